Context: an optimization exercise on an open-source flow, tuned for small area, a short achievable clock period and few clock cycles per item. The choices shown serve that exercise and are no tape-out recipe.
RTL that was checked went through simulation tests only; none was proved equivalent to the original.
The runs stand in the order in which they began. Some may have run side by side, so a run need not build on the results above it, and the first need not be the original design.
Not every run is shown, and edits may drop behaviour that the tests do not exercise.
Only the layout flow was run in runs 2 to 5 and 7; the RTL was not checked for function there.
Power figures rest on the tool's default switching activity, not on a simulated workload.

`design.v`:
```
`timescale 1ns/1ps
module AhbSlaveController
(
  input logic HCLK,
  input logic HRESET,
  input logic HSEL,
  input logic [31:0] HADDR,
  input logic [1:0] HTRANS,
  input logic HWRITE,
  input logic [2:0] HSIZE,
  input logic [2:0] HBURST,
  input logic HMASTLOCK,
  input logic HREADY,
  input logic [63:0] HWDATA,
  output logic [63:0] HRDATA,
  output logic HREADYOUT,
  output logic HRESP,
  output logic reqValid,
  input logic reqReady,
  output logic [63:0] reqBlock,
  output logic reqDir,
  output logic [63:0] reqKey1,
  output logic [63:0] reqKey2,
  output logic [63:0] reqKey3,
  input logic reqResultValid,
  output logic reqResultReady,
  input logic [63:0] reqResult
);
  localparam logic [1:0] TransIdle = 2'b00;
  localparam logic [1:0] TransBusy = 2'b01;
  localparam logic [1:0] TransNonSeq = 2'b10;
  localparam logic [1:0] TransSeq = 2'b11;
  localparam logic [2:0] RegMode = 3'd0;
  localparam logic [2:0] RegKey1 = 3'd1;
  localparam logic [2:0] RegKey2 = 3'd2;
  localparam logic [2:0] RegKey3 = 3'd3;
  localparam logic [2:0] RegDataIn = 3'd4;
  localparam logic [2:0] RegResult = 3'd5;
  localparam logic [2:0] RegNone = 3'd7;
  logic [2:0] addrReg;
  logic [2:0] phaseReg;
  logic transfer;
  logic illegal;
  logic phaseActive;
  logic phaseWrite;
  logic phaseError;
  logic errLate;
  logic writeNow;
  logic resultRead;
  logic resultDone;
  logic resultFull;
  logic [63:0] modeReg;
  logic [63:0] key1Reg;
  logic [63:0] key2Reg;
  logic [63:0] key3Reg;
  logic [63:0] dataReg;
  logic [63:0] resultReg;
  always_comb
  begin
    case (HADDR)
      (32'hAAAAAAA0 + 32'h00): addrReg = RegMode;
      (32'hAAAAAAA0 + 32'h08): addrReg = RegKey1;
      (32'hAAAAAAA0 + 32'h10): addrReg = RegKey2;
      (32'hAAAAAAA0 + 32'h18): addrReg = RegKey3;
      (32'hAAAAAAA0 + 32'h20): addrReg = RegDataIn;
      (32'hAAAAAAA0 + 32'h28): addrReg = RegResult;
      default: addrReg = RegNone;
    endcase
  end
  assign transfer = HSEL && HREADY &&
                    (HTRANS == TransNonSeq || HTRANS == TransSeq);
  assign illegal = (HSIZE != 3'b011) || (HBURST != 3'b000) || HMASTLOCK ||
                   (addrReg == RegNone) ||
                   (HWRITE && addrReg == RegResult);
  assign writeNow = phaseActive && !phaseError && phaseWrite && HREADYOUT;
  assign resultRead = phaseActive && !phaseError && !phaseWrite &&
                      (phaseReg == RegResult);
  assign resultDone = resultRead && HREADYOUT;
  always_ff @(posedge HCLK, negedge HRESET)
  begin
    if (!HRESET)
    begin
      phaseActive <= 1'b0;
      phaseWrite <= 1'b0;
      phaseError <= 1'b0;
      phaseReg <= RegNone;
      errLate <= 1'b0;
      resultFull <= 1'b0;
      modeReg <= '0;
    end
    else
    begin
      errLate <= phaseActive && phaseError && !errLate;
      if (HREADY)
      begin
        phaseActive <= transfer;
        phaseWrite <= HWRITE;
        phaseError <= transfer && illegal;
        phaseReg <= addrReg;
      end
      if (writeNow && phaseReg == RegMode)
        modeReg <= HWDATA;
      if (resultDone)
        resultFull <= 1'b0;
      else if (reqResultValid && reqResultReady)
        resultFull <= 1'b1;
    end
  end
  always_ff @(posedge HCLK)
  begin
    if (writeNow)
    begin
      case (phaseReg)
        RegKey1: key1Reg <= HWDATA;
        RegKey2: key2Reg <= HWDATA;
        RegKey3: key3Reg <= HWDATA;
        RegDataIn: dataReg <= HWDATA;
        default: ;
      endcase
    end
    if (reqResultValid && reqResultReady && !resultDone)
      resultReg <= reqResult;
  end
  always_comb
  begin
    HRESP = 1'b0;
    HREADYOUT = 1'b1;
    HRDATA = '0;
    if (phaseActive && phaseError)
    begin
      HRESP = 1'b1;
      HREADYOUT = errLate;
    end
    else if (phaseActive && phaseWrite)
    begin
      if (phaseReg == RegDataIn)
        HREADYOUT = reqReady;
    end
    else if (phaseActive)
    begin
      case (phaseReg)
        RegMode: HRDATA = modeReg;
        RegKey1: HRDATA = key1Reg;
        RegKey2: HRDATA = key2Reg;
        RegKey3: HRDATA = key3Reg;
        RegDataIn: HRDATA = dataReg;
        RegResult:
        begin
          HREADYOUT = resultFull || reqResultValid;
          HRDATA = resultFull ? resultReg : reqResult;
        end
        default: HRDATA = '0;
      endcase
    end
  end
  assign reqValid = phaseActive && !phaseError && phaseWrite &&
                    (phaseReg == RegDataIn);
  assign reqBlock = HWDATA;
  assign reqDir = modeReg[0];
  assign reqKey1 = key1Reg;
  assign reqKey2 = key2Reg;
  assign reqKey3 = key3Reg;
  assign reqResultReady = !resultFull;
endmodule
`timescale 1ns/1ps
module TripleDesSequencer
(
  input logic HCLK,
  input logic HRESET,
  input logic reqValid,
  output logic reqReady,
  input logic [63:0] reqBlock,
  input logic reqDir,
  input logic [63:0] reqKey1,
  input logic [63:0] reqKey2,
  input logic [63:0] reqKey3,
  output logic reqResultValid,
  input logic reqResultReady,
  output logic [63:0] reqResult,
  output logic passValid,
  input logic passReady,
  output logic [63:0] passBlock,
  output logic [63:0] passKey,
  output logic passDir,
  input logic passResultValid,
  output logic passResultReady,
  input logic [63:0] passResult
);
  localparam logic [1:0] SeqIdle = 2'd0;
  localparam logic [1:0] SeqIssue = 2'd1;
  localparam logic [1:0] SeqWait = 2'd2;
  localparam logic [1:0] SeqDone = 2'd3;
  localparam logic Encrypt = 1'b0;
  localparam logic Decrypt = 1'b1;
  logic [1:0] state;
  logic [1:0] passCnt;
  logic dir;
  logic [63:0] key1;
  logic [63:0] key2;
  logic [63:0] key3;
  logic [63:0] block;
  always_ff @(posedge HCLK, negedge HRESET)
  begin
    if (!HRESET)
    begin
      state <= SeqIdle;
      passCnt <= '0;
    end
    else
    begin
      case (state)
        SeqIdle:
          if (reqValid)
          begin
            state <= SeqIssue;
            passCnt <= '0;
          end
        SeqIssue:
          if (passReady)
            state <= SeqWait;
        SeqWait:
          if (passResultValid)
          begin
            if (passCnt == 2'd2)
              state <= SeqDone;
            else
            begin
              state <= SeqIssue;
              passCnt <= passCnt + 2'd1;
            end
          end
        default:
          if (reqResultReady)
            state <= SeqIdle;
      endcase
    end
  end
  always_ff @(posedge HCLK)
  begin
    if (state == SeqIdle && reqValid)
    begin
      block <= reqBlock;
      dir <= reqDir;
      key1 <= reqKey1;
      key2 <= reqKey2;
      key3 <= reqKey3;
    end
    else if (state == SeqWait && passResultValid)
      block <= passResult;
  end
  always_comb
  begin
    if (passCnt == 2'd1)
      passDir = (dir == Encrypt) ? Decrypt : Encrypt;
    else
      passDir = dir;
    case (passCnt)
      2'd0: passKey = (dir == Encrypt) ? key1 : key3;
      2'd1: passKey = key2;
      default: passKey = (dir == Encrypt) ? key3 : key1;
    endcase
  end
  assign passValid = (state == SeqIssue);
  assign passBlock = block;
  assign passResultReady = (state == SeqWait);
  assign reqReady = (state == SeqIdle);
  assign reqResultValid = (state == SeqDone);
  assign reqResult = block;
endmodule
`timescale 1ns/1ps
module DesEngine
(
  input logic HCLK,
  input logic HRESET,
  input logic passValid,
  output logic passReady,
  input logic [63:0] passBlock,
  input logic [63:0] passKey,
  input logic passDir,
  input logic passResultReady,
  output logic passResultValid,
  output logic [63:0] passResult
);
  localparam logic [1:0] EngIdle = 2'd0;
  localparam logic [1:0] EngRound = 2'd1;
  localparam logic [1:0] EngFinal = 2'd2;
  localparam logic [1:0] EngDone = 2'd3;
  localparam logic Encrypt = 1'b0;
  localparam logic Decrypt = 1'b1;
  localparam logic [511:0] IpTable = {
    8'd58, 8'd50, 8'd42, 8'd34, 8'd26, 8'd18, 8'd10, 8'd2, 8'd60, 8'd52, 8'd44, 8'd36,
    8'd28, 8'd20, 8'd12, 8'd4, 8'd62, 8'd54, 8'd46, 8'd38, 8'd30, 8'd22, 8'd14, 8'd6,
    8'd64, 8'd56, 8'd48, 8'd40, 8'd32, 8'd24, 8'd16, 8'd8, 8'd57, 8'd49, 8'd41, 8'd33,
    8'd25, 8'd17, 8'd9, 8'd1, 8'd59, 8'd51, 8'd43, 8'd35, 8'd27, 8'd19, 8'd11, 8'd3,
    8'd61, 8'd53, 8'd45, 8'd37, 8'd29, 8'd21, 8'd13, 8'd5, 8'd63, 8'd55, 8'd47, 8'd39,
    8'd31, 8'd23, 8'd15, 8'd7};
  localparam logic [383:0] ExpTable = {
    8'd32, 8'd1, 8'd2, 8'd3, 8'd4, 8'd5, 8'd4, 8'd5, 8'd6, 8'd7, 8'd8, 8'd9,
    8'd8, 8'd9, 8'd10, 8'd11, 8'd12, 8'd13, 8'd12, 8'd13, 8'd14, 8'd15, 8'd16, 8'd17,
    8'd16, 8'd17, 8'd18, 8'd19, 8'd20, 8'd21, 8'd20, 8'd21, 8'd22, 8'd23, 8'd24, 8'd25,
    8'd24, 8'd25, 8'd26, 8'd27, 8'd28, 8'd29, 8'd28, 8'd29, 8'd30, 8'd31, 8'd32, 8'd1};
  localparam logic [255:0] PTable = {
    8'd16, 8'd7, 8'd20, 8'd21, 8'd29, 8'd12, 8'd28, 8'd17, 8'd1, 8'd15, 8'd23, 8'd26,
    8'd5, 8'd18, 8'd31, 8'd10, 8'd2, 8'd8, 8'd24, 8'd14, 8'd32, 8'd27, 8'd3, 8'd9,
    8'd19, 8'd13, 8'd30, 8'd6, 8'd22, 8'd11, 8'd4, 8'd25};
  localparam logic [447:0] Pc1Table = {
    8'd57, 8'd49, 8'd41, 8'd33, 8'd25, 8'd17, 8'd9, 8'd1, 8'd58, 8'd50, 8'd42, 8'd34,
    8'd26, 8'd18, 8'd10, 8'd2, 8'd59, 8'd51, 8'd43, 8'd35, 8'd27, 8'd19, 8'd11, 8'd3,
    8'd60, 8'd52, 8'd44, 8'd36, 8'd63, 8'd55, 8'd47, 8'd39, 8'd31, 8'd23, 8'd15, 8'd7,
    8'd62, 8'd54, 8'd46, 8'd38, 8'd30, 8'd22, 8'd14, 8'd6, 8'd61, 8'd53, 8'd45, 8'd37,
    8'd29, 8'd21, 8'd13, 8'd5, 8'd28, 8'd20, 8'd12, 8'd4};
  localparam logic [383:0] Pc2Table = {
    8'd14, 8'd17, 8'd11, 8'd24, 8'd1, 8'd5, 8'd3, 8'd28, 8'd15, 8'd6, 8'd21, 8'd10,
    8'd23, 8'd19, 8'd12, 8'd4, 8'd26, 8'd8, 8'd16, 8'd7, 8'd27, 8'd20, 8'd13, 8'd2,
    8'd41, 8'd52, 8'd31, 8'd37, 8'd47, 8'd55, 8'd30, 8'd40, 8'd51, 8'd45, 8'd33, 8'd48,
    8'd44, 8'd49, 8'd39, 8'd56, 8'd34, 8'd53, 8'd46, 8'd42, 8'd50, 8'd36, 8'd29, 8'd32};
  localparam logic [2047:0] SBoxes = {
    256'hE4D12FB83A6C5907_0F74E2D1A6CB9538_41E8D62BFC973A50_FC8249175B3EA06D,
    256'hF18E6B34972DC05A_3D47F28EC01A69B5_0E7BA4D158C6932F_D8A13F42B67C05E9,
    256'hA09E63F51DC7B428_D709346A285ECBF1_D6498F30B12C5AE7_1AD069874FE3B52C,
    256'h7DE3069A1285BC4F_D8B56F03472C1AE9_A690CB7DF13E5284_3F06A1D8945BC72E,
    256'h2C417AB6853FD0E9_EB2C47D150FA3986_421BAD78F9C5630E_B8C71E2D6F09A453,
    256'hC1AF92680D34E75B_AF427C9561DE0B38_9EF528C3704A1DB6_432C95FABE17608D,
    256'h4B2EF08D3C975A61_D0B7491AE35C2F86_14BDC37EAF680592_6BD814A7950FE23C,
    256'hD2846FB1A93E50C7_1FD8A374C56B0E92_7B419CE206ADF358_21E74A8DFC90356B};
  logic [1:0] state;
  logic [3:0] roundCnt;
  logic dir;
  logic [63:0] data;
  logic [63:0] nextData;
  logic [55:0] cd;
  logic [55:0] nextCd;
  function automatic logic [63:0] initialPerm(input logic [63:0] x);
    logic [63:0] y;
    for (int i = 0; i < 64; i++)
      y[63 - i] = x[64 - IpTable[(63 - i) * 8 +: 8]];
    initialPerm = y;
  endfunction
  function automatic logic [63:0] finalPerm(input logic [63:0] x);
    logic [63:0] y;
    for (int i = 0; i < 64; i++)
      y[64 - IpTable[(63 - i) * 8 +: 8]] = x[63 - i];
    finalPerm = y;
  endfunction
  function automatic logic [55:0] pc1(input logic [63:0] key);
    logic [55:0] y;
    for (int i = 0; i < 56; i++)
      y[55 - i] = key[64 - Pc1Table[(55 - i) * 8 +: 8]];
    pc1 = y;
  endfunction
  function automatic logic [47:0] pc2(input logic [55:0] k);
    logic [47:0] y;
    for (int i = 0; i < 48; i++)
      y[47 - i] = k[56 - Pc2Table[(47 - i) * 8 +: 8]];
    pc2 = y;
  endfunction
  function automatic logic [55:0] rotateKey(input logic [55:0] k, input logic d,
                                            input logic [3:0] round);
    logic [27:0] c;
    logic [27:0] e;
    logic [1:0] amount;
    c = k[55:28];
    e = k[27:0];
    if (round == 4'd0 || round == 4'd1 || round == 4'd8 || round == 4'd15)
      amount = 2'd1;
    else
      amount = 2'd2;
    if (d == Decrypt && round == 4'd0)
      amount = 2'd0;
    for (int s = 0; s < 2; s++)
    begin
      if (s < amount && d == Encrypt)
      begin
        c = {c[26:0], c[27]};
        e = {e[26:0], e[27]};
      end
      else if (s < amount)
      begin
        c = {c[0], c[27:1]};
        e = {e[0], e[27:1]};
      end
    end
    rotateKey = {c, e};
  endfunction
  function automatic logic [31:0] feistel(input logic [31:0] r, input logic [47:0] subKey);
    logic [47:0] x;
    logic [31:0] s;
    logic [31:0] y;
    logic [5:0] chunk;
    logic [5:0] idx;
    for (int i = 0; i < 48; i++)
      x[47 - i] = r[32 - ExpTable[(47 - i) * 8 +: 8]];
    x = x ^ subKey;
    for (int n = 0; n < 8; n++)
    begin
      chunk = x[47 - 6 * n -: 6];
      idx = {chunk[5], chunk[0], chunk[4:1]};
      s[31 - 4 * n -: 4] = SBoxes[2047 - 256 * n - 4 * idx -: 4];
    end
    for (int i = 0; i < 32; i++)
      y[31 - i] = s[32 - PTable[(31 - i) * 8 +: 8]];
    feistel = y;
  endfunction
  always_comb
  begin
    nextCd = rotateKey(cd, dir, roundCnt);
    nextData[63:32] = data[31:0];
    nextData[31:0] = data[63:32] ^ feistel(data[31:0], pc2(nextCd));
  end
  always_ff @(posedge HCLK, negedge HRESET)
  begin
    if (!HRESET)
    begin
      state <= EngIdle;
      roundCnt <= '0;
    end
    else
    begin
      case (state)
        EngIdle:
          if (passValid)
          begin
            state <= EngRound;
            roundCnt <= '0;
          end
        EngRound:
        begin
          roundCnt <= roundCnt + 4'd1;
          if (roundCnt == 4'(16 - 1))
            state <= EngFinal;
        end
        EngFinal: state <= EngDone;
        default:
          if (passResultReady)
            state <= EngIdle;
      endcase
    end
  end
  always_ff @(posedge HCLK)
  begin
    case (state)
      EngIdle:
        if (passValid)
        begin
          data <= initialPerm(passBlock);
          cd <= pc1(passKey);
          dir <= passDir;
        end
      EngRound:
      begin
        data <= nextData;
        cd <= nextCd;
      end
      EngFinal: data <= finalPerm({data[31:0], data[63:32]});
      default: ;
    endcase
  end
  assign passReady = (state == EngIdle);
  assign passResultValid = (state == EngDone);
  assign passResult = data;
endmodule
`timescale 1ns/1ps
module TripleDesTop
(
  input logic HCLK,
  input logic HRESET,
  input logic HSEL,
  input logic [31:0] HADDR,
  input logic [1:0] HTRANS,
  input logic HWRITE,
  input logic [2:0] HSIZE,
  input logic [2:0] HBURST,
  input logic HMASTLOCK,
  input logic HREADY,
  input logic [63:0] HWDATA,
  output logic [63:0] HRDATA,
  output logic HREADYOUT,
  output logic HRESP
);
  logic reqValid;
  logic reqReady;
  logic [63:0] reqBlock;
  logic reqDir;
  logic [63:0] reqKey1;
  logic [63:0] reqKey2;
  logic [63:0] reqKey3;
  logic reqResultValid;
  logic reqResultReady;
  logic [63:0] reqResult;
  logic passValid;
  logic passReady;
  logic [63:0] passBlock;
  logic [63:0] passKey;
  logic passDir;
  logic passResultValid;
  logic passResultReady;
  logic [63:0] passResult;
  AhbSlaveController controller
  (
    .HCLK(HCLK),
    .HRESET(HRESET),
    .HSEL(HSEL),
    .HADDR(HADDR),
    .HTRANS(HTRANS),
    .HWRITE(HWRITE),
    .HSIZE(HSIZE),
    .HBURST(HBURST),
    .HMASTLOCK(HMASTLOCK),
    .HREADY(HREADY),
    .HWDATA(HWDATA),
    .HRDATA(HRDATA),
    .HREADYOUT(HREADYOUT),
    .HRESP(HRESP),
    .reqValid(reqValid),
    .reqReady(reqReady),
    .reqBlock(reqBlock),
    .reqDir(reqDir),
    .reqKey1(reqKey1),
    .reqKey2(reqKey2),
    .reqKey3(reqKey3),
    .reqResultValid(reqResultValid),
    .reqResultReady(reqResultReady),
    .reqResult(reqResult)
  );
  TripleDesSequencer sequencer
  (
    .HCLK(HCLK),
    .HRESET(HRESET),
    .reqValid(reqValid),
    .reqReady(reqReady),
    .reqBlock(reqBlock),
    .reqDir(reqDir),
    .reqKey1(reqKey1),
    .reqKey2(reqKey2),
    .reqKey3(reqKey3),
    .reqResultValid(reqResultValid),
    .reqResultReady(reqResultReady),
    .reqResult(reqResult),
    .passValid(passValid),
    .passReady(passReady),
    .passBlock(passBlock),
    .passKey(passKey),
    .passDir(passDir),
    .passResultValid(passResultValid),
    .passResultReady(passResultReady),
    .passResult(passResult)
  );
  DesEngine engine
  (
    .HCLK(HCLK),
    .HRESET(HRESET),
    .passValid(passValid),
    .passReady(passReady),
    .passBlock(passBlock),
    .passKey(passKey),
    .passDir(passDir),
    .passResultValid(passResultValid),
    .passResultReady(passResultReady),
    .passResult(passResult)
  );
endmodule
```
`run.sh`:
```
#!/bin/bash
# synth_recipe.tcl (not shown) runs the flow's synth.tcl, then flattens the netlist and writes it again
# the make line also repeats each setting of config.mk as NAME=value (left out here)
make -C /OpenROAD-flow-scripts/flow DESIGN_CONFIG=/design/flow/config.mk WORK_HOME=/design/flow/orfs CLKGATE_MAP_FILE= SYNTH_SCRIPT=/design/flow/synth_recipe.tcl finish
```
`config.mk`:
```
export PLATFORM = sky130hd
export DESIGN_NAME = TripleDesTop
export DESIGN_NICKNAME = TripleDesTop
export VERILOG_FILES = /design/flow/design.v
export SDC_FILE = /design/flow/constraint.sdc
export NUM_CORES = 4
export LEC_CHECK = 0
export CAP_MARGIN = 20
export CORE_MARGIN = 2
export CORE_UTILIZATION = 40
export SLEW_MARGIN = 20
```
`constraint.sdc`:
```
create_clock -name core_clock -period 7.0 [get_ports {HCLK}]
set_input_delay 1.4000 -clock core_clock [delete_from_list [all_inputs] [get_ports {HCLK}]]
set_output_delay 1.4000 -clock core_clock [all_outputs]
set_load 0.01 [all_outputs]
```
==> results of run 1 <==
==> cells by family (layout without fill, tap and decap cells) <==
group                      count (synthesis)  count (layout)  share of synthesized area
other                                      0               1                          0
AOI/OAI and AO/OA                       1072            1072                      0.186
adders and majority gates                 76              76                     0.0242
buffers and inverters                    312             468                     0.0320
xor gates and xnor gates                 108             108                     0.0279
muxes                                    253             253                     0.0784
DFF                                      756             756                      0.566
and+or+nand+nor                          754             754                     0.0850
==> metal layers <==
layer	vias up	wire length, um	global-route usage
li1	13197	-	-
met1	15172	55100	0.356
met2	1460	60800	0.400
met3	220	11300	0.0427
met4	4	5360	0.103
met5	-	26	0
==> layout by cell type, fill, tap and decap left out, types with 53 or more instances in the layout <==
cell	n
edfxtp_1	674
o21ai_0	142
mux2i_1	111
nor2_1	182
a22oi_1	178
ha_1	72
clkbuf_16	81
mux2_2	102
a221oi_1	123
buf_4	75
dfrtp_1	78
clkdlybuf4s50_1	173
a21oi_1	294
inv_1	53
a211oi_1	54
nand2_1	344
==> final cells by class <==
class / count / area [um^2]
Sequential cell: 756 / 22300
Inverter: 63 / 245
Clock buffer: 116 / 2270
Antenna cell: 1 / 2.50
Fill cell: 8898 / 52800
Clock inverter: 33 / 383
Tap cell: 1287 / 1610
Multi-Input combinational cell: 2263 / 15900
Timing Repair Buffer: 256 / 2450
==> stage by stage <==
step / hold WS (ns) / setup slack (ns) / instance area, um^2 / util / std cells
after global placement: 0.413 / 1.39 / 42500 / 0.434 / 4625
after detailed placement: 0.421 / 1.37 / 42500 / 0.434 / 4625
after floorplan: 0.402 / 0.0563 / 39400 / - / 3331
final: 0.429 / 1.33 / 45200 / 0.461 / 4775
after CTS: 0.422 / 1.40 / 45200 / 0.461 / 4774
after global routing: 0.439 / 1.02 / 45200 / 0.461 / 4774
==> cells in the mapped netlist, types with 8 or more instances <==
cell and count:
xnor2_1 49, o311ai_0 14, o211ai_1 45, dfrtp_1 79, mux2i_1 111, mux2_2 102, inv_1 57, and2_1 8
mux4_2 33, nor4_1 9, ha_1 76, a22oi_1 178, nand2_1 347, a311oi_1 8, clkbuf_1 192, edfxtp_1 674
a31oi_1 21, o22ai_1 14, nor2_1 187, nor2b_1 8, xor2_1 40, buf_1 24, o211a_1 14, and3_1 22
buf_2 22, nand4_1 12, xnor2_2 11, a21oi_1 294, nand2b_1 23, o31ai_1 20, a221oi_1 123, a211oi_1 54
a2111oi_0 13, a221o_1 8, a211o_1 8, o21ai_1 17, o21ai_0 143, o2111ai_1 10, o221ai_1 19, nand3_1 48
nor3_1 46
==> path summary, 6_finish.rpt <==
| check | start | endpoint | slack [ns] |
|---|---|---|---|
| min in group asynchronous | HRESET | controller.modeReg[32] | 0.59 |
| min reg2reg | controller.key3Reg[20] | sequencer.key3[20] | 0.43 |
| max in group asynchronous | HRESET | engine.roundCnt[0] | 5.37 |
| max | engine.roundCnt[0] | engine.data[2] | 1.33 |
| min | controller.key3Reg[20] | sequencer.key3[20] | 0.43 |
| max reg2reg | engine.roundCnt[0] | engine.data[2] | 1.33 |
==> registers in the layout, indices dropped and copies added (netlist names), 2 cells and up <==
register	flops
controller.dataReg	64
controller.key1Reg	64
controller.key2Reg	64
controller.key3Reg	64
controller.modeReg	64
controller.resultReg	64
engine.data	64
sequencer.block	64
engine.cd	56
sequencer.key1	56
sequencer.key2	56
sequencer.key3	56
engine.roundCnt	4
controller.phaseReg	3
engine.state	2
sequencer.passCnt	2
sequencer.state	2
==> metrics.md, run 1 <==
| Metric | Value |
|---|---|
| Hold-fix buffers, CTS | 0 |
| WP buf/inv | 2 |
| Fin. max-slew vios | 0 |
| Crit share post-route | 0.810 |
| GRT Overall Usage | 0.256 |
| Post-CTS setup buffers | 0 |
| Unrepaired setup endpoints after global routing | false |
| Worst Hold Depth | 0 |
| Status | timing/DRC/antenna clean |
| Clock Skews | 0.0470 ns |
| Max clock buf depth | 3 |
| Synth top area share | 0.514 |
| Syn Nets | 3517 |
| Worst EP required | 7.36 ns |
| DRC | 0 |
| First-pass GRT wire length | 195000 um |
| WL final | 133000 um |
| Port Buffers | 174 |
| YS warnings | 3 |
| Worst Max-Slew Pin Slew | 1.07 ns |
| I/O pin count | 176 |
| CTS Sinks | 756 |
| Reg2Reg Depth | 14 |
| H-tree depth | 3 |
| DP HPWL | 88700 um |
| Synth cell types | 97 |
| Placeable Area | 0.0980 mm^2 |
| Hold Crit Class | register to register |
| EDFF count, synth | 674 |
| Cts bufs inserted | 81 |
| Area Growth Syn to Fin | 14.8% |
| CP Class | register to register |
| F_max | 176 MHz |
| CP arrival | 6.03 ns |
| CP Launch Type | register |
| Vias in the first global route | 28645 |
| Grt ovf | 0 |
| Critical Path, Cell by Cell | inv_1, ha_1, or2_2, o21ai_4, buf_4, mux2i_1, mux2_2, nor2_1, ha_1, and2_0, o311ai_0, a2111oi_0, nor3_1, o31ai_1 |
| Crit-path max FO | 25 |
| Initial core utilization | 0.402 |
| Post-synthesis sequential area ratio | 0.566 |
| Nets | 3607 |
| Crit path depth | 14 |
| Top post-synthesis cells by area | edfxtp_1, dfrtp_1, a21oi_1 |
| Setup_tns | 0 ns |
| WL per Instance | 27.8 um |
| Fin crit period | 5.67 ns |
| Final Hold Vio Count | 0 |
| Ys flop type | edfxtp_1 |
| Gpl congestion | 0.965 |
| Final setup viols | 0 |
| Row count | 115 |
| Crit-path max cell delay | 0.65 ns |
| Slew headroom | 0.284 |
| Die Y | 318 um |
| CTS resizes | 0 |
| Synth area leader | edfxtp_1 |
| Initial antenna violation count | 3 |
| Clk Latency, worst-skew pair | 0.67 ns |
| Post-Syn Area | 0.0394 mm^2 |
| Routed via count | 30053 |
| Avg Cell Area, Syn | 11.8 um^2 |
| Antenna Nets Post-Route | 0 |
| Share of cells above drive strength 1 | 0.118 |
| Critical path capture point type | register |
| DR vias/cell | 6.29 |
| TritonCTS clock tree | built |
| Ys async rst share | 0.108 |
| Die X | 318 um |
| Critical path's top delay family | simple AND/OR/NAND/NOR gates |
| Clk pin slew, worst setup/hold paths | 0.06 ns |
| Cell mode on critical path | ha_1 |
| Max stage delay cell, worst path | nor2_1 |
| Maxcap violations | 0 |
| Mapped Cells | 3331 |
| Post-synthesis register bit count | 756 |
| DR iter-0 viols | 3349 |
| Largest net degree at the start of global routing | 145 |
| Root Driver | clkbuf_16 |
| Die area | 0.101 mm^2 |
| First-pass DRT Iterations | 6 |
Testbench counts, summed over its fixed seeds: cycles 18,920, items 320.
Power of run 1 is not shown: the default activity estimate is doubtful for this run.
==> run 2, diff against run 1 <==
==> design.v (replaced) <==
`timescale 1ns/1ps
module AhbSlaveController
(
  input logic HCLK,
  input logic HRESET,
  input logic HSEL,
  input logic [31:0] HADDR,
  input logic [1:0] HTRANS,
  input logic HWRITE,
  input logic [2:0] HSIZE,
  input logic [2:0] HBURST,
  input logic HMASTLOCK,
  input logic HREADY,
  input logic [63:0] HWDATA,
  output logic [63:0] HRDATA,
  output logic HREADYOUT,
  output logic HRESP,
  output logic reqValid,
  input logic reqReady,
  output logic reqDir,
  output logic [63:0] reqKey1,
  output logic [63:0] reqKey2,
  output logic [63:0] reqKey3,
  input logic [2:0] keyBusy,
  output logic resultDone,
  input logic resultValid,
  input logic [63:0] result
);
  localparam logic [31:0] Base = 32'hAAAAAAA0;
  logic [5:0] addrSel;
  logic [5:0] phaseSel;
  logic illegal;
  logic transfer;
  logic phaseOk;
  logic phaseError;
  logic phaseWrite;
  logic errLate;
  logic stall;
  logic writeNow;
  logic [63:0] modeReg;
  logic [63:0] key1Reg;
  logic [63:0] key2Reg;
  logic [63:0] key3Reg;
  logic [63:0] dataReg;
  always_comb
    for (int i = 0; i < 6; i++)
      addrSel[i] = (HADDR == Base + 32'(8 * i));
  assign transfer = HSEL && HREADY && HTRANS[1];
  assign illegal = (HSIZE != 3'b011) || (HBURST != 3'b000) || HMASTLOCK ||
                   (addrSel == 6'd0) || (HWRITE && addrSel[5]);
  always_ff @(posedge HCLK, negedge HRESET)
  begin
    if (!HRESET)
    begin
      phaseOk <= 1'b0;
      phaseError <= 1'b0;
      errLate <= 1'b0;
      modeReg <= '0;
    end
    else
    begin
      errLate <= phaseError && !errLate;
      if (HREADY)
      begin
        phaseOk <= transfer && !illegal;
        phaseError <= transfer && illegal;
      end
      if (writeNow && phaseSel[0])
        modeReg <= HWDATA;
    end
  end
  always_ff @(posedge HCLK)
  begin
    if (HREADY)
    begin
      phaseWrite <= HWRITE;
      phaseSel <= addrSel;
    end
    if (writeNow && phaseSel[1])
      key1Reg <= HWDATA;
    if (writeNow && phaseSel[2])
      key2Reg <= HWDATA;
    if (writeNow && phaseSel[3])
      key3Reg <= HWDATA;
    if (writeNow && phaseSel[4])
      dataReg <= HWDATA;
  end
  assign stall = phaseOk &&
                 (phaseWrite ? ((phaseSel[4] && !reqReady) ||
                                (|(phaseSel[3:1] & keyBusy)))
                             : (phaseSel[5] && !resultValid));
  assign HRESP = phaseError;
  assign HREADYOUT = phaseError ? errLate : !stall;
  assign writeNow = phaseOk && phaseWrite && !stall;
  assign resultDone = phaseOk && !phaseWrite && phaseSel[5] && resultValid;
  always_comb
  begin
    HRDATA = '0;
    if (phaseSel[0]) HRDATA = HRDATA | modeReg;
    if (phaseSel[1]) HRDATA = HRDATA | key1Reg;
    if (phaseSel[2]) HRDATA = HRDATA | key2Reg;
    if (phaseSel[3]) HRDATA = HRDATA | key3Reg;
    if (phaseSel[4]) HRDATA = HRDATA | dataReg;
    if (phaseSel[5]) HRDATA = HRDATA | result;
  end
  assign reqValid = writeNow && phaseSel[4];
  assign reqDir = modeReg[0];
  assign reqKey1 = key1Reg;
  assign reqKey2 = key2Reg;
  assign reqKey3 = key3Reg;
endmodule
`timescale 1ns/1ps
module TripleDesSequencer
(
  input logic HCLK,
  input logic HRESET,
  input logic reqValid,
  output logic reqReady,
  input logic [63:0] reqBlock,
  input logic reqDir,
  input logic [63:0] reqKey1,
  input logic [63:0] reqKey2,
  input logic [63:0] reqKey3,
  output logic [2:0] keyBusy,
  input logic resultDone,
  output logic resultValid,
  output logic [63:0] result
);
  logic nxt;
  logic old;
  logic [1:0] occ;
  logic [1:0] busy;
  logic [1:0] start;
  logic [2:0] keyNeeded0;
  logic [2:0] keyNeeded1;
  logic [63:0] result0;
  logic [63:0] result1;
  assign start[0] = reqValid && !nxt;
  assign start[1] = reqValid && nxt;
  always_ff @(posedge HCLK, negedge HRESET)
  begin
    if (!HRESET)
    begin
      nxt <= 1'b0;
      old <= 1'b0;
      occ <= 2'b00;
    end
    else
    begin
      if (reqValid)
        nxt <= !nxt;
      if (resultDone)
        old <= !old;
      for (int e = 0; e < 2; e++)
        if (start[e])
          occ[e] <= 1'b1;
        else if (resultDone && old == e[0])
          occ[e] <= 1'b0;
    end
  end
  DesEngine engine0
  (
    .HCLK(HCLK),
    .HRESET(HRESET),
    .start(start[0]),
    .startDir(reqDir),
    .startBlock(reqBlock),
    .key1(reqKey1),
    .key2(reqKey2),
    .key3(reqKey3),
    .busy(busy[0]),
    .keyNeeded(keyNeeded0),
    .result(result0)
  );
  DesEngine engine1
  (
    .HCLK(HCLK),
    .HRESET(HRESET),
    .start(start[1]),
    .startDir(reqDir),
    .startBlock(reqBlock),
    .key1(reqKey1),
    .key2(reqKey2),
    .key3(reqKey3),
    .busy(busy[1]),
    .keyNeeded(keyNeeded1),
    .result(result1)
  );
  assign reqReady = !occ[nxt];
  assign keyBusy = keyNeeded0 | keyNeeded1;
  assign resultValid = occ[old] && !busy[old];
  assign result = old ? result1 : result0;
endmodule
`timescale 1ns/1ps
module DesEngine
(
  input logic HCLK,
  input logic HRESET,
  input logic start,
  input logic startDir,
  input logic [63:0] startBlock,
  input logic [63:0] key1,
  input logic [63:0] key2,
  input logic [63:0] key3,
  output logic busy,
  output logic [2:0] keyNeeded,
  output logic [63:0] result
);
  logic [1:0] pass;
  logic [2:0] cyc;
  logic dir;
  logic [63:0] data;
  logic [55:0] cd;
  logic passEnd;
  logic pdir;
  logic [63:0] loadKey;
  logic loadDir;
  logic [55:0] loadCd;
  logic [55:0] pc1Key;
  logic [55:0] nextCd;
  logic [63:0] roundOut;
  logic [55:0] kk0;
  logic [47:0] sk0;
  logic [55:0] kk1;
  logic [47:0] sk1;
  function automatic logic [3:0] sbox1(input logic [5:0] x);
    case (x)
      6'd0: sbox1 = 4'd14;
      6'd1: sbox1 = 4'd0;
      6'd2: sbox1 = 4'd4;
      6'd3: sbox1 = 4'd15;
      6'd4: sbox1 = 4'd13;
      6'd5: sbox1 = 4'd7;
      6'd6: sbox1 = 4'd1;
      6'd7: sbox1 = 4'd4;
      6'd8: sbox1 = 4'd2;
      6'd9: sbox1 = 4'd14;
      6'd10: sbox1 = 4'd15;
      6'd11: sbox1 = 4'd2;
      6'd12: sbox1 = 4'd11;
      6'd13: sbox1 = 4'd13;
      6'd14: sbox1 = 4'd8;
      6'd15: sbox1 = 4'd1;
      6'd16: sbox1 = 4'd3;
      6'd17: sbox1 = 4'd10;
      6'd18: sbox1 = 4'd10;
      6'd19: sbox1 = 4'd6;
      6'd20: sbox1 = 4'd6;
      6'd21: sbox1 = 4'd12;
      6'd22: sbox1 = 4'd12;
      6'd23: sbox1 = 4'd11;
      6'd24: sbox1 = 4'd5;
      6'd25: sbox1 = 4'd9;
      6'd26: sbox1 = 4'd9;
      6'd27: sbox1 = 4'd5;
      6'd28: sbox1 = 4'd0;
      6'd29: sbox1 = 4'd3;
      6'd30: sbox1 = 4'd7;
      6'd31: sbox1 = 4'd8;
      6'd32: sbox1 = 4'd4;
      6'd33: sbox1 = 4'd15;
      6'd34: sbox1 = 4'd1;
      6'd35: sbox1 = 4'd12;
      6'd36: sbox1 = 4'd14;
      6'd37: sbox1 = 4'd8;
      6'd38: sbox1 = 4'd8;
      6'd39: sbox1 = 4'd2;
      6'd40: sbox1 = 4'd13;
      6'd41: sbox1 = 4'd4;
      6'd42: sbox1 = 4'd6;
      6'd43: sbox1 = 4'd9;
      6'd44: sbox1 = 4'd2;
      6'd45: sbox1 = 4'd1;
      6'd46: sbox1 = 4'd11;
      6'd47: sbox1 = 4'd7;
      6'd48: sbox1 = 4'd15;
      6'd49: sbox1 = 4'd5;
      6'd50: sbox1 = 4'd12;
      6'd51: sbox1 = 4'd11;
      6'd52: sbox1 = 4'd9;
      6'd53: sbox1 = 4'd3;
      6'd54: sbox1 = 4'd7;
      6'd55: sbox1 = 4'd14;
      6'd56: sbox1 = 4'd3;
      6'd57: sbox1 = 4'd10;
      6'd58: sbox1 = 4'd10;
      6'd59: sbox1 = 4'd0;
      6'd60: sbox1 = 4'd5;
      6'd61: sbox1 = 4'd6;
      6'd62: sbox1 = 4'd0;
      6'd63: sbox1 = 4'd13;
    endcase
  endfunction
  function automatic logic [3:0] sbox2(input logic [5:0] x);
    case (x)
      6'd0: sbox2 = 4'd15;
      6'd1: sbox2 = 4'd3;
      6'd2: sbox2 = 4'd1;
      6'd3: sbox2 = 4'd13;
      6'd4: sbox2 = 4'd8;
      6'd5: sbox2 = 4'd4;
      6'd6: sbox2 = 4'd14;
      6'd7: sbox2 = 4'd7;
      6'd8: sbox2 = 4'd6;
      6'd9: sbox2 = 4'd15;
      6'd10: sbox2 = 4'd11;
      6'd11: sbox2 = 4'd2;
      6'd12: sbox2 = 4'd3;
      6'd13: sbox2 = 4'd8;
      6'd14: sbox2 = 4'd4;
      6'd15: sbox2 = 4'd14;
      6'd16: sbox2 = 4'd9;
      6'd17: sbox2 = 4'd12;
      6'd18: sbox2 = 4'd7;
      6'd19: sbox2 = 4'd0;
      6'd20: sbox2 = 4'd2;
      6'd21: sbox2 = 4'd1;
      6'd22: sbox2 = 4'd13;
      6'd23: sbox2 = 4'd10;
      6'd24: sbox2 = 4'd12;
      6'd25: sbox2 = 4'd6;
      6'd26: sbox2 = 4'd0;
      6'd27: sbox2 = 4'd9;
      6'd28: sbox2 = 4'd5;
      6'd29: sbox2 = 4'd11;
      6'd30: sbox2 = 4'd10;
      6'd31: sbox2 = 4'd5;
      6'd32: sbox2 = 4'd0;
      6'd33: sbox2 = 4'd13;
      6'd34: sbox2 = 4'd14;
      6'd35: sbox2 = 4'd8;
      6'd36: sbox2 = 4'd7;
      6'd37: sbox2 = 4'd10;
      6'd38: sbox2 = 4'd11;
      6'd39: sbox2 = 4'd1;
      6'd40: sbox2 = 4'd10;
      6'd41: sbox2 = 4'd3;
      6'd42: sbox2 = 4'd4;
      6'd43: sbox2 = 4'd15;
      6'd44: sbox2 = 4'd13;
      6'd45: sbox2 = 4'd4;
      6'd46: sbox2 = 4'd1;
      6'd47: sbox2 = 4'd2;
      6'd48: sbox2 = 4'd5;
      6'd49: sbox2 = 4'd11;
      6'd50: sbox2 = 4'd8;
      6'd51: sbox2 = 4'd6;
      6'd52: sbox2 = 4'd12;
      6'd53: sbox2 = 4'd7;
      6'd54: sbox2 = 4'd6;
      6'd55: sbox2 = 4'd12;
      6'd56: sbox2 = 4'd9;
      6'd57: sbox2 = 4'd0;
      6'd58: sbox2 = 4'd3;
      6'd59: sbox2 = 4'd5;
      6'd60: sbox2 = 4'd2;
      6'd61: sbox2 = 4'd14;
      6'd62: sbox2 = 4'd15;
      6'd63: sbox2 = 4'd9;
    endcase
  endfunction
  function automatic logic [3:0] sbox3(input logic [5:0] x);
    case (x)
      6'd0: sbox3 = 4'd10;
      6'd1: sbox3 = 4'd13;
      6'd2: sbox3 = 4'd0;
      6'd3: sbox3 = 4'd7;
      6'd4: sbox3 = 4'd9;
      6'd5: sbox3 = 4'd0;
      6'd6: sbox3 = 4'd14;
      6'd7: sbox3 = 4'd9;
      6'd8: sbox3 = 4'd6;
      6'd9: sbox3 = 4'd3;
      6'd10: sbox3 = 4'd3;
      6'd11: sbox3 = 4'd4;
      6'd12: sbox3 = 4'd15;
      6'd13: sbox3 = 4'd6;
      6'd14: sbox3 = 4'd5;
      6'd15: sbox3 = 4'd10;
      6'd16: sbox3 = 4'd1;
      6'd17: sbox3 = 4'd2;
      6'd18: sbox3 = 4'd13;
      6'd19: sbox3 = 4'd8;
      6'd20: sbox3 = 4'd12;
      6'd21: sbox3 = 4'd5;
      6'd22: sbox3 = 4'd7;
      6'd23: sbox3 = 4'd14;
      6'd24: sbox3 = 4'd11;
      6'd25: sbox3 = 4'd12;
      6'd26: sbox3 = 4'd4;
      6'd27: sbox3 = 4'd11;
      6'd28: sbox3 = 4'd2;
      6'd29: sbox3 = 4'd15;
      6'd30: sbox3 = 4'd8;
      6'd31: sbox3 = 4'd1;
      6'd32: sbox3 = 4'd13;
      6'd33: sbox3 = 4'd1;
      6'd34: sbox3 = 4'd6;
      6'd35: sbox3 = 4'd10;
      6'd36: sbox3 = 4'd4;
      6'd37: sbox3 = 4'd13;
      6'd38: sbox3 = 4'd9;
      6'd39: sbox3 = 4'd0;
      6'd40: sbox3 = 4'd8;
      6'd41: sbox3 = 4'd6;
      6'd42: sbox3 = 4'd15;
      6'd43: sbox3 = 4'd9;
      6'd44: sbox3 = 4'd3;
      6'd45: sbox3 = 4'd8;
      6'd46: sbox3 = 4'd0;
      6'd47: sbox3 = 4'd7;
      6'd48: sbox3 = 4'd11;
      6'd49: sbox3 = 4'd4;
      6'd50: sbox3 = 4'd1;
      6'd51: sbox3 = 4'd15;
      6'd52: sbox3 = 4'd2;
      6'd53: sbox3 = 4'd14;
      6'd54: sbox3 = 4'd12;
      6'd55: sbox3 = 4'd3;
      6'd56: sbox3 = 4'd5;
      6'd57: sbox3 = 4'd11;
      6'd58: sbox3 = 4'd10;
      6'd59: sbox3 = 4'd5;
      6'd60: sbox3 = 4'd14;
      6'd61: sbox3 = 4'd2;
      6'd62: sbox3 = 4'd7;
      6'd63: sbox3 = 4'd12;
    endcase
  endfunction
  function automatic logic [3:0] sbox4(input logic [5:0] x);
    case (x)
      6'd0: sbox4 = 4'd7;
      6'd1: sbox4 = 4'd13;
      6'd2: sbox4 = 4'd13;
      6'd3: sbox4 = 4'd8;
      6'd4: sbox4 = 4'd14;
      6'd5: sbox4 = 4'd11;
      6'd6: sbox4 = 4'd3;
      6'd7: sbox4 = 4'd5;
      6'd8: sbox4 = 4'd0;
      6'd9: sbox4 = 4'd6;
      6'd10: sbox4 = 4'd6;
      6'd11: sbox4 = 4'd15;
      6'd12: sbox4 = 4'd9;
      6'd13: sbox4 = 4'd0;
      6'd14: sbox4 = 4'd10;
      6'd15: sbox4 = 4'd3;
      6'd16: sbox4 = 4'd1;
      6'd17: sbox4 = 4'd4;
      6'd18: sbox4 = 4'd2;
      6'd19: sbox4 = 4'd7;
      6'd20: sbox4 = 4'd8;
      6'd21: sbox4 = 4'd2;
      6'd22: sbox4 = 4'd5;
      6'd23: sbox4 = 4'd12;
      6'd24: sbox4 = 4'd11;
      6'd25: sbox4 = 4'd1;
      6'd26: sbox4 = 4'd12;
      6'd27: sbox4 = 4'd10;
      6'd28: sbox4 = 4'd4;
      6'd29: sbox4 = 4'd14;
      6'd30: sbox4 = 4'd15;
      6'd31: sbox4 = 4'd9;
      6'd32: sbox4 = 4'd10;
      6'd33: sbox4 = 4'd3;
      6'd34: sbox4 = 4'd6;
      6'd35: sbox4 = 4'd15;
      6'd36: sbox4 = 4'd9;
      6'd37: sbox4 = 4'd0;
      6'd38: sbox4 = 4'd0;
      6'd39: sbox4 = 4'd6;
      6'd40: sbox4 = 4'd12;
      6'd41: sbox4 = 4'd10;
      6'd42: sbox4 = 4'd11;
      6'd43: sbox4 = 4'd1;
      6'd44: sbox4 = 4'd7;
      6'd45: sbox4 = 4'd13;
      6'd46: sbox4 = 4'd13;
      6'd47: sbox4 = 4'd8;
      6'd48: sbox4 = 4'd15;
      6'd49: sbox4 = 4'd9;
      6'd50: sbox4 = 4'd1;
      6'd51: sbox4 = 4'd4;
      6'd52: sbox4 = 4'd3;
      6'd53: sbox4 = 4'd5;
      6'd54: sbox4 = 4'd14;
      6'd55: sbox4 = 4'd11;
      6'd56: sbox4 = 4'd5;
      6'd57: sbox4 = 4'd12;
      6'd58: sbox4 = 4'd2;
      6'd59: sbox4 = 4'd7;
      6'd60: sbox4 = 4'd8;
      6'd61: sbox4 = 4'd2;
      6'd62: sbox4 = 4'd4;
      6'd63: sbox4 = 4'd14;
    endcase
  endfunction
  function automatic logic [3:0] sbox5(input logic [5:0] x);
    case (x)
      6'd0: sbox5 = 4'd2;
      6'd1: sbox5 = 4'd14;
      6'd2: sbox5 = 4'd12;
      6'd3: sbox5 = 4'd11;
      6'd4: sbox5 = 4'd4;
      6'd5: sbox5 = 4'd2;
      6'd6: sbox5 = 4'd1;
      6'd7: sbox5 = 4'd12;
      6'd8: sbox5 = 4'd7;
      6'd9: sbox5 = 4'd4;
      6'd10: sbox5 = 4'd10;
      6'd11: sbox5 = 4'd7;
      6'd12: sbox5 = 4'd11;
      6'd13: sbox5 = 4'd13;
      6'd14: sbox5 = 4'd6;
      6'd15: sbox5 = 4'd1;
      6'd16: sbox5 = 4'd8;
      6'd17: sbox5 = 4'd5;
      6'd18: sbox5 = 4'd5;
      6'd19: sbox5 = 4'd0;
      6'd20: sbox5 = 4'd3;
      6'd21: sbox5 = 4'd15;
      6'd22: sbox5 = 4'd15;
      6'd23: sbox5 = 4'd10;
      6'd24: sbox5 = 4'd13;
      6'd25: sbox5 = 4'd3;
      6'd26: sbox5 = 4'd0;
      6'd27: sbox5 = 4'd9;
      6'd28: sbox5 = 4'd14;
      6'd29: sbox5 = 4'd8;
      6'd30: sbox5 = 4'd9;
      6'd31: sbox5 = 4'd6;
      6'd32: sbox5 = 4'd4;
      6'd33: sbox5 = 4'd11;
      6'd34: sbox5 = 4'd2;
      6'd35: sbox5 = 4'd8;
      6'd36: sbox5 = 4'd1;
      6'd37: sbox5 = 4'd12;
      6'd38: sbox5 = 4'd11;
      6'd39: sbox5 = 4'd7;
      6'd40: sbox5 = 4'd10;
      6'd41: sbox5 = 4'd1;
      6'd42: sbox5 = 4'd13;
      6'd43: sbox5 = 4'd14;
      6'd44: sbox5 = 4'd7;
      6'd45: sbox5 = 4'd2;
      6'd46: sbox5 = 4'd8;
      6'd47: sbox5 = 4'd13;
      6'd48: sbox5 = 4'd15;
      6'd49: sbox5 = 4'd6;
      6'd50: sbox5 = 4'd9;
      6'd51: sbox5 = 4'd15;
      6'd52: sbox5 = 4'd12;
      6'd53: sbox5 = 4'd0;
      6'd54: sbox5 = 4'd5;
      6'd55: sbox5 = 4'd9;
      6'd56: sbox5 = 4'd6;
      6'd57: sbox5 = 4'd10;
      6'd58: sbox5 = 4'd3;
      6'd59: sbox5 = 4'd4;
      6'd60: sbox5 = 4'd0;
      6'd61: sbox5 = 4'd5;
      6'd62: sbox5 = 4'd14;
      6'd63: sbox5 = 4'd3;
    endcase
  endfunction
  function automatic logic [3:0] sbox6(input logic [5:0] x);
    case (x)
      6'd0: sbox6 = 4'd12;
      6'd1: sbox6 = 4'd10;
      6'd2: sbox6 = 4'd1;
      6'd3: sbox6 = 4'd15;
      6'd4: sbox6 = 4'd10;
      6'd5: sbox6 = 4'd4;
      6'd6: sbox6 = 4'd15;
      6'd7: sbox6 = 4'd2;
      6'd8: sbox6 = 4'd9;
      6'd9: sbox6 = 4'd7;
      6'd10: sbox6 = 4'd2;
      6'd11: sbox6 = 4'd12;
      6'd12: sbox6 = 4'd6;
      6'd13: sbox6 = 4'd9;
      6'd14: sbox6 = 4'd8;
      6'd15: sbox6 = 4'd5;
      6'd16: sbox6 = 4'd0;
      6'd17: sbox6 = 4'd6;
      6'd18: sbox6 = 4'd13;
      6'd19: sbox6 = 4'd1;
      6'd20: sbox6 = 4'd3;
      6'd21: sbox6 = 4'd13;
      6'd22: sbox6 = 4'd4;
      6'd23: sbox6 = 4'd14;
      6'd24: sbox6 = 4'd14;
      6'd25: sbox6 = 4'd0;
      6'd26: sbox6 = 4'd7;
      6'd27: sbox6 = 4'd11;
      6'd28: sbox6 = 4'd5;
      6'd29: sbox6 = 4'd3;
      6'd30: sbox6 = 4'd11;
      6'd31: sbox6 = 4'd8;
      6'd32: sbox6 = 4'd9;
      6'd33: sbox6 = 4'd4;
      6'd34: sbox6 = 4'd14;
      6'd35: sbox6 = 4'd3;
      6'd36: sbox6 = 4'd15;
      6'd37: sbox6 = 4'd2;
      6'd38: sbox6 = 4'd5;
      6'd39: sbox6 = 4'd12;
      6'd40: sbox6 = 4'd2;
      6'd41: sbox6 = 4'd9;
      6'd42: sbox6 = 4'd8;
      6'd43: sbox6 = 4'd5;
      6'd44: sbox6 = 4'd12;
      6'd45: sbox6 = 4'd15;
      6'd46: sbox6 = 4'd3;
      6'd47: sbox6 = 4'd10;
      6'd48: sbox6 = 4'd7;
      6'd49: sbox6 = 4'd11;
      6'd50: sbox6 = 4'd0;
      6'd51: sbox6 = 4'd14;
      6'd52: sbox6 = 4'd4;
      6'd53: sbox6 = 4'd1;
      6'd54: sbox6 = 4'd10;
      6'd55: sbox6 = 4'd7;
      6'd56: sbox6 = 4'd1;
      6'd57: sbox6 = 4'd6;
      6'd58: sbox6 = 4'd13;
      6'd59: sbox6 = 4'd0;
      6'd60: sbox6 = 4'd11;
      6'd61: sbox6 = 4'd8;
      6'd62: sbox6 = 4'd6;
      6'd63: sbox6 = 4'd13;
    endcase
  endfunction
  function automatic logic [3:0] sbox7(input logic [5:0] x);
    case (x)
      6'd0: sbox7 = 4'd4;
      6'd1: sbox7 = 4'd13;
      6'd2: sbox7 = 4'd11;
      6'd3: sbox7 = 4'd0;
      6'd4: sbox7 = 4'd2;
      6'd5: sbox7 = 4'd11;
      6'd6: sbox7 = 4'd14;
      6'd7: sbox7 = 4'd7;
      6'd8: sbox7 = 4'd15;
      6'd9: sbox7 = 4'd4;
      6'd10: sbox7 = 4'd0;
      6'd11: sbox7 = 4'd9;
      6'd12: sbox7 = 4'd8;
      6'd13: sbox7 = 4'd1;
      6'd14: sbox7 = 4'd13;
      6'd15: sbox7 = 4'd10;
      6'd16: sbox7 = 4'd3;
      6'd17: sbox7 = 4'd14;
      6'd18: sbox7 = 4'd12;
      6'd19: sbox7 = 4'd3;
      6'd20: sbox7 = 4'd9;
      6'd21: sbox7 = 4'd5;
      6'd22: sbox7 = 4'd7;
      6'd23: sbox7 = 4'd12;
      6'd24: sbox7 = 4'd5;
      6'd25: sbox7 = 4'd2;
      6'd26: sbox7 = 4'd10;
      6'd27: sbox7 = 4'd15;
      6'd28: sbox7 = 4'd6;
      6'd29: sbox7 = 4'd8;
      6'd30: sbox7 = 4'd1;
      6'd31: sbox7 = 4'd6;
      6'd32: sbox7 = 4'd1;
      6'd33: sbox7 = 4'd6;
      6'd34: sbox7 = 4'd4;
      6'd35: sbox7 = 4'd11;
      6'd36: sbox7 = 4'd11;
      6'd37: sbox7 = 4'd13;
      6'd38: sbox7 = 4'd13;
      6'd39: sbox7 = 4'd8;
      6'd40: sbox7 = 4'd12;
      6'd41: sbox7 = 4'd1;
      6'd42: sbox7 = 4'd3;
      6'd43: sbox7 = 4'd4;
      6'd44: sbox7 = 4'd7;
      6'd45: sbox7 = 4'd10;
      6'd46: sbox7 = 4'd14;
      6'd47: sbox7 = 4'd7;
      6'd48: sbox7 = 4'd10;
      6'd49: sbox7 = 4'd9;
      6'd50: sbox7 = 4'd15;
      6'd51: sbox7 = 4'd5;
      6'd52: sbox7 = 4'd6;
      6'd53: sbox7 = 4'd0;
      6'd54: sbox7 = 4'd8;
      6'd55: sbox7 = 4'd15;
      6'd56: sbox7 = 4'd0;
      6'd57: sbox7 = 4'd14;
      6'd58: sbox7 = 4'd5;
      6'd59: sbox7 = 4'd2;
      6'd60: sbox7 = 4'd9;
      6'd61: sbox7 = 4'd3;
      6'd62: sbox7 = 4'd2;
      6'd63: sbox7 = 4'd12;
    endcase
  endfunction
  function automatic logic [3:0] sbox8(input logic [5:0] x);
    case (x)
      6'd0: sbox8 = 4'd13;
      6'd1: sbox8 = 4'd1;
      6'd2: sbox8 = 4'd2;
      6'd3: sbox8 = 4'd15;
      6'd4: sbox8 = 4'd8;
      6'd5: sbox8 = 4'd13;
      6'd6: sbox8 = 4'd4;
      6'd7: sbox8 = 4'd8;
      6'd8: sbox8 = 4'd6;
      6'd9: sbox8 = 4'd10;
      6'd10: sbox8 = 4'd15;
      6'd11: sbox8 = 4'd3;
      6'd12: sbox8 = 4'd11;
      6'd13: sbox8 = 4'd7;
      6'd14: sbox8 = 4'd1;
      6'd15: sbox8 = 4'd4;
      6'd16: sbox8 = 4'd10;
      6'd17: sbox8 = 4'd12;
      6'd18: sbox8 = 4'd9;
      6'd19: sbox8 = 4'd5;
      6'd20: sbox8 = 4'd3;
      6'd21: sbox8 = 4'd6;
      6'd22: sbox8 = 4'd14;
      6'd23: sbox8 = 4'd11;
      6'd24: sbox8 = 4'd5;
      6'd25: sbox8 = 4'd0;
      6'd26: sbox8 = 4'd0;
      6'd27: sbox8 = 4'd14;
      6'd28: sbox8 = 4'd12;
      6'd29: sbox8 = 4'd9;
      6'd30: sbox8 = 4'd7;
      6'd31: sbox8 = 4'd2;
      6'd32: sbox8 = 4'd7;
      6'd33: sbox8 = 4'd2;
      6'd34: sbox8 = 4'd11;
      6'd35: sbox8 = 4'd1;
      6'd36: sbox8 = 4'd4;
      6'd37: sbox8 = 4'd14;
      6'd38: sbox8 = 4'd1;
      6'd39: sbox8 = 4'd7;
      6'd40: sbox8 = 4'd9;
      6'd41: sbox8 = 4'd4;
      6'd42: sbox8 = 4'd12;
      6'd43: sbox8 = 4'd10;
      6'd44: sbox8 = 4'd14;
      6'd45: sbox8 = 4'd8;
      6'd46: sbox8 = 4'd2;
      6'd47: sbox8 = 4'd13;
      6'd48: sbox8 = 4'd0;
      6'd49: sbox8 = 4'd15;
      6'd50: sbox8 = 4'd6;
      6'd51: sbox8 = 4'd12;
      6'd52: sbox8 = 4'd10;
      6'd53: sbox8 = 4'd9;
      6'd54: sbox8 = 4'd13;
      6'd55: sbox8 = 4'd0;
      6'd56: sbox8 = 4'd15;
      6'd57: sbox8 = 4'd3;
      6'd58: sbox8 = 4'd3;
      6'd59: sbox8 = 4'd5;
      6'd60: sbox8 = 4'd5;
      6'd61: sbox8 = 4'd6;
      6'd62: sbox8 = 4'd8;
      6'd63: sbox8 = 4'd11;
    endcase
  endfunction
  function automatic logic [31:0] feistel(input logic [31:0] r, input logic [47:0] k);
    logic [47:0] x;
    logic [31:0] s;
    x = {r[0], r[31], r[30], r[29], r[28], r[27], r[28], r[27], r[26], r[25], r[24], r[23], r[24], r[23], r[22], r[21], r[20], r[19], r[20], r[19], r[18], r[17], r[16], r[15], r[16], r[15], r[14], r[13], r[12], r[11], r[12], r[11], r[10], r[9], r[8], r[7], r[8], r[7], r[6], r[5], r[4], r[3], r[4], r[3], r[2], r[1], r[0], r[31]} ^ k;
    s[31:28] = sbox1(x[47:42]);
    s[27:24] = sbox2(x[41:36]);
    s[23:20] = sbox3(x[35:30]);
    s[19:16] = sbox4(x[29:24]);
    s[15:12] = sbox5(x[23:18]);
    s[11:8] = sbox6(x[17:12]);
    s[7:4] = sbox7(x[11:6]);
    s[3:0] = sbox8(x[5:0]);
    feistel = {s[16], s[25], s[12], s[11], s[3], s[20], s[4], s[15], s[31], s[17], s[9], s[6], s[27], s[14], s[1], s[22], s[30], s[24], s[8], s[18], s[0], s[5], s[29], s[23], s[13], s[19], s[2], s[26], s[10], s[21], s[28], s[7]};
  endfunction
  assign passEnd = busy && (cyc == 3'd7);
  assign pdir = dir ^ (pass == 2'd1);
  assign kk0 = cd;
  assign sk0 = {kk0[42], kk0[39], kk0[45], kk0[32], kk0[55], kk0[51], kk0[53], kk0[28], kk0[41], kk0[50], kk0[35], kk0[46], kk0[33], kk0[37], kk0[44], kk0[52], kk0[30], kk0[48], kk0[40], kk0[49], kk0[29], kk0[36], kk0[43], kk0[54], kk0[15], kk0[4], kk0[25], kk0[19], kk0[9], kk0[1], kk0[26], kk0[16], kk0[5], kk0[11], kk0[23], kk0[8], kk0[12], kk0[7], kk0[17], kk0[0], kk0[22], kk0[3], kk0[10], kk0[14], kk0[6], kk0[20], kk0[27], kk0[24]};
  always_comb
  begin
    case ({pdir, cyc})
      {1'b0, 3'd0}, {1'b0, 3'd7}: kk1 = {cd[54:28], cd[55:55], cd[26:0], cd[27:27]};
      {1'b0, 3'd1}, {1'b0, 3'd2}, {1'b0, 3'd3}, {1'b0, 3'd4}, {1'b0, 3'd5}, {1'b0, 3'd6}: kk1 = {cd[53:28], cd[55:54], cd[25:0], cd[27:26]};
      {1'b1, 3'd1}, {1'b1, 3'd2}, {1'b1, 3'd3}, {1'b1, 3'd4}, {1'b1, 3'd5}, {1'b1, 3'd6}: kk1 = {cd[29:28], cd[55:30], cd[1:0], cd[27:2]};
      default: kk1 = {cd[28:28], cd[55:29], cd[0:0], cd[27:1]};
    endcase
  end
  assign sk1 = {kk1[42], kk1[39], kk1[45], kk1[32], kk1[55], kk1[51], kk1[53], kk1[28], kk1[41], kk1[50], kk1[35], kk1[46], kk1[33], kk1[37], kk1[44], kk1[52], kk1[30], kk1[48], kk1[40], kk1[49], kk1[29], kk1[36], kk1[43], kk1[54], kk1[15], kk1[4], kk1[25], kk1[19], kk1[9], kk1[1], kk1[26], kk1[16], kk1[5], kk1[11], kk1[23], kk1[8], kk1[12], kk1[7], kk1[17], kk1[0], kk1[22], kk1[3], kk1[10], kk1[14], kk1[6], kk1[20], kk1[27], kk1[24]};
  always_comb
  begin
    logic [63:0] x;
    x = data;
    x = {x[31:0], x[63:32] ^ feistel(x[31:0], sk0)};
    x = {x[31:0], x[63:32] ^ feistel(x[31:0], sk1)};
    roundOut = x;
  end
  always_comb
  begin
    if (start)
    begin
      loadKey = startDir ? key3 : key1;
      loadDir = startDir;
    end
    else if (pass == 2'd0)
    begin
      loadKey = key2;
      loadDir = !dir;
    end
    else
    begin
      loadKey = dir ? key1 : key3;
      loadDir = dir;
    end
  end
  assign pc1Key = {loadKey[7], loadKey[15], loadKey[23], loadKey[31], loadKey[39], loadKey[47], loadKey[55], loadKey[63], loadKey[6], loadKey[14], loadKey[22], loadKey[30], loadKey[38], loadKey[46], loadKey[54], loadKey[62], loadKey[5], loadKey[13], loadKey[21], loadKey[29], loadKey[37], loadKey[45], loadKey[53], loadKey[61], loadKey[4], loadKey[12], loadKey[20], loadKey[28], loadKey[1], loadKey[9], loadKey[17], loadKey[25], loadKey[33], loadKey[41], loadKey[49], loadKey[57], loadKey[2], loadKey[10], loadKey[18], loadKey[26], loadKey[34], loadKey[42], loadKey[50], loadKey[58], loadKey[3], loadKey[11], loadKey[19], loadKey[27], loadKey[35], loadKey[43], loadKey[51], loadKey[59], loadKey[36], loadKey[44], loadKey[52], loadKey[60]};
  assign loadCd = loadDir ? pc1Key : {pc1Key[54:28], pc1Key[55:55], pc1Key[26:0], pc1Key[27:27]};
  always_comb
  begin
    case ({pdir, cyc})
      {1'b0, 3'd0}, {1'b0, 3'd3}: nextCd = {cd[52:28], cd[55:53], cd[24:0], cd[27:25]};
      {1'b0, 3'd1}, {1'b0, 3'd2}, {1'b0, 3'd4}, {1'b0, 3'd5}, {1'b0, 3'd6}: nextCd = {cd[51:28], cd[55:52], cd[23:0], cd[27:24]};
      {1'b1, 3'd1}, {1'b1, 3'd2}, {1'b1, 3'd4}, {1'b1, 3'd5}, {1'b1, 3'd6}: nextCd = {cd[31:28], cd[55:32], cd[3:0], cd[27:4]};
      default: nextCd = {cd[30:28], cd[55:31], cd[2:0], cd[27:3]};
    endcase
  end
  always_ff @(posedge HCLK, negedge HRESET)
  begin
    if (!HRESET)
    begin
      busy <= 1'b0;
      pass <= 2'd0;
      cyc <= 3'd0;
    end
    else if (start)
    begin
      busy <= 1'b1;
      pass <= 2'd0;
      cyc <= 3'd0;
    end
    else if (busy)
    begin
      cyc <= cyc + 3'd1;
      if (passEnd)
      begin
        pass <= pass + 2'd1;
        if (pass == 2'd2)
          busy <= 1'b0;
      end
    end
  end
  always_ff @(posedge HCLK)
  begin
    if (start)
    begin
      data <= {startBlock[6], startBlock[14], startBlock[22], startBlock[30], startBlock[38], startBlock[46], startBlock[54], startBlock[62], startBlock[4], startBlock[12], startBlock[20], startBlock[28], startBlock[36], startBlock[44], startBlock[52], startBlock[60], startBlock[2], startBlock[10], startBlock[18], startBlock[26], startBlock[34], startBlock[42], startBlock[50], startBlock[58], startBlock[0], startBlock[8], startBlock[16], startBlock[24], startBlock[32], startBlock[40], startBlock[48], startBlock[56], startBlock[7], startBlock[15], startBlock[23], startBlock[31], startBlock[39], startBlock[47], startBlock[55], startBlock[63], startBlock[5], startBlock[13], startBlock[21], startBlock[29], startBlock[37], startBlock[45], startBlock[53], startBlock[61], startBlock[3], startBlock[11], startBlock[19], startBlock[27], startBlock[35], startBlock[43], startBlock[51], startBlock[59], startBlock[1], startBlock[9], startBlock[17], startBlock[25], startBlock[33], startBlock[41], startBlock[49], startBlock[57]};
      dir <= startDir;
    end
    else if (busy)
      data <= passEnd ? {roundOut[31:0], roundOut[63:32]} : roundOut;
    if (start || passEnd)
      cd <= loadCd;
    else
      cd <= nextCd;
  end
  assign keyNeeded[1] = busy && pass == 2'd0 && !passEnd;
  assign keyNeeded[0] = busy && dir && pass != 2'd2 && !(pass == 2'd1 && passEnd);
  assign keyNeeded[2] = busy && !dir && pass != 2'd2 && !(pass == 2'd1 && passEnd);
  assign result = {data[24], data[56], data[16], data[48], data[8], data[40], data[0], data[32], data[25], data[57], data[17], data[49], data[9], data[41], data[1], data[33], data[26], data[58], data[18], data[50], data[10], data[42], data[2], data[34], data[27], data[59], data[19], data[51], data[11], data[43], data[3], data[35], data[28], data[60], data[20], data[52], data[12], data[44], data[4], data[36], data[29], data[61], data[21], data[53], data[13], data[45], data[5], data[37], data[30], data[62], data[22], data[54], data[14], data[46], data[6], data[38], data[31], data[63], data[23], data[55], data[15], data[47], data[7], data[39]};
endmodule
`timescale 1ns/1ps
module TripleDesTop
(
  input logic HCLK,
  input logic HRESET,
  input logic HSEL,
  input logic [31:0] HADDR,
  input logic [1:0] HTRANS,
  input logic HWRITE,
  input logic [2:0] HSIZE,
  input logic [2:0] HBURST,
  input logic HMASTLOCK,
  input logic HREADY,
  input logic [63:0] HWDATA,
  output logic [63:0] HRDATA,
  output logic HREADYOUT,
  output logic HRESP
);
  logic reqValid;
  logic reqReady;
  logic reqDir;
  logic [63:0] reqKey1;
  logic [63:0] reqKey2;
  logic [63:0] reqKey3;
  logic [2:0] keyBusy;
  logic resultDone;
  logic resultValid;
  logic [63:0] result;
  AhbSlaveController controller
  (
    .HCLK(HCLK),
    .HRESET(HRESET),
    .HSEL(HSEL),
    .HADDR(HADDR),
    .HTRANS(HTRANS),
    .HWRITE(HWRITE),
    .HSIZE(HSIZE),
    .HBURST(HBURST),
    .HMASTLOCK(HMASTLOCK),
    .HREADY(HREADY),
    .HWDATA(HWDATA),
    .HRDATA(HRDATA),
    .HREADYOUT(HREADYOUT),
    .HRESP(HRESP),
    .reqValid(reqValid),
    .reqReady(reqReady),
    .reqDir(reqDir),
    .reqKey1(reqKey1),
    .reqKey2(reqKey2),
    .reqKey3(reqKey3),
    .keyBusy(keyBusy),
    .resultDone(resultDone),
    .resultValid(resultValid),
    .result(result)
  );
  TripleDesSequencer sequencer
  (
    .HCLK(HCLK),
    .HRESET(HRESET),
    .reqValid(reqValid),
    .reqReady(reqReady),
    .reqBlock(HWDATA),
    .reqDir(reqDir),
    .reqKey1(reqKey1),
    .reqKey2(reqKey2),
    .reqKey3(reqKey3),
    .keyBusy(keyBusy),
    .resultDone(resultDone),
    .resultValid(resultValid),
    .result(result)
  );
endmodule
==> run 2 against run 1 <==
- utilization decreased by 1.5 points
- critical path depth grew 6
- still clean on timing, DRC and antenna
- final cell count grew 94%
- largest cell class is now multi-input gates
- maximum frequency shrank 12%
- highest routed layer unchanged
- global-route usage increased by 8.3 points
- clock skew shrank 0.0029 ns
- critical endpoint is now sequencer.engine1.data[17]
- wire length up 110%
- via count grew 110%
==> metrics.md, run 2 <==
| Metric | Value |
|---|---|
| Reg2Reg Depth | 20 |
| Clk Latency, worst-skew pair | 0.69 ns |
| Worst R2R End | sequencer.engine1.data[17] |
| Leading cell type in the layout, fill and taps excluded | nand2_1 |
| Hold Crit Class | register to register |
| Ys flop type | edfxtp_1 |
| F_max | 156 MHz |
| Fin crit period | 6.42 ns |
| Synth area leader | edfxtp_1 |
| Share of cells above drive strength 1 | 0.118 |
| Most frequent cells in the layout | nand2_1, a21oi_1, nor2_1, o21ai_0, mux2i_1 |
| Grt ovf | 0 |
| CP Class | register to register |
| Post-synthesis register bit count | 588 |
| CP arrival | 6.85 ns |
| Setup_tns | 0 ns |
| Die area | 0.155 mm^2 |
| Placed Area | 0.0648 mm^2 |
| EDFF count, synth | 393 |
| GRT Overall Usage | 0.340 |
| Synth top area share | 0.195 |
| Crit-path max FO | 12 |
| DP HPWL | 201000 um |
| First-pass GRT wire length | 389000 um |
| CTS resizes | 0 |
| Vias in the first global route | 54947 |
| Commonest cells in the netlist | nand2_1, a21oi_1, nor2_1, clkbuf_1, o21ai_0 |
| Port Buffers | 174 |
| DRC | 0 |
| Placeable Area | 0.150 mm^2 |
| TritonCTS clock tree | built |
| R2R Path Start | sequencer.engine1.data[4] |
| Initial core utilization | 0.403 |
| Maxcap violations | 0 |
| DR iter-0 viols | 9409 |
| Busiest grt layer | met2 |
| Post-Syn Area | 0.0606 mm^2 |
| Routed via count | 62040 |
| Clock Skews | 0.0441 ns |
| Worst Hold Depth | 1 |
| GR Util met1 | 0.448 |
| Die X | 393 um |
| CTS Sinks | 588 |
| Cts bufs inserted | 71 |
| Gpl congestion | 1.04 |
| Root Driver | clkbuf_16 |
| Ys async rst share | 0.141 |
| Worst Max-Slew Pin Slew | 1.21 ns |
| Worst slack at placement | 0.701 ns |
| Slew headroom | 0.192 |
| Initial antenna violation count | 23 |
| YS warnings | 3 |
| Post-CTS setup buffers | 0 |
| WL per Instance | 29.4 um |
| Nets | 7550 |
| Hold Crit Endpoint | controller.errLate |
| CP Launch Type | register |
| Met3 usage | 0.100 |
| Hold path startpoint | controller.errLate |
| Worst EP required | 7.42 ns |
| Final Hold Vio Count | 0 |
| Hold-fix buffers, CTS | 0 |
| Area Growth Syn to Fin | 10.7% |
| Avg Cell Area, Syn | 8.27 um^2 |
| I/O pin count | 176 |
| Fin. max-slew vios | 0 |
| H-tree depth | 3 |
| Most frequent cell after synthesis | nand2_1 |
| Max clock buf depth | 3 |
| Largest net degree at the start of global routing | 123 |
| R2R Setup Slk | 0.58 ns |
| Synth cell types | 110 |
| Clk pin slew, worst setup/hold paths | 0.06 ns |
| Worst Setup Slack, final | 0.576 ns |
| Antenna Nets Post-Route | 0 |
| DR vias/cell | 6.68 |
| WL final | 273000 um |
| Final setup viols | 0 |
| Unrepaired setup endpoints after global routing | false |
| Row count | 142 |
| Crit share post-route | 0.918 |
| Syn Nets | 7666 |
| Critical path capture point type | register |
| Mapped Cells | 7326 |
| Grt met2 use | 0.486 |
| First-pass DRT Iterations | 10 |
| Post-Layout Inst Area | 0.0670 mm^2 |
| Die Y | 393 um |
| Top post-synthesis cells by area | edfxtp_1, mux2i_1, nand2_1 |
| Crit path launch | sequencer.engine1.data[4] |
| Status | timing/DRC/antenna clean |
| Post-synthesis sequential area ratio | 0.266 |
run 2: cell type report:
class | instances | area (um^2)
inverter | 200 | 754
antenna | 5 | 12.5
clock inverter | 33 | 328
clock buffer | 95 | 1890
tap | 2016 | 2520
timing repair buffer | 497 | 4210
sequential | 588 | 16100
fill | 14760 | 83100
multi-input combinational | 5852 | 41200
run 2: logic make-up after synthesis:
family,after synthesis,synth area share
simple gates,2224,0.163
mux,730,0.140
flops,588,0.266
xor+xnor,449,0.0742
fa+ha+maj,230,0.0475
compound gates,2219,0.250
buf+inv,886,0.0588
run 2: metrics by stage:
step / utilization / cells / hold slack [ns]
2_1_floorplan: - / 7326 / 0.385
3_3_place_gp: 0.431 / 9152 / 0.392
3_5_place_dp: 0.432 / 9153 / 0.399
4_1_cts: 0.446 / 9281 / 0.407
5_1_grt: 0.446 / 9282 / 0.439
6_report: 0.447 / 9286 / 0.405
run 2: how the worst max path moves through the flow:
stage / to
3_5_place_dp: sequencer.engine1.data[17]
5_1_grt: sequencer.engine1.data[59]
2_1_floorplan: sequencer.engine1.data[0]
3_3_place_gp: sequencer.engine1.data[17]
6_report: sequencer.engine1.data[17]
4_1_cts: sequencer.engine1.data[17]
run 2: metal layers:
layer,part of all wire,up-vias
li1,-,27276
met1,0.38,30035
met2,0.41,4019
met3,0.13,698
met4,0.073,12
met5,0.00025,-
run 2: critical path, cell delays in order, from the launching register on:
cell and delay (ns):
edfxtp_1 0.56, xor2_1 0.68, ha_1 0.44, clkinv_1 0.32, mux4_2 0.53, and2_1 0.17
o21ai_1 0.29, a21boi_0 0.21, or3_1 0.45, and2_1 0.32, inv_1 0.23, ha_1 0.35
nor2_1 0.11, nand2_1 0.11, o2111ai_1 0.11, o311a_1 0.18, mux2i_1 0.50, xor2_1 0.18
o21ai_0 0.21, buf_4 0.16, nand2_1 0.05
Power of run 2 is not shown: default switching activity piles up to over one toggle a cycle in this logic, so the estimate is an artifact.
==> run 3, diff against run 2 <==
--- a/design.v
+++ b/design.v
@@ -18,3 +18,2 @@
   output logic reqValid,
-  input logic reqReady,
   output logic reqDir,
@@ -26,3 +25,5 @@
   input logic resultValid,
-  input logic [63:0] result
+  input logic resultNext,
+  input logic [63:0] result0,
+  input logic [63:0] result1
 );
@@ -31,2 +32,3 @@
   logic [5:0] phaseSel;
+  logic [6:0] readSel;
   logic illegal;
@@ -77,2 +79,3 @@
       phaseSel <= addrSel;
+      readSel <= {addrSel[4:0], addrSel[5] && !resultNext, addrSel[5] && resultNext};
     end
@@ -88,4 +91,3 @@
   assign stall = phaseOk &&
-                 (phaseWrite ? ((phaseSel[4] && !reqReady) ||
-                                (|(phaseSel[3:1] & keyBusy)))
+                 (phaseWrite ? (|(phaseSel[3:1] & keyBusy))
                              : (phaseSel[5] && !resultValid));
@@ -98,10 +100,11 @@
     HRDATA = '0;
-    if (phaseSel[0]) HRDATA = HRDATA | modeReg;
-    if (phaseSel[1]) HRDATA = HRDATA | key1Reg;
-    if (phaseSel[2]) HRDATA = HRDATA | key2Reg;
-    if (phaseSel[3]) HRDATA = HRDATA | key3Reg;
-    if (phaseSel[4]) HRDATA = HRDATA | dataReg;
-    if (phaseSel[5]) HRDATA = HRDATA | result;
+    if (readSel[2]) HRDATA = HRDATA | modeReg;
+    if (readSel[3]) HRDATA = HRDATA | key1Reg;
+    if (readSel[4]) HRDATA = HRDATA | key2Reg;
+    if (readSel[5]) HRDATA = HRDATA | key3Reg;
+    if (readSel[6]) HRDATA = HRDATA | dataReg;
+    if (readSel[1]) HRDATA = HRDATA | result0;
+    if (readSel[0]) HRDATA = HRDATA | result1;
   end
-  assign reqValid = writeNow && phaseSel[4];
+  assign reqValid = phaseOk && phaseWrite && phaseSel[4];
   assign reqDir = modeReg[0];
@@ -117,3 +120,2 @@
   input logic reqValid,
-  output logic reqReady,
   input logic [63:0] reqBlock,
@@ -126,3 +128,5 @@
   output logic resultValid,
-  output logic [63:0] result
+  output logic resultNext,
+  output logic [63:0] result0,
+  output logic [63:0] result1
 );
@@ -130,3 +134,2 @@
   logic old;
-  logic [1:0] occ;
   logic [1:0] busy;
@@ -135,4 +138,2 @@
   logic [2:0] keyNeeded1;
-  logic [63:0] result0;
-  logic [63:0] result1;
   assign start[0] = reqValid && !nxt;
@@ -145,3 +146,2 @@
       old <= 1'b0;
-      occ <= 2'b00;
     end
@@ -153,7 +153,2 @@
         old <= !old;
-      for (int e = 0; e < 2; e++)
-        if (start[e])
-          occ[e] <= 1'b1;
-        else if (resultDone && old == e[0])
-          occ[e] <= 1'b0;
     end
@@ -188,6 +183,5 @@
   );
-  assign reqReady = !occ[nxt];
   assign keyBusy = keyNeeded0 | keyNeeded1;
-  assign resultValid = occ[old] && !busy[old];
-  assign result = old ? result1 : result0;
+  assign resultValid = !busy[old];
+  assign resultNext = old ^ resultDone;
 endmodule
@@ -209,3 +203,3 @@
   logic [1:0] pass;
-  logic [2:0] cyc;
+  logic [3:0] cyc;
   logic dir;
@@ -214,2 +208,3 @@
   logic passEnd;
+  logic last;
   logic pdir;
@@ -221,6 +216,5 @@
   logic [63:0] roundOut;
+  logic [63:0] swapped;
   logic [55:0] kk0;
   logic [47:0] sk0;
-  logic [55:0] kk1;
-  logic [47:0] sk1;
   function automatic logic [3:0] sbox1(input logic [5:0] x);
@@ -783,3 +777,3 @@
   endfunction
-  assign passEnd = busy && (cyc == 3'd7);
+  assign passEnd = last;
   assign pdir = dir ^ (pass == 2'd1);
@@ -789,12 +783,2 @@
   begin
-    case ({pdir, cyc})
-      {1'b0, 3'd0}, {1'b0, 3'd7}: kk1 = {cd[54:28], cd[55:55], cd[26:0], cd[27:27]};
-      {1'b0, 3'd1}, {1'b0, 3'd2}, {1'b0, 3'd3}, {1'b0, 3'd4}, {1'b0, 3'd5}, {1'b0, 3'd6}: kk1 = {cd[53:28], cd[55:54], cd[25:0], cd[27:26]};
-      {1'b1, 3'd1}, {1'b1, 3'd2}, {1'b1, 3'd3}, {1'b1, 3'd4}, {1'b1, 3'd5}, {1'b1, 3'd6}: kk1 = {cd[29:28], cd[55:30], cd[1:0], cd[27:2]};
-      default: kk1 = {cd[28:28], cd[55:29], cd[0:0], cd[27:1]};
-    endcase
-  end
-  assign sk1 = {kk1[42], kk1[39], kk1[45], kk1[32], kk1[55], kk1[51], kk1[53], kk1[28], kk1[41], kk1[50], kk1[35], kk1[46], kk1[33], kk1[37], kk1[44], kk1[52], kk1[30], kk1[48], kk1[40], kk1[49], kk1[29], kk1[36], kk1[43], kk1[54], kk1[15], kk1[4], kk1[25], kk1[19], kk1[9], kk1[1], kk1[26], kk1[16], kk1[5], kk1[11], kk1[23], kk1[8], kk1[12], kk1[7], kk1[17], kk1[0], kk1[22], kk1[3], kk1[10], kk1[14], kk1[6], kk1[20], kk1[27], kk1[24]};
-  always_comb
-  begin
     logic [63:0] x;
@@ -802,5 +786,5 @@
     x = {x[31:0], x[63:32] ^ feistel(x[31:0], sk0)};
-    x = {x[31:0], x[63:32] ^ feistel(x[31:0], sk1)};
     roundOut = x;
   end
+  assign swapped = {roundOut[31:0], roundOut[63:32]};
   always_comb
@@ -828,6 +812,6 @@
     case ({pdir, cyc})
-      {1'b0, 3'd0}, {1'b0, 3'd3}: nextCd = {cd[52:28], cd[55:53], cd[24:0], cd[27:25]};
-      {1'b0, 3'd1}, {1'b0, 3'd2}, {1'b0, 3'd4}, {1'b0, 3'd5}, {1'b0, 3'd6}: nextCd = {cd[51:28], cd[55:52], cd[23:0], cd[27:24]};
-      {1'b1, 3'd1}, {1'b1, 3'd2}, {1'b1, 3'd4}, {1'b1, 3'd5}, {1'b1, 3'd6}: nextCd = {cd[31:28], cd[55:32], cd[3:0], cd[27:4]};
-      default: nextCd = {cd[30:28], cd[55:31], cd[2:0], cd[27:3]};
+      {1'b0, 4'd0}, {1'b0, 4'd7}, {1'b0, 4'd14}: nextCd = {cd[54:28], cd[55:55], cd[26:0], cd[27:27]};
+      {1'b0, 4'd1}, {1'b0, 4'd2}, {1'b0, 4'd3}, {1'b0, 4'd4}, {1'b0, 4'd5}, {1'b0, 4'd6}, {1'b0, 4'd8}, {1'b0, 4'd9}, {1'b0, 4'd10}, {1'b0, 4'd11}, {1'b0, 4'd12}, {1'b0, 4'd13}: nextCd = {cd[53:28], cd[55:54], cd[25:0], cd[27:26]};
+      {1'b1, 4'd1}, {1'b1, 4'd2}, {1'b1, 4'd3}, {1'b1, 4'd4}, {1'b1, 4'd5}, {1'b1, 4'd6}, {1'b1, 4'd8}, {1'b1, 4'd9}, {1'b1, 4'd10}, {1'b1, 4'd11}, {1'b1, 4'd12}, {1'b1, 4'd13}: nextCd = {cd[29:28], cd[55:30], cd[1:0], cd[27:2]};
+      default: nextCd = {cd[28:28], cd[55:29], cd[0:0], cd[27:1]};
     endcase
@@ -840,3 +824,4 @@
       pass <= 2'd0;
-      cyc <= 3'd0;
+      cyc <= 4'd0;
+      last <= 1'b0;
     end
@@ -846,3 +831,4 @@
       pass <= 2'd0;
-      cyc <= 3'd0;
+      cyc <= 4'd0;
+      last <= 1'b0;
     end
@@ -850,3 +836,4 @@
     begin
-      cyc <= cyc + 3'd1;
+      cyc <= cyc + 4'd1;
+      last <= (cyc == 4'd14);
       if (passEnd)
@@ -867,4 +854,4 @@
     else if (busy)
-      data <= passEnd ? {roundOut[31:0], roundOut[63:32]} : roundOut;
-    if (start || passEnd)
+      data <= passEnd ? swapped : roundOut;
+    if (start || (passEnd))
       cd <= loadCd;
@@ -897,3 +884,2 @@
   logic reqValid;
-  logic reqReady;
   logic reqDir;
@@ -905,3 +891,5 @@
   logic resultValid;
-  logic [63:0] result;
+  logic resultNext;
+  logic [63:0] result0;
+  logic [63:0] result1;
   AhbSlaveController controller
@@ -923,3 +911,2 @@
     .reqValid(reqValid),
-    .reqReady(reqReady),
     .reqDir(reqDir),
@@ -931,3 +918,5 @@
     .resultValid(resultValid),
-    .result(result)
+    .resultNext(resultNext),
+    .result0(result0),
+    .result1(result1)
   );
@@ -938,3 +927,2 @@
     .reqValid(reqValid),
-    .reqReady(reqReady),
     .reqBlock(HWDATA),
@@ -947,3 +935,5 @@
     .resultValid(resultValid),
-    .result(result)
+    .resultNext(resultNext),
+    .result0(result0),
+    .result1(result1)
   );
--- a/config.mk
+++ b/config.mk
@@ -10,2 +10,3 @@
 export CORE_UTILIZATION = 40
+export SETUP_SLACK_MARGIN = 3.3
 export SLEW_MARGIN = 20
==> run 3 against run 2 <==
- via count shrank 32%
- clock skew shrank 0.0067 ns
- critical path type is now register to output pin
- wire length shrank 31%
==> metrics.md, run 3 <==
| Metric | Value |
|---|---|
| Status | timing/DRC/antenna clean |
| Commonest cells in the netlist | nand2_1, edfxtp_1, clkbuf_1, a21oi_1, o21ai_0 |
| Initial core utilization | 0.404 |
| Fin crit period | 3.97 ns |
| DR vias/cell | 6.76 |
| Row count | 120 |
| Ys flop type | edfxtp_1 |
| First-pass GRT wire length | 267000 um |
| Cts bufs inserted | 61 |
| Worst Setup Slack, final | 3.03 ns |
| Fin. max-slew vios | 0 |
| CTS Sinks | 592 |
| DR iter-0 viols | 6777 |
| Port Buffers | 174 |
| Placeable Area | 0.107 mm^2 |
| Synth cell types | 89 |
| Post-synthesis sequential area ratio | 0.375 |
| DP HPWL | 126000 um |
| Clk pin slew, worst setup/hold paths | 0.06 ns |
| Worst slack at placement | 2.83 ns |
| Ys async rst share | 0.144 |
| DRC | 0 |
| Synth area leader | edfxtp_1 |
| TritonCTS clock tree | built |
| GRT Overall Usage | 0.325 |
| Antenna Nets Post-Route | 0 |
| Maxcap violations | 0 |
| WL final | 190000 um |
| Leading cell type in the layout, fill and taps excluded | nand2_1 |
| Nets | 5025 |
| Routed via count | 42246 |
| Hold Crit Class | register to register |
| Crit-path max FO | 7 |
| Placed Area | 0.0461 mm^2 |
| Setup_tns | 0 ns |
| Avg Cell Area, Syn | 9.04 um^2 |
| Die area | 0.111 mm^2 |
| F_max | 252 MHz |
| Crit share post-route | 0.567 |
| I/O pin count | 176 |
| Slew headroom | 0.163 |
| H-tree depth | 2 |
| Largest net degree at the start of global routing | 147 |
| Post-Syn Area | 0.0433 mm^2 |
| CP Class | register to output pin |
| Root Driver | clkbuf_16 |
| Gpl congestion | 0.998 |
| Final core occ | 0.470 |
| Initial antenna violation count | 16 |
| Worst EP required | 5.60 ns |
| Hold-fix buffers, CTS | 0 |
| Final setup viols | 0 |
| Die X | 333 um |
| Final Hold Vio Count | 0 |
| EDFF count, synth | 395 |
| Share of cells above drive strength 1 | 0.140 |
| Max clock buf depth | 3 |
| Grt ovf | 0 |
| CP Launch Type | register |
| Most frequent cells in the layout | nand2_1, edfxtp_1, a21oi_1, o21ai_0, nor2_1 |
| Most frequent cell after synthesis | nand2_1 |
| CP arrival | 2.57 ns |
| Worst Max-Slew Pin Slew | 1.25 ns |
| Clk Latency, worst-skew pair | 0.69 ns |
| Syn Nets | 5019 |
| Die Y | 333 um |
| Post-synthesis register bit count | 592 |
| Area Growth Syn to Fin | 16.4% |
| First-pass DRT Iterations | 9 |
| Mapped Cells | 4783 |
| Synth top area share | 0.274 |
| Critical path capture point type | output pin |
| WL per Instance | 30.4 um |
| Unrepaired setup endpoints after global routing | true |
| Clock Skews | 0.0373 ns |
| YS warnings | 3 |
| Top post-synthesis cells by area | edfxtp_1, mux2i_1, dfxtp_1 |
| Vias in the first global route | 37276 |
| Post-Layout Inst Area | 0.0503 mm^2 |
[run 3: kinds of logic (layout without fill, tap and decap cells)]
family                   after synthesis  after routing  share of synthesized area
AO/OA/AOI/OAI                       1515           1516                      0.238
AND/OR/NAND/NOR                     1393           1394                      0.148
flip-flops                           592            592                      0.375
buffers and inverters                534            591                     0.0500
multiplexers                         363            363                     0.0975
XOR/XNOR                             259            259                     0.0549
adder cells (fa/ha/maj)              127            127                     0.0367
other                                  0              5                          0
[run 3: layout make-up]
cell class,count,area (um^2)
Multi-Input combinational cell,3659,25900
Antenna cell,5,12.5
Timing Repair Buffer,385,3960
Clock inverter,30,357
Fill cell,10129,56900
Inverter,90,348
Clock buffer,86,1800
Sequential cell,592,16200
Tap cell,1403,1760
[run 3: metal layers]
| metal | track usage | vias to the layer above | wire length, um |
|---|---|---|---|
| met5 | 0 | - | 88 |
| met1 | 0.439 | 20624 | 72400 |
| met3 | 0.0882 | 462 | 26200 |
| li1 | - | 18221 | - |
| met2 | 0.470 | 2925 | 79400 |
| met4 | 0.175 | 14 | 11800 |
[run 3: repair_timing]
item / in CTS / in global routing
gates cloned: 12 / 7
setup endpoints to repair: 161 / 157
setup buffers: 42 / 32
pin swaps: 92 / 87
resized for setup: 330 / 138
endpoints found under the hold margin: 0 / 0
[run 3: worst max-delay path, stage by stage, from the launching register on]
cell and delay, ns:
edfxtp_1 0.44, buf_12 0.19, buf_8 0.13, buf_16 0.14, a222oi_1 0.48, nand3_1 0.28, buf_2 0.23
[run 3: final timing paths]
check / start / end / slack (ns) / depth (start not counted)
setup reg to reg: sequencer.engine0.data[16] / sequencer.engine0.data[6] / 3.36 / 7
setup / recovery: controller.readSel[5] / HRDATA[58] / 3.03 / 6
max in group asynchronous: HRESET / controller.modeReg[46] / 4.86 / 2
min in group asynchronous: HRESET / controller.modeReg[24] / 0.81 / 1
hold / removal: controller.errLate / controller.errLate / 0.42 / 1
hold reg to reg: controller.errLate / controller.errLate / 0.42 / 1
[run 3: metrics by stage]
step | std cells | hold WS (ns)
CTS | 6205 | 0.423
floorplan | 4783 | 0.389
global placement | 6034 | 0.411
global route | 6248 | 0.460
finish | 6250 | 0.422
detailed placement | 6035 | 0.414
Power of run 3 is not shown: the default activity estimate is doubtful for this run.
==> run 4, diff against run 3 <==
--- a/design.v
+++ b/design.v
@@ -23,4 +23,6 @@
   input logic [2:0] keyBusy,
+  input logic [2:0] keyBusyNext,
   output logic resultDone,
   input logic resultValid,
+  input logic resultValidNext,
   input logic resultNext,
@@ -39,4 +41,9 @@
   logic errLate;
-  logic stall;
   logic writeNow;
+  logic phaseOkNext;
+  logic phaseErrorNext;
+  logic phaseWriteNext;
+  logic [5:0] phaseSelNext;
+  logic readyNext;
+  logic ready;
   logic [63:0] modeReg;
@@ -52,2 +59,17 @@
                    (addrSel == 6'd0) || (HWRITE && addrSel[5]);
+  assign phaseOkNext = HREADY ? (transfer && !illegal) : phaseOk;
+  assign phaseErrorNext = HREADY ? (transfer && illegal) : phaseError;
+  assign phaseWriteNext = HREADY ? HWRITE : phaseWrite;
+  assign phaseSelNext = HREADY ? addrSel : phaseSel;
+  always_comb
+  begin
+    if (phaseErrorNext)
+      readyNext = phaseError && !errLate;
+    else if (phaseOkNext && phaseWriteNext)
+      readyNext = !(|(phaseSelNext[3:1] & keyBusyNext));
+    else if (phaseOkNext && phaseSelNext[5])
+      readyNext = resultValidNext;
+    else
+      readyNext = 1'b1;
+  end
   always_ff @(posedge HCLK, negedge HRESET)
@@ -59,2 +81,3 @@
       errLate <= 1'b0;
+      ready <= 1'b1;
       modeReg <= '0;
@@ -64,7 +87,5 @@
       errLate <= phaseError && !errLate;
-      if (HREADY)
-      begin
-        phaseOk <= transfer && !illegal;
-        phaseError <= transfer && illegal;
-      end
+      phaseOk <= phaseOkNext;
+      phaseError <= phaseErrorNext;
+      ready <= readyNext;
       if (writeNow && phaseSel[0])
@@ -75,8 +96,6 @@
   begin
+    phaseWrite <= phaseWriteNext;
+    phaseSel <= phaseSelNext;
     if (HREADY)
-    begin
-      phaseWrite <= HWRITE;
-      phaseSel <= addrSel;
       readSel <= {addrSel[4:0], addrSel[5] && !resultNext, addrSel[5] && resultNext};
-    end
     if (writeNow && phaseSel[1])
@@ -90,9 +109,6 @@
   end
-  assign stall = phaseOk &&
-                 (phaseWrite ? (|(phaseSel[3:1] & keyBusy))
-                             : (phaseSel[5] && !resultValid));
   assign HRESP = phaseError;
-  assign HREADYOUT = phaseError ? errLate : !stall;
-  assign writeNow = phaseOk && phaseWrite && !stall;
-  assign resultDone = phaseOk && !phaseWrite && phaseSel[5] && resultValid;
+  assign HREADYOUT = ready;
+  assign writeNow = phaseOk && phaseWrite && ready;
+  assign resultDone = phaseOk && !phaseWrite && phaseSel[5] && ready;
   always_comb
@@ -126,4 +142,6 @@
   output logic [2:0] keyBusy,
+  output logic [2:0] keyBusyNext,
   input logic resultDone,
   output logic resultValid,
+  output logic resultValidNext,
   output logic resultNext,
@@ -138,2 +156,5 @@
   logic [2:0] keyNeeded1;
+  logic [1:0] busyNext;
+  logic [2:0] keyNeededNext0;
+  logic [2:0] keyNeededNext1;
   assign start[0] = reqValid && !nxt;
@@ -167,2 +188,4 @@
     .keyNeeded(keyNeeded0),
+    .busyNext(busyNext[0]),
+    .keyNeededNext(keyNeededNext0),
     .result(result0)
@@ -181,2 +204,4 @@
     .keyNeeded(keyNeeded1),
+    .busyNext(busyNext[1]),
+    .keyNeededNext(keyNeededNext1),
     .result(result1)
@@ -186,2 +211,4 @@
   assign resultNext = old ^ resultDone;
+  assign keyBusyNext = keyNeededNext0 | keyNeededNext1;
+  assign resultValidNext = !busyNext[resultNext];
 endmodule
@@ -200,2 +227,4 @@
   output logic [2:0] keyNeeded,
+  output logic busyNext,
+  output logic [2:0] keyNeededNext,
   output logic [63:0] result
@@ -818,2 +847,35 @@
   end
+  logic [1:0] passNext;
+  logic [3:0] cycNext;
+  logic lastNext;
+  logic dirNext;
+  always_comb
+  begin
+    busyNext = busy;
+    passNext = pass;
+    cycNext = cyc;
+    lastNext = last;
+    dirNext = dir;
+    if (start)
+    begin
+      busyNext = 1'b1;
+      passNext = 2'd0;
+      cycNext = 4'd0;
+      lastNext = 1'b0;
+      dirNext = startDir;
+    end
+    else if (busy)
+    begin
+      cycNext = cyc + 4'd1;
+      lastNext = (cyc == 4'd14);
+      if (passEnd)
+      begin
+        passNext = pass + 2'd1;
+        busyNext = (pass != 2'd2);
+      end
+    end
+  end
+  assign keyNeededNext[1] = busyNext && passNext == 2'd0 && !lastNext;
+  assign keyNeededNext[0] = busyNext && dirNext && passNext != 2'd2 && !(passNext == 2'd1 && lastNext);
+  assign keyNeededNext[2] = busyNext && !dirNext && passNext != 2'd2 && !(passNext == 2'd1 && lastNext);
   always_ff @(posedge HCLK, negedge HRESET)
@@ -826,20 +888,11 @@
       last <= 1'b0;
+      keyNeeded <= 3'd0;
     end
-    else if (start)
-    begin
-      busy <= 1'b1;
-      pass <= 2'd0;
-      cyc <= 4'd0;
-      last <= 1'b0;
-    end
-    else if (busy)
+    else
     begin
-      cyc <= cyc + 4'd1;
-      last <= (cyc == 4'd14);
-      if (passEnd)
-      begin
-        pass <= pass + 2'd1;
-        if (pass == 2'd2)
-          busy <= 1'b0;
-      end
+      busy <= busyNext;
+      pass <= passNext;
+      cyc <= cycNext;
+      last <= lastNext;
+      keyNeeded <= keyNeededNext;
     end
@@ -848,2 +901,3 @@
   begin
+    dir <= dirNext;
     if (start)
@@ -851,3 +905,2 @@
       data <= {startBlock[6], startBlock[14], startBlock[22], startBlock[30], startBlock[38], startBlock[46], startBlock[54], startBlock[62], startBlock[4], startBlock[12], startBlock[20], startBlock[28], startBlock[36], startBlock[44], startBlock[52], startBlock[60], startBlock[2], startBlock[10], startBlock[18], startBlock[26], startBlock[34], startBlock[42], startBlock[50], startBlock[58], startBlock[0], startBlock[8], startBlock[16], startBlock[24], startBlock[32], startBlock[40], startBlock[48], startBlock[56], startBlock[7], startBlock[15], startBlock[23], startBlock[31], startBlock[39], startBlock[47], startBlock[55], startBlock[63], startBlock[5], startBlock[13], startBlock[21], startBlock[29], startBlock[37], startBlock[45], startBlock[53], startBlock[61], startBlock[3], startBlock[11], startBlock[19], startBlock[27], startBlock[35], startBlock[43], startBlock[51], startBlock[59], startBlock[1], startBlock[9], startBlock[17], startBlock[25], startBlock[33], startBlock[41], startBlock[49], startBlock[57]};
-      dir <= startDir;
     end
@@ -860,5 +913,2 @@
   end
-  assign keyNeeded[1] = busy && pass == 2'd0 && !passEnd;
-  assign keyNeeded[0] = busy && dir && pass != 2'd2 && !(pass == 2'd1 && passEnd);
-  assign keyNeeded[2] = busy && !dir && pass != 2'd2 && !(pass == 2'd1 && passEnd);
   assign result = {data[24], data[56], data[16], data[48], data[8], data[40], data[0], data[32], data[25], data[57], data[17], data[49], data[9], data[41], data[1], data[33], data[26], data[58], data[18], data[50], data[10], data[42], data[2], data[34], data[27], data[59], data[19], data[51], data[11], data[43], data[3], data[35], data[28], data[60], data[20], data[52], data[12], data[44], data[4], data[36], data[29], data[61], data[21], data[53], data[13], data[45], data[5], data[37], data[30], data[62], data[22], data[54], data[14], data[46], data[6], data[38], data[31], data[63], data[23], data[55], data[15], data[47], data[7], data[39]};
@@ -889,2 +939,4 @@
   logic [2:0] keyBusy;
+  logic [2:0] keyBusyNext;
+  logic resultValidNext;
   logic resultDone;
@@ -916,4 +968,6 @@
     .keyBusy(keyBusy),
+    .keyBusyNext(keyBusyNext),
     .resultDone(resultDone),
     .resultValid(resultValid),
+    .resultValidNext(resultValidNext),
     .resultNext(resultNext),
@@ -933,4 +987,6 @@
     .keyBusy(keyBusy),
+    .keyBusyNext(keyBusyNext),
     .resultDone(resultDone),
     .resultValid(resultValid),
+    .resultValidNext(resultValidNext),
     .resultNext(resultNext),
--- a/config.mk
+++ b/config.mk
@@ -9,3 +9,3 @@
 export CORE_MARGIN = 2
-export CORE_UTILIZATION = 40
+export CORE_UTILIZATION = 30
 export SETUP_SLACK_MARGIN = 3.3
==> run 4 against run 3 <==
- global-route usage shrank 8.3 points
- non-clock buffer count shrank 68
- largest cell class unchanged
- via count shrank 4.6%
- utilization shrank 12 points
- design area grew 0.25%
- critical endpoint is now HRDATA[51]
- wire length shrank 1.1%
- maximum frequency grew 1.5%
- critical path depth shrank 1
- flip-flop and latch count grew 4
- sequential share of layout area is essentially flat
==> metrics.md, run 4 <==
| Metric | Value |
|---|---|
| Largest net degree at the start of global routing | 158 |
| Routed via count | 40302 |
| Placeable Area | 0.144 mm^2 |
| Synth area leader | edfxtp_1 |
| Critical path capture point type | output pin |
| TritonCTS clock tree | built |
| Cell mode on critical path | buf_6 |
| Crit-path max cell delay | 0.51 ns |
| Area Growth Syn to Fin | 16.1% |
| Final Hold Vio Count | 0 |
| H-tree depth | 3 |
| Max clock buf depth | 3 |
| PwrDens | 159 mW/mm^2 |
| Grt ovf | 0 |
| Post-synthesis sequential area ratio | 0.374 |
| WL per Instance | 28.6 um |
| Reg2Reg Depth | 7 |
| Ys async rst share | 0.144 |
| Final setup viols | 0 |
| EDFF count, synth | 391 |
| Final Total Pwr | 8.00 mW |
| Die area | 0.148 mm^2 |
| Synth cell types | 90 |
| Worst R2R End | sequencer.engine0.data[0] |
| First-pass DRT Iterations | 8 |
| Nets | 4839 |
| Ys flop type | edfxtp_1 |
| GRT Overall Usage | 0.242 |
| CP Class | register to output pin |
| F_max | 256 MHz |
| Commonest cells in the netlist | nand2_1, edfxtp_1, a21oi_1, mux2i_1, nor2_1 |
| I/O pin count | 176 |
| Critical path's top delay family | buffers and inverters |
| DRC | 0 |
| Share of cells above drive strength 1 | 0.154 |
| Leading cell type in the layout, fill and taps excluded | nand2_1 |
| Worst Max-Slew Pin Slew | 1.14 ns |
| Vias in the first global route | 36599 |
| Clk Latency, worst-skew pair | 0.66 ns |
| CTS Sinks | 596 |
| Clock Skews | 0.0369 ns |
| Hold Crit Class | register to register |
| Worst hold margin | 0.408 ns |
| Hold Crit Endpoint | controller.errLate |
| Mapped Cells | 4627 |
| Avg Cell Area, Syn | 9.40 um^2 |
| Fin. max-slew vios | 0 |
| Post-synthesis register bit count | 596 |
| Crit-path max FO | 8 |
| Most frequent cells in the layout | nand2_1, edfxtp_1, a21oi_1, mux2i_1, nor2_1 |
| DR iter-0 viols | 6446 |
| Hold-fix buffers, CTS | 0 |
| Initial core utilization | 0.302 |
| Most frequent cell after synthesis | nand2_1 |
| Setup_tns | 0 ns |
| WP buf/inv | 3 |
| Die X | 385 um |
| CP arrival | 2.51 ns |
| First-pass GRT wire length | 264000 um |
| R2R Setup Slk | 3.31 ns |
| Unrepaired setup endpoints after global routing | true |
| CP Launch Type | register |
| Status | timing/DRC/antenna clean |
| Cts bufs inserted | 69 |
| Worst EP required | 5.60 ns |
| Top post-synthesis cells by area | edfxtp_1, mux2i_1, dfxtp_1 |
| Critical Path, Cell by Cell | buf_6, bufbuf_16, a222oi_1, nand3_2, buf_6 |
| Worst Setup Slack, final | 3.09 ns |
| Gpl congestion | 0.940 |
| Antenna Nets Post-Route | 0 |
| Syn Nets | 4862 |
| Placed Area | 0.0469 mm^2 |
| DR vias/cell | 6.14 |
| Post-Syn Area | 0.0435 mm^2 |
| Peak VDD IR | 0.170 mV |
| Synth top area share | 0.270 |
| Die Y | 385 um |
| Hold path startpoint | controller.errLate |
| Placed Cells | 6382 |
| DP HPWL | 119000 um |
| Pleak | 17.5 nW |
| Fin cells | 6565 |
| Max stage delay cell, worst path | a222oi_1 |
| Port Buffers | 174 |
| WL final | 188000 um |
| Root Driver | clkbuf_16 |
| Fin crit period | 3.91 ns |
| Initial antenna violation count | 18 |
| Post-Layout Inst Area | 0.0505 mm^2 |
| Worst Hold Depth | 1 |
| Clk pin slew, worst setup/hold paths | 0.06 ns |
| YS warnings | 3 |
| Crit share post-route | 0.558 |
| Worst slack at placement | 2.77 ns |
| Row count | 139 |
| Final core occ | 0.351 |
| Fillers | 14359 |
| R2R Path Start | controller.readSel[6] |
| Maxcap violations | 0 |
| Slew headroom | 0.239 |
run 4: cell count changes after synthesis, moves of 34 or more:
cell | previous run | this run
a211oi_1 | 173 | 102
clkbuf_1 | 332 | 285
o21ai_0 | 301 | 207
nand2_1 | 556 | 590
mux2_2 | 79 | 161
mux2i_1 | 246 | 309
mux4_2 | 35 | 87
o211ai_1 | 96 | 48
a21oi_1 | 324 | 385
nor2b_1 | 63 | 8
run 4: final cells by class:
| cell class | count | area (um^2) | area share |
|---|---|---|---|
| diodes | 3 | 7.51 | 0.000149 |
| flip-flops and latches | 596 | 16300 | 0.323 |
| clock buffers | 88 | 1870 | 0.0370 |
| well taps | 1903 | 2380 | 0.0472 |
| repair buffers | 317 | 3240 | 0.0642 |
| clock inverters | 38 | 409 | 0.00811 |
| inverters | 118 | 450 | 0.00892 |
| multi-input cells | 3502 | 25800 | 0.512 |
run 4: worst max path at each step:
| stage | to | slack (ns) | cells past startpoint | from |
|---|---|---|---|---|
| after floorplan | sequencer.engine0.data[0] | 3.35 | 4 | sequencer.engine0.last |
| after global placement | sequencer.engine1.data[31] | 2.85 | 6 | controller.readSel[6] |
| after detailed placement | sequencer.engine1.data[48] | 2.77 | 9 | sequencer.engine1.data[20] |
| after CTS | HRDATA[53] | 3.08 | 5 | controller.readSel[2] |
| after global routing | HRDATA[48] | 3.06 | 5 | controller.readSel[2] |
| final | HRDATA[51] | 3.09 | 5 | controller.readSel[2] |
run 4: what timing repair did:
item | 4_1_cts | 5_1_grt
setup endpoints to repair | 229 | 140
pin swaps | 89 | 74
gates resized for setup | 248 | 110
setup buffers | 12 | 24
cloned | 12 | 5
run 4: cells by family after synthesis:
kind of cell / after synthesis / synth area share
AND/OR/NAND/NOR: 1295 / 0.130
buffers and inverters: 530 / 0.0486
AO/OA/AOI/OAI: 1272 / 0.194
adder cells (fa/ha/maj): 125 / 0.0360
flip-flops: 596 / 0.374
multiplexers: 559 / 0.159
XOR/XNOR: 250 / 0.0585
run 4: metal layers:
metal  up-vias  GRT usage  part of all wire  wire length [um]
met1     19805      0.321              0.39             73100
met2      2662      0.356              0.42             79200
met5         -          0           0.00064               120
met3       524     0.0634              0.12             23100
met4        20      0.135             0.066             12300
li1      17291          -                 -                 -
run 4: power by group:
group	total (mW)	switching, mW	internal (mW)
combinational	0.470	0.287	0.183
clock	3.76	1.66	2.10
sequential	3.77	0.0156	3.76
==> run 5, diff against run 4 <==
--- a/design.v
+++ b/design.v
@@ -18,2 +18,3 @@
   output logic reqValid,
+  output logic reqNext,
   output logic reqDir,
@@ -125,2 +126,3 @@
   assign reqValid = phaseOk && phaseWrite && phaseSel[4];
+  assign reqNext = transfer && !illegal && HWRITE && addrSel[4];
   assign reqDir = modeReg[0];
@@ -136,2 +138,3 @@
   input logic reqValid,
+  input logic reqNext,
   input logic [63:0] reqBlock,
@@ -159,4 +162,4 @@
   logic [2:0] keyNeededNext1;
-  assign start[0] = reqValid && !nxt;
-  assign start[1] = reqValid && nxt;
+  logic nxtNext;
+  assign nxtNext = nxt ^ reqValid;
   always_ff @(posedge HCLK, negedge HRESET)
@@ -167,2 +170,3 @@
       old <= 1'b0;
+      start <= 2'b00;
     end
@@ -170,4 +174,5 @@
     begin
-      if (reqValid)
-        nxt <= !nxt;
+      start[0] <= reqNext && !nxtNext;
+      start[1] <= reqNext && nxtNext;
+      nxt <= nxtNext;
       if (resultDone)
@@ -810,10 +815,7 @@
   assign sk0 = {kk0[42], kk0[39], kk0[45], kk0[32], kk0[55], kk0[51], kk0[53], kk0[28], kk0[41], kk0[50], kk0[35], kk0[46], kk0[33], kk0[37], kk0[44], kk0[52], kk0[30], kk0[48], kk0[40], kk0[49], kk0[29], kk0[36], kk0[43], kk0[54], kk0[15], kk0[4], kk0[25], kk0[19], kk0[9], kk0[1], kk0[26], kk0[16], kk0[5], kk0[11], kk0[23], kk0[8], kk0[12], kk0[7], kk0[17], kk0[0], kk0[22], kk0[3], kk0[10], kk0[14], kk0[6], kk0[20], kk0[27], kk0[24]};
-  always_comb
-  begin
-    logic [63:0] x;
-    x = data;
-    x = {x[31:0], x[63:32] ^ feistel(x[31:0], sk0)};
-    roundOut = x;
-  end
-  assign swapped = {roundOut[31:0], roundOut[63:32]};
+  logic [31:0] f0;
+  logic swapSel;
+  assign f0 = feistel(data[31:0], sk0);
+  assign roundOut = {data[31:0], data[63:32] ^ f0};
+  assign swapped = {data[63:32] ^ (f0 & {32{busy}}), data[31:0]};
   always_comb
@@ -889,2 +891,3 @@
       keyNeeded <= 3'd0;
+      swapSel <= 1'b1;
     end
@@ -892,2 +895,3 @@
     begin
+      swapSel <= lastNext || !busyNext;
       busy <= busyNext;
@@ -906,4 +910,4 @@
     end
-    else if (busy)
-      data <= passEnd ? swapped : roundOut;
+    else
+      data <= swapSel ? swapped : roundOut;
     if (start || (passEnd))
@@ -934,2 +938,3 @@
   logic reqValid;
+  logic reqNext;
   logic reqDir;
@@ -963,2 +968,3 @@
     .reqValid(reqValid),
+    .reqNext(reqNext),
     .reqDir(reqDir),
@@ -981,2 +987,3 @@
     .reqValid(reqValid),
+    .reqNext(reqNext),
     .reqBlock(HWDATA),
==> run 5 against run 4 <==
- die area up 0.49%
- sequential share of layout area down 1.3 points
- power down 0.18%
- design area up 0.67%
- worst setup slack better by 0.0097 ns
- non-clock buffer count up 43
- clock power about the same
- final cell count up 1.4%
- register-to-register slack better by 0.03 ns
==> metrics.md, run 5 <==
| Metric | Value |
|---|---|
| Status | timing/DRC/antenna clean |
| Placed Area | 0.0471 mm^2 |
| Final Hold Vio Count | 0 |
| First-pass GRT wire length | 261000 um |
| TritonCTS clock tree | built |
| Largest net degree at the start of global routing | 96 |
| Synth cell types | 90 |
| CP Class | register to output pin |
| Footprint of the multi-input gates | 0.0264 mm^2 |
| CP Launch Type | register |
| Grt ovf | 0 |
| Ys flop type | edfxtp_1 |
| Post-synthesis simple-gate area fraction | 0.120 |
| Clk Latency, worst-skew pair | 0.69 ns |
| Peak VDD IR | 0.174 mV |
| Vias in the first global route | 37207 |
| Initial antenna violation count | 15 |
| Initial core utilization | 0.301 |
| Die area | 0.149 mm^2 |
| Post-synthesis register bit count | 600 |
| Cts bufs inserted | 67 |
| Fin. max-slew vios | 0 |
| H-tree depth | 3 |
| Crit path launch | controller.readSel[2] |
| GRT Overall Usage | 0.236 |
| CTS Sinks | 600 |
| CP arrival | 2.50 ns |
| Leading cell type in the layout, fill and taps excluded | nand2_1 |
| PwrDens | 157 mW/mm^2 |
| DP HPWL | 117000 um |
| Post-synthesis sequential area ratio | 0.360 |
| F_max | 257 MHz |
| Antenna Nets Post-Route | 0 |
| Crit share post-route | 0.557 |
| Ys async rst share | 0.150 |
| Avg Cell Area, Syn | 9.32 um^2 |
| Xor/xnor cell area share of the yosys netlist | 0.0603 |
| Die Y | 386 um |
| Worst Max-Slew Pin Slew | 1.11 ns |
| Row count | 140 |
| Commonest cells in the netlist | nand2_1, a21oi_1, edfxtp_1, clkbuf_1 |
| Synth area leader | edfxtp_1 |
| Max clock buf depth | 3 |
| Die X | 386 um |
| DR iter-0 viols | 5888 |
| Largest family of logic cells by synthesized area | compound AO/OA/AOI/OAI gates |
| R2R Path Start | sequencer.engine1.data[15] |
| Post-Layout Inst Area | 0.0508 mm^2 |
| Crit-path max cell delay | 0.50 ns |
| Placeable Area | 0.145 mm^2 |
| DRC | 0 |
| Slew headroom | 0.254 |
| Area Growth Syn to Fin | 16.3% |
| Clk pin slew, worst setup/hold paths | 0.06 ns |
| WL per Instance | 27.7 um |
| Cell mode on critical path | buf_6 |
| Adder-cell share of the synthesized area | 0.0358 |
| Hold path startpoint | sequencer.nxt |
| GR Util met1 | 0.316 |
| WL final | 184000 um |
| YS warnings | 3 |
| Compound-Gate Fraction of Synth Area | 0.209 |
| Post-Syn Area | 0.0437 mm^2 |
| Fillers | 14498 |
| Top post-synthesis cells by area | edfxtp_1, dfxtp_1, mux2i_1 |
| Synth top area share | 0.225 |
| Unrepaired setup endpoints after global routing | true |
| Nets | 4918 |
| Grt met2 use | 0.355 |
| Crit-path max FO | 8 |
| I/O pin count | 176 |
| Critical Path, Cell by Cell | buf_6, buf_16, buf_12, a222oi_1, nand3_4, buf_6 |
| Hold Crit Class | register to register |
| FF+latch area | 0.0158 mm^2 |
| Fin crit period | 3.90 ns |
| WP buf/inv | 4 |
| EDFF count, synth | 327 |
| Pleak | 17.8 nW |
| Mux cell area share after synthesis | 0.163 |
| Critical path's top delay family | buffers and inverters |
| Port Buffers | 174 |
| Critical path capture point type | output pin |
| Routed via count | 40415 |
| Busiest grt layer | met2 |
| First-pass DRT Iterations | 9 |
| Most frequent cells in the layout | nand2_1, a21oi_1, edfxtp_1, mux2i_1, nor2_1 |
| Worst EP required | 5.60 ns |
| Setup_tns | 0 ns |
| DR vias/cell | 6.07 |
| Clock Skews | 0.0430 ns |
| Gpl congestion | 0.925 |
| Share of cells above drive strength 1 | 0.169 |
| Root Driver | clkbuf_16 |
| Met3 usage | 0.0494 |
| Mapped Cells | 4691 |
| Max stage delay cell, worst path | a222oi_1 |
| Final setup viols | 0 |
| Syn Nets | 4926 |
| Most frequent cell after synthesis | nand2_1 |
| Final core occ | 0.350 |
| Maxcap violations | 0 |
[run 5: through the flow]
stage / std cells / setup WS (ns) / power [mW] / hold slack (ns)
global route: 6656 / 3.01 / 8.15 / 0.523
finish: 6659 / 3.10 / 7.99 / 0.482
detailed placement: 6448 / 2.91 / 4.19 / 0.473
floorplan: 4691 / 3.86 / 3.94 / 0.456
global placement: 6448 / 2.93 / 4.18 / 0.478
CTS: 6618 / 3.09 / 7.97 / 0.486
[run 5: what timing repair did]
| action | 4_1_cts | 5_1_grt |
|---|---|---|
| setup endpoints to repair | 82 | 84 |
| resized for setup | 315 | 77 |
| hold buffers | 0 | 0 |
| setup buffers | 36 | 31 |
| cloned | 10 | 6 |
| pin swaps | 97 | 80 |
[run 5: power breakdown]
part / switching, mW / internal, mW / leakage [nW]
combinational: 0.293 / 0.202 / 11.2
sequential: 0.0157 / 3.73 / 5.50
clock: 1.62 / 2.13 / 1.10
total: 1.93 / 6.06 / 17.8
[run 5: worst paths after layout]
path,depth (start not counted),slack (ns),endpoint
hold reg to reg,1,0.48,sequencer.nxt
setup / recovery,6,3.10,HRDATA[24]
hold / removal,1,0.48,sequencer.nxt
max in group asynchronous,2,4.63,controller.modeReg[0]
min in group asynchronous,1,0.80,controller.modeReg[50]
setup reg to reg,9,3.34,sequencer.engine1.data[6]
[run 5: logic make-up (layout without fill, tap and decap cells)]
logic type               after synthesis  after routing
AO/OA/AOI/OAI                       1341           1341
XOR/XNOR                             282            282
adder cells (fa/ha/maj)              125            125
buffers and inverters                553            600
flip-flops                           600            600
multiplexers                         587            587
other                                  0              4
AND/OR/NAND/NOR                     1203           1203
[run 5: final cells by class]
type	instances	area share
Antenna cell	4	0.000197
Clock buffer	84	0.0361
Clock inverter	40	0.00803
Inverter	116	0.00857
Multi-Input combinational cell	3538	0.519
Sequential cell	600	0.310
Tap cell	1917	0.0472
Timing Repair Buffer	360	0.0709
[run 5: worst reg2reg max path: stages, from the launching register on]
cell      delay (ns)
edfxtp_1        0.35
buf_4           0.19
xor2_1          0.55
inv_1           0.31
ha_1            0.32
mux4_2          0.46
a211o_1         0.31
o21ai_1         0.56
xnor2_1         0.22
o31ai_1         0.09
[run 5: per-layer routing]
metal  part of all wire  up-vias
li1                   -    17611
met1               0.40    19843
met2               0.43     2489
met3               0.11      458
met4              0.058       14
met5            0.00050        -
==> run 6, diff against run 5 <==
--- a/design.v
+++ b/design.v
@@ -54,2 +54,3 @@
   logic [63:0] dataReg;
+  logic [63:0] readData;
   always_comb
@@ -70,4 +71,6 @@
       readyNext = !(|(phaseSelNext[3:1] & keyBusyNext));
-    else if (phaseOkNext && phaseSelNext[5])
-      readyNext = resultValidNext;
+    else if (phaseOkNext && HREADY)
+      readyNext = 1'b0;
+    else if (phaseOkNext && phaseSel[5])
+      readyNext = resultValid;
     else
@@ -116,11 +119,13 @@
   begin
-    HRDATA = '0;
-    if (readSel[2]) HRDATA = HRDATA | modeReg;
-    if (readSel[3]) HRDATA = HRDATA | key1Reg;
-    if (readSel[4]) HRDATA = HRDATA | key2Reg;
-    if (readSel[5]) HRDATA = HRDATA | key3Reg;
-    if (readSel[6]) HRDATA = HRDATA | dataReg;
-    if (readSel[1]) HRDATA = HRDATA | result0;
-    if (readSel[0]) HRDATA = HRDATA | result1;
+    readData = '0;
+    if (readSel[2]) readData = readData | modeReg;
+    if (readSel[3]) readData = readData | key1Reg;
+    if (readSel[4]) readData = readData | key2Reg;
+    if (readSel[5]) readData = readData | key3Reg;
+    if (readSel[6]) readData = readData | dataReg;
+    if (readSel[1]) readData = readData | result0;
+    if (readSel[0]) readData = readData | result1;
   end
+  always_ff @(posedge HCLK)
+    HRDATA <= readData;
   assign reqValid = phaseOk && phaseWrite && phaseSel[4];
==> run 6 against run 5 <==
- utilization shrank 0.49 points
- clock skew fell by 0.018 ns
- critical endpoint is now sequencer.engine0.data[14]
- clock power is 13% higher
- critical path type is now register to register
- sequential share of layout area is 2.3 points higher
- worst setup slack improved by 0.27 ns
- clock-buffer cell count is 19 higher
==> metrics.md, run 6 <==
| Metric | Value |
|---|---|
| Fillers | 14923 |
| Most frequent cells in the layout | nand2_1, edfxtp_1, mux2i_1, a21oi_1, o21ai_0 |
| Critical path capture point type | register |
| Largest net degree at the start of global routing | 80 |
| YS warnings | 3 |
| DR vias/cell | 6.05 |
| Die X | 391 um |
| Avg Cell Area, Syn | 9.56 um^2 |
| Placed Area | 0.0482 mm^2 |
| Post-synthesis sequential area ratio | 0.380 |
| Hold Crit Class | register to register |
| Placed Cells | 6462 |
| I/O pin count | 176 |
| Critical Path, Cell by Cell | xor2_2, inv_1, ha_1, or2_2, mux4_2, nor2_1, a211oi_1, a311oi_4, buf_12, xor2_1, o31ai_1 |
| Fin crit period | 3.63 ns |
| Crit-path max FO | 7 |
| CP arrival | 4.03 ns |
| Placeable Area | 0.148 mm^2 |
| First-pass GRT wire length | 255000 um |
| Nets | 4850 |
| First-pass DRT Iterations | 10 |
| Worst slack at placement | 3.01 ns |
| Clk Latency, worst-skew pair | 0.69 ns |
| Crit path depth | 11 |
| WL per Instance | 26.9 um |
| Fin cells | 6614 |
| Ys flop type | edfxtp_1 |
| Port Buffers | 174 |
| Initial antenna violation count | 16 |
| Post-Layout Inst Area | 0.0511 mm^2 |
| EDFF count, synth | 328 |
| Clk pin slew, worst setup/hold paths | 0.06 ns |
| Synth top area share | 0.220 |
| Mapped Cells | 4693 |
| Post-Syn Area | 0.0449 mm^2 |
| Peak VDD IR | 0.181 mV |
| Unrepaired setup endpoints after global routing | true |
| Slew headroom | 0.290 |
| CP Launch Type | register |
| Final core occ | 0.345 |
| Worst Max-Slew Pin Slew | 1.06 ns |
| DRC | 0 |
| Reg2Reg Depth | 11 |
| Gpl congestion | 0.937 |
| Initial core utilization | 0.303 |
| Root Driver | clkbuf_16 |
| Most frequent cell after synthesis | nand2_1 |
| F_max | 276 MHz |
| Syn Nets | 4928 |
| Maxcap violations | 0 |
| Share of cells above drive strength 1 | 0.127 |
| WL final | 178000 um |
| Vias in the first global route | 36779 |
| Worst Setup Slack, final | 3.37 ns |
| Ys async rst share | 0.136 |
| Pleak | 17.7 nW |
| Top post-synthesis cells by area | edfxtp_1, dfxtp_1, mux2i_1 |
| Critical path's top delay family | XOR/XNOR gates |
| Hold-fix buffers, CTS | 0 |
| H-tree depth | 3 |
| Leading cell type in the layout, fill and taps excluded | nand2_1 |
| Commonest cells in the netlist | nand2_1, edfxtp_1, mux2i_1, a21oi_1, clkbuf_1 |
| Area Growth Syn to Fin | 14.0% |
| Final setup viols | 0 |
| Crit share post-route | 0.518 |
| Worst EP required | 7.41 ns |
| Max clock buf depth | 3 |
| Post-synthesis register bit count | 664 |
| Worst Hold Depth | 1 |
| Max stage delay cell, worst path | edfxtp_1 |
| Cts bufs inserted | 77 |
| Die area | 0.153 mm^2 |
| Fin. max-slew vios | 0 |
| Grt ovf | 0 |
| Die Y | 391 um |
| Antenna Nets Post-Route | 0 |
| WP buf/inv | 2 |
| DP HPWL | 121000 um |
| Routed via count | 40016 |
| Crit-path max cell delay | 0.56 ns |
| DR iter-0 viols | 5999 |
| CP Class | register to register |
| Synth area leader | edfxtp_1 |
| CTS Sinks | 664 |
| Clock Skews | 0.0254 ns |
| GRT Overall Usage | 0.224 |
| Status | timing/DRC/antenna clean |
| Setup_tns | 0 ns |
| Synth cell types | 93 |
| TritonCTS clock tree | built |
| Final Hold Vio Count | 0 |
| Row count | 141 |
| PwrDens | 171 mW/mm^2 |
[run 6: cell count changes in the layout (fill, tap and decap cells not counted), sizes merged, moves of 18 or more]
cell / delta
a21oi: -101
a31oi: -18
and2: +55
buf: -137
clkdlybuf4s50: +64
dfxtp: +63
mux2: -67
mux2i: +38
nand2: +87
nor2: -103
nor2b: -61
nor3: -33
o21ai: +122
[run 6: what timing repair did]
item | 4_1_cts | 5_1_grt
endpoints found under the setup margin | 25 | 34
setup buffers | 0 | 3
pin swaps | 0 | 1
resized for setup | 13 | 16
[run 6: routing by layer]
layer,vias up,wire length (um),global-route usage
li1,17397,-,-
met1,19779,71500,0.308
met5,-,95,0
met3,357,22800,0.0588
met2,2469,75300,0.328
met4,14,8030,0.0985
[run 6: final timing paths]
kind / start / to / slack (ns)
max: sequencer.engine0.data[23] / sequencer.engine0.data[14] / 3.37
min: controller.errLate / controller.errLate / 0.41
max reg2reg: sequencer.engine0.data[23] / sequencer.engine0.data[14] / 3.37
min reg2reg: controller.errLate / controller.errLate / 0.41
max in group asynchronous: HRESET / controller.modeReg[0] / 5.07
min in group asynchronous: HRESET / controller.modeReg[7] / 0.78
[run 6: power by group]
part | internal [mW] | switching, mW | leakage, nW
clock | 2.45 | 1.79 | 1.27
combinational | 0.145 | 0.229 | 10.4
sequential | 4.11 | 0.0252 | 6.03
total | 6.71 | 2.05 | 17.7
[run 6: final cells by class]
| type | count | area [um^2] | share of cell area |
|---|---|---|---|
| Sequential cell | 664 | 17100 | 0.333 |
| Clock buffer | 103 | 2200 | 0.0431 |
| Clock inverter | 41 | 402 | 0.00785 |
| Inverter | 122 | 458 | 0.00896 |
| Timing Repair Buffer | 271 | 2530 | 0.0495 |
| Antenna cell | 4 | 10.0 | 0.000196 |
| Tap cell | 1930 | 2410 | 0.0472 |
| Multi-Input combinational cell | 3479 | 26100 | 0.510 |
[run 6: cells by family (layout without fill, tap and decap cells)]
kind of cell / Yosys count / count (layout) / share of synthesized area
AO/OA/AOI/OAI: 1327 / 1327 / 0.200
XOR/XNOR: 293 / 293 / 0.0628
adder cells (fa/ha/maj): 125 / 125 / 0.0349
buffers and inverters: 550 / 537 / 0.0500
flip-flops: 664 / 664 / 0.380
multiplexers: 575 / 575 / 0.159
other: 0 / 4 / 0
AND/OR/NAND/NOR: 1159 / 1159 / 0.113
[run 6: per-stage QoR]
step	power (mW)	hold slack, ns
after detailed placement	4.58	0.406
after floorplan	4.33	0.385
after global routing	8.95	0.434
after global placement	4.58	0.400
final	8.75	0.410
after CTS	8.78	0.416
Testbench counts for the RTL of run 6, summed over its fixed seeds: cycles 8,288, items 320.
==> run 7, diff against run 6 <==
--- a/design.v
+++ b/design.v
@@ -54,3 +54,2 @@
   logic [63:0] dataReg;
-  logic [63:0] readData;
   always_comb
@@ -71,6 +70,4 @@
       readyNext = !(|(phaseSelNext[3:1] & keyBusyNext));
-    else if (phaseOkNext && HREADY)
-      readyNext = 1'b0;
-    else if (phaseOkNext && phaseSel[5])
-      readyNext = resultValid;
+    else if (phaseOkNext && phaseSelNext[5])
+      readyNext = resultValidNext;
     else
@@ -119,13 +116,11 @@
   begin
-    readData = '0;
-    if (readSel[2]) readData = readData | modeReg;
-    if (readSel[3]) readData = readData | key1Reg;
-    if (readSel[4]) readData = readData | key2Reg;
-    if (readSel[5]) readData = readData | key3Reg;
-    if (readSel[6]) readData = readData | dataReg;
-    if (readSel[1]) readData = readData | result0;
-    if (readSel[0]) readData = readData | result1;
+    HRDATA = '0;
+    if (readSel[2]) HRDATA = HRDATA | modeReg;
+    if (readSel[3]) HRDATA = HRDATA | key1Reg;
+    if (readSel[4]) HRDATA = HRDATA | key2Reg;
+    if (readSel[5]) HRDATA = HRDATA | key3Reg;
+    if (readSel[6]) HRDATA = HRDATA | dataReg;
+    if (readSel[1]) HRDATA = HRDATA | result0;
+    if (readSel[0]) HRDATA = HRDATA | result1;
   end
-  always_ff @(posedge HCLK)
-    HRDATA <= readData;
   assign reqValid = phaseOk && phaseWrite && phaseSel[4];
--- a/config.mk
+++ b/config.mk
@@ -10,3 +10,2 @@
 export CORE_UTILIZATION = 30
-export SETUP_SLACK_MARGIN = 3.3
 export SLEW_MARGIN = 20
==> run 7 against run 6 <==
- final cell count shrank 0.60%
- combinational power fell by 1%
- die area fell by 2.6%
- register-to-register slack worse by 0.52 ns
- flip-flop and latch count decreased by 64
- clock power down 12%
- sequential power decreased by 9.4%
- wire length decreased by 2.9%
- power fell by 10%
==> metrics.md, run 7 <==
| Metric | Value |
|---|---|
| Compound-Gate Fraction of Synth Area | 0.209 |
| CP Class | register to output pin |
| FF+latch area | 0.0158 mm^2 |
| Pleak | 17.1 nW |
| Post-synthesis sequential area ratio | 0.360 |
| Share of cells above drive strength 1 | 0.128 |
| Port Buffers | 174 |
| Post-synthesis simple-gate area fraction | 0.120 |
| First-pass GRT wire length | 252000 um |
| Crit-path max FO | 34 |
| Die Y | 386 um |
| Synth area leader | edfxtp_1 |
| Status | timing/DRC/antenna clean |
| Nets | 4835 |
| Synth top area share | 0.225 |
| DP HPWL | 117000 um |
| Cts bufs inserted | 67 |
| Gpl congestion | 0.925 |
| Final setup viols | 0 |
| Post-CTS setup buffers | 0 |
| Ys flop type | edfxtp_1 |
| Worst Max-Slew Pin Slew | 1.22 ns |
| Initial antenna violation count | 9 |
| Commonest cells in the netlist | nand2_1, a21oi_1, edfxtp_1, clkbuf_1 |
| Post-Syn Area | 0.0437 mm^2 |
| Row count | 140 |
| CTS Sinks | 600 |
| Footprint of the multi-input gates | 0.0260 mm^2 |
| DR iter-0 viols | 5095 |
| Leading cell type in the layout, fill and taps excluded | nand2_1 |
| Initial core utilization | 0.301 |
| Crit path launch | controller.readSel[6] |
| Syn Nets | 4926 |
| Vias in the first global route | 36852 |
| Hold Crit Class | register to register |
| EDFF count, synth | 327 |
| Synth cell types | 90 |
| Final Total Pwr | 7.86 mW |
| Critical path capture point type | output pin |
| Worst EP required | 5.60 ns |
| R2R Path Start | sequencer.engine0.data[7] |
| Clock Skews | 0.0402 ns |
| YS warnings | 3 |
| Most frequent cells in the layout | nand2_1, a21oi_1, edfxtp_1, mux2i_1, nor2_1 |
| Final Hold Vio Count | 0 |
| Fin crit period | 4.85 ns |
| Area Growth Syn to Fin | 12.9% |
| Avg Cell Area, Syn | 9.32 um^2 |
| Maxcap violations | 0 |
| GRT Overall Usage | 0.225 |
| Grt ovf | 0 |
| DRC | 0 |
| CTS resizes | 0 |
| DR vias/cell | 6.02 |
| CP Launch Type | register |
| F_max | 206 MHz |
| Worst Setup Slack, final | 2.15 ns |
| Post-synthesis register bit count | 600 |
| PwrDens | 159 mW/mm^2 |
| Most frequent cell after synthesis | nand2_1 |
| Crit share post-route | 0.693 |
| TritonCTS clock tree | built |
| Largest family of logic cells by synthesized area | compound AO/OA/AOI/OAI gates |
| Root Driver | clkbuf_16 |
| Routed via count | 39605 |
| H-tree depth | 3 |
| Worst slack at placement | 2.91 ns |
| Die X | 386 um |
| Slew headroom | 0.180 |
| Largest net degree at the start of global routing | 96 |
| Clk Latency, worst-skew pair | 0.69 ns |
| Xor/xnor cell area share of the yosys netlist | 0.0603 |
| Mux cell area share after synthesis | 0.163 |
| Peak VDD IR | 0.172 mV |
| Antenna Nets Post-Route | 0 |
| Ys async rst share | 0.150 |
| Adder-cell share of the synthesized area | 0.0358 |
| Hold path startpoint | sequencer.nxt |
| Unrepaired setup endpoints after global routing | false |
| I/O pin count | 176 |
| CP arrival | 3.45 ns |
| Fin. max-slew vios | 0 |
| First-pass DRT Iterations | 9 |
| WL per Instance | 26.3 um |
| Clk pin slew, worst setup/hold paths | 0.06 ns |
| Top post-synthesis cells by area | edfxtp_1, dfxtp_1, mux2i_1 |
| WL final | 173000 um |
| Worst hold margin | 0.483 ns |
| Placeable Area | 0.145 mm^2 |
| Fillers | 14612 |
| Mapped Cells | 4691 |
| Max clock buf depth | 3 |
| Setup_tns | 0 ns |
| Hold-fix buffers, CTS | 0 |
| Die area | 0.149 mm^2 |
## run 7: per-stage QoR
step | utilization | cells | cell area, um^2
3_5_place_dp | 0.324 | 6448 | 47100
5_1_grt | 0.340 | 6572 | 49300
2_1_floorplan | - | 4691 | 43700
4_1_cts | 0.340 | 6572 | 49300
3_3_place_gp | 0.324 | 6448 | 47100
6_report | 0.340 | 6574 | 49400
## run 7: area by class of cell
cell class                 count  area share
multi-input combinational   3538       0.526
sequential                   600       0.319
timing repair buffer         277      0.0514
tap                         1917      0.0486
clock buffer                  84      0.0372
inverter                     116     0.00882
clock inverter                40     0.00826
antenna                        2    0.000101
## run 7: kinds of logic after synthesis
logic type | Yosys count
compound gates | 1341
xor+xnor | 282
fa+ha+maj | 125
buf+inv | 553
flops | 600
mux | 587
simple gates | 1203
## run 7: critical path: stages, from the launching register on
cell and delay (ns):
edfxtp_1 0.86, buf_4 0.67, a222oi_1 0.19, nand3_1 0.41
clkdlybuf4s50_1 0.63
## run 7: path summary, 6_finish.rpt
check / to / slack (ns) / cells after the start
worst max-delay path: HRDATA[44] / 2.15 / 4
worst min-delay path: sequencer.nxt / 0.48 / 1
worst max register to register: sequencer.engine0.data[21] / 2.85 / 9
worst min register to register: sequencer.nxt / 0.48 / 1
max in group asynchronous: controller.modeReg[0] / 4.64 / 2
min in group asynchronous: controller.modeReg[50] / 0.81 / 1
## run 7: report_power, final
group / internal (mW) / switching [mW]
clock: 2.13 / 1.61
sequential: 3.73 / 0.0178
combinational: 0.143 / 0.225
total: 6.01 / 1.85
## run 7: per-layer routing
metal  routed length [um]  global-route usage  vias to the layer above
met5                   49                   0                        -
met4                 8070               0.103                        8
met3                17400              0.0459                      383
met2                76000               0.345                     2097
met1                71100               0.304                    19686
li1                     -                   -                    17431
==> run 8, diff against run 7 <==
--- a/design.v
+++ b/design.v
@@ -25,2 +25,3 @@
   input logic [2:0] keyBusyNext,
+  input logic dataBusyNext,
   output logic resultDone,
@@ -54,2 +55,3 @@
   logic [63:0] dataReg;
+  logic [63:0] readData;
   always_comb
@@ -69,5 +71,7 @@
     else if (phaseOkNext && phaseWriteNext)
-      readyNext = !(|(phaseSelNext[3:1] & keyBusyNext));
-    else if (phaseOkNext && phaseSelNext[5])
-      readyNext = resultValidNext;
+      readyNext = !(|(phaseSelNext[3:1] & keyBusyNext)) && !(phaseSelNext[4] && dataBusyNext);
+    else if (phaseOkNext && HREADY)
+      readyNext = 1'b0;
+    else if (phaseOkNext && phaseSel[5])
+      readyNext = resultValid;
     else
@@ -116,13 +120,15 @@
   begin
-    HRDATA = '0;
-    if (readSel[2]) HRDATA = HRDATA | modeReg;
-    if (readSel[3]) HRDATA = HRDATA | key1Reg;
-    if (readSel[4]) HRDATA = HRDATA | key2Reg;
-    if (readSel[5]) HRDATA = HRDATA | key3Reg;
-    if (readSel[6]) HRDATA = HRDATA | dataReg;
-    if (readSel[1]) HRDATA = HRDATA | result0;
-    if (readSel[0]) HRDATA = HRDATA | result1;
+    readData = '0;
+    if (readSel[2]) readData = readData | modeReg;
+    if (readSel[3]) readData = readData | key1Reg;
+    if (readSel[4]) readData = readData | key2Reg;
+    if (readSel[5]) readData = readData | key3Reg;
+    if (readSel[6]) readData = readData | dataReg;
+    if (readSel[1]) readData = readData | result0;
+    if (readSel[0]) readData = readData | result1;
   end
-  assign reqValid = phaseOk && phaseWrite && phaseSel[4];
-  assign reqNext = transfer && !illegal && HWRITE && addrSel[4];
+  always_ff @(posedge HCLK)
+    HRDATA <= readData;
+  assign reqValid = phaseOk && phaseWrite && phaseSel[4] && ready;
+  assign reqNext = phaseOkNext && phaseWriteNext && phaseSelNext[4];
   assign reqDir = modeReg[0];
@@ -146,2 +152,3 @@
   output logic [2:0] keyBusyNext,
+  output logic dataBusyNext,
   input logic resultDone,
@@ -163,2 +170,9 @@
   logic nxtNext;
+  logic [1:0] lastNext;
+  logic [2:0] keyReq0;
+  logic [2:0] keyReq1;
+  logic [1:0] keyReqDec;
+  logic [2:0] keySel;
+  logic keyDec;
+  logic [55:0] loadCd;
   assign nxtNext = nxt ^ reqValid;
@@ -174,4 +188,4 @@
     begin
-      start[0] <= reqNext && !nxtNext;
-      start[1] <= reqNext && nxtNext;
+      start[0] <= reqNext && !dataBusyNext && !nxtNext;
+      start[1] <= reqNext && !dataBusyNext && nxtNext;
       nxt <= nxtNext;
@@ -195,2 +209,6 @@
     .keyNeededNext(keyNeededNext0),
+    .loadCdIn(loadCd),
+    .keyReq(keyReq0),
+    .keyReqDec(keyReqDec[0]),
+    .lastNext(lastNext[0]),
     .result(result0)
@@ -211,4 +229,31 @@
     .keyNeededNext(keyNeededNext1),
+    .loadCdIn(loadCd),
+    .keyReq(keyReq1),
+    .keyReqDec(keyReqDec[1]),
+    .lastNext(lastNext[1]),
     .result(result1)
   );
+  always_comb
+  begin
+    if (|start)
+    begin
+      keySel = reqDir ? 3'b100 : 3'b001;
+      keyDec = reqDir;
+    end
+    else
+    begin
+      keySel = keyReq0 | keyReq1;
+      keyDec = |keyReqDec;
+    end
+  end
+  DesKeyLoad keyLoad
+  (
+    .key1(reqKey1),
+    .key2(reqKey2),
+    .key3(reqKey3),
+    .keySel(keySel),
+    .dec(keyDec),
+    .loadCd(loadCd)
+  );
+  assign dataBusyNext = nxtNext ? lastNext[0] : lastNext[1];
   assign keyBusy = keyNeeded0 | keyNeeded1;
@@ -232,2 +277,6 @@
   output logic [2:0] keyNeeded,
+  input logic [55:0] loadCdIn,
+  output logic [2:0] keyReq,
+  output logic keyReqDec,
+  output logic lastNext,
   output logic busyNext,
@@ -244,6 +293,3 @@
   logic pdir;
-  logic [63:0] loadKey;
-  logic loadDir;
   logic [55:0] loadCd;
-  logic [55:0] pc1Key;
   logic [55:0] nextCd;
@@ -820,22 +866,5 @@
   assign swapped = {data[63:32] ^ (f0 & {32{busy}}), data[31:0]};
-  always_comb
-  begin
-    if (start)
-    begin
-      loadKey = startDir ? key3 : key1;
-      loadDir = startDir;
-    end
-    else if (pass == 2'd0)
-    begin
-      loadKey = key2;
-      loadDir = !dir;
-    end
-    else
-    begin
-      loadKey = dir ? key1 : key3;
-      loadDir = dir;
-    end
-  end
-  assign pc1Key = {loadKey[7], loadKey[15], loadKey[23], loadKey[31], loadKey[39], loadKey[47], loadKey[55], loadKey[63], loadKey[6], loadKey[14], loadKey[22], loadKey[30], loadKey[38], loadKey[46], loadKey[54], loadKey[62], loadKey[5], loadKey[13], loadKey[21], loadKey[29], loadKey[37], loadKey[45], loadKey[53], loadKey[61], loadKey[4], loadKey[12], loadKey[20], loadKey[28], loadKey[1], loadKey[9], loadKey[17], loadKey[25], loadKey[33], loadKey[41], loadKey[49], loadKey[57], loadKey[2], loadKey[10], loadKey[18], loadKey[26], loadKey[34], loadKey[42], loadKey[50], loadKey[58], loadKey[3], loadKey[11], loadKey[19], loadKey[27], loadKey[35], loadKey[43], loadKey[51], loadKey[59], loadKey[36], loadKey[44], loadKey[52], loadKey[60]};
-  assign loadCd = loadDir ? pc1Key : {pc1Key[54:28], pc1Key[55:55], pc1Key[26:0], pc1Key[27:27]};
+  assign keyReq = !passEnd ? 3'b000 : (pass == 2'd0) ? 3'b010 : (dir ? 3'b001 : 3'b100);
+  assign keyReqDec = passEnd && ((pass == 2'd0) ? !dir : dir);
+  assign loadCd = loadCdIn;
   always_comb
@@ -851,3 +880,2 @@
   logic [3:0] cycNext;
-  logic lastNext;
   logic dirNext;
@@ -919,2 +947,23 @@
 endmodule
+module DesKeyLoad
+(
+  input logic [63:0] key1,
+  input logic [63:0] key2,
+  input logic [63:0] key3,
+  input logic [2:0] keySel,
+  input logic dec,
+  output logic [55:0] loadCd
+);
+  logic [63:0] key;
+  logic [55:0] pc1Key;
+  always_comb
+  begin
+    key = '0;
+    if (keySel[0]) key = key | key1;
+    if (keySel[1]) key = key | key2;
+    if (keySel[2]) key = key | key3;
+  end
+  assign pc1Key = {key[7], key[15], key[23], key[31], key[39], key[47], key[55], key[63], key[6], key[14], key[22], key[30], key[38], key[46], key[54], key[62], key[5], key[13], key[21], key[29], key[37], key[45], key[53], key[61], key[4], key[12], key[20], key[28], key[1], key[9], key[17], key[25], key[33], key[41], key[49], key[57], key[2], key[10], key[18], key[26], key[34], key[42], key[50], key[58], key[3], key[11], key[19], key[27], key[35], key[43], key[51], key[59], key[36], key[44], key[52], key[60]};
+  assign loadCd = dec ? pc1Key : {pc1Key[54:28], pc1Key[55:55], pc1Key[26:0], pc1Key[27:27]};
+endmodule
 `timescale 1ns/1ps
@@ -945,2 +994,3 @@
   logic [2:0] keyBusyNext;
+  logic dataBusyNext;
   logic resultValidNext;
@@ -975,2 +1025,3 @@
     .keyBusyNext(keyBusyNext),
+    .dataBusyNext(dataBusyNext),
     .resultDone(resultDone),
@@ -995,2 +1046,3 @@
     .keyBusyNext(keyBusyNext),
+    .dataBusyNext(dataBusyNext),
     .resultDone(resultDone),
--- a/config.mk
+++ b/config.mk
@@ -10,2 +10,3 @@
 export CORE_UTILIZATION = 30
+export SETUP_SLACK_MARGIN = 3.3
 export SLEW_MARGIN = 20
==> run 8 against run 7 <==
- still clean on timing, DRC and antenna
- clock skew decreased by 0.018 ns
- synthesized cell count decreased by 15%
- critical path depth increased by 5
- critical path type is now register to register
==> metrics.md, run 8 <==
| Metric | Value |
|---|---|
| Status | timing/DRC/antenna clean |
| PwrDens | 180 mW/mm^2 |
| CTS Sinks | 665 |
| CP Launch Type | register |
| Area Growth Syn to Fin | 14.4% |
| Ys async rst share | 0.135 |
| GRT Overall Usage | 0.215 |
| Hold Crit Class | register to register |
| Crit-path max FO | 6 |
| Setup_tns | 0 ns |
| Clock Skews | 0.0222 ns |
| Worst slack at placement | 3.04 ns |
| Final core occ | 0.346 |
| Die area | 0.141 mm^2 |
| Post-synthesis sequential area ratio | 0.411 |
| Post-synthesis register bit count | 665 |
| Initial core utilization | 0.302 |
| Maxcap violations | 0 |
| WL per Instance | 27.0 um |
| Fin crit period | 3.61 ns |
| Ys flop type | edfxtp_1 |
| Max clock buf depth | 3 |
| Avg Cell Area, Syn | 10.4 um^2 |
| Leading cell type in the layout, fill and taps excluded | nand2_1 |
| Peak VDD IR | 0.169 mV |
| CP Class | register to register |
| F_max | 277 MHz |
| Final setup viols | 0 |
| Final Hold Vio Count | 0 |
| YS warnings | 4 |
| Synth area leader | edfxtp_1 |
| Grt ovf | 0 |
| Row count | 136 |
| Nets | 4228 |
| Unrepaired setup endpoints after global routing | true |
| Fin cells | 5844 |
| Hold path startpoint | controller.errLate |
| Worst Max-Slew Pin Slew | 1.15 ns |
| Slew headroom | 0.235 |
| DRC | 0 |
| Crit-path max cell delay | 0.77 ns |
| Fin. max-slew vios | 0 |
| Largest net degree at the start of global routing | 109 |
| Crit path launch | sequencer.engine0.data[28] |
| WP buf/inv | 1 |
| Commonest cells in the netlist | nand2_1, edfxtp_1, dfxtp_1, clkbuf_1, mux2_2 |
| Most frequent cell after synthesis | nand2_1 |
| Synth cell types | 94 |
| Synth top area share | 0.237 |
| I/O pin count | 176 |
| H-tree depth | 3 |
| Root Driver | clkbuf_16 |
| Clk pin slew, worst setup/hold paths | 0.06 ns |
| Gpl congestion | 0.924 |
| WL final | 158000 um |
| Die X | 376 um |
| Cts bufs inserted | 72 |
| Critical path's top delay family | XOR/XNOR gates |
| Initial antenna violation count | 11 |
| R2R Setup Slk | 3.39 ns |
| Antenna Nets Post-Route | 0 |
| Port Buffers | 174 |
| R2R Path Start | sequencer.engine0.data[28] |
| Critical Path, Cell by Cell | xor2_1, inv_1, ha_1, mux4_2, nand2_1, o211ai_1, o21ai_1, xor2_1, o31ai_1 |
| Routed via count | 35667 |
| Placed Cells | 5703 |
| Clk Latency, worst-skew pair | 0.66 ns |
| Share of cells above drive strength 1 | 0.151 |
| Crit share post-route | 0.516 |
| Final Total Pwr | 8.55 mW |
| Worst EP required | 7.38 ns |
| EDFF count, synth | 328 |
| First-pass GRT wire length | 228000 um |
| CP arrival | 3.99 ns |
| Top post-synthesis cells by area | edfxtp_1, dfxtp_1, mux2_2 |
| DR vias/cell | 6.10 |
| Vias in the first global route | 32642 |
| Mapped Cells | 4006 |
| Most frequent cells in the layout | nand2_1, edfxtp_1, dfxtp_1, mux2_2, mux2i_1 |
| First-pass DRT Iterations | 13 |
| Pleak | 17.2 nW |
| TritonCTS clock tree | built |
| Max stage delay cell, worst path | xor2_1 |
| DP HPWL | 106000 um |
| DR iter-0 viols | 5391 |
| Worst Setup Slack, final | 3.39 ns |
| Hold-fix buffers, CTS | 0 |
| Die Y | 376 um |
| Critical path capture point type | register |
| Post-Syn Area | 0.0415 mm^2 |
| Cell mode on critical path | xor2_1 |
| Placeable Area | 0.137 mm^2 |
| Syn Nets | 4245 |
## run 8: cell types whose count changed after synthesis, moves of 70 or more
cell,change
mux2i_1,-79
nor2_1,-94
nand2_1,-109
clkbuf_1,-74
o21ai_0,-70
a21oi_1,-275
## run 8: final cells by class
cell class                      count  area, um^2
Fill cell                       13563       89800
Inverter                          116         444
Timing Repair Buffer              260        2400
Clock buffer                       87        1950
Sequential cell                   665       17100
Antenna cell                        3        7.51
Clock inverter                     45         442
Multi-Input combinational cell   2874       22900
Tap cell                         1794        2240
## run 8: power by group
part / switching [mW] / internal, mW / leakage [nW]
Sequential: 0.0451 / 4.14 / 6.05
Combinational: 0.214 / 0.158 / 9.99
Clock: 1.72 / 2.26 / 1.17
Total: 1.98 / 6.56 / 17.2
## run 8: final timing paths
kind | depth (start not counted) | endpoint
max | 9 | sequencer.engine0.data[15]
min | 1 | controller.errLate
max reg2reg | 9 | sequencer.engine0.data[15]
min reg2reg | 1 | controller.errLate
max in group asynchronous | 2 | controller.modeReg[20]
min in group asynchronous | 1 | controller.phaseError
## run 8: kinds of logic after synthesis
logic type               Yosys count  share of synthesized area
buffers and inverters            468                     0.0459
AO/OA/AOI/OAI                   1028                      0.187
XOR/XNOR                         277                     0.0658
multiplexers                     504                      0.154
flip-flops                       665                      0.411
AND/OR/NAND/NOR                  935                     0.0985
adder cells (fa/ha/maj)          129                     0.0389
## run 8: timing repair
action,CTS,global route
gates cloned,0,1
endpoints found under the setup margin,43,31
setup buffers,0,2
gates resized for setup,7,13
pin swaps,0,1
## run 8: per-stage QoR
step | instance area (um^2) | hold slack, ns
5_1_grt | 47500 | 0.436
6_report | 47500 | 0.404
3_3_place_gp | 44800 | 0.399
2_1_floorplan | 41500 | 0.385
3_5_place_dp | 44800 | 0.400
4_1_cts | 47300 | 0.407
## run 8: per-layer routing
metal  up-vias  global-route usage  part of all wire
met1     17771               0.299              0.41
met2      2289               0.323              0.43
met3       304              0.0522              0.12
met4         6              0.0759             0.035
li1      15297                   -                 -
met5         -                   0           0.00022
Testbench counts for the RTL of run 8, summed over its fixed seeds: cycles 8,400, items 320.
==> run 9, diff against run 8 <==
--- a/config.mk
+++ b/config.mk
@@ -10,3 +10,3 @@
 export CORE_UTILIZATION = 30
-export SETUP_SLACK_MARGIN = 3.3
+export SETUP_SLACK_MARGIN = 4.0
 export SLEW_MARGIN = 20
==> run 9 against run 8 <==
- flip-flop and latch count unchanged
- synthesized cell count unchanged
- hold slack about the same
- utilization increased by 2.1 points
- register-to-register slack improved by 0.54 ns
- clock power increased by 2%
- sequential power about the same
- die area unchanged
==> metrics.md, run 9 <==
| Metric | Value |
|---|---|
| Worst EP required | 7.50 ns |
| Max clock buf depth | 3 |
| DR vias/cell | 6.07 |
| Placed Area | 0.0448 mm^2 |
| Status | timing/DRC/antenna clean |
| F_max | 326 MHz |
| H-tree depth | 3 |
| Top post-synthesis cells by area | edfxtp_1, dfxtp_1, mux2_2 |
| Share of cells above drive strength 1 | 0.213 |
| CP arrival | 3.56 ns |
| Peak VDD IR | 0.146 mV |
| Most frequent cell after synthesis | nand2_1 |
| Cts bufs inserted | 73 |
| Crit share post-route | 0.438 |
| Fin crit period | 3.06 ns |
| Clk pin slew, worst setup/hold paths | 0.06 ns |
| Grt ovf | 0 |
| Final setup viols | 0 |
| Crit-path max cell delay | 0.62 ns |
| Fin. max-slew vios | 0 |
| Worst hold margin | 0.404 ns |
| Avg Cell Area, Syn | 10.4 um^2 |
| R2R Setup Slk | 3.94 ns |
| Hold path startpoint | controller.errLate |
| CP Launch Type | register |
| Routed via count | 36414 |
| Post-synthesis register bit count | 665 |
| Slew headroom | 0.240 |
| TritonCTS clock tree | built |
| Port Buffers | 174 |
| Worst Hold Depth | 1 |
| Cell mode on critical path | mux4_2 |
| Most frequent cells in the layout | nand2_1, edfxtp_1, dfxtp_1, mux2_2, buf_4 |
| Initial core utilization | 0.302 |
| CP Class | register to register |
| Crit-path max FO | 3 |
| Critical path capture point type | register |
| Post-Layout Inst Area | 0.0504 mm^2 |
| Worst R2R End | sequencer.engine1.data[21] |
| Post-synthesis sequential area ratio | 0.411 |
| R2R Path Start | sequencer.engine1.data[7] |
| Antenna Nets Post-Route | 0 |
| Leading cell type in the layout, fill and taps excluded | nand2_1 |
| WL per Instance | 27.1 um |
| Worst Max-Slew Pin Slew | 1.14 ns |
| Gpl congestion | 0.938 |
| Die Y | 376 um |
| Synth top area share | 0.237 |
| Nets | 4385 |
| Syn Nets | 4245 |
| Hold Crit Endpoint | controller.errLate |
| Synth area leader | edfxtp_1 |
| Largest net degree at the start of global routing | 104 |
| Area Growth Syn to Fin | 21.5% |
| Setup_tns | 0 ns |
| Mapped Cells | 4006 |
| Clock Skews | 0.0379 ns |
| Max stage delay cell, worst path | mux4_2 |
| I/O pin count | 176 |
| CTS Sinks | 665 |
| Synth cell types | 94 |
| Final Hold Vio Count | 0 |
| Ys async rst share | 0.135 |
| GRT Overall Usage | 0.220 |
| WL final | 163000 um |
| Unrepaired setup endpoints after global routing | true |
| Die X | 376 um |
| Pleak | 18.3 nW |
| Clk Latency, worst-skew pair | 0.69 ns |
| YS warnings | 4 |
| EDFF count, synth | 328 |
| Hold-fix buffers, CTS | 0 |
| Maxcap violations | 0 |
| Vias in the first global route | 33568 |
| Critical Path, Cell by Cell | xor2_4, buf_6, clkinvlp_4, ha_4, or2_4, mux4_2, mux4_2, xnor2_2, o31ai_2 |
| First-pass GRT wire length | 234000 um |
| Hold Crit Class | register to register |
| Die area | 0.141 mm^2 |
| Root Driver | clkbuf_16 |
| Placeable Area | 0.137 mm^2 |
| Reg2Reg Depth | 9 |
| DP HPWL | 107000 um |
| Commonest cells in the netlist | nand2_1, edfxtp_1, dfxtp_1, clkbuf_1, mux2_2 |
| DR iter-0 viols | 5316 |
| First-pass DRT Iterations | 10 |
| Post-Syn Area | 0.0415 mm^2 |
| PwrDens | 171 mW/mm^2 |
| DRC | 0 |
| Ys flop type | edfxtp_1 |
| Initial antenna violation count | 11 |
| Row count | 136 |
[run 9: cell counts after synthesis]
No cell type changed its count.
[run 9: timing repair]
action                                 in CTS  in global routing
pin swaps                                  40                 48
setup buffers                             102                 64
endpoints found under the hold margin       0                  0
setup endpoints to repair                 246                203
cloned                                      0                  0
gates resized for setup                   176                115
[run 9: cell type report]
class                   instances  area, um^2
well taps                    1794        2240
clock buffers                 101        2060
multi-input cells            2873       24400
flip-flops and latches        665       17100
diodes                          2        5.00
repair buffers                417        3830
inverters                     116         459
clock inverters                35         385
fillers                     13294       86900
[run 9: critical path: cells and delay by family, from the launching register on]
kind                     cells  cell delay, ns
AO/OA/AOI/OAI                1            0.21
XOR/XNOR                     2            0.39
adder cells (fa/ha/maj)      1            0.19
buffers and inverters        2            0.26
flip-flops                   1            0.53
multiplexers                 2            1.08
AND/OR/NAND/NOR              1            0.24
[run 9: layer usage]
layer | GRT usage | wire, um | up-vias
li1 | - | - | 15602
met1 | 0.303 | 65100 | 18160
met2 | 0.332 | 70600 | 2284
met3 | 0.0540 | 19900 | 358
met4 | 0.0844 | 6900 | 10
met5 | 0 | 66 | -
[run 9: power breakdown]
part / total, mW / internal, mW / switching (mW)
logic: 0.372 / 0.153 / 0.219
registers: 4.18 / 4.14 / 0.0420
clock network: 4.05 / 2.30 / 1.75
[run 9: cell families after synthesis]
| group | after synthesis | share of synthesized area |
|---|---|---|
| AO/OA/AOI/OAI | 1028 | 0.187 |
| XOR/XNOR | 277 | 0.0658 |
| adder cells (fa/ha/maj) | 129 | 0.0389 |
| buffers and inverters | 468 | 0.0459 |
| flip-flops | 665 | 0.411 |
| multiplexers | 504 | 0.154 |
| AND/OR/NAND/NOR | 935 | 0.0985 |
[run 9: per-stage QoR]
stage	std cells	power, mW	utilization	setup slack [ns]
floorplan	4006	4.38	-	4.01
global placement	5699	4.63	0.327	3.06
detailed placement	5699	4.63	0.327	3.03
CTS	5937	8.62	0.358	3.88
global route	6003	8.80	0.367	3.90
finish	6003	8.60	0.367	3.94
[run 9: worst max path at each step]
stage | from | end | slack [ns]
floorplan | sequencer.engine1.data[31] | sequencer.engine1.data[17] | 4.01
global placement | sequencer.engine0.data[27] | sequencer.engine0.data[9] | 3.06
detailed placement | sequencer.engine1.data[27] | sequencer.engine1.data[23] | 3.03
CTS | sequencer.engine1.data[29] | sequencer.engine1.data[23] | 3.88
global route | sequencer.engine1.data[7] | sequencer.engine1.data[21] | 3.90
finish | sequencer.engine1.data[7] | sequencer.engine1.data[21] | 3.94
==> run 10, diff against run 9 <==
--- a/config.mk
+++ b/config.mk
@@ -10,3 +10,4 @@
 export CORE_UTILIZATION = 30
-export SETUP_SLACK_MARGIN = 4.0
+export CTS_BUF_LIST = sky130_fd_sc_hd__clkbuf_8
+export SETUP_SLACK_MARGIN = 3.3
 export SLEW_MARGIN = 20
==> run 10 against run 9 <==
- non-clock buffer count fell by 158
- clock skew rose by 0.014 ns
- clock-buffer cell count rose by 28
- synthesized cell count did not move
- maximum frequency fell by 16%
- largest power group unchanged
==> metrics.md, run 10 <==
| Metric | Value |
|---|---|
| F_max | 274 MHz |
| Ys flop type | edfxtp_1 |
| Critical Path, Cell by Cell | xor2_1, inv_1, ha_1, mux4_2, nand2_1, o211ai_1, o21ai_1, xor2_1, o31ai_1 |
| Clk Latency, worst-skew pair | 0.82 ns |
| Critical path's top delay family | XOR/XNOR gates |
| Root Driver | clkbuf_8 |
| Grt ovf | 0 |
| CP arrival | 4.16 ns |
| Clk pin slew, worst setup/hold paths | 0.07 ns |
| Crit-path max cell delay | 0.80 ns |
| Post-synthesis register bit count | 665 |
| Critical path capture point type | register |
| Fin crit period | 3.65 ns |
| Commonest cells in the netlist | nand2_1, edfxtp_1, dfxtp_1, clkbuf_1, mux2_2 |
| Crit-path max FO | 6 |
| DR iter-0 viols | 5460 |
| Clock Skews | 0.0516 ns |
| Initial core utilization | 0.302 |
| Cts bufs inserted | 109 |
| Synth top area share | 0.237 |
| PwrDens | 170 mW/mm^2 |
| Final Hold Vio Count | 0 |
| Largest net degree at the start of global routing | 109 |
| Worst R2R End | sequencer.engine0.data[15] |
| CP Class | register to register |
| WL final | 158000 um |
| First-pass GRT wire length | 229000 um |
| Port Buffers | 174 |
| Post-Syn Area | 0.0415 mm^2 |
| Placeable Area | 0.137 mm^2 |
| Worst EP required | 7.51 ns |
| Post-CTS setup buffers | 0 |
| Final setup viols | 0 |
| Fin. max-slew vios | 0 |
| R2R Setup Slk | 3.35 ns |
| Gpl congestion | 0.924 |
| Routed via count | 35752 |
| DR vias/cell | 6.04 |
| Hold Crit Endpoint | controller.errLate |
| Leading cell type in the layout, fill and taps excluded | nand2_1 |
| WL per Instance | 26.8 um |
| Max clock buf depth | 3 |
| Status | timing/DRC/antenna clean |
| Share of cells above drive strength 1 | 0.157 |
| CP Launch Type | register |
| H-tree depth | 3 |
| Setup_tns | 0 ns |
| Hold Crit Class | register to register |
| I/O pin count | 176 |
| DP HPWL | 106000 um |
| Max stage delay cell, worst path | xor2_1 |
| Antenna Nets Post-Route | 0 |
| Slew headroom | 0.197 |
| Worst Hold Depth | 1 |
| EDFF count, synth | 328 |
| Hold path startpoint | controller.errLate |
| Vias in the first global route | 32893 |
| Avg Cell Area, Syn | 10.4 um^2 |
| First-pass DRT Iterations | 9 |
| Most frequent cell after synthesis | nand2_1 |
| Worst Max-Slew Pin Slew | 1.20 ns |
| Cell mode on critical path | xor2_1 |
| GRT Overall Usage | 0.216 |
| Row count | 136 |
| Peak VDD IR | 0.165 mV |
| Unrepaired setup endpoints after global routing | false |
| Die Y | 376 um |
| Top post-synthesis cells by area | edfxtp_1, dfxtp_1, mux2_2 |
| YS warnings | 4 |
| R2R Path Start | sequencer.engine0.data[28] |
| DRC | 0 |
| Reg2Reg Depth | 9 |
| Synth area leader | edfxtp_1 |
| Pleak | 17.3 nW |
| Die area | 0.141 mm^2 |
| Nets | 4263 |
| Crit share post-route | 0.522 |
| Maxcap violations | 0 |
| Area Growth Syn to Fin | 13.9% |
| Synth cell types | 94 |
| WP buf/inv | 1 |
| TritonCTS clock tree | built |
| Ys async rst share | 0.135 |
| Syn Nets | 4245 |
| Most frequent cells in the layout | nand2_1, edfxtp_1, dfxtp_1, mux2_2, mux2i_1 |
| CTS Sinks | 665 |
| Hold-fix buffers, CTS | 0 |
| Mapped Cells | 4006 |
| Die X | 376 um |
| Final core occ | 0.344 |
| Initial antenna violation count | 12 |
| Post-synthesis sequential area ratio | 0.411 |
==> run 10: worst register-to-register path: stages (launching register included) <==
cell and delay (ns):
edfxtp_1 0.51, xor2_1 0.80, inv_1 0.34, ha_1 0.32, mux4_2 0.45, nand2_1 0.08, o211ai_1 0.13, o21ai_1 0.46
xor2_1 0.23, o31ai_1 0.08
==> run 10: timing repair <==
action | 4_1_cts | 5_1_grt
endpoints found under the setup margin | 47 | 30
resized for setup | 7 | 15
pin swaps | 0 | 1
==> run 10: per-stage QoR <==
stage / power (mW) / cells / instance area, um^2 / setup WS, ns / hold slack, ns
after floorplan: 4.38 / 4006 / 41500 / 3.89 / 0.385
after global placement: 4.63 / 5703 / 44800 / 3.06 / 0.399
after detailed placement: 4.63 / 5703 / 44800 / 3.04 / 0.400
after CTS: 8.05 / 5908 / 47100 / 3.30 / 0.407
after global routing: 8.26 / 5916 / 47300 / 3.30 / 0.437
final: 8.03 / 5918 / 47300 / 3.35 / 0.403
==> run 10: worst max path at each step <==
| stage | start | endpoint | slack [ns] | cells past startpoint |
|---|---|---|---|---|
| floorplan | sequencer.engine1.data[7] | sequencer.engine1.data[21] | 3.89 | 8 |
| global placement | sequencer.engine1.data[27] | sequencer.engine1.data[9] | 3.06 | 9 |
| detailed placement | HREADY | controller.ready | 3.04 | 7 |
| CTS | sequencer.engine0.data[27] | sequencer.engine0.data[15] | 3.30 | 9 |
| global route | sequencer.engine1.data[3] | sequencer.engine1.data[20] | 3.30 | 8 |
| finish | sequencer.engine0.data[28] | sequencer.engine0.data[15] | 3.35 | 9 |
==> run 10: kinds of logic after synthesis <==
family	count (synthesis)	synth area share
adder cells (fa/ha/maj)	129	0.0389
buffers and inverters	468	0.0459
XOR/XNOR	277	0.0658
AO/OA/AOI/OAI	1028	0.187
multiplexers	504	0.154
AND/OR/NAND/NOR	935	0.0985
flip-flops	665	0.411
==> run 10: final cells by class <==
type	instances	area, um^2
well taps	1794	2240
diodes	6	15.0
clock inverters	76	390
multi-input cells	2873	23000
clock buffers	129	1780
flip-flops and latches	665	17100
fillers	13663	90100
repair buffers	259	2390
inverters	116	444
==> run 10: routing by layer <==
| metal | wire [um] | vias to the layer above | GRT usage |
|---|---|---|---|
| met2 | 68200 | 2322 | 0.321 |
| li1 | - | 15376 | - |
| met4 | 5640 | 6 | 0.0769 |
| met5 | 176 | - | 0 |
| met1 | 65000 | 17756 | 0.301 |
| met3 | 19300 | 292 | 0.0548 |
==> run 10: power by group <==
| group | switching, mW | leakage, nW | internal [mW] |
|---|---|---|---|
| logic | 0.215 | 9.99 | 0.158 |
| registers | 0.0450 | 6.05 | 4.14 |
| clock network | 1.72 | 1.25 | 1.75 |
==> run 11, diff against run 10 <==
--- a/config.mk
+++ b/config.mk
@@ -10,4 +10,3 @@
 export CORE_UTILIZATION = 30
-export CTS_BUF_LIST = sky130_fd_sc_hd__clkbuf_8
-export SETUP_SLACK_MARGIN = 3.3
+export SETUP_SLACK_MARGIN = 5
 export SLEW_MARGIN = 20
==> run 11 against run 10 <==
- still clean
- synthesized area is the same
- non-clock buffer count increased by 598
- final cell count increased by 9.3%
- sequential power is essentially flat
- worst setup slack improved by 0.58 ns
- synthesized cell count did not move
- maximum frequency up 19%
- clock-buffer cell count shrank 20
- first-iteration DRC count rose by 8.8%
- via count up 10%
- global-route usage up 3.3 points
- critical endpoint is now sequencer.engine0.data[21]
- largest cell class unchanged
==> metrics.md, run 11 <==
| Metric | Value |
|---|---|
| Status | timing/DRC/antenna clean |
| Ys flop type | edfxtp_1 |
| Crit-path max FO | 4 |
| Peak VDD IR | 0.213 mV |
| Commonest cells in the netlist | nand2_1, edfxtp_1, dfxtp_1, clkbuf_1, mux2_2 |
| YS warnings | 4 |
| PwrDens | 149 mW/mm^2 |
| Nets | 4845 |
| H-tree depth | 3 |
| Antenna Nets Post-Route | 0 |
| Worst Max-Slew Pin Slew | 1.08 ns |
| Most frequent cell after synthesis | nand2_1 |
| Grt ovf | 0 |
| Most frequent cells in the layout | buf_4, nand2_1, edfxtp_1, mux2i_1, buf_6 |
| Port Buffers | 174 |
| Met2 routed WL | 78300 um |
| Fin cells | 6470 |
| Final Total Pwr | 8.89 mW |
| I/O pin count | 176 |
| Placed Cells | 5700 |
| Xor/xnor cell area share of the yosys netlist | 0.0658 |
| Synth cell types | 94 |
| Worst EP required | 7.41 ns |
| Die X | 376 um |
| Final Hold Vio Count | 0 |
| Pleak | 22.3 nW |
| Leading cell type in the layout, fill and taps excluded | buf_4 |
| TritonCTS clock tree | built |
| Top Metal Used | met5 |
| Root Driver | clkbuf_16 |
| First-pass GRT wire length | 262000 um |
| Post-synthesis sequential area ratio | 0.411 |
| Max clock buf depth | 3 |
| Initial antenna violation count | 20 |
| CP Launch Type | register |
| Share of cells above drive strength 1 | 0.412 |
| Hold Crit Class | register to register |
| EDFF count, synth | 328 |
| Setup_tns | 0 ns |
| Synth area leader | edfxtp_1 |
| First-pass DRT Iterations | 10 |
| Post-synthesis simple-gate area fraction | 0.0985 |
| Clk Latency, worst-skew pair | 0.73 ns |
| Post-Syn Area | 0.0415 mm^2 |
| Syn Nets | 4245 |
| Die Y | 376 um |
| Largest net degree at the start of global routing | 86 |
| Mux cell area share after synthesis | 0.154 |
| Largest family of logic cells by synthesized area | compound AO/OA/AOI/OAI gates |
| DP HPWL | 106000 um |
| Crit share post-route | 0.439 |
| Critical path capture point type | register |
| Final core occ | 0.433 |
| Top post-synthesis cells by area | edfxtp_1, dfxtp_1, mux2_2 |
| Placeable Area | 0.137 mm^2 |
| DR vias/cell | 6.09 |
| Mapped Cells | 4006 |
| Routed via count | 39409 |
| Maxcap violations | 0 |
| GRT Overall Usage | 0.248 |
| Initial core utilization | 0.302 |
| Fin crit period | 3.07 ns |
| CP Class | register to register |
| Compound-Gate Fraction of Synth Area | 0.187 |
| Die area | 0.141 mm^2 |
| Hold-fix buffers, CTS | 0 |
| Row count | 136 |
| Ys async rst share | 0.135 |
| Adder-cell share of the synthesized area | 0.0389 |
| Area Growth Syn to Fin | 43.4% |
| CTS Sinks | 665 |
| Final setup viols | 0 |
| Gpl congestion | 0.923 |
| WL per Instance | 28.6 um |
| Slew headroom | 0.275 |
| Vias in the first global route | 37386 |
| Clk pin slew, worst setup/hold paths | 0.06 ns |
| CP arrival | 3.48 ns |
| Post-synthesis register bit count | 665 |
| F_max | 326 MHz |
| Unrepaired setup endpoints after global routing | true |
| Avg Cell Area, Syn | 10.4 um^2 |
| Synth top area share | 0.237 |
| DR iter-0 viols | 5939 |
| Clock Skews | 0.0522 ns |
| WL met3 | 23600 um |
| Fin. max-slew vios | 0 |
| WL met1 | 71600 um |
| WL final | 185000 um |
| DRC | 0 |
| Cts bufs inserted | 81 |
-- run 11: cell count changes in the layout (fill, tap and decap cells not counted), sizes merged, moves of 7 or more --
| cell | before | now |
|---|---|---|
| dlygate4sd2 | 0 | 9 |
| clkdlybuf4s50 | 173 | 68 |
| clkbuf | 131 | 116 |
| buf | 84 | 760 |
| inv | 156 | 118 |
| bufbuf | 0 | 7 |
-- run 11: what timing repair did --
| item | 4_1_cts | 5_1_grt |
|---|---|---|
| pin swaps | 304 | 179 |
| gates resized for setup | 1171 | 302 |
| setup buffers | 472 | 106 |
| cloned | 35 | 4 |
| setup endpoints to repair | 653 | 380 |
-- run 11: layout make-up --
type	instances	area, um^2
multi-input combinational	2885	28000
antenna	1	2.50
clock buffer	109	2200
sequential	665	17200
inverter	116	599
fill	12285	77800
tap	1794	2240
timing repair buffer	857	8860
clock inverter	43	463
-- run 11: cell families after synthesis --
| group | Yosys count |
|---|---|
| AO/OA/AOI/OAI | 1028 |
| AND/OR/NAND/NOR | 935 |
| flip-flops | 665 |
| multiplexers | 504 |
| buffers and inverters | 468 |
| XOR/XNOR | 277 |
| adder cells (fa/ha/maj) | 129 |
-- run 11: critical path, stage by stage (launching register included) --
cell,delay (ns)
edfxtp_1,0.43
buf_12,0.17
xor2_4,0.27
inv_4,0.09
ha_4,0.17
or2_4,0.24
mux4_2,0.44
mux4_2,0.67
xnor2_1,0.22
o31ai_1,0.08
-- run 11: stage by stage --
stage	worst slack, ns	hold WS (ns)	cell area (um^2)
floorplan	4.22	0.385	43700
global placement	3.14	0.397	46500
detailed placement	3.09	0.402	46500
CTS	3.97	0.411	57300
global route	3.85	0.432	59500
finish	3.93	0.408	59500
-- run 11: worst paths after layout --
| path | end | startpoint | slack (ns) | cells after the start |
|---|---|---|---|---|
| worst min register to register | controller.errLate | controller.errLate | 0.41 | 1 |
| worst max-delay path | sequencer.engine0.data[21] | sequencer.engine0.data[7] | 3.93 | 9 |
| worst min-delay path | controller.errLate | controller.errLate | 0.41 | 1 |
| worst max register to register | sequencer.engine0.data[21] | sequencer.engine0.data[7] | 3.93 | 9 |
| min in group asynchronous | controller.modeReg[41] | HRESET | 0.66 | 1 |
| max in group asynchronous | sequencer.engine0.busy | HRESET | 5.20 | 2 |
-- run 11: metal layers --
metal	GRT usage	vias to the layer above
met5	0	-
li1	-	16583
met4	0.136	24
met1	0.329	19689
met2	0.362	2569
met3	0.0737	544
-- run 11: power breakdown --
part	internal, mW	total (mW)	switching [mW]
clock	2.46	4.32	1.86
sequential	4.14	4.18	0.0399
combinational	0.158	0.381	0.223
==> run 12, diff against run 11 <==
--- a/config.mk
+++ b/config.mk
@@ -7,2 +7,3 @@
 export LEC_CHECK = 0
+export ABC_AREA = 1
 export CAP_MARGIN = 20
@@ -10,3 +11,4 @@
 export CORE_UTILIZATION = 30
-export SETUP_SLACK_MARGIN = 5
+export CTS_BUF_LIST = sky130_fd_sc_hd__clkbuf_8
+export SETUP_SLACK_MARGIN = 4
 export SLEW_MARGIN = 20
==> run 12 against run 11 <==
- still clean
- hold slack improved by 0.0066 ns
- flip-flop and latch count unchanged
- critical path depth unchanged
- synthesized cell count rose by 34%
- synthesized area is 2.0% lower
- combinational power fell by 11%
- die area shrank 2.0%
- power fell by 7.1%
- critical path type unchanged
- critical endpoint is now sequencer.engine0.cd[3]
- largest power group is now sequential cells
==> metrics.md, run 12 <==
| Metric | Value |
|---|---|
| Die X | 372 um |
| Top post-synthesis cells by area | edfxtp_1, nand2_1, dfxtp_1 |
| CP Class | register to register |
| First-pass DRT Iterations | 9 |
| DP HPWL | 130000 um |
| Commonest cells in the netlist | nand2_1, nand3_1, inv_1, edfxtp_1, o21ai_0 |
| EDFF count, synth | 328 |
| Cts bufs inserted | 117 |
| Mapped Cells | 5388 |
| Post-synthesis sequential area ratio | 0.419 |
| Ys async rst share | 0.135 |
| Hold Crit Class | register to register |
| Clk Latency, worst-skew pair | 0.86 ns |
| DR vias/cell | 5.66 |
| Fin crit period | 3.01 ns |
| DR iter-0 viols | 5929 |
| Most frequent cells in the layout | nand2_1, nand3_1, inv_1, edfxtp_1, o21ai_0 |
| PwrDens | 174 mW/mm^2 |
| GRT Overall Usage | 0.262 |
| Clk pin slew, worst setup/hold paths | 0.07 ns |
| YS warnings | 4 |
| Grt ovf | 0 |
| Port Buffers | 174 |
| CP arrival | 3.80 ns |
| Syn Nets | 5627 |
| Synth area leader | edfxtp_1 |
| Worst Max-Slew Pin Slew | 1.11 ns |
| Synth cell types | 53 |
| H-tree depth | 3 |
| Crit path launch | sequencer.start[1] |
| Synth top area share | 0.242 |
| Final Hold Vio Count | 0 |
| R2R Setup Slk | 3.99 ns |
| Vias in the first global route | 37863 |
| Die area | 0.139 mm^2 |
| Fin. max-slew vios | 0 |
| Worst EP required | 7.79 ns |
| Antenna Nets Post-Route | 0 |
| Post-Syn Area | 0.0407 mm^2 |
| DRC | 0 |
| Hold-fix buffers, CTS | 0 |
| Die Y | 372 um |
| First-pass GRT wire length | 266000 um |
| TritonCTS clock tree | built |
| Crit share post-route | 0.431 |
| Reg2Reg Depth | 9 |
| Ys flop type | edfxtp_1 |
| Status | timing/DRC/antenna clean |
| Peak VDD IR | 0.161 mV |
| Fillers | 14124 |
| F_max | 332 MHz |
| Worst Hold Depth | 1 |
| Routed via count | 41865 |
| Largest net degree at the start of global routing | 87 |
| Critical path capture point type | register |
| Initial core utilization | 0.301 |
| CP Launch Type | register |
| Maxcap violations | 0 |
| Most frequent cell after synthesis | nand2_1 |
| Footprint of the multi-input gates | 0.0211 mm^2 |
| Row count | 135 |
| CTS Sinks | 665 |
| Crit-path max FO | 23 |
| Final Total Pwr | 8.26 mW |
| Pleak | 19.7 nW |
| Placeable Area | 0.135 mm^2 |
| Worst R2R End | sequencer.engine0.cd[3] |
| Gpl congestion | 0.970 |
| Final setup viols | 0 |
| Hold Crit Endpoint | controller.errLate |
| Leading cell type in the layout, fill and taps excluded | nand2_1 |
| Unrepaired setup endpoints after global routing | true |
| WL per Instance | 25.4 um |
| WL final | 188000 um |
| I/O pin count | 176 |
| Clock Skews | 0.0619 ns |
| Root Driver | clkbuf_8 |
| Initial antenna violation count | 23 |
| Slew headroom | 0.254 |
| FF+latch area | 0.0171 mm^2 |
| Post-synthesis register bit count | 665 |
| Setup_tns | 0 ns |
| Nets | 5748 |
| R2R Path Start | sequencer.start[1] |
| Area Growth Syn to Fin | 16.5% |
| Share of cells above drive strength 1 | 0.0853 |
| Hold path startpoint | controller.errLate |
| Avg Cell Area, Syn | 7.55 um^2 |
| Max clock buf depth | 3 |
-- run 12: what timing repair did --
action	CTS	global route
cloned	1	0
setup endpoints to repair	322	177
hold endpoints to repair	0	0
resized for setup	119	50
pin swaps	1	7
setup buffers	19	34
-- run 12: worst max path at each step --
| stage | endpoint | slack [ns] | cells after the start |
|---|---|---|---|
| after CTS | HRDATA[38] | 4.00 | 1 |
| after global placement | sequencer.engine0.cd[50] | 3.29 | 8 |
| after detailed placement | sequencer.engine0.cd[50] | 3.27 | 9 |
| final | sequencer.engine0.cd[3] | 3.99 | 9 |
| after global routing | sequencer.engine1.data[16] | 3.96 | 15 |
| after floorplan | controller.key1Reg[0] | 3.01 | 4 |
-- run 12: kinds of logic (layout without fill, tap and decap cells) --
kind of cell,after synthesis,count (layout),share of synthesized area
AND/OR/NAND/NOR,2707,2707,0.283
buffers and inverters,771,997,0.0760
AO/OA/AOI/OAI,979,979,0.147
XOR/XNOR,106,106,0.0273
multiplexers,31,31,0.00858
flip-flops,665,665,0.419
other,0,8,0
adder cells (fa/ha/maj),129,129,0.0397
-- run 12: critical path, cell delays in order, from the launching register on --
cell and delay (ns):
dfrtp_4 0.66, nor2_2 0.29, nand2_1 0.10, buf_4 0.29, inv_4 0.33, buf_4 0.42
nand2_1 0.13, nand4_1 0.30, nand3_1 0.26, nand2_1 0.13
-- run 12: layout make-up --
type,count,area share
Antenna cell,8,0.000422
Clock buffer,136,0.0395
Clock inverter,88,0.0114
Inverter,483,0.0390
Multi-Input combinational cell,3952,0.446
Sequential cell,665,0.360
Tap cell,1781,0.0470
Timing Repair Buffer,289,0.0572
Timing Repair inverter,1,0.000158
-- run 12: report_power, final --
part / total (mW) / switching (mW) / internal [mW]
Clock: 3.80 / 1.83 / 1.96
Combinational: 0.340 / 0.228 / 0.112
Sequential: 4.12 / 0.0121 / 4.11
Total: 8.26 / 2.07 / 6.18
-- run 12: metrics by stage --
stage	hold WS [ns]	utilization	instances	area, um^2	setup slack [ns]
6_report	0.415	0.351	7403	47400	3.99
5_1_grt	0.429	0.351	7399	47400	3.96
4_1_cts	0.417	0.347	7360	46800	4.00
3_5_place_dp	0.410	0.326	7116	44000	3.27
3_3_place_gp	0.406	0.326	7116	44000	3.29
2_1_floorplan	0.389	-	5388	40700	3.01
-- run 12: layer usage --
metal	global-route usage	share of wire	up-vias
met1	0.351	0.39	19883
met4	0.120	0.051	16
li1	-	-	18719
met5	0	0.00052	-
met3	0.0914	0.15	446
met2	0.376	0.41	2801
==> run 13, diff against run 12 <==
--- a/config.mk
+++ b/config.mk
@@ -7,3 +7,2 @@
 export LEC_CHECK = 0
-export ABC_AREA = 1
 export CAP_MARGIN = 20
==> run 13 against run 12 <==
- synthesized cell count is 26% lower
- flip-flop and latch count stayed put
- highest routed layer unchanged
- synthesized area is 2.0% higher
- first-iteration DRC count is 8.1% lower
- wire length is 13% lower
- utilization is 1.5 points higher
- combinational power is 6.8% higher
- still clean
- design area is 6.0% higher
- register-to-register slack better by 0.02 ns
- largest power group unchanged
- final cell count is 18% lower
- critical path type unchanged
- sequential share of layout area is 2.0 points lower
- largest cell class unchanged
- maximum frequency is 0.75% higher
==> metrics.md, run 13 <==
| Metric | Value |
|---|---|
| Crit share post-route | 0.428 |
| DP HPWL | 107000 um |
| Ys flop type | edfxtp_1 |
| Placed Cells | 5699 |
| Die Y | 376 um |
| Vias in the first global route | 33842 |
| Commonest cells in the netlist | nand2_1, edfxtp_1, dfxtp_1, clkbuf_1, mux2_2 |
| Placeable Area | 0.137 mm^2 |
| I/O pin count | 176 |
| Final Total Pwr | 8.27 mW |
| Leading cell type in the layout, fill and taps excluded | nand2_1 |
| Ys async rst share | 0.135 |
| Synth top area share | 0.237 |
| Final core occ | 0.366 |
| First-pass DRT Iterations | 8 |
| Setup_tns | 0 ns |
| Worst hold margin | 0.405 ns |
| Cts bufs inserted | 108 |
| F_max | 334 MHz |
| Slew headroom | 0.235 |
| WL final | 163000 um |
| Die area | 0.141 mm^2 |
| Placed Area | 0.0448 mm^2 |
| Hold-fix buffers, CTS | 0 |
| First-pass GRT wire length | 235000 um |
| H-tree depth | 3 |
| DR iter-0 viols | 5447 |
| NetSw | 2.03 mW |
| Final setup viols | 0 |
| Hold Crit Class | register to register |
| Fin crit period | 2.99 ns |
| Mapped Cells | 4006 |
| Root Driver | clkbuf_8 |
| Comb power frac | 0.044 |
| Sw frac | 0.246 |
| Grt ovf | 0 |
| Avg Cell Area, Syn | 10.4 um^2 |
| Worst EP required | 7.64 ns |
| Most frequent cell after synthesis | nand2_1 |
| GRT Overall Usage | 0.222 |
| R2R Setup Slk | 4.01 ns |
| Unrepaired setup endpoints after global routing | true |
| Clock network power share | 0.450 |
| Post-Layout Inst Area | 0.0502 mm^2 |
| CTS Sinks | 665 |
| Critical path capture point type | register |
| DR vias/cell | 6.05 |
| Maxcap violations | 0 |
| Nets | 4425 |
| Post-synthesis sequential area ratio | 0.411 |
| Die X | 376 um |
| Status | timing/DRC/antenna clean |
| Gpl congestion | 0.938 |
| Fin. max-slew vios | 0 |
| Most frequent cells in the layout | nand2_1, edfxtp_1, dfxtp_1, buf_4, mux2_2 |
| Worst Setup Slack, final | 4.01 ns |
| PwrDens | 165 mW/mm^2 |
| Fin cells | 6079 |
| CP Launch Type | register |
| CP Class | register to register |
| Worst Max-Slew Pin Slew | 1.14 ns |
| EDFF count, synth | 328 |
| Row count | 136 |
| Synth cell types | 94 |
| Antenna Nets Post-Route | 0 |
| Max clock buf depth | 3 |
| Routed via count | 36765 |
| WL per Instance | 26.9 um |
| Initial antenna violation count | 13 |
| DRC | 0 |
| Clk Latency, worst-skew pair | 0.83 ns |
| CP arrival | 3.63 ns |
| Post-Syn Area | 0.0415 mm^2 |
| Top post-synthesis cells by area | edfxtp_1, dfxtp_1, mux2_2 |
| Initial core utilization | 0.302 |
| TritonCTS clock tree | built |
| Clock Skews | 0.0367 ns |
| Largest net degree at the start of global routing | 104 |
| YS warnings | 4 |
| Syn Nets | 4245 |
| Seq pwr share | 0.506 |
| Final Hold Vio Count | 0 |
| Area Growth Syn to Fin | 21.0% |
| Port Buffers | 174 |
| Synth area leader | edfxtp_1 |
| Peak VDD IR | 0.117 mV |
| Worst slack at placement | 3.03 ns |
| Clk pin slew, worst setup/hold paths | 0.06 ns |
| Share of cells above drive strength 1 | 0.222 |
| Pleak | 18.4 nW |
| Internal cell power | 6.23 mW |
| Post-synthesis register bit count | 665 |
| Crit-path max FO | 3 |
[run 13: power groups by stage]
stage	Sequential, mW	Clock [mW]	Combinational [mW]
global route	4.19	3.91	0.381
floorplan	4.26	0	0.124
finish	4.18	3.72	0.363
global placement	4.27	0	0.365
detailed placement	4.27	0	0.368
CTS	4.18	3.74	0.357
[run 13: layout make-up]
class	instances	area [um^2]
Clock inverter	75	544
Inverter	116	458
Multi-Input combinational cell	2874	24300
Antenna cell	5	12.5
Sequential cell	665	17100
Tap cell	1794	2240
Clock buffer	129	1780
Fill cell	13406	87100
Timing Repair Buffer	421	3770
[run 13: worst paths after layout]
path / cells past startpoint / end / startpoint
worst max-delay path: 9 / sequencer.engine1.data[21] / sequencer.engine1.data[8]
min in group asynchronous: 1 / sequencer.engine1.last / HRESET
max in group asynchronous: 2 / sequencer.start[0] / HRESET
worst max register to register: 9 / sequencer.engine1.data[21] / sequencer.engine1.data[8]
worst min-delay path: 1 / controller.errLate / controller.errLate
worst min register to register: 1 / controller.errLate / controller.errLate
[run 13: cells by family after synthesis]
family,after synthesis,synth area share
AO/OA/AOI/OAI,1028,0.187
AND/OR/NAND/NOR,935,0.0985
flip-flops,665,0.411
multiplexers,504,0.154
buffers and inverters,468,0.0459
XOR/XNOR,277,0.0658
adder cells (fa/ha/maj),129,0.0389
[run 13: repair_timing]
item                       CTS  global route
pin swaps                   47            44
setup endpoints to repair  292           198
setup buffers              109            61
gates cloned                 0             1
resized for setup          232           101
[run 13: worst max-delay path, stage by stage (launching register included)]
cell        delay (ns)
edfxtp_1          0.47
xor2_1            0.19
buf_6             0.16
clkinvlp_4        0.12
ha_4              0.17
or2_4             0.22
mux4_2            0.46
mux4_2            0.61
xnor2_2           0.19
o31ai_2           0.23
[run 13: per-layer routing]
metal / GRT usage / wire (um)
met1: 0.303 / 65100
met2: 0.330 / 70600
met3: 0.0598 / 20900
met4: 0.0884 / 6770
met5: 0 / 79
==> run 14, diff against run 13 <==
--- a/design.v
+++ b/design.v
@@ -296,3 +296,3 @@
   logic [63:0] roundOut;
-  logic [63:0] swapped;
+  logic [63:0] blk;
   logic [55:0] kk0;
@@ -862,6 +862,8 @@
   logic [31:0] f0;
-  logic swapSel;
-  assign f0 = feistel(data[31:0], sk0);
-  assign roundOut = {data[31:0], data[63:32] ^ f0};
-  assign swapped = {data[63:32] ^ (f0 & {32{busy}}), data[31:0]};
+  logic orient;
+  logic [31:0] fIn;
+  assign fIn = orient ? data[63:32] : data[31:0];
+  assign f0 = feistel(fIn, sk0);
+  assign roundOut = {busy && orient ? data[31:0] ^ f0 : data[31:0],
+                     busy && !orient ? data[63:32] ^ f0 : data[63:32]};
   assign keyReq = !passEnd ? 3'b000 : (pass == 2'd0) ? 3'b010 : (dir ? 3'b001 : 3'b100);
@@ -919,3 +921,2 @@
       keyNeeded <= 3'd0;
-      swapSel <= 1'b1;
     end
@@ -923,3 +924,2 @@
     begin
-      swapSel <= lastNext || !busyNext;
       busy <= busyNext;
@@ -939,3 +939,4 @@
     else
-      data <= swapSel ? swapped : roundOut;
+      data <= roundOut;
+    orient <= start ? 1'b0 : (orient ^ (passEnd || !busy));
     if (start || (passEnd))
@@ -945,3 +946,4 @@
   end
-  assign result = {data[24], data[56], data[16], data[48], data[8], data[40], data[0], data[32], data[25], data[57], data[17], data[49], data[9], data[41], data[1], data[33], data[26], data[58], data[18], data[50], data[10], data[42], data[2], data[34], data[27], data[59], data[19], data[51], data[11], data[43], data[3], data[35], data[28], data[60], data[20], data[52], data[12], data[44], data[4], data[36], data[29], data[61], data[21], data[53], data[13], data[45], data[5], data[37], data[30], data[62], data[22], data[54], data[14], data[46], data[6], data[38], data[31], data[63], data[23], data[55], data[15], data[47], data[7], data[39]};
+  assign blk = orient ? {data[31:0], data[63:32]} : data;
+  assign result = {blk[24], blk[56], blk[16], blk[48], blk[8], blk[40], blk[0], blk[32], blk[25], blk[57], blk[17], blk[49], blk[9], blk[41], blk[1], blk[33], blk[26], blk[58], blk[18], blk[50], blk[10], blk[42], blk[2], blk[34], blk[27], blk[59], blk[19], blk[51], blk[11], blk[43], blk[3], blk[35], blk[28], blk[60], blk[20], blk[52], blk[12], blk[44], blk[4], blk[36], blk[29], blk[61], blk[21], blk[53], blk[13], blk[45], blk[5], blk[37], blk[30], blk[62], blk[22], blk[54], blk[14], blk[46], blk[6], blk[38], blk[31], blk[63], blk[23], blk[55], blk[15], blk[47], blk[7], blk[39]};
 endmodule
==> run 14 against run 13 <==
- still clean on timing, DRC and antenna
- clock power is 12% higher
- critical path depth is 3 higher
- non-clock buffer count is 396 higher
- global-route usage is 1.5 points higher
- sequential share of layout area is 6.8 points lower
- via count is 17% higher
==> metrics.md, run 14 <==
| Metric | Value |
|---|---|
| Worst EP required | 7.73 ns |
| Die X | 387 um |
| Placed Area | 0.0479 mm^2 |
| Post-Syn Area | 0.0440 mm^2 |
| Critical Path, Cell by Cell | buf_12, buf_4, mux2i_4, xnor2_4, ha_4, nor2_1, mux2i_2, o21ai_1, a21o_1, a211oi_4, o21ai_0, a221o_1 |
| Row count | 140 |
| PwrDens | 153 mW/mm^2 |
| Nets | 5267 |
| Share of cells above drive strength 1 | 0.333 |
| Worst hold margin | 0.408 ns |
| Worst slack at placement | 2.28 ns |
| Commonest cells in the netlist | nand2_1, dfxtp_1, clkbuf_1, mux2i_1, edfxtp_1 |
| Syn Nets | 4686 |
| Post-synthesis sequential area ratio | 0.372 |
| Crit-path max cell delay | 0.48 ns |
| Clk Latency, worst-skew pair | 0.90 ns |
| Peak VDD IR | 0.148 mV |
| Slew headroom | 0.268 |
| YS warnings | 4 |
| Adder-cell share of the synthesized area | 0.0361 |
| DR vias/cell | 6.10 |
| Maxcap violations | 0 |
| EDFF count, synth | 264 |
| Gpl congestion | 0.967 |
| CP arrival | 4.05 ns |
| Crit-path max FO | 5 |
| Top post-synthesis cells by area | edfxtp_1, dfxtp_1, mux2i_1 |
| Post-synthesis register bit count | 665 |
| Synth area leader | edfxtp_1 |
| Most frequent cell after synthesis | nand2_1 |
| Hold-fix buffers, CTS | 0 |
| Largest family of logic cells by synthesized area | compound AO/OA/AOI/OAI gates |
| Initial core utilization | 0.302 |
| Hold Crit Class | register to register |
| Largest net degree at the start of global routing | 77 |
| Post-Layout Inst Area | 0.0604 mm^2 |
| Avg Cell Area, Syn | 9.89 um^2 |
| Final setup viols | 0 |
| DP HPWL | 121000 um |
| WL per Instance | 27.1 um |
| Fin. max-slew vios | 0 |
| Max clock buf depth | 3 |
| Fin crit period | 3.31 ns |
| DRC | 0 |
| Mux cell area share after synthesis | 0.158 |
| H-tree depth | 4 |
| WL final | 191000 um |
| Setup_tns | 0 ns |
| Grt ovf | 0 |
| GRT Overall Usage | 0.237 |
| Compound-Gate Fraction of Synth Area | 0.195 |
| Critical path capture point type | register |
| TritonCTS clock tree | built |
| Area Growth Syn to Fin | 37.1% |
| Synth cell types | 97 |
| Clock Skews | 0.0549 ns |
| CP Class | register to register |
| CP Launch Type | register |
| Worst Setup Slack, final | 3.69 ns |
| Initial antenna violation count | 25 |
| Die area | 0.150 mm^2 |
| CTS Sinks | 665 |
| Pleak | 22.8 nW |
| Clk pin slew, worst setup/hold paths | 0.05 ns |
| Unrepaired setup endpoints after global routing | true |
| Final Hold Vio Count | 0 |
| Final core occ | 0.414 |
| First-pass GRT wire length | 268000 um |
| F_max | 302 MHz |
| Port Buffers | 174 |
| Fillers | 13607 |
| Most frequent cells in the layout | buf_4, nand2_1, dfxtp_1, edfxtp_1, mux2i_1 |
| Post-synthesis simple-gate area fraction | 0.140 |
| Synth top area share | 0.180 |
| Placeable Area | 0.146 mm^2 |
| Die Y | 387 um |
| Antenna Nets Post-Route | 0 |
| Ys async rst share | 0.132 |
| Status | timing/DRC/antenna clean |
| Mapped Cells | 4449 |
| Leading cell type in the layout, fill and taps excluded | buf_4 |
| Routed via count | 43068 |
| Cts bufs inserted | 131 |
| Vias in the first global route | 39903 |
| Max stage delay cell, worst path | dfxtp_4 |
| First-pass DRT Iterations | 9 |
| I/O pin count | 176 |
| Crit share post-route | 0.474 |
| Ys flop type | dfxtp_1 |
| DR iter-0 viols | 5572 |
| Root Driver | clkbuf_8 |
| Xor/xnor cell area share of the yosys netlist | 0.0524 |
| Worst Max-Slew Pin Slew | 1.10 ns |
## run 14: cell count changes after synthesis, sizes merged, moves of 59 or more
| cell | change |
|---|---|
| mux2i | +127 |
| edfxtp | -64 |
| a31oi | +66 |
| dfxtp | +66 |
| nand2 | -61 |
| xor2 | -67 |
| nor2b | +59 |
| and3 | +61 |
| a22oi | -80 |
## run 14: final cells by class
| class | count | area [um^2] | area share |
|---|---|---|---|
| antenna | 7 | 17.5 | 0.000290 |
| clock buffer | 144 | 1980 | 0.0328 |
| clock inverter | 93 | 723 | 0.0120 |
| inverter | 119 | 548 | 0.00908 |
| multi-input combinational | 3296 | 30400 | 0.503 |
| sequential | 665 | 16400 | 0.272 |
| tap | 1917 | 2400 | 0.0397 |
| timing repair buffer | 817 | 7890 | 0.131 |
## run 14: timing repair
item	in CTS	in global routing
gates cloned	6	6
gates resized for setup	580	428
pin swaps	151	236
endpoints found under the setup margin	306	234
setup buffers	337	189
## run 14: logic make-up (layout without fill, tap and decap cells)
| group | count (synthesis) | in the layout |
|---|---|---|
| and+or+nand+nor | 1234 | 1234 |
| adders and majority gates | 127 | 127 |
| buffers and inverters | 494 | 1173 |
| DFF | 665 | 665 |
| muxes | 575 | 575 |
| AOI/OAI and AO/OA | 1141 | 1141 |
| other | 0 | 7 |
| xor gates and xnor gates | 213 | 219 |
## run 14: path summary, 6_finish.rpt
path	slack [ns]	end	cells after the start	start
max in group asynchronous	5.03	controller.modeReg[61]	2	HRESET
min in group asynchronous	0.55	sequencer.start[1]	1	HRESET
worst max register to register	3.69	sequencer.engine0.data[22]	12	sequencer.engine0.orient
worst min register to register	0.41	controller.errLate	1	controller.errLate
worst max-delay path	3.69	sequencer.engine0.data[22]	12	sequencer.engine0.orient
worst min-delay path	0.41	controller.errLate	1	controller.errLate
## run 14: report_power, final
| part | switching (mW) | internal [mW] |
|---|---|---|
| combinational | 0.548 | 0.403 |
| clock | 1.89 | 2.29 |
| sequential | 0.0386 | 4.08 |
## run 14: metrics by stage
| stage | std cells | power [mW] |
|---|---|---|
| after global routing | 7054 | 9.51 |
| after global placement | 6273 | 4.91 |
| after detailed placement | 6276 | 4.92 |
| after floorplan | 4449 | 4.58 |
| after CTS | 6856 | 9.19 |
| final | 7058 | 9.24 |
## run 14: per-layer routing
metal	GRT usage	part of all wire	vias up
met1	0.305	0.39	21347
met5	0	0.00066	-
met2	0.351	0.43	2652
li1	-	-	18461
met3	0.0657	0.11	586
met4	0.144	0.066	22
## run 14: critical path, delay by kind of cell, from the launching register on
family,cells,cell delay [ns]
buf+inv,2,0.33
xor+xnor,1,0.22
compound gates,5,1.21
mux,2,0.63
flops,1,0.48
fa+ha+maj,1,0.21
simple gates,1,0.05
Testbench counts for the RTL of run 14, summed over its fixed seeds: cycles 8,400, items 320.
==> run 15, diff against run 14 <==
--- a/design.v
+++ b/design.v
@@ -20,2 +20,3 @@
   output logic reqDir,
+  output logic reqDirNext,
   output logic [63:0] reqKey1,
@@ -134,2 +135,3 @@
   assign reqDir = modeReg[0];
+  assign reqDirNext = (writeNow && phaseSel[0]) ? HWDATA[0] : modeReg[0];
   assign reqKey1 = key1Reg;
@@ -147,2 +149,3 @@
   input logic reqDir,
+  input logic reqDirNext,
   input logic [63:0] reqKey1,
@@ -176,2 +179,6 @@
   logic keyDec;
+  logic [2:0] keyReqNext0;
+  logic [2:0] keyReqNext1;
+  logic [1:0] keyReqDecNext;
+  logic startNext;
   logic [55:0] loadCd;
@@ -188,4 +195,4 @@
     begin
-      start[0] <= reqNext && !dataBusyNext && !nxtNext;
-      start[1] <= reqNext && !dataBusyNext && nxtNext;
+      start[0] <= startNext && !nxtNext;
+      start[1] <= startNext && nxtNext;
       nxt <= nxtNext;
@@ -212,2 +219,4 @@
     .keyReqDec(keyReqDec[0]),
+    .keyReqNext(keyReqNext0),
+    .keyReqDecNext(keyReqDecNext[0]),
     .lastNext(lastNext[0]),
@@ -232,2 +241,4 @@
     .keyReqDec(keyReqDec[1]),
+    .keyReqNext(keyReqNext1),
+    .keyReqDecNext(keyReqDecNext[1]),
     .lastNext(lastNext[1]),
@@ -235,8 +246,9 @@
   );
-  always_comb
+  assign startNext = reqNext && !dataBusyNext;
+  always_ff @(posedge HCLK)
   begin
-    if (|start)
+    if (startNext)
     begin
-      keySel = reqDir ? 3'b100 : 3'b001;
-      keyDec = reqDir;
+      keySel <= reqDirNext ? 3'b100 : 3'b001;
+      keyDec <= reqDirNext;
     end
@@ -244,4 +256,4 @@
     begin
-      keySel = keyReq0 | keyReq1;
-      keyDec = |keyReqDec;
+      keySel <= keyReqNext0 | keyReqNext1;
+      keyDec <= |keyReqDecNext;
     end
@@ -280,2 +292,4 @@
   output logic keyReqDec,
+  output logic [2:0] keyReqNext,
+  output logic keyReqDecNext,
   output logic lastNext,
@@ -912,2 +926,4 @@
   assign keyNeededNext[2] = busyNext && !dirNext && passNext != 2'd2 && !(passNext == 2'd1 && lastNext);
+  assign keyReqNext = !lastNext ? 3'b000 : (passNext == 2'd0) ? 3'b010 : (dirNext ? 3'b001 : 3'b100);
+  assign keyReqDecNext = lastNext && ((passNext == 2'd0) ? !dirNext : dirNext);
   always_ff @(posedge HCLK, negedge HRESET)
@@ -991,2 +1007,3 @@
   logic reqDir;
+  logic reqDirNext;
   logic [63:0] reqKey1;
@@ -1022,2 +1039,3 @@
     .reqDir(reqDir),
+    .reqDirNext(reqDirNext),
     .reqKey1(reqKey1),
@@ -1043,2 +1061,3 @@
     .reqDir(reqDir),
+    .reqDirNext(reqDirNext),
     .reqKey1(reqKey1),
--- a/config.mk
+++ b/config.mk
@@ -7,2 +7,3 @@
 export LEC_CHECK = 0
+export ABC_AREA = 1
 export CAP_MARGIN = 20
==> run 15 against run 14 <==
- sequential share of layout area rose by 6.0 points
- design area fell by 18%
- synthesized area fell by 2.0%
- clock power fell by 11%
- non-clock buffer count fell by 559
- register-to-register slack improved by 0.19 ns
- clock-buffer cell count fell by 23
- global-route usage rose by 2.7 points
- critical path depth fell by 1
- critical path type unchanged
- critical endpoint is now sequencer.engine1.cd[17]
- highest routed layer unchanged
==> metrics.md, run 15 <==
| Metric | Value |
|---|---|
| Status | timing/DRC/antenna clean |
| Placeable Area | 0.143 mm^2 |
| Ys flop type | dfxtp_1 |
| Peak VDD IR | 0.180 mV |
| YS warnings | 4 |
| Row count | 139 |
| First-pass DRT Iterations | 8 |
| Placed Area | 0.0462 mm^2 |
| WP buf/inv | 5 |
| Synth top area share | 0.194 |
| DP HPWL | 143000 um |
| Final Total Pwr | 8.22 mW |
| Root Driver | clkbuf_8 |
| Slew headroom | 0.249 |
| DR vias/cell | 5.64 |
| Mapped Cells | 6060 |
| Fin. max-slew vios | 0 |
| CP Class | register to register |
| Routed via count | 46056 |
| F_max | 320 MHz |
| GRT Overall Usage | 0.263 |
| WL final | 204000 um |
| Grt ovf | 0 |
| Commonest cells in the netlist | nand2_1, nand3_1, inv_1, dfxtp_1, edfxtp_1 |
| H-tree depth | 3 |
| Post-Syn Area | 0.0431 mm^2 |
| Worst EP required | 7.69 ns |
| Top post-synthesis cells by area | nand2_1, edfxtp_1, dfxtp_1 |
| Critical Path, Cell by Cell | inv_1, ha_1, inv_1, o211ai_1, nand2_1, clkbuf_8, clkinvlp_4, or2_2, inv_12, a21oi_1, o21ai_0 |
| EDFF count, synth | 264 |
| Cts bufs inserted | 115 |
| Fin crit period | 3.12 ns |
| Placed Cells | 7902 |
| Syn Nets | 6295 |
| Area Growth Syn to Fin | 15.2% |
| Unrepaired setup endpoints after global routing | true |
| Most frequent cells in the layout | nand2_1, nand3_1, inv_1, dfxtp_1, edfxtp_1 |
| Fin cells | 8161 |
| Most frequent cell after synthesis | nand2_1 |
| Clock Skews | 0.0472 ns |
| TritonCTS clock tree | built |
| Post-synthesis sequential area ratio | 0.382 |
| Worst Max-Slew Pin Slew | 1.13 ns |
| WL per Instance | 24.9 um |
| CTS Sinks | 669 |
| Max clock buf depth | 3 |
| Crit-path max cell delay | 0.54 ns |
| Clk pin slew, worst setup/hold paths | 0.06 ns |
| I/O pin count | 176 |
| Share of cells above drive strength 1 | 0.0995 |
| Max stage delay cell, worst path | or2_2 |
| Largest net degree at the start of global routing | 77 |
| Hold Crit Class | register to register |
| Gpl congestion | 0.994 |
| Worst Setup Slack, final | 3.88 ns |
| PwrDens | 165 mW/mm^2 |
| Setup_tns | 0 ns |
| Crit-path max FO | 46 |
| Post-Layout Inst Area | 0.0497 mm^2 |
| Post-synthesis register bit count | 669 |
| Synth cell types | 58 |
| Avg Cell Area, Syn | 7.12 um^2 |
| Cell mode on critical path | inv_1 |
| Pleak | 22.0 nW |
| Critical path capture point type | register |
| Synth area leader | nand2_1 |
| Die area | 0.147 mm^2 |
| R2R Setup Slk | 3.88 ns |
| Antenna Nets Post-Route | 0 |
| CP Launch Type | register |
| Initial antenna violation count | 26 |
| CP arrival | 3.82 ns |
| Worst slack at placement | 3.07 ns |
| Ys async rst share | 0.132 |
| DRC | 0 |
| Nets | 6382 |
| Crit share post-route | 0.446 |
| Die X | 383 um |
| Final Hold Vio Count | 0 |
| Initial core utilization | 0.301 |
| Critical path's top delay family | buffers and inverters |
| First-pass GRT wire length | 284000 um |
| Maxcap violations | 0 |
| Leading cell type in the layout, fill and taps excluded | nand2_1 |
| Clk Latency, worst-skew pair | 0.87 ns |
| Port Buffers | 174 |
| Final setup viols | 0 |
| Vias in the first global route | 41060 |
| DR iter-0 viols | 7258 |
| Die Y | 383 um |
run 15: timing repair:
item	4_1_cts	5_1_grt
setup endpoints to repair	313	263
gates cloned	1	7
pin swaps	0	9
gates resized for setup	147	123
setup buffers	11	12
hold buffers	0	0
run 15: power breakdown:
part	switching (mW)	internal [mW]	total, mW
registers	0.0173	4.09	4.10
logic	0.262	0.125	0.387
clock network	1.84	1.88	3.73
run 15: layout make-up:
class	count	area, um^2
sequential	669	16500
tap	1903	2380
multi-input combinational	4615	23900
inverter	483	1920
timing repair buffer	258	2530
timing repair inverter	5	46.3
antenna	9	22.5
clock buffer	121	1670
fill	15245	93500
clock inverter	98	674
run 15: final timing paths:
check,cells past startpoint,start,end
worst max-delay path,11,sequencer.engine1.cyc[0],sequencer.engine1.cd[17]
worst min-delay path,1,controller.errLate,controller.errLate
worst max register to register,11,sequencer.engine1.cyc[0],sequencer.engine1.cd[17]
worst min register to register,1,controller.errLate,controller.errLate
max in group asynchronous,2,HRESET,controller.modeReg[19]
min in group asynchronous,1,HRESET,controller.modeReg[8]
run 15: cells by family (layout without fill, tap and decap cells):
kind of cell               count (synthesis)  in the layout  synth area share
buffers and inverters                    777            965            0.0776
other                                      0              9                 0
xor gates and xnor gates                  33             33            0.0121
and+or+nand+nor                         3608           3609             0.359
AOI/OAI and AO/OA                        765            765             0.112
muxes                                     83             83            0.0211
DFF                                      669            669             0.382
adders and majority gates                125            125            0.0363
run 15: worst register-to-register path, stage by stage (launching register included):
cell and delay, ns:
dfrtp_1 0.39, inv_1 0.11, ha_1 0.21, inv_1 0.09, o211ai_1 0.10, nand2_1 0.08, clkbuf_8 0.35, clkinvlp_4 0.33
or2_2 0.54, inv_12 0.28, a21oi_1 0.13, o21ai_0 0.36
run 15: layer usage:
metal | GRT usage | part of all wire
met1 | 0.347 | 0.39
met2 | 0.377 | 0.41
met3 | 0.102 | 0.15
met4 | 0.119 | 0.052
met5 | 0 | 0.00085
run 15: stage by stage:
stage	util	hold slack (ns)
5_1_grt	0.347	0.437
6_report	0.347	0.408
2_1_floorplan	-	0.389
3_3_place_gp	0.323	0.400
4_1_cts	0.341	0.415
3_5_place_dp	0.323	0.406
Testbench counts for the RTL of run 15, summed over its fixed seeds: cycles 8,400, items 320.
==> run 16, diff against run 15 <==
--- a/design.v
+++ b/design.v
@@ -310,3 +310,3 @@
   logic [63:0] roundOut;
-  logic [63:0] blk;
+  logic [63:0] swapped;
   logic [55:0] kk0;
@@ -876,8 +876,6 @@
   logic [31:0] f0;
-  logic orient;
-  logic [31:0] fIn;
-  assign fIn = orient ? data[63:32] : data[31:0];
-  assign f0 = feistel(fIn, sk0);
-  assign roundOut = {busy && orient ? data[31:0] ^ f0 : data[31:0],
-                     busy && !orient ? data[63:32] ^ f0 : data[63:32]};
+  logic swapSel;
+  assign f0 = feistel(data[31:0], sk0);
+  assign roundOut = {data[31:0], data[63:32] ^ f0};
+  assign swapped = {data[63:32] ^ (f0 & {32{busy}}), data[31:0]};
   assign keyReq = !passEnd ? 3'b000 : (pass == 2'd0) ? 3'b010 : (dir ? 3'b001 : 3'b100);
@@ -937,2 +935,3 @@
       keyNeeded <= 3'd0;
+      swapSel <= 1'b1;
     end
@@ -940,2 +939,3 @@
     begin
+      swapSel <= lastNext || !busyNext;
       busy <= busyNext;
@@ -955,4 +955,3 @@
     else
-      data <= roundOut;
-    orient <= start ? 1'b0 : (orient ^ (passEnd || !busy));
+      data <= swapSel ? swapped : roundOut;
     if (start || (passEnd))
@@ -962,4 +961,3 @@
   end
-  assign blk = orient ? {data[31:0], data[63:32]} : data;
-  assign result = {blk[24], blk[56], blk[16], blk[48], blk[8], blk[40], blk[0], blk[32], blk[25], blk[57], blk[17], blk[49], blk[9], blk[41], blk[1], blk[33], blk[26], blk[58], blk[18], blk[50], blk[10], blk[42], blk[2], blk[34], blk[27], blk[59], blk[19], blk[51], blk[11], blk[43], blk[3], blk[35], blk[28], blk[60], blk[20], blk[52], blk[12], blk[44], blk[4], blk[36], blk[29], blk[61], blk[21], blk[53], blk[13], blk[45], blk[5], blk[37], blk[30], blk[62], blk[22], blk[54], blk[14], blk[46], blk[6], blk[38], blk[31], blk[63], blk[23], blk[55], blk[15], blk[47], blk[7], blk[39]};
+  assign result = {data[24], data[56], data[16], data[48], data[8], data[40], data[0], data[32], data[25], data[57], data[17], data[49], data[9], data[41], data[1], data[33], data[26], data[58], data[18], data[50], data[10], data[42], data[2], data[34], data[27], data[59], data[19], data[51], data[11], data[43], data[3], data[35], data[28], data[60], data[20], data[52], data[12], data[44], data[4], data[36], data[29], data[61], data[21], data[53], data[13], data[45], data[5], data[37], data[30], data[62], data[22], data[54], data[14], data[46], data[6], data[38], data[31], data[63], data[23], data[55], data[15], data[47], data[7], data[39]};
 endmodule
==> run 16 against run 15 <==
- clock power up 6.4%
- critical endpoint is now controller.HRDATA[58]
- largest power group unchanged
- clock-buffer cell count increased by 1
- sequential share of layout area rose by 3.0 points
- critical path type unchanged
- clock skew rose by 0.042 ns
- largest cell class unchanged
- hold slack gained 0.0041 ns
- wire length shrank 11%
==> metrics.md, run 16 <==
| Metric | Value |
|---|---|
| Synth top area share | 0.242 |
| Post-Syn Area | 0.0406 mm^2 |
| Crit share post-route | 0.426 |
| Final setup viols | 0 |
| Pleak | 19.1 nW |
| Syn Nets | 5562 |
| PwrDens | 179 mW/mm^2 |
| NetSw | 2.12 mW |
| Commonest cells in the netlist | nand2_1, nand3_1, o21ai_0, inv_1, edfxtp_1 |
| DR vias/cell | 5.65 |
| Post-Layout Inst Area | 0.0473 mm^2 |
| Fin. max-slew vios | 0 |
| Placed Area | 0.0440 mm^2 |
| Critical Path, Cell by Cell | buf_4, inv_6, buf_4, o21ai_0, a221oi_1, o2111ai_1 |
| Worst Setup Slack, final | 4.02 ns |
| Fillers | 14014 |
| Slew headroom | 0.270 |
| Die Y | 372 um |
| GR Util met1 | 0.330 |
| Maxcap violations | 0 |
| Top post-synthesis cells by area | edfxtp_1, nand2_1, dfxtp_1 |
| Avg Cell Area, Syn | 7.63 um^2 |
| Seq pwr share | 0.490 |
| Initial antenna violation count | 31 |
| Post-synthesis register bit count | 669 |
| CTS Sinks | 669 |
| Ys async rst share | 0.135 |
| GRT Overall Usage | 0.253 |
| CP Launch Type | register |
| Synth cell types | 49 |
| Sw frac | 0.251 |
| I/O pin count | 176 |
| Share of cells above drive strength 1 | 0.0837 |
| Crit-path max cell delay | 0.53 ns |
| WL final | 181000 um |
| Worst EP required | 7.54 ns |
| DP HPWL | 129000 um |
| Nets | 5681 |
| First-pass GRT wire length | 258000 um |
| Grt ovf | 0 |
| Synth area leader | edfxtp_1 |
| Largest net degree at the start of global routing | 113 |
| Ys flop type | edfxtp_1 |
| Row count | 135 |
| H-tree depth | 3 |
| CP arrival | 3.53 ns |
| CP Class | register to register |
| Hold Crit Class | register to register |
| Antenna Nets Post-Route | 0 |
| Busiest grt layer | met2 |
| Crit-path max FO | 36 |
| Clk Latency, worst-skew pair | 0.89 ns |
| Cell mode on critical path | buf_4 |
| Routed via count | 41470 |
| YS warnings | 4 |
| DR iter-0 viols | 5686 |
| Post-synthesis sequential area ratio | 0.421 |
| Vias in the first global route | 37800 |
| Initial core utilization | 0.301 |
| EDFF count, synth | 328 |
| Status | timing/DRC/antenna clean |
| Met3 usage | 0.0758 |
| Worst slack at placement | 3.48 ns |
| Root Driver | clkbuf_8 |
| TritonCTS clock tree | built |
| Setup_tns | 0 ns |
| Unrepaired setup endpoints after global routing | false |
| Area Growth Syn to Fin | 16.5% |
| WL per Instance | 24.7 um |
| Comb power frac | 0.040 |
| Die area | 0.138 mm^2 |
| Cts bufs inserted | 114 |
| Leading cell type in the layout, fill and taps excluded | nand2_1 |
| Grt met2 use | 0.383 |
| Die X | 372 um |
| Worst Max-Slew Pin Slew | 1.10 ns |
| Clk pin slew, worst setup/hold paths | 0.07 ns |
| First-pass DRT Iterations | 8 |
| Peak VDD IR | 0.162 mV |
| Placeable Area | 0.135 mm^2 |
| Max clock buf depth | 3 |
| Critical path capture point type | register |
| Most frequent cell after synthesis | nand2_1 |
| Gpl congestion | 0.968 |
| F_max | 335 MHz |
| Max stage delay cell, worst path | o2111ai_1 |
| WP buf/inv | 3 |
| Internal cell power | 6.33 mW |
| Final Hold Vio Count | 0 |
| Most frequent cells in the layout | nand2_1, nand3_1, o21ai_0, inv_1, edfxtp_1 |
| Fin crit period | 2.98 ns |
| Clock network power share | 0.470 |
| Critical path's top delay family | buffers and inverters |
| Port Buffers | 174 |
| DRC | 0 |
| Clock Skews | 0.0893 ns |
| Mapped Cells | 5325 |
[run 16: final timing paths]
| kind | startpoint | slack, ns | to | depth (start not counted) |
|---|---|---|---|---|
| setup / recovery | controller.readSel[4] | 4.02 | controller.HRDATA[58] | 6 |
| hold / removal | controller.errLate | 0.41 | controller.errLate | 1 |
| setup reg to reg | controller.readSel[4] | 4.02 | controller.HRDATA[58] | 6 |
| hold reg to reg | controller.errLate | 0.41 | controller.errLate | 1 |
| max in group asynchronous | HRESET | 4.98 | controller.modeReg[18] | 2 |
| min in group asynchronous | HRESET | 0.62 | controller.modeReg[32] | 1 |
[run 16: cells by family (layout without fill, tap and decap cells)]
kind of cell	count (synthesis)	after routing	synth area share
compound gates	1148	1148	0.172
xor+xnor	102	102	0.0281
fa+ha+maj	127	127	0.0391
buf+inv	785	1004	0.0764
flops	669	669	0.421
mux	31	31	0.00859
other cells	0	11	0
simple gates	2463	2463	0.255
[run 16: cell type report]
| class | instances | area (um^2) | area share |
|---|---|---|---|
| inverter | 492 | 1870 | 0.0395 |
| multi-input combinational | 3871 | 20900 | 0.442 |
| antenna | 11 | 27.5 | 0.000582 |
| timing repair buffer | 296 | 2690 | 0.0568 |
| clock buffer | 122 | 1680 | 0.0355 |
| clock inverter | 94 | 788 | 0.0167 |
| sequential | 669 | 17100 | 0.362 |
| tap | 1781 | 2230 | 0.0471 |
[run 16: worst reg2reg max path: cells and delay by family (launching register included)]
kind | cells | cell delay, ns
AO/OA/AOI/OAI | 3 | 1.01
buffers and inverters | 3 | 1.17
flip-flops | 1 | 0.48
[run 16: through the flow]
step,cells,hold WS (ns),power (mW),util
final,7336,0.412,8.45,0.351
after global routing,7330,0.449,8.64,0.351
after detailed placement,7057,0.402,4.56,0.326
after global placement,7055,0.399,4.56,0.326
after CTS,7279,0.413,8.46,0.346
after floorplan,5325,0.389,4.32,-
[run 16: power by group through the flow]
stage	sequential, mW	clock (mW)	combinational [mW]
4_1_cts	4.14	3.98	0.328
6_report	4.14	3.97	0.337
3_3_place_gp	4.23	0	0.335
3_5_place_dp	4.23	0	0.335
5_1_grt	4.14	4.15	0.348
2_1_floorplan	4.23	0	0.0915
[run 16: timing repair]
| item | CTS | global route |
|---|---|---|
| gates resized for setup | 117 | 31 |
| pin swaps | 1 | 9 |
| setup buffers | 6 | 46 |
| hold endpoints to repair | 0 | 0 |
| hold buffers | 0 | 0 |
| setup endpoints to repair | 220 | 91 |
[run 16: layer usage]
layer / up-vias / share of wire
li1: 18607 / -
met1: 19597 / 0.38
met2: 2758 / 0.43
met3: 478 / 0.13
met4: 30 / 0.051
met5: - / 0.0011
Testbench counts for the RTL of run 16, summed over its fixed seeds: cycles 8,400, items 320.

## what the ideal ports hide
Ports are ideal in the flow. The routed layouts listed here were re-timed in OpenROAD. Step 1: set_driving_cell puts a clkbuf_16 on HCLK and a buf_2 on each other input, an assumption about the parent block. Step 2 also shifts input and output timing later by t, the mid clock arrival at the registers, as if the neighbouring blocks saw the same clock. Three values: ideal, step 1, step 2; two values: the first two.
run	t (ns)	slack for setup (ns)	worst hold slack (ns)	worst setup path after step 2	pins driven straight from the clock port
run 1	0.711	1.330 / 1.330 / 1.330	0.429 / 0.429 / 0.429	register to register	1
run 2	0.727	0.576 / 0.576 / 0.576	0.405 / 0.405 / 0.405	register to register	1
run 3	0.742	3.034 / 2.962 / 3.364	0.422 / 0.422 / 0.422	register to register	1
run 4	0.720	3.093 / 3.016 / 3.013	0.408 / 0.408 / 0.408	input to register	1
run 5	0.744	3.103 / 3.029 / 3.140	0.482 / 0.482 / 0.482	input to register	1
run 6	0.744	3.375 / 3.375 / 3.356	0.410 / 0.410 / 0.410	input to register	1
run 7	0.740	2.146 / 2.074 / 2.813	0.483 / 0.483 / 0.483	register to output	1
run 8	0.722	3.391 / 3.391 / 3.042	0.404 / 0.404 / 0.404	input to register	1
run 9	0.738	3.935 / 3.935 / 3.369	0.404 / 0.404 / 0.404	input to register	1
run 10	0.869	3.347 / 3.347 / 3.027	0.403 / 0.403 / 0.403	input to register	1
run 11	0.781	3.930 / 3.930 / 3.916	0.408 / 0.408 / 0.408	input to register	1
run 12	0.908	3.985 / 3.985 / 3.682	0.415 / 0.415 / 0.415	input to register	1
run 13	0.891	4.007 / 3.963 / 3.349	0.405 / 0.405 / 0.405	input to register	1
run 14	0.946	3.685 / 3.685 / 3.271	0.408 / 0.408 / 0.408	input to register	1
run 15	0.921	3.876 / 3.876 / 3.388	0.408 / 0.408 / 0.408	input to register	1
run 16	0.922	4.019 / 3.990 / 3.479	0.412 / 0.412 / 0.412	input to register	1
After both steps every run listed still meets setup and hold. For run 13, which loses most, drivers alone change the setup slack by -0.044 ns; drivers and shift together by -0.658 ns.
